From an optimization exercise on the open Yosys and OpenROAD flow, aimed at small area, a short achievable clock period and few clock cycles; shortcuts taken in it are not production practice.
Only simulation tests tie the RTL to the original design; equivalence was not proved.
The runs stand in the order in which they began. Some may have run side by side, so a run need not build on the results above it, and the first need not be the original design.
The series may have gaps, and a smaller design here may also do less where the tests do not look.
Power figures rest on the tool's default switching activity, not on a simulated workload.

[config.mk]
export PLATFORM = sky130hd
export DESIGN_NAME = systolic_matvec
export DESIGN_NICKNAME = systolic_matvec
export VERILOG_FILES = /design/flow/design.v
export SDC_FILE = /design/flow/constraint.sdc
export NUM_CORES = 4
export LEC_CHECK = 0
export CAP_MARGIN = 20
export CORE_MARGIN = 2
export CORE_UTILIZATION = 40
export SLEW_MARGIN = 20
[constraint.sdc]
create_clock -name core_clock -period 11.0 [get_ports {clk}]
set_input_delay 2.2000 -clock core_clock [delete_from_list [all_inputs] [get_ports {clk}]]
set_output_delay 2.2000 -clock core_clock [all_outputs]
set_load 0.01 [all_outputs]
[design.v]
module systolic_matvec #(
   parameter int PE_NUMBER = 8,
   parameter int WORD_SIZE = 16,
   parameter int ACC_SIZE  = 40,
   parameter int SIGNED    = 1,
   localparam int IDX_W    = (PE_NUMBER > 1) ? $clog2(PE_NUMBER) : 1
) (
   input  logic                           clk,
   input  logic                           reset,
   input  logic                           in_valid,
   output logic                           in_ready,
   input  logic [WORD_SIZE-1:0]           in_data,
   input  logic [PE_NUMBER*WORD_SIZE-1:0] in_weight,
   input  logic                           in_last,
   output logic                           out_valid,
   input  logic                           out_ready,
   output logic [ACC_SIZE-1:0]            out_data,
   output logic [IDX_W-1:0]               out_index,
   output logic                           out_last,
   output logic                           busy
);
   localparam int PW = 2 * WORD_SIZE;
   localparam logic [IDX_W-1:0] LAST_IDX = IDX_W'(PE_NUMBER - 1);
   typedef enum logic [1:0] {
      IDLE  = 2'd0,
      RUN   = 2'd1,
      FLUSH = 2'd2,
      DRAIN = 2'd3
   } state_t;
   state_t                state;
   state_t                next_state;
   logic [IDX_W-1:0]      k;
   logic                  accept;
   logic                  acc_clear;
   logic [ACC_SIZE-1:0]   acc    [PE_NUMBER];
   logic [WORD_SIZE-1:0]  d_pipe [PE_NUMBER-1];
   logic [PE_NUMBER-2:0]  v_pipe;
   logic [WORD_SIZE-1:0]  lane_d [PE_NUMBER];
   logic [WORD_SIZE-1:0]  lane_w [PE_NUMBER];
   logic [PE_NUMBER-1:0]  lane_v;
   function automatic logic [ACC_SIZE-1:0] ext_product(input logic [WORD_SIZE-1:0] d,
                                                       input logic [WORD_SIZE-1:0] w);
      logic [PW-1:0] p;
      if (SIGNED != 0) begin
         p = PW'($signed(d)) * PW'($signed(w));
         ext_product = ACC_SIZE'($signed(p));
      end else begin
         p = PW'(d) * PW'(w);
         ext_product = ACC_SIZE'(p);
      end
   endfunction
   always_comb begin
      in_ready   = 1'b0;
      out_valid  = 1'b0;
      out_data   = '0;
      out_index  = '0;
      out_last   = 1'b0;
      busy       = 1'b0;
      next_state = state;
      if (reset) begin
         in_ready = (state == IDLE) || (state == RUN);
         busy     = (state != IDLE);
         if (state == DRAIN) begin
            out_valid = 1'b1;
            out_index = k;
            out_data  = acc[k];
            out_last  = (k == LAST_IDX);
         end
      end
      accept    = in_valid && in_ready;
      acc_clear = out_valid && out_ready && (k == LAST_IDX);
      case (state)
         IDLE:    if (accept) next_state = in_last ? FLUSH : RUN;
         RUN:     if (accept && in_last) next_state = FLUSH;
         FLUSH:   if (k == LAST_IDX) next_state = DRAIN;
         DRAIN:   if (acc_clear) next_state = IDLE;
         default: next_state = IDLE;
      endcase
   end
   always_ff @(posedge clk) begin
      if (!reset) state <= IDLE;
      else        state <= next_state;
   end
   always_ff @(posedge clk) begin
      if (!reset) begin
         k <= '0;
      end else begin
         case (state)
            FLUSH:   k <= (k == LAST_IDX) ? '0 : k + IDX_W'(1);
            DRAIN:   if (out_ready) k <= (k == LAST_IDX) ? '0 : k + IDX_W'(1);
            default: k <= '0;
         endcase
      end
   end
   always_ff @(posedge clk) begin
      if (!reset) begin
         v_pipe <= '0;
      end else begin
         v_pipe[0] <= accept;
         for (int j = 1; j < PE_NUMBER - 1; j++) v_pipe[j] <= v_pipe[j-1];
      end
   end
   always_ff @(posedge clk) begin
      d_pipe[0] <= in_data;
      for (int j = 1; j < PE_NUMBER - 1; j++) d_pipe[j] <= d_pipe[j-1];
   end
   for (genvar i = 0; i < PE_NUMBER; i++) begin : g_lane
      if (i == 0) begin : g_head
         assign lane_d[0] = in_data;
         assign lane_w[0] = in_weight[0 +: WORD_SIZE];
         assign lane_v[0] = accept;
      end else begin : g_tail
         logic [WORD_SIZE-1:0] w_dly [i];
         always_ff @(posedge clk) begin
            w_dly[0] <= in_weight[i*WORD_SIZE +: WORD_SIZE];
            for (int j = 1; j < i; j++) w_dly[j] <= w_dly[j-1];
         end
         assign lane_d[i] = d_pipe[i-1];
         assign lane_w[i] = w_dly[i-1];
         assign lane_v[i] = v_pipe[i-1];
      end
   end
   always_ff @(posedge clk) begin
      if (!reset || acc_clear) begin
         for (int i = 0; i < PE_NUMBER; i++) acc[i] <= '0;
      end else begin
         for (int i = 0; i < PE_NUMBER; i++)
            if (lane_v[i]) acc[i] <= acc[i] + ext_product(lane_d[i], lane_w[i]);
      end
   end
endmodule
[run.sh]
#!/bin/bash
# synth_recipe.tcl (not shown) runs the flow's synth.tcl, then flattens the netlist and writes it again
# the make line also repeats each setting of config.mk as NAME=value (left out here)
make -C /OpenROAD-flow-scripts/flow DESIGN_CONFIG=/design/flow/config.mk WORK_HOME=/design/flow/orfs CLKGATE_MAP_FILE= SYNTH_SCRIPT=/design/flow/synth_recipe.tcl finish
==> impl_metrics.ini, run 1 <==
[synthesis]
ys_top_cells_by_area = fa_1 (35%), dfxtp_1 (15%), ha_1 (11%)
synth_top_cell_by_area = fa_1
synthDistinctLibCells = 90
synth_edf_count = 0
synth_warnings = 12
netlist_top_cells_count = inv_1 (2389), fa_1 (2104), nand2_1 (1328)
yosysMostFrequentCell = inv_1
synthFlopType = dfxtp_1
synthCells = 12819
yosysTopAreaCellShare_pct = 35.46
synth_area_um2 = 118800
yosys_register_bits = 892
async_reset_ff_share_pct = 0
synth_seq_area_share_pct = 15.03
postSynthAreaPerCell_um2 = 9.266

[timing]
fin_worst_skew_ns = 0.1222
fin_crit_ns = 10.00
timing.final.hold_violations = 0
tightestPinTransition_ns = 1.281
setup_viol = 0
finalMaxSlewViolations = 0
fin_crit_sh_pct = 90.91
finalSetupTns_ns = 0
timing.fmax_mhz = 100.0
rsz0062_at_grt = false
slew_headroom_pct = 14.62

[global_routing]
grt.total_usage_pct = 21.76
grt_pass1_wl_um = 513900
grt_pass1_vias = 88961
antenna_found_initial = 20
grt_max_degree = 148
overflow = 0

[worst_setup_path]
cpPeakStageDelay_ns = 0.93
cp-start-kind = flip-flop
cp_max_fo = 16
crit_arrival_ns = 10.84
cpMostUsedCell = fa_1
required_ns = 11.84
crit_path_end_kind = flip-flop
crit_family = adder cells
critPathSlowestCell = dfxtp_1
crit_buf_inv = 5
crit_type = reg2reg

[detailed_routing]
drt_iter0_markers = 5802
drc = 0
wirelength_um = 322700
ant_nets = 0
wire_per_inst_um = 19.10
routed_via_density = 5.088
dr.pass1.iters = 10
vias = 85958

[floorplanning]
core_area_um2 = 296300
rows = 200
start_util_pct = 40.09
die_y_um = 548.9
die_w_um = 548.9
pin_count = 196
die_area_um2 = 301300

[final_layout]
area_growth_pct = 8.755
fin_nets = 16110
drive_gt1_share_pct = 3.532
utilization_pct = 43.60
fillers = 29147
final_cells = 16895

[run]
cap_violations = 0

[clock_tree]
clk-insertion-delay-late_ns = 0.91
cts_tree = done
cts_buffer_depth = 4
postCtsSetupBuffers = 0
numCtsBuffers = 115
postCtsHoldBufs = 0
cts-htree-levels = 3
cts_sinks = 892
clk_pin_slew_ns = 0.06
clock-root-buffer = clkbuf_16
cts.repair.resized = 0

[status]
outcome = finished clean

[placement]
portBuffers = 195
place_congestion = 0.9360
place_hpwl_um = 260400
dp_cells = 16668

[worst_hold_path]
hold_class = reg2reg
[routing by layer]
layer	share of wire [%]	GRT usage, %	routed length, µm
met5	0.0022	0	7
met4	4.1	7.810	13370
met3	5.2	2.615	16640
met2	47	35.99	151300
met1	44	29.30	141400
[placed cells by master, fill, tap and decap left out, drive strengths merged, types with 290 or more instances in the layout]
cell   instances
a21oi        520
inv         2403
a21o         290
nand2       1328
nor2         617
xnor2        402
fa          2104
ha          1010
and2        1023
dfxtp        892
[layout make-up]
type | count | area [µm²] | area share [%]
timing repair buffer | 321 | 2908 | 2.251
clock inverter | 66 | 817.0 | 0.6325
tap | 3939 | 4928 | 3.815
inverter | 2390 | 8971 | 6.944
multi-input combinational | 9127 | 90480 | 70.04
clock buffer | 144 | 3168 | 2.452
sequential | 892 | 17870 | 13.83
antenna | 16 | 40.04 | 0.03099
[final timing paths]
| path | slack, ns | to | cells past startpoint | from |
|---|---|---|---|---|
| worst max register to register | 1.00 | acc[7][39] | 33 | g_lane[7].g_tail.w_dly[6][1] |
| worst min register to register | 0.26 | g_lane[7].g_tail.w_dly[5][15] | 0 | g_lane[7].g_tail.w_dly[4][15] |
| worst max-delay path | 1.00 | acc[7][39] | 33 | g_lane[7].g_tail.w_dly[6][1] |
| worst min-delay path | 0.26 | g_lane[7].g_tail.w_dly[5][15] | 0 | g_lane[7].g_tail.w_dly[4][15] |
[cells by family after synthesis]
logic type	Yosys count	synth area share [%]
mux	255	2.229
simple gates	3527	14.37
buf+inv	2800	8.848
fa+ha+maj	3114	46.10
flops	892	15.03
xor+xnor	530	3.921
compound gates	1701	9.502
[sequential cells by signal, summed over array words and instances, names as in the netlist]
register and flops:
g_lane.g_tail.w_dly 448, acc 320, d_pipe 112, v_pipe 7, k 3, state 2
[metrics by stage]
stage	hold WS (ns)	instance area, µm²	worst slack, ns
finish	0.2643	129200	1.000
global route	0.2743	129100	0.5671
CTS	0.2609	129100	1.142
detailed placement	0.3121	125100	0.1488
global placement	0.3099	125100	0.2619
floorplan	0.3096	118800	1.152
[worst register-to-register path: cells and delay by family (launching register included)]
kind,cells,cell delay (ns)
flops,1,0.93
mux,1,0.23
compound gates,13,3.15
simple gates,6,1.60
buf+inv,5,0.43
fa+ha+maj,8,3.59
Testbench counts, summed over its fixed seeds: cycles 12,981.
Power of run 1 is left out: the tool's default activity adds up to more than one toggle a clock period on the data nets, which glitch-free logic cannot reach.
==> run 2, diff against run 1 <==
==> design.v (replaced) <==
module smv_lane (
   input  logic          clk,
   input  logic          gate,      
   input  logic [7:0]    one,
   input  logic [7:0]    two,
   input  logic [7:0]    neg,
   input  logic [15:0]   w,
   output logic [39:0]   acc,
   output logic [4-1:0] cy
);
   logic [39:0]     ag;
   logic [4-1:0] cg;
   logic [16:0]     pp [8];
   logic [39:0]     rs, rc;
   logic [39:0]     an;
   logic [4-1:0] cn;
   assign ag = acc & {40{~gate}};
   assign cg = cy & {4{~gate}};
   always_comb begin
      for (int j = 0; j < 8; j++) begin
         for (int b = 0; b < 17; b++) begin
            logic wb, wl, r;
            wb = (b < 16) ? w[b] : w[15];
            wl = (b > 0) ? w[b-1] : 1'b0;
            r  = ((one[j] & wb) | (two[j] & wl)) ^ neg[j];
            pp[j][b] = (b == 16) ? ~r : r;
         end
      end
   end
   logic t_s0;
   logic t_c0;
   logic t_s1;
   logic t_c1;
   logic t_s2;
   logic t_c2;
   logic t_s3;
   logic t_c3;
   logic t_s4;
   logic t_c4;
   logic t_s5;
   logic t_c5;
   logic t_s6;
   logic t_c6;
   logic t_s7;
   logic t_c7;
   logic t_s8;
   logic t_c8;
   logic t_s9;
   logic t_c9;
   logic t_s10;
   logic t_c10;
   logic t_s11;
   logic t_c11;
   logic t_s12;
   logic t_c12;
   logic t_s13;
   logic t_c13;
   logic t_s14;
   logic t_c14;
   logic t_s15;
   logic t_c15;
   logic t_s16;
   logic t_c16;
   logic t_s17;
   logic t_c17;
   logic t_s18;
   logic t_c18;
   logic t_s19;
   logic t_c19;
   logic t_s20;
   logic t_c20;
   logic t_s21;
   logic t_c21;
   logic t_s22;
   logic t_c22;
   logic t_s23;
   logic t_c23;
   logic t_s24;
   logic t_c24;
   logic t_s25;
   logic t_c25;
   logic t_s26;
   logic t_c26;
   logic t_s27;
   logic t_c27;
   logic t_s28;
   logic t_c28;
   logic t_s29;
   logic t_c29;
   logic t_s30;
   logic t_c30;
   logic t_s31;
   logic t_c31;
   logic t_s32;
   logic t_c32;
   logic t_s33;
   logic t_c33;
   logic t_s34;
   logic t_c34;
   logic t_s35;
   logic t_c35;
   logic t_s36;
   logic t_c36;
   logic t_s37;
   logic t_c37;
   logic t_s38;
   logic t_c38;
   logic t_s39;
   logic t_c39;
   logic t_s40;
   logic t_c40;
   logic t_s41;
   logic t_c41;
   logic t_s42;
   logic t_c42;
   logic t_s43;
   logic t_c43;
   logic t_s44;
   logic t_c44;
   logic t_s45;
   logic t_c45;
   logic t_s46;
   logic t_c46;
   logic t_s47;
   logic t_c47;
   logic t_s48;
   logic t_c48;
   logic t_s49;
   logic t_c49;
   logic t_s50;
   logic t_c50;
   logic t_s51;
   logic t_c51;
   logic t_s52;
   logic t_c52;
   logic t_s53;
   logic t_c53;
   logic t_s54;
   logic t_c54;
   logic t_s55;
   logic t_c55;
   logic t_s56;
   logic t_c56;
   logic t_s57;
   logic t_c57;
   logic t_s58;
   logic t_c58;
   logic t_s59;
   logic t_c59;
   logic t_s60;
   logic t_c60;
   logic t_s61;
   logic t_c61;
   logic t_s62;
   logic t_c62;
   logic t_s63;
   logic t_c63;
   logic t_s64;
   logic t_c64;
   logic t_s65;
   logic t_c65;
   logic t_s66;
   logic t_c66;
   logic t_s67;
   logic t_c67;
   logic t_s68;
   logic t_c68;
   logic t_s69;
   logic t_c69;
   logic t_s70;
   logic t_c70;
   logic t_s71;
   logic t_c71;
   logic t_s72;
   logic t_c72;
   logic t_s73;
   logic t_c73;
   logic t_s74;
   logic t_c74;
   logic t_s75;
   logic t_c75;
   logic t_s76;
   logic t_c76;
   logic t_s77;
   logic t_c77;
   logic t_s78;
   logic t_c78;
   logic t_s79;
   logic t_c79;
   logic t_s80;
   logic t_c80;
   logic t_s81;
   logic t_c81;
   logic t_s82;
   logic t_c82;
   logic t_s83;
   logic t_c83;
   logic t_s84;
   logic t_c84;
   logic t_s85;
   logic t_c85;
   logic t_s86;
   logic t_c86;
   logic t_s87;
   logic t_c87;
   logic t_s88;
   logic t_c88;
   logic t_s89;
   logic t_c89;
   logic t_s90;
   logic t_c90;
   logic t_s91;
   logic t_c91;
   logic t_s92;
   logic t_c92;
   logic t_s93;
   logic t_c93;
   logic t_s94;
   logic t_c94;
   logic t_s95;
   logic t_c95;
   logic t_s96;
   logic t_c96;
   logic t_s97;
   logic t_c97;
   logic t_s98;
   logic t_c98;
   logic t_s99;
   logic t_c99;
   logic t_s100;
   logic t_c100;
   logic t_s101;
   logic t_c101;
   logic t_s102;
   logic t_c102;
   logic t_s103;
   logic t_c103;
   logic t_s104;
   logic t_c104;
   logic t_s105;
   logic t_c105;
   logic t_s106;
   logic t_c106;
   logic t_s107;
   logic t_c107;
   logic t_s108;
   logic t_c108;
   logic t_s109;
   logic t_c109;
   logic t_s110;
   logic t_c110;
   logic t_s111;
   logic t_c111;
   logic t_s112;
   logic t_c112;
   logic t_s113;
   logic t_c113;
   logic t_s114;
   logic t_c114;
   logic t_s115;
   logic t_c115;
   logic t_s116;
   logic t_c116;
   logic t_s117;
   logic t_c117;
   logic t_s118;
   logic t_c118;
   logic t_s119;
   logic t_c119;
   logic t_s120;
   logic t_c120;
   logic t_s121;
   logic t_c121;
   logic t_s122;
   logic t_c122;
   logic t_s123;
   logic t_c123;
   logic t_s124;
   logic t_c124;
   logic t_s125;
   logic t_c125;
   logic t_s126;
   logic t_c126;
   logic t_s127;
   logic t_c127;
   logic t_s128;
   logic t_c128;
   logic t_s129;
   logic t_c129;
   logic t_s130;
   logic t_c130;
   logic t_s131;
   logic t_c131;
   logic t_s132;
   logic t_c132;
   logic t_s133;
   logic t_c133;
   logic t_s134;
   logic t_c134;
   logic t_s135;
   logic t_c135;
   logic t_s136;
   logic t_c136;
   logic t_s137;
   logic t_c137;
   logic t_s138;
   logic t_c138;
   logic t_s139;
   logic t_c139;
   logic t_s140;
   logic t_c140;
   logic t_s141;
   logic t_c141;
   logic t_s142;
   logic t_c142;
   logic t_s143;
   logic t_c143;
   logic t_s144;
   logic t_c144;
   logic t_s145;
   logic t_c145;
   logic t_s146;
   logic t_c146;
   logic t_s147;
   logic t_c147;
   logic t_s148;
   logic t_c148;
   logic t_s149;
   logic t_c149;
   logic t_s150;
   logic t_c150;
   logic t_s151;
   logic t_c151;
   logic t_s152;
   logic t_c152;
   logic t_s153;
   logic t_c153;
   assign t_s0 = ag[14] ^ neg[7];
   assign t_c0 = ag[14] & neg[7];
   assign t_s1 = ag[15] ^ pp[0][15];
   assign t_c1 = ag[15] & pp[0][15];
   assign t_s2 = 1'b1 ^ ag[16] ^ cg[1];
   assign t_c2 = (1'b1 & ag[16]) | (1'b1 & cg[1]) | (ag[16] & cg[1]);
   assign t_s3 = pp[0][16] ^ pp[1][14];
   assign t_c3 = pp[0][16] & pp[1][14];
   assign t_s4 = 1'b1 ^ ag[17] ^ pp[1][15];
   assign t_c4 = (1'b1 & ag[17]) | (1'b1 & pp[1][15]) | (ag[17] & pp[1][15]);
   assign t_s5 = ag[8] ^ cg[0] ^ neg[4];
   assign t_c5 = (ag[8] & cg[0]) | (ag[8] & neg[4]) | (cg[0] & neg[4]);
   assign t_s6 = ag[9] ^ pp[0][9];
   assign t_c6 = ag[9] & pp[0][9];
   assign t_s7 = ag[10] ^ neg[5] ^ pp[0][10];
   assign t_c7 = (ag[10] & neg[5]) | (ag[10] & pp[0][10]) | (neg[5] & pp[0][10]);
   assign t_s8 = pp[1][8] ^ pp[2][6];
   assign t_c8 = pp[1][8] & pp[2][6];
   assign t_s9 = ag[11] ^ pp[0][11] ^ pp[1][9];
   assign t_c9 = (ag[11] & pp[0][11]) | (ag[11] & pp[1][9]) | (pp[0][11] & pp[1][9]);
   assign t_s10 = pp[2][7] ^ pp[3][5];
   assign t_c10 = pp[2][7] & pp[3][5];
   assign t_s11 = ag[12] ^ neg[6] ^ pp[0][12];
   assign t_c11 = (ag[12] & neg[6]) | (ag[12] & pp[0][12]) | (neg[6] & pp[0][12]);
   assign t_s12 = pp[1][10] ^ pp[2][8] ^ pp[3][6];
   assign t_c12 = (pp[1][10] & pp[2][8]) | (pp[1][10] & pp[3][6]) | (pp[2][8] & pp[3][6]);
   assign t_s13 = pp[4][4] ^ pp[5][2];
   assign t_c13 = pp[4][4] & pp[5][2];
   assign t_s14 = ag[13] ^ pp[0][13] ^ pp[1][11];
   assign t_c14 = (ag[13] & pp[0][13]) | (ag[13] & pp[1][11]) | (pp[0][13] & pp[1][11]);
   assign t_s15 = pp[2][9] ^ pp[3][7] ^ pp[4][5];
   assign t_c15 = (pp[2][9] & pp[3][7]) | (pp[2][9] & pp[4][5]) | (pp[3][7] & pp[4][5]);
   assign t_s16 = pp[5][3] ^ pp[6][1];
   assign t_c16 = pp[5][3] & pp[6][1];
   assign t_s17 = t_s0 ^ pp[0][14] ^ pp[1][12];
   assign t_c17 = (t_s0 & pp[0][14]) | (t_s0 & pp[1][12]) | (pp[0][14] & pp[1][12]);
   assign t_s18 = pp[2][10] ^ pp[3][8] ^ pp[4][6];
   assign t_c18 = (pp[2][10] & pp[3][8]) | (pp[2][10] & pp[4][6]) | (pp[3][8] & pp[4][6]);
   assign t_s19 = pp[5][4] ^ pp[6][2] ^ pp[7][0];
   assign t_c19 = (pp[5][4] & pp[6][2]) | (pp[5][4] & pp[7][0]) | (pp[6][2] & pp[7][0]);
   assign t_s20 = t_c0 ^ pp[1][13] ^ pp[2][11];
   assign t_c20 = (t_c0 & pp[1][13]) | (t_c0 & pp[2][11]) | (pp[1][13] & pp[2][11]);
   assign t_s21 = pp[3][9] ^ pp[4][7] ^ pp[5][5];
   assign t_c21 = (pp[3][9] & pp[4][7]) | (pp[3][9] & pp[5][5]) | (pp[4][7] & pp[5][5]);
   assign t_s22 = pp[6][3] ^ pp[7][1] ^ t_s1;
   assign t_c22 = (pp[6][3] & pp[7][1]) | (pp[6][3] & t_s1) | (pp[7][1] & t_s1);
   assign t_s23 = pp[2][12] ^ pp[3][10] ^ pp[4][8];
   assign t_c23 = (pp[2][12] & pp[3][10]) | (pp[2][12] & pp[4][8]) | (pp[3][10] & pp[4][8]);
   assign t_s24 = pp[5][6] ^ pp[6][4] ^ pp[7][2];
   assign t_c24 = (pp[5][6] & pp[6][4]) | (pp[5][6] & pp[7][2]) | (pp[6][4] & pp[7][2]);
   assign t_s25 = t_s2 ^ t_c1 ^ t_s3;
   assign t_c25 = (t_s2 & t_c1) | (t_s2 & t_s3) | (t_c1 & t_s3);
   assign t_s26 = t_c2 ^ pp[2][13] ^ pp[3][11];
   assign t_c26 = (t_c2 & pp[2][13]) | (t_c2 & pp[3][11]) | (pp[2][13] & pp[3][11]);
   assign t_s27 = pp[4][9] ^ pp[5][7] ^ pp[6][5];
   assign t_c27 = (pp[4][9] & pp[5][7]) | (pp[4][9] & pp[6][5]) | (pp[5][7] & pp[6][5]);
   assign t_s28 = pp[7][3] ^ t_c3 ^ t_s4;
   assign t_c28 = (pp[7][3] & t_c3) | (pp[7][3] & t_s4) | (t_c3 & t_s4);
   assign t_s29 = ag[18] ^ pp[1][16] ^ pp[2][14];
   assign t_c29 = (ag[18] & pp[1][16]) | (ag[18] & pp[2][14]) | (pp[1][16] & pp[2][14]);
   assign t_s30 = pp[3][12] ^ pp[4][10] ^ pp[5][8];
   assign t_c30 = (pp[3][12] & pp[4][10]) | (pp[3][12] & pp[5][8]) | (pp[4][10] & pp[5][8]);
   assign t_s31 = pp[6][6] ^ pp[7][4] ^ t_c4;
   assign t_c31 = (pp[6][6] & pp[7][4]) | (pp[6][6] & t_c4) | (pp[7][4] & t_c4);
   assign t_s32 = 1'b1 ^ ag[19] ^ pp[2][15];
   assign t_c32 = (1'b1 & ag[19]) | (1'b1 & pp[2][15]) | (ag[19] & pp[2][15]);
   assign t_s33 = pp[3][13] ^ pp[4][11] ^ pp[5][9];
   assign t_c33 = (pp[3][13] & pp[4][11]) | (pp[3][13] & pp[5][9]) | (pp[4][11] & pp[5][9]);
   assign t_s34 = pp[6][7] ^ pp[7][5];
   assign t_c34 = pp[6][7] & pp[7][5];
   assign t_s35 = ag[20] ^ pp[2][16] ^ pp[3][14];
   assign t_c35 = (ag[20] & pp[2][16]) | (ag[20] & pp[3][14]) | (pp[2][16] & pp[3][14]);
   assign t_s36 = pp[4][12] ^ pp[5][10] ^ pp[6][8];
   assign t_c36 = (pp[4][12] & pp[5][10]) | (pp[4][12] & pp[6][8]) | (pp[5][10] & pp[6][8]);
   assign t_s37 = 1'b1 ^ ag[21] ^ pp[3][15];
   assign t_c37 = (1'b1 & ag[21]) | (1'b1 & pp[3][15]) | (ag[21] & pp[3][15]);
   assign t_s38 = pp[4][13] ^ pp[5][11];
   assign t_c38 = pp[4][13] & pp[5][11];
   assign t_s39 = ag[22] ^ pp[3][16] ^ pp[4][14];
   assign t_c39 = (ag[22] & pp[3][16]) | (ag[22] & pp[4][14]) | (pp[3][16] & pp[4][14]);
   assign t_s40 = 1'b1 ^ ag[23];
   assign t_c40 = 1'b1 & ag[23];
   assign t_s41 = ag[24] ^ cg[2];
   assign t_c41 = ag[24] & cg[2];
   assign t_s42 = ag[4] ^ neg[2];
   assign t_c42 = ag[4] & neg[2];
   assign t_s43 = ag[5] ^ pp[0][5];
   assign t_c43 = ag[5] & pp[0][5];
   assign t_s44 = ag[6] ^ neg[3] ^ pp[0][6];
   assign t_c44 = (ag[6] & neg[3]) | (ag[6] & pp[0][6]) | (neg[3] & pp[0][6]);
   assign t_s45 = pp[1][4] ^ pp[2][2];
   assign t_c45 = pp[1][4] & pp[2][2];
   assign t_s46 = ag[7] ^ pp[0][7] ^ pp[1][5];
   assign t_c46 = (ag[7] & pp[0][7]) | (ag[7] & pp[1][5]) | (pp[0][7] & pp[1][5]);
   assign t_s47 = pp[2][3] ^ pp[3][1];
   assign t_c47 = pp[2][3] & pp[3][1];
   assign t_s48 = pp[0][8] ^ pp[1][6] ^ pp[2][4];
   assign t_c48 = (pp[0][8] & pp[1][6]) | (pp[0][8] & pp[2][4]) | (pp[1][6] & pp[2][4]);
   assign t_s49 = pp[3][2] ^ pp[4][0] ^ t_s5;
   assign t_c49 = (pp[3][2] & pp[4][0]) | (pp[3][2] & t_s5) | (pp[4][0] & t_s5);
   assign t_s50 = pp[1][7] ^ pp[2][5] ^ pp[3][3];
   assign t_c50 = (pp[1][7] & pp[2][5]) | (pp[1][7] & pp[3][3]) | (pp[2][5] & pp[3][3]);
   assign t_s51 = pp[4][1] ^ t_c5 ^ t_s6;
   assign t_c51 = (pp[4][1] & t_c5) | (pp[4][1] & t_s6) | (t_c5 & t_s6);
   assign t_s52 = pp[3][4] ^ pp[4][2] ^ pp[5][0];
   assign t_c52 = (pp[3][4] & pp[4][2]) | (pp[3][4] & pp[5][0]) | (pp[4][2] & pp[5][0]);
   assign t_s53 = t_c6 ^ t_s8 ^ t_s7;
   assign t_c53 = (t_c6 & t_s8) | (t_c6 & t_s7) | (t_s8 & t_s7);
   assign t_s54 = pp[4][3] ^ pp[5][1] ^ t_c8;
   assign t_c54 = (pp[4][3] & pp[5][1]) | (pp[4][3] & t_c8) | (pp[5][1] & t_c8);
   assign t_s55 = t_s10 ^ t_c7 ^ t_s9;
   assign t_c55 = (t_s10 & t_c7) | (t_s10 & t_s9) | (t_c7 & t_s9);
   assign t_s56 = pp[6][0] ^ t_c10 ^ t_s13;
   assign t_c56 = (pp[6][0] & t_c10) | (pp[6][0] & t_s13) | (t_c10 & t_s13);
   assign t_s57 = t_c9 ^ t_s11 ^ t_s12;
   assign t_c57 = (t_c9 & t_s11) | (t_c9 & t_s12) | (t_s11 & t_s12);
   assign t_s58 = t_c13 ^ t_s16 ^ t_c11;
   assign t_c58 = (t_c13 & t_s16) | (t_c13 & t_c11) | (t_s16 & t_c11);
   assign t_s59 = t_c12 ^ t_s14 ^ t_s15;
   assign t_c59 = (t_c12 & t_s14) | (t_c12 & t_s15) | (t_s14 & t_s15);
   assign t_s60 = t_c16 ^ t_c14 ^ t_c15;
   assign t_c60 = (t_c16 & t_c14) | (t_c16 & t_c15) | (t_c14 & t_c15);
   assign t_s61 = t_s17 ^ t_s18 ^ t_s19;
   assign t_c61 = (t_s17 & t_s18) | (t_s17 & t_s19) | (t_s18 & t_s19);
   assign t_s62 = t_c17 ^ t_c18 ^ t_c19;
   assign t_c62 = (t_c17 & t_c18) | (t_c17 & t_c19) | (t_c18 & t_c19);
   assign t_s63 = t_s20 ^ t_s21 ^ t_s22;
   assign t_c63 = (t_s20 & t_s21) | (t_s20 & t_s22) | (t_s21 & t_s22);
   assign t_s64 = t_c20 ^ t_c21 ^ t_s23;
   assign t_c64 = (t_c20 & t_c21) | (t_c20 & t_s23) | (t_c21 & t_s23);
   assign t_s65 = t_s24 ^ t_c22 ^ t_s25;
   assign t_c65 = (t_s24 & t_c22) | (t_s24 & t_s25) | (t_c22 & t_s25);
   assign t_s66 = t_c23 ^ t_c24 ^ t_s26;
   assign t_c66 = (t_c23 & t_c24) | (t_c23 & t_s26) | (t_c24 & t_s26);
   assign t_s67 = t_s27 ^ t_c25 ^ t_s28;
   assign t_c67 = (t_s27 & t_c25) | (t_s27 & t_s28) | (t_c25 & t_s28);
   assign t_s68 = t_c26 ^ t_c27 ^ t_s29;
   assign t_c68 = (t_c26 & t_c27) | (t_c26 & t_s29) | (t_c27 & t_s29);
   assign t_s69 = t_s30 ^ t_s31 ^ t_c28;
   assign t_c69 = (t_s30 & t_s31) | (t_s30 & t_c28) | (t_s31 & t_c28);
   assign t_s70 = t_s34 ^ t_c29 ^ t_c30;
   assign t_c70 = (t_s34 & t_c29) | (t_s34 & t_c30) | (t_c29 & t_c30);
   assign t_s71 = t_s32 ^ t_s33 ^ t_c31;
   assign t_c71 = (t_s32 & t_s33) | (t_s32 & t_c31) | (t_s33 & t_c31);
   assign t_s72 = pp[7][6] ^ t_c34 ^ t_c32;
   assign t_c72 = (pp[7][6] & t_c34) | (pp[7][6] & t_c32) | (t_c34 & t_c32);
   assign t_s73 = t_c33 ^ t_s35 ^ t_s36;
   assign t_c73 = (t_c33 & t_s35) | (t_c33 & t_s36) | (t_s35 & t_s36);
   assign t_s74 = pp[6][9] ^ pp[7][7] ^ t_s38;
   assign t_c74 = (pp[6][9] & pp[7][7]) | (pp[6][9] & t_s38) | (pp[7][7] & t_s38);
   assign t_s75 = t_c35 ^ t_c36 ^ t_s37;
   assign t_c75 = (t_c35 & t_c36) | (t_c35 & t_s37) | (t_c36 & t_s37);
   assign t_s76 = pp[5][12] ^ pp[6][10] ^ pp[7][8];
   assign t_c76 = (pp[5][12] & pp[6][10]) | (pp[5][12] & pp[7][8]) | (pp[6][10] & pp[7][8]);
   assign t_s77 = t_c38 ^ t_c37 ^ t_s39;
   assign t_c77 = (t_c38 & t_c37) | (t_c38 & t_s39) | (t_c37 & t_s39);
   assign t_s78 = t_s40 ^ pp[4][15] ^ pp[5][13];
   assign t_c78 = (t_s40 & pp[4][15]) | (t_s40 & pp[5][13]) | (pp[4][15] & pp[5][13]);
   assign t_s79 = pp[6][11] ^ pp[7][9] ^ t_c39;
   assign t_c79 = (pp[6][11] & pp[7][9]) | (pp[6][11] & t_c39) | (pp[7][9] & t_c39);
   assign t_s80 = t_c40 ^ t_s41 ^ pp[4][16];
   assign t_c80 = (t_c40 & t_s41) | (t_c40 & pp[4][16]) | (t_s41 & pp[4][16]);
   assign t_s81 = pp[5][14] ^ pp[6][12] ^ pp[7][10];
   assign t_c81 = (pp[5][14] & pp[6][12]) | (pp[5][14] & pp[7][10]) | (pp[6][12] & pp[7][10]);
   assign t_s82 = 1'b1 ^ ag[25] ^ t_c41;
   assign t_c82 = (1'b1 & ag[25]) | (1'b1 & t_c41) | (ag[25] & t_c41);
   assign t_s83 = pp[5][15] ^ pp[6][13] ^ pp[7][11];
   assign t_c83 = (pp[5][15] & pp[6][13]) | (pp[5][15] & pp[7][11]) | (pp[6][13] & pp[7][11]);
   assign t_s84 = ag[26] ^ pp[5][16] ^ pp[6][14];
   assign t_c84 = (ag[26] & pp[5][16]) | (ag[26] & pp[6][14]) | (pp[5][16] & pp[6][14]);
   assign t_s85 = 1'b1 ^ ag[27];
   assign t_c85 = 1'b1 & ag[27];
   assign t_s86 = ag[2] ^ neg[1];
   assign t_c86 = ag[2] & neg[1];
   assign t_s87 = ag[3] ^ pp[0][3];
   assign t_c87 = ag[3] & pp[0][3];
   assign t_s88 = t_s42 ^ pp[0][4] ^ pp[1][2];
   assign t_c88 = (t_s42 & pp[0][4]) | (t_s42 & pp[1][2]) | (pp[0][4] & pp[1][2]);
   assign t_s89 = t_c42 ^ pp[1][3] ^ pp[2][1];
   assign t_c89 = (t_c42 & pp[1][3]) | (t_c42 & pp[2][1]) | (pp[1][3] & pp[2][1]);
   assign t_s90 = pp[3][0] ^ t_c43 ^ t_s45;
   assign t_c90 = (pp[3][0] & t_c43) | (pp[3][0] & t_s45) | (t_c43 & t_s45);
   assign t_s91 = t_c45 ^ t_s47 ^ t_c44;
   assign t_c91 = (t_c45 & t_s47) | (t_c45 & t_c44) | (t_s47 & t_c44);
   assign t_s92 = t_c47 ^ t_c46 ^ t_s48;
   assign t_c92 = (t_c47 & t_c46) | (t_c47 & t_s48) | (t_c46 & t_s48);
   assign t_s93 = t_c48 ^ t_s50 ^ t_c49;
   assign t_c93 = (t_c48 & t_s50) | (t_c48 & t_c49) | (t_s50 & t_c49);
   assign t_s94 = t_c50 ^ t_s52 ^ t_c51;
   assign t_c94 = (t_c50 & t_s52) | (t_c50 & t_c51) | (t_s52 & t_c51);
   assign t_s95 = t_c52 ^ t_s54 ^ t_c53;
   assign t_c95 = (t_c52 & t_s54) | (t_c52 & t_c53) | (t_s54 & t_c53);
   assign t_s96 = t_c54 ^ t_s56 ^ t_c55;
   assign t_c96 = (t_c54 & t_s56) | (t_c54 & t_c55) | (t_s56 & t_c55);
   assign t_s97 = t_c56 ^ t_s58 ^ t_c57;
   assign t_c97 = (t_c56 & t_s58) | (t_c56 & t_c57) | (t_s58 & t_c57);
   assign t_s98 = t_c58 ^ t_s60 ^ t_c59;
   assign t_c98 = (t_c58 & t_s60) | (t_c58 & t_c59) | (t_s60 & t_c59);
   assign t_s99 = t_c60 ^ t_s62 ^ t_c61;
   assign t_c99 = (t_c60 & t_s62) | (t_c60 & t_c61) | (t_s62 & t_c61);
   assign t_s100 = t_c62 ^ t_s64 ^ t_c63;
   assign t_c100 = (t_c62 & t_s64) | (t_c62 & t_c63) | (t_s64 & t_c63);
   assign t_s101 = t_c64 ^ t_s66 ^ t_c65;
   assign t_c101 = (t_c64 & t_s66) | (t_c64 & t_c65) | (t_s66 & t_c65);
   assign t_s102 = t_c66 ^ t_s68 ^ t_c67;
   assign t_c102 = (t_c66 & t_s68) | (t_c66 & t_c67) | (t_s68 & t_c67);
   assign t_s103 = t_s70 ^ t_c68 ^ t_c69;
   assign t_c103 = (t_s70 & t_c68) | (t_s70 & t_c69) | (t_c68 & t_c69);
   assign t_s104 = t_c70 ^ t_s72 ^ t_s73;
   assign t_c104 = (t_c70 & t_s72) | (t_c70 & t_s73) | (t_s72 & t_s73);
   assign t_s105 = t_s74 ^ t_c72 ^ t_c73;
   assign t_c105 = (t_s74 & t_c72) | (t_s74 & t_c73) | (t_c72 & t_c73);
   assign t_s106 = t_s76 ^ t_c74 ^ t_c75;
   assign t_c106 = (t_s76 & t_c74) | (t_s76 & t_c75) | (t_c74 & t_c75);
   assign t_s107 = t_c76 ^ t_s78 ^ t_s79;
   assign t_c107 = (t_c76 & t_s78) | (t_c76 & t_s79) | (t_s78 & t_s79);
   assign t_s108 = t_c78 ^ t_s80 ^ t_s81;
   assign t_c108 = (t_c78 & t_s80) | (t_c78 & t_s81) | (t_s80 & t_s81);
   assign t_s109 = t_s82 ^ t_c80 ^ t_c81;
   assign t_c109 = (t_s82 & t_c80) | (t_s82 & t_c81) | (t_c80 & t_c81);
   assign t_s110 = pp[7][12] ^ t_c82 ^ t_c83;
   assign t_c110 = (pp[7][12] & t_c82) | (pp[7][12] & t_c83) | (t_c82 & t_c83);
   assign t_s111 = t_s85 ^ pp[6][15] ^ pp[7][13];
   assign t_c111 = (t_s85 & pp[6][15]) | (t_s85 & pp[7][13]) | (pp[6][15] & pp[7][13]);
   assign t_s112 = ag[28] ^ t_c85 ^ pp[6][16];
   assign t_c112 = (ag[28] & t_c85) | (ag[28] & pp[6][16]) | (t_c85 & pp[6][16]);
   assign t_s113 = 1'b1 ^ ag[29];
   assign t_c113 = 1'b1 & ag[29];
   assign t_s114 = ag[0] ^ neg[0];
   assign t_c114 = ag[0] & neg[0];
   assign t_s115 = ag[1] ^ pp[0][1];
   assign t_c115 = ag[1] & pp[0][1];
   assign t_s116 = t_s86 ^ pp[0][2] ^ pp[1][0];
   assign t_c116 = (t_s86 & pp[0][2]) | (t_s86 & pp[1][0]) | (pp[0][2] & pp[1][0]);
   assign t_s117 = t_c86 ^ pp[1][1] ^ t_s87;
   assign t_c117 = (t_c86 & pp[1][1]) | (t_c86 & t_s87) | (pp[1][1] & t_s87);
   assign t_s118 = pp[2][0] ^ t_c87 ^ t_s88;
   assign t_c118 = (pp[2][0] & t_c87) | (pp[2][0] & t_s88) | (t_c87 & t_s88);
   assign t_s119 = t_s43 ^ t_c88 ^ t_s89;
   assign t_c119 = (t_s43 & t_c88) | (t_s43 & t_s89) | (t_c88 & t_s89);
   assign t_s120 = t_c89 ^ t_s44 ^ t_s90;
   assign t_c120 = (t_c89 & t_s44) | (t_c89 & t_s90) | (t_s44 & t_s90);
   assign t_s121 = t_s46 ^ t_c90 ^ t_s91;
   assign t_c121 = (t_s46 & t_c90) | (t_s46 & t_s91) | (t_c90 & t_s91);
   assign t_s122 = t_s49 ^ t_c91 ^ t_s92;
   assign t_c122 = (t_s49 & t_c91) | (t_s49 & t_s92) | (t_c91 & t_s92);
   assign t_s123 = t_s51 ^ t_c92 ^ t_s93;
   assign t_c123 = (t_s51 & t_c92) | (t_s51 & t_s93) | (t_c92 & t_s93);
   assign t_s124 = t_s53 ^ t_c93 ^ t_s94;
   assign t_c124 = (t_s53 & t_c93) | (t_s53 & t_s94) | (t_c93 & t_s94);
   assign t_s125 = t_s55 ^ t_c94 ^ t_s95;
   assign t_c125 = (t_s55 & t_c94) | (t_s55 & t_s95) | (t_c94 & t_s95);
   assign t_s126 = t_s57 ^ t_c95 ^ t_s96;
   assign t_c126 = (t_s57 & t_c95) | (t_s57 & t_s96) | (t_c95 & t_s96);
   assign t_s127 = t_s59 ^ t_c96 ^ t_s97;
   assign t_c127 = (t_s59 & t_c96) | (t_s59 & t_s97) | (t_c96 & t_s97);
   assign t_s128 = t_s61 ^ t_c97 ^ t_s98;
   assign t_c128 = (t_s61 & t_c97) | (t_s61 & t_s98) | (t_c97 & t_s98);
   assign t_s129 = t_s63 ^ t_c98 ^ t_s99;
   assign t_c129 = (t_s63 & t_c98) | (t_s63 & t_s99) | (t_c98 & t_s99);
   assign t_s130 = t_s65 ^ t_c99 ^ t_s100;
   assign t_c130 = (t_s65 & t_c99) | (t_s65 & t_s100) | (t_c99 & t_s100);
   assign t_s131 = t_s67 ^ t_c100 ^ t_s101;
   assign t_c131 = (t_s67 & t_c100) | (t_s67 & t_s101) | (t_c100 & t_s101);
   assign t_s132 = t_s69 ^ t_c101 ^ t_s102;
   assign t_c132 = (t_s69 & t_c101) | (t_s69 & t_s102) | (t_c101 & t_s102);
   assign t_s133 = t_s71 ^ t_c102 ^ t_s103;
   assign t_c133 = (t_s71 & t_c102) | (t_s71 & t_s103) | (t_c102 & t_s103);
   assign t_s134 = t_c71 ^ t_s104 ^ t_c103;
   assign t_c134 = (t_c71 & t_s104) | (t_c71 & t_c103) | (t_s104 & t_c103);
   assign t_s135 = t_s75 ^ t_c104 ^ t_s105;
   assign t_c135 = (t_s75 & t_c104) | (t_s75 & t_s105) | (t_c104 & t_s105);
   assign t_s136 = t_s77 ^ t_c105 ^ t_s106;
   assign t_c136 = (t_s77 & t_c105) | (t_s77 & t_s106) | (t_c105 & t_s106);
   assign t_s137 = t_c77 ^ t_c106 ^ t_s107;
   assign t_c137 = (t_c77 & t_c106) | (t_c77 & t_s107) | (t_c106 & t_s107);
   assign t_s138 = t_c79 ^ t_s108 ^ t_c107;
   assign t_c138 = (t_c79 & t_s108) | (t_c79 & t_c107) | (t_s108 & t_c107);
   assign t_s139 = t_s83 ^ t_s109 ^ t_c108;
   assign t_c139 = (t_s83 & t_s109) | (t_s83 & t_c108) | (t_s109 & t_c108);
   assign t_s140 = t_s84 ^ t_c109 ^ t_s110;
   assign t_c140 = (t_s84 & t_c109) | (t_s84 & t_s110) | (t_c109 & t_s110);
   assign t_s141 = t_c84 ^ t_s111 ^ t_c110;
   assign t_c141 = (t_c84 & t_s111) | (t_c84 & t_c110) | (t_s111 & t_c110);
   assign t_s142 = pp[7][14] ^ t_c111 ^ t_s112;
   assign t_c142 = (pp[7][14] & t_c111) | (pp[7][14] & t_s112) | (t_c111 & t_s112);
   assign t_s143 = t_s113 ^ pp[7][15] ^ t_c112;
   assign t_c143 = (t_s113 & pp[7][15]) | (t_s113 & t_c112) | (pp[7][15] & t_c112);
   assign t_s144 = ag[30] ^ t_c113 ^ pp[7][16];
   assign t_c144 = (ag[30] & t_c113) | (ag[30] & pp[7][16]) | (t_c113 & pp[7][16]);
   assign t_s145 = 1'b1 ^ ag[31];
   assign t_c145 = 1'b1 & ag[31];
   assign t_s146 = 1'b1 ^ ag[32] ^ cg[3];
   assign t_c146 = (1'b1 & ag[32]) | (1'b1 & cg[3]) | (ag[32] & cg[3]);
   assign t_s147 = 1'b1 ^ ag[33];
   assign t_c147 = 1'b1 & ag[33];
   assign t_s148 = 1'b1 ^ ag[34];
   assign t_c148 = 1'b1 & ag[34];
   assign t_s149 = 1'b1 ^ ag[35];
   assign t_c149 = 1'b1 & ag[35];
   assign t_s150 = 1'b1 ^ ag[36];
   assign t_c150 = 1'b1 & ag[36];
   assign t_s151 = 1'b1 ^ ag[37];
   assign t_c151 = 1'b1 & ag[37];
   assign t_s152 = 1'b1 ^ ag[38];
   assign t_c152 = 1'b1 & ag[38];
   assign t_s153 = 1'b1 ^ ag[39];
   assign t_c153 = 1'b1 & ag[39];
   assign rs[0] = pp[0][0];
   assign rc[0] = t_s114;
   assign rs[1] = t_c114;
   assign rc[1] = t_s115;
   assign rs[2] = t_c115;
   assign rc[2] = t_s116;
   assign rs[3] = t_c116;
   assign rc[3] = t_s117;
   assign rs[4] = t_c117;
   assign rc[4] = t_s118;
   assign rs[5] = t_c118;
   assign rc[5] = t_s119;
   assign rs[6] = t_c119;
   assign rc[6] = t_s120;
   assign rs[7] = t_c120;
   assign rc[7] = t_s121;
   assign rs[8] = t_c121;
   assign rc[8] = t_s122;
   assign rs[9] = t_c122;
   assign rc[9] = t_s123;
   assign rs[10] = t_c123;
   assign rc[10] = t_s124;
   assign rs[11] = t_c124;
   assign rc[11] = t_s125;
   assign rs[12] = t_c125;
   assign rc[12] = t_s126;
   assign rs[13] = t_c126;
   assign rc[13] = t_s127;
   assign rs[14] = t_c127;
   assign rc[14] = t_s128;
   assign rs[15] = t_c128;
   assign rc[15] = t_s129;
   assign rs[16] = t_c129;
   assign rc[16] = t_s130;
   assign rs[17] = t_c130;
   assign rc[17] = t_s131;
   assign rs[18] = t_c131;
   assign rc[18] = t_s132;
   assign rs[19] = t_c132;
   assign rc[19] = t_s133;
   assign rs[20] = t_c133;
   assign rc[20] = t_s134;
   assign rs[21] = t_s135;
   assign rc[21] = t_c134;
   assign rs[22] = t_c135;
   assign rc[22] = t_s136;
   assign rs[23] = t_c136;
   assign rc[23] = t_s137;
   assign rs[24] = t_c137;
   assign rc[24] = t_s138;
   assign rs[25] = t_s139;
   assign rc[25] = t_c138;
   assign rs[26] = t_c139;
   assign rc[26] = t_s140;
   assign rs[27] = t_c140;
   assign rc[27] = t_s141;
   assign rs[28] = t_s142;
   assign rc[28] = t_c141;
   assign rs[29] = t_s143;
   assign rc[29] = t_c142;
   assign rs[30] = t_s144;
   assign rc[30] = t_c143;
   assign rs[31] = t_s145;
   assign rc[31] = t_c144;
   assign rs[32] = t_c145;
   assign rc[32] = t_s146;
   assign rs[33] = t_s147;
   assign rc[33] = t_c146;
   assign rs[34] = t_c147;
   assign rc[34] = t_s148;
   assign rs[35] = t_c148;
   assign rc[35] = t_s149;
   assign rs[36] = t_c149;
   assign rc[36] = t_s150;
   assign rs[37] = t_c150;
   assign rc[37] = t_s151;
   assign rs[38] = t_c151;
   assign rc[38] = t_s152;
   assign rs[39] = t_c152;
   assign rc[39] = t_s153;
   assign {cn[0], an[7:0]} = {1'b0, rs[7:0]} + {1'b0, rc[7:0]};
   assign {cn[1], an[15:8]} = {1'b0, rs[15:8]} + {1'b0, rc[15:8]};
   assign {cn[2], an[23:16]} = {1'b0, rs[23:16]} + {1'b0, rc[23:16]};
   assign {cn[3], an[31:24]} = {1'b0, rs[31:24]} + {1'b0, rc[31:24]};
   assign an[39:32] = rs[39:32] + rc[39:32];
   always_ff @(posedge clk) begin
      acc <= an;
      cy  <= cn;
   end
endmodule
module systolic_matvec (
   input  logic         clk,
   input  logic         reset,
   input  logic         in_valid,
   output logic         in_ready,
   input  logic [15:0]  in_data,
   input  logic [127:0] in_weight,
   input  logic         in_last,
   output logic         out_valid,
   input  logic         out_ready,
   output logic [39:0]  out_data,
   output logic [2:0]   out_index,
   output logic         out_last,
   output logic         busy
);
   localparam int NC = 4;
   logic        ir;         
   logic        v1;         
   logic        l1;         
   logic        open_q;     
   logic        done_q;     
   logic        fresh_q;    
   logic        gate_q;     
   logic        bval;       
   logic [2:0]  k;          
   logic        ov;         
   logic        busy_q;
   logic        accept, xfer, mv;
   logic        l1_n, open_n, done_n, fresh_n, bval_n, ov_n;
   assign accept = in_valid & ir & reset;
   assign xfer   = done_q & ~bval;
   assign mv     = bval & (~ov | out_ready);
   always_comb begin
      l1_n    = accept & in_last;
      open_n  = accept ? ~in_last : open_q;
      done_n  = l1 ? 1'b1 : (xfer ? 1'b0 : done_q);
      fresh_n = v1 ? 1'b0 : (fresh_q | xfer);
      bval_n  = xfer ? 1'b1 : ((mv && k == 3'd7) ? 1'b0 : bval);
      ov_n    = mv ? 1'b1 : (out_ready ? 1'b0 : ov);
   end
   logic [7:0]   one1, two1, neg1;
   logic [127:0] w1;
   logic [7:0]   one_e, two_e, neg_e;
   always_comb begin
      for (int j = 0; j < 8; j++) begin
         logic bh, bm, bl;
         bh = in_data[2*j+1];
         bm = in_data[2*j];
         bl = (j > 0) ? in_data[2*j-1] : 1'b0;
         one_e[j] = accept & (bm ^ bl);
         two_e[j] = accept & ((bh & ~bm & ~bl) | (~bh & bm & bl));
         neg_e[j] = accept & bh & ~(bm & bl);
      end
   end
   always_ff @(posedge clk) begin
      w1   <= in_weight;
      one1 <= one_e;
      two1 <= two_e;
      neg1 <= neg_e;
   end
   logic [39:0]   acc [8];
   logic [NC-1:0] cy  [8];
   for (genvar i = 0; i < 8; i++) begin : g_lane
      smv_lane u_lane (
         .clk (clk),
         .gate(gate_q),
         .one (one1),
         .two (two1),
         .neg (neg1),
         .w   (w1[i*16 +: 16]),
         .acc (acc[i]),
         .cy  (cy[i])
      );
   end
   logic [39:0]   b_acc [8];
   logic [NC-1:0] b_cy  [8];
   always_ff @(posedge clk) begin
      if (xfer) begin
         for (int i = 0; i < 8; i++) begin
            b_acc[i] <= acc[i];
            b_cy[i]  <= cy[i];
         end
      end
   end
   logic [39:0] od;
   logic [2:0]  oi;
   logic        ol;
   logic [39:0] sel_acc;
   logic [NC-1:0] sel_cy;
   logic [39:0] res;
   assign sel_acc = b_acc[k];
   assign sel_cy  = b_cy[k];
   always_comb begin
      logic [39:0] cv;
      cv = '0;
      for (int i = 0; i < NC; i++) cv = cv | ({39'd0, sel_cy[i]} << (8 * (i + 1)));
      res = sel_acc + cv;
   end
   always_ff @(posedge clk) begin
      if (mv) begin
         od <= res;
         oi <= k;
         ol <= (k == 3'd7);
      end
   end
   always_ff @(posedge clk) begin
      if (!reset) begin
         ir      <= 1'b1;
         v1      <= 1'b0;
         l1      <= 1'b0;
         open_q  <= 1'b0;
         done_q  <= 1'b0;
         fresh_q <= 1'b1;
         gate_q  <= 1'b1;
         bval    <= 1'b0;
         k       <= 3'd0;
         ov      <= 1'b0;
         busy_q  <= 1'b0;
      end else begin
         v1      <= accept;
         l1      <= l1_n;
         open_q  <= open_n;
         done_q  <= done_n;
         fresh_q <= fresh_n;
         gate_q  <= fresh_n | (done_n & ~bval_n);
         bval    <= bval_n;
         if (xfer) k <= 3'd0;
         else if (mv) k <= k + 3'd1;
         ov      <= ov_n;
         ir      <= ~((done_n & (l1_n | bval_n)) | (l1_n & bval_n));
         busy_q  <= open_n | l1_n | done_n | bval_n | ov_n;
      end
   end
   assign in_ready  = ir;
   assign out_valid = ov;
   assign out_data  = od;
   assign out_index = oi;
   assign out_last  = ol;
   assign busy      = busy_q;
endmodule
==> impl_metrics.ini, run 2 <==
[global_routing]
grt_util_met1_pct = 35.86
grt_use_met2_pct = 40.96
grt_busiest_layer = met2
grt_max_degree = 148
grt_pass1_wl_um = 434500
grt_pass1_vias = 65783
antenna_found_initial = 18
grtUsageMet3_pct = 6.804
overflow = 0
grt.total_usage_pct = 26.89

[synthesis]
yosysTopAreaCellShare_pct = 23.07
yosysMostFrequentCell = inv_1
yosys_register_bits = 913
synthDistinctLibCells = 74
synth_area_um2 = 85400
async_reset_ff_share_pct = 0
synth_warnings = 9
synthCells = 8536
synth_seq_area_share_pct = 26.04
ys_top_cells_by_area = fa_1 (23%), edfxtp_1 (14%), dfxtp_1 (12%)
netlist_top_cells_count = inv_1 (1554), a22oi_1 (995), fa_1 (984)
postSynthAreaPerCell_um2 = 10.00
synth_edf_count = 396
synth_top_cell_by_area = fa_1
synthFlopType = dfxtp_1

[worst_hold_path]
hold_end = b_acc[1][37]
hold_class = reg2reg
hold_depth = 0
hold_start = g_lane[1].u_lane.acc[37]

[final_layout]
mostFrequentLayoutCell = inv_1
largest_registers = b_acc (320), g_lane.u_lane.acc (320), w1 (128)
fin_nets = 9943
drive_gt1_share_pct = 4.859
fillers = 20065
final_cell_mix = inv_1 (1553), a22oi_1 (995), fa_1 (984)
final_cells = 11202
area_growth_pct = 9.353

[clock_tree]
cts.repair.resized = 0
clock-root-buffer = clkbuf_16
cts_tree = done
clk_pin_slew_ns = 0.07
cts_sinks = 913
cts-htree-levels = 3
postCtsSetupBuffers = 0
postCtsHoldBufs = 0
cts_buffer_depth = 3
clk-insertion-delay-late_ns = 0.80
numCtsBuffers = 109

[timing]
fin_crit_sh_pct = 56.55
slew_headroom_pct = 19.39
finalMaxSlewViolations = 0
timing.hold.ws_ns = 0.4156
tightestPinTransition_ns = 1.208
setup_viol = 0
fin_worst_skew_ns = 0.05327
rsz0062_at_grt = false
timing.final.hold_violations = 0
finalSetupTns_ns = 0
fin_crit_ns = 6.221
timing.fmax_mhz = 160.8

[worst_setup_path]
r2r_start = two1[1]
crit_type = reg2reg
reg2reg_depth = 16
cp_max_fo = 46
r2r_end = g_lane[6].u_lane.cy[2]
regToRegSetupSlack_ns = 4.78
crit_path_end_kind = flip-flop
crit_arrival_ns = 6.87
required_ns = 11.65
cp-start-kind = flip-flop

[power_and_ir_drop]
p_per_area_nw_per_um2 = 205.1
max-vdd-ir-drop_mv = 0.1526
finalPower_mw = 19.16
cellLeakagePower_nw = 39.73

[detailed_routing]
drc = 0
routed_via_density = 5.601
wirelength_um = 292700
ant_nets = 0
drt_iter0_markers = 7071
wire_per_inst_um = 26.13
vias = 62737
dr.pass1.iters = 10

[floorplanning]
pin_count = 196
die_y_um = 466.1
die_area_um2 = 217200
core_area_um2 = 212100
start_util_pct = 40.27
die_w_um = 466.1
rows = 169

[placement]
portBuffers = 195
dp_cells = 10987
place_hpwl_um = 204700
place_congestion = 0.9326

[status]
outcome = finished clean

[run]
cap_violations = 0
## run 2: cell types whose count changed after synthesis, moves of 464 or more
| cell | change |
|---|---|
| nor2_1 | -464 |
| xnor2_1 | +551 |
| a22oi_1 | +991 |
| ha_1 | -480 |
| inv_1 | -835 |
| and2_1 | -1012 |
| fa_1 | -1120 |
| nand2_1 | -1114 |
## run 2: kinds of logic after synthesis
logic type	after synthesis	share of synthesized area, %
flops	913	26.04
buf+inv	2251	10.01
compound gates	1616	13.63
mux	25	0.3194
xor+xnor	1337	13.71
fa+ha+maj	1514	30.83
simple gates	880	5.447
## run 2: worst max-delay path by stage
stage / end / start / slack [ns]
final: g_lane[6].u_lane.cy[2] / two1[1] / 4.78
after global routing: g_lane[0].u_lane.cy[2] / two1[1] / 4.63
after CTS: g_lane[0].u_lane.cy[2] / two1[1] / 4.95
after detailed placement: g_lane[0].u_lane.cy[2] / two1[1] / 4.94
after global placement: g_lane[0].u_lane.cy[2] / two1[1] / 5.04
after floorplan: k[2] / done_q / 0.78
## run 2: area by class of cell
| type | instances | area, µm² | share of cell area [%] |
|---|---|---|---|
| clock buffer | 136 | 3015 | 3.229 |
| multi-input combinational | 5372 | 54630 | 58.50 |
| inverter | 1557 | 5854 | 6.269 |
| tap | 2821 | 3530 | 3.780 |
| clock inverter | 71 | 852.1 | 0.9124 |
| sequential | 913 | 22340 | 23.92 |
| antenna | 5 | 12.51 | 0.01340 |
| timing repair buffer | 327 | 3151 | 3.374 |
## run 2: routing by layer
layer	share of wire (%)	vias to the layer above
li1	-	27001
met1	41	31566
met3	11	640
met2	44	3522
met5	0.016	-
met4	4.9	8
## run 2: stage by stage
| stage | cell area (µm²) | setup slack [ns] | utilization (%) |
|---|---|---|---|
| after floorplan | 85400 | 0.7771 | - |
| after global placement | 89470 | 5.037 | 42.19 |
| after detailed placement | 89480 | 4.936 | 42.19 |
| after CTS | 93350 | 4.951 | 44.02 |
| after global routing | 93380 | 4.633 | 44.03 |
| final | 93390 | 4.779 | 44.03 |
## run 2: power breakdown
group          internal [mW]  switching [mW]  leakage, nW
logic                   4.46            5.37         29.9
clock network           2.22            1.71         1.89
registers               4.61           0.789         7.95
## run 2: critical path, stage by stage, from the launching register on
cell and delay [ns]:
dfxtp_4 0.78, buf_4 0.75, or2_2 0.64, nand2_1 0.15, xor2_1 0.22, fa_1 0.59
fa_1 0.44, fa_1 0.53, fa_1 0.42, ha_1 0.35, nor2b_1 0.14, o21ai_0 0.22
a21boi_0 0.16, o21a_1 0.20, o21ai_0 0.16, nand2b_1 0.08, a21o_1 0.18
Testbench counts for the RTL of run 2, summed over its fixed seeds: cycles 7,183.
==> run 3, diff against run 2 <==
==> design.v (replaced) <==
module smv_lane #(
   parameter bit INV = 1'b0         
) (
   input  logic          clk,
   input  logic          gate_i,    
   input  logic [7:0]    one_i,
   input  logic [7:0]    two_i,
   input  logic [7:0]    neg_i,
   input  logic [15:0]   w,
   output logic [39:0]   acc,
   output logic [6-1:0] cy
);
   logic            gate;
   logic [7:0]      one, two, neg;
   logic [39:0]     ag;
   logic [6-1:0] cg;
   logic [16:0]     pp [8];
   logic [39:0]     rs, rc;
   logic [39:0]     an;
   logic [6-1:0] cn;
   assign gate = gate_i ^ INV;
   assign one  = one_i ^ {8{INV}};
   assign two  = two_i ^ {8{INV}};
   assign neg  = neg_i ^ {8{INV}};
   assign ag   = acc & {40{~gate}};
   assign cg = cy & {6{~gate}};
   always_comb begin
      for (int j = 0; j < 8; j++) begin
         for (int b = 0; b < 17; b++) begin
            logic wb, wl, r;
            wb = (b < 16) ? w[b] : w[15];
            wl = (b > 0) ? w[b-1] : 1'b0;
            r  = ((one[j] & wb) | (two[j] & wl)) ^ neg[j];
            pp[j][b] = (b == 16) ? ~r : r;
         end
      end
   end
   logic t_s0;
   logic t_c0;
   logic t_s1;
   logic t_c1;
   logic t_s2;
   logic t_c2;
   logic t_s3;
   logic t_c3;
   logic t_s4;
   logic t_c4;
   logic t_s5;
   logic t_c5;
   logic t_s6;
   logic t_c6;
   logic t_s7;
   logic t_c7;
   logic t_s8;
   logic t_c8;
   logic t_s9;
   logic t_c9;
   logic t_s10;
   logic t_c10;
   logic t_s11;
   logic t_c11;
   logic t_s12;
   logic t_c12;
   logic t_s13;
   logic t_c13;
   logic t_s14;
   logic t_c14;
   logic t_s15;
   logic t_c15;
   logic t_s16;
   logic t_c16;
   logic t_s17;
   logic t_c17;
   logic t_s18;
   logic t_c18;
   logic t_s19;
   logic t_c19;
   logic t_s20;
   logic t_c20;
   logic t_s21;
   logic t_c21;
   logic t_s22;
   logic t_c22;
   logic t_s23;
   logic t_c23;
   logic t_s24;
   logic t_c24;
   logic t_s25;
   logic t_c25;
   logic t_s26;
   logic t_c26;
   logic t_s27;
   logic t_c27;
   logic t_s28;
   logic t_c28;
   logic t_s29;
   logic t_c29;
   logic t_s30;
   logic t_c30;
   logic t_s31;
   logic t_c31;
   logic t_s32;
   logic t_c32;
   logic t_s33;
   logic t_c33;
   logic t_s34;
   logic t_c34;
   logic t_s35;
   logic t_c35;
   logic t_s36;
   logic t_c36;
   logic t_s37;
   logic t_c37;
   logic t_s38;
   logic t_c38;
   logic t_s39;
   logic t_c39;
   logic t_s40;
   logic t_c40;
   logic t_s41;
   logic t_c41;
   logic t_s42;
   logic t_c42;
   logic t_s43;
   logic t_c43;
   logic t_s44;
   logic t_c44;
   logic t_s45;
   logic t_c45;
   logic t_s46;
   logic t_c46;
   logic t_s47;
   logic t_c47;
   logic t_s48;
   logic t_c48;
   logic t_s49;
   logic t_c49;
   logic t_s50;
   logic t_c50;
   logic t_s51;
   logic t_c51;
   logic t_s52;
   logic t_c52;
   logic t_s53;
   logic t_c53;
   logic t_s54;
   logic t_c54;
   logic t_s55;
   logic t_c55;
   logic t_s56;
   logic t_c56;
   logic t_s57;
   logic t_c57;
   logic t_s58;
   logic t_c58;
   logic t_s59;
   logic t_c59;
   logic t_s60;
   logic t_c60;
   logic t_s61;
   logic t_c61;
   logic t_s62;
   logic t_c62;
   logic t_s63;
   logic t_c63;
   logic t_s64;
   logic t_c64;
   logic t_s65;
   logic t_c65;
   logic t_s66;
   logic t_c66;
   logic t_s67;
   logic t_c67;
   logic t_s68;
   logic t_c68;
   logic t_s69;
   logic t_c69;
   logic t_s70;
   logic t_c70;
   logic t_s71;
   logic t_c71;
   logic t_s72;
   logic t_c72;
   logic t_s73;
   logic t_c73;
   logic t_s74;
   logic t_c74;
   logic t_s75;
   logic t_c75;
   logic t_s76;
   logic t_c76;
   logic t_s77;
   logic t_c77;
   logic t_s78;
   logic t_c78;
   logic t_s79;
   logic t_c79;
   logic t_s80;
   logic t_c80;
   logic t_s81;
   logic t_c81;
   logic t_s82;
   logic t_c82;
   logic t_s83;
   logic t_c83;
   logic t_s84;
   logic t_c84;
   logic t_s85;
   logic t_c85;
   logic t_s86;
   logic t_c86;
   logic t_s87;
   logic t_c87;
   logic t_s88;
   logic t_c88;
   logic t_s89;
   logic t_c89;
   logic t_s90;
   logic t_c90;
   logic t_s91;
   logic t_c91;
   logic t_s92;
   logic t_c92;
   logic t_s93;
   logic t_c93;
   logic t_s94;
   logic t_c94;
   logic t_s95;
   logic t_c95;
   logic t_s96;
   logic t_c96;
   logic t_s97;
   logic t_c97;
   logic t_s98;
   logic t_c98;
   logic t_s99;
   logic t_c99;
   logic t_s100;
   logic t_c100;
   logic t_s101;
   logic t_c101;
   logic t_s102;
   logic t_c102;
   logic t_s103;
   logic t_c103;
   logic t_s104;
   logic t_c104;
   logic t_s105;
   logic t_c105;
   logic t_s106;
   logic t_c106;
   logic t_s107;
   logic t_c107;
   logic t_s108;
   logic t_c108;
   logic t_s109;
   logic t_c109;
   logic t_s110;
   logic t_c110;
   logic t_s111;
   logic t_c111;
   logic t_s112;
   logic t_c112;
   logic t_s113;
   logic t_c113;
   logic t_s114;
   logic t_c114;
   logic t_s115;
   logic t_c115;
   logic t_s116;
   logic t_c116;
   logic t_s117;
   logic t_c117;
   logic t_s118;
   logic t_c118;
   assign t_s0 = ag[10] ^ pp[0][10];
   assign t_c0 = ag[10] & pp[0][10];
   assign t_s1 = ag[11] ^ pp[0][11] ^ pp[1][9];
   assign t_c1 = (ag[11] & pp[0][11]) | (ag[11] & pp[1][9]) | (pp[0][11] & pp[1][9]);
   assign t_s2 = ag[12] ^ cg[1] ^ pp[0][12];
   assign t_c2 = (ag[12] & cg[1]) | (ag[12] & pp[0][12]) | (cg[1] & pp[0][12]);
   assign t_s3 = pp[1][10] ^ pp[2][8] ^ pp[3][6];
   assign t_c3 = (pp[1][10] & pp[2][8]) | (pp[1][10] & pp[3][6]) | (pp[2][8] & pp[3][6]);
   assign t_s4 = ag[13] ^ pp[0][13] ^ pp[1][11];
   assign t_c4 = (ag[13] & pp[0][13]) | (ag[13] & pp[1][11]) | (pp[0][13] & pp[1][11]);
   assign t_s5 = pp[2][9] ^ pp[3][7] ^ pp[4][5];
   assign t_c5 = (pp[2][9] & pp[3][7]) | (pp[2][9] & pp[4][5]) | (pp[3][7] & pp[4][5]);
   assign t_s6 = ag[14] ^ pp[0][14] ^ pp[1][12];
   assign t_c6 = (ag[14] & pp[0][14]) | (ag[14] & pp[1][12]) | (pp[0][14] & pp[1][12]);
   assign t_s7 = pp[2][10] ^ pp[3][8] ^ pp[4][6];
   assign t_c7 = (pp[2][10] & pp[3][8]) | (pp[2][10] & pp[4][6]) | (pp[3][8] & pp[4][6]);
   assign t_s8 = pp[5][4] ^ pp[6][2];
   assign t_c8 = pp[5][4] & pp[6][2];
   assign t_s9 = ag[15] ^ pp[0][15] ^ pp[1][13];
   assign t_c9 = (ag[15] & pp[0][15]) | (ag[15] & pp[1][13]) | (pp[0][15] & pp[1][13]);
   assign t_s10 = pp[2][11] ^ pp[3][9] ^ pp[4][7];
   assign t_c10 = (pp[2][11] & pp[3][9]) | (pp[2][11] & pp[4][7]) | (pp[3][9] & pp[4][7]);
   assign t_s11 = pp[5][5] ^ pp[6][3] ^ pp[7][1];
   assign t_c11 = (pp[5][5] & pp[6][3]) | (pp[5][5] & pp[7][1]) | (pp[6][3] & pp[7][1]);
   assign t_s12 = ag[16] ^ pp[0][16] ^ pp[1][14];
   assign t_c12 = (ag[16] & pp[0][16]) | (ag[16] & pp[1][14]) | (pp[0][16] & pp[1][14]);
   assign t_s13 = pp[2][12] ^ pp[3][10] ^ pp[4][8];
   assign t_c13 = (pp[2][12] & pp[3][10]) | (pp[2][12] & pp[4][8]) | (pp[3][10] & pp[4][8]);
   assign t_s14 = pp[5][6] ^ pp[6][4] ^ pp[7][2];
   assign t_c14 = (pp[5][6] & pp[6][4]) | (pp[5][6] & pp[7][2]) | (pp[6][4] & pp[7][2]);
   assign t_s15 = ag[17] ^ pp[1][15] ^ pp[2][13];
   assign t_c15 = (ag[17] & pp[1][15]) | (ag[17] & pp[2][13]) | (pp[1][15] & pp[2][13]);
   assign t_s16 = pp[3][11] ^ pp[4][9] ^ pp[5][7];
   assign t_c16 = (pp[3][11] & pp[4][9]) | (pp[3][11] & pp[5][7]) | (pp[4][9] & pp[5][7]);
   assign t_s17 = pp[6][5] ^ pp[7][3];
   assign t_c17 = pp[6][5] & pp[7][3];
   assign t_s18 = ag[18] ^ cg[2] ^ pp[1][16];
   assign t_c18 = (ag[18] & cg[2]) | (ag[18] & pp[1][16]) | (cg[2] & pp[1][16]);
   assign t_s19 = pp[2][14] ^ pp[3][12] ^ pp[4][10];
   assign t_c19 = (pp[2][14] & pp[3][12]) | (pp[2][14] & pp[4][10]) | (pp[3][12] & pp[4][10]);
   assign t_s20 = pp[5][8] ^ pp[6][6] ^ pp[7][4];
   assign t_c20 = (pp[5][8] & pp[6][6]) | (pp[5][8] & pp[7][4]) | (pp[6][6] & pp[7][4]);
   assign t_s21 = ag[19] ^ pp[2][15] ^ pp[3][13];
   assign t_c21 = (ag[19] & pp[2][15]) | (ag[19] & pp[3][13]) | (pp[2][15] & pp[3][13]);
   assign t_s22 = pp[4][11] ^ pp[5][9] ^ pp[6][7];
   assign t_c22 = (pp[4][11] & pp[5][9]) | (pp[4][11] & pp[6][7]) | (pp[5][9] & pp[6][7]);
   assign t_s23 = ag[20] ^ pp[2][16] ^ pp[3][14];
   assign t_c23 = (ag[20] & pp[2][16]) | (ag[20] & pp[3][14]) | (pp[2][16] & pp[3][14]);
   assign t_s24 = pp[4][12] ^ pp[5][10];
   assign t_c24 = pp[4][12] & pp[5][10];
   assign t_s25 = ag[21] ^ pp[3][15] ^ pp[4][13];
   assign t_c25 = (ag[21] & pp[3][15]) | (ag[21] & pp[4][13]) | (pp[3][15] & pp[4][13]);
   assign t_s26 = ag[22] ^ pp[3][16];
   assign t_c26 = ag[22] & pp[3][16];
   assign t_s27 = ag[6] ^ cg[0] ^ pp[0][6];
   assign t_c27 = (ag[6] & cg[0]) | (ag[6] & pp[0][6]) | (cg[0] & pp[0][6]);
   assign t_s28 = ag[7] ^ pp[0][7] ^ pp[1][5];
   assign t_c28 = (ag[7] & pp[0][7]) | (ag[7] & pp[1][5]) | (pp[0][7] & pp[1][5]);
   assign t_s29 = ag[8] ^ pp[0][8] ^ pp[1][6];
   assign t_c29 = (ag[8] & pp[0][8]) | (ag[8] & pp[1][6]) | (pp[0][8] & pp[1][6]);
   assign t_s30 = pp[2][4] ^ pp[3][2];
   assign t_c30 = pp[2][4] & pp[3][2];
   assign t_s31 = ag[9] ^ pp[0][9] ^ pp[1][7];
   assign t_c31 = (ag[9] & pp[0][9]) | (ag[9] & pp[1][7]) | (pp[0][9] & pp[1][7]);
   assign t_s32 = pp[2][5] ^ pp[3][3] ^ pp[4][1];
   assign t_c32 = (pp[2][5] & pp[3][3]) | (pp[2][5] & pp[4][1]) | (pp[3][3] & pp[4][1]);
   assign t_s33 = pp[1][8] ^ pp[2][6] ^ pp[3][4];
   assign t_c33 = (pp[1][8] & pp[2][6]) | (pp[1][8] & pp[3][4]) | (pp[2][6] & pp[3][4]);
   assign t_s34 = pp[4][2] ^ pp[5][0] ^ t_s0;
   assign t_c34 = (pp[4][2] & pp[5][0]) | (pp[4][2] & t_s0) | (pp[5][0] & t_s0);
   assign t_s35 = pp[2][7] ^ pp[3][5] ^ pp[4][3];
   assign t_c35 = (pp[2][7] & pp[3][5]) | (pp[2][7] & pp[4][3]) | (pp[3][5] & pp[4][3]);
   assign t_s36 = pp[5][1] ^ t_c0 ^ t_s1;
   assign t_c36 = (pp[5][1] & t_c0) | (pp[5][1] & t_s1) | (t_c0 & t_s1);
   assign t_s37 = pp[4][4] ^ pp[5][2] ^ pp[6][0];
   assign t_c37 = (pp[4][4] & pp[5][2]) | (pp[4][4] & pp[6][0]) | (pp[5][2] & pp[6][0]);
   assign t_s38 = t_c1 ^ t_s2 ^ t_s3;
   assign t_c38 = (t_c1 & t_s2) | (t_c1 & t_s3) | (t_s2 & t_s3);
   assign t_s39 = pp[5][3] ^ pp[6][1] ^ t_c2;
   assign t_c39 = (pp[5][3] & pp[6][1]) | (pp[5][3] & t_c2) | (pp[6][1] & t_c2);
   assign t_s40 = t_c3 ^ t_s4 ^ t_s5;
   assign t_c40 = (t_c3 & t_s4) | (t_c3 & t_s5) | (t_s4 & t_s5);
   assign t_s41 = pp[7][0] ^ t_s8 ^ t_c4;
   assign t_c41 = (pp[7][0] & t_s8) | (pp[7][0] & t_c4) | (t_s8 & t_c4);
   assign t_s42 = t_c5 ^ t_s6 ^ t_s7;
   assign t_c42 = (t_c5 & t_s6) | (t_c5 & t_s7) | (t_s6 & t_s7);
   assign t_s43 = t_c8 ^ t_c6 ^ t_c7;
   assign t_c43 = (t_c8 & t_c6) | (t_c8 & t_c7) | (t_c6 & t_c7);
   assign t_s44 = t_s9 ^ t_s10 ^ t_s11;
   assign t_c44 = (t_s9 & t_s10) | (t_s9 & t_s11) | (t_s10 & t_s11);
   assign t_s45 = t_c9 ^ t_c10 ^ t_c11;
   assign t_c45 = (t_c9 & t_c10) | (t_c9 & t_c11) | (t_c10 & t_c11);
   assign t_s46 = t_s12 ^ t_s13 ^ t_s14;
   assign t_c46 = (t_s12 & t_s13) | (t_s12 & t_s14) | (t_s13 & t_s14);
   assign t_s47 = t_s17 ^ t_c12 ^ t_c13;
   assign t_c47 = (t_s17 & t_c12) | (t_s17 & t_c13) | (t_c12 & t_c13);
   assign t_s48 = t_c14 ^ t_s15 ^ t_s16;
   assign t_c48 = (t_c14 & t_s15) | (t_c14 & t_s16) | (t_s15 & t_s16);
   assign t_s49 = t_c17 ^ t_c15 ^ t_c16;
   assign t_c49 = (t_c17 & t_c15) | (t_c17 & t_c16) | (t_c15 & t_c16);
   assign t_s50 = t_s18 ^ t_s19 ^ t_s20;
   assign t_c50 = (t_s18 & t_s19) | (t_s18 & t_s20) | (t_s19 & t_s20);
   assign t_s51 = pp[7][5] ^ t_c18 ^ t_c19;
   assign t_c51 = (pp[7][5] & t_c18) | (pp[7][5] & t_c19) | (t_c18 & t_c19);
   assign t_s52 = t_c20 ^ t_s21 ^ t_s22;
   assign t_c52 = (t_c20 & t_s21) | (t_c20 & t_s22) | (t_s21 & t_s22);
   assign t_s53 = pp[6][8] ^ pp[7][6] ^ t_s24;
   assign t_c53 = (pp[6][8] & pp[7][6]) | (pp[6][8] & t_s24) | (pp[7][6] & t_s24);
   assign t_s54 = t_c21 ^ t_c22 ^ t_s23;
   assign t_c54 = (t_c21 & t_c22) | (t_c21 & t_s23) | (t_c22 & t_s23);
   assign t_s55 = pp[5][11] ^ pp[6][9] ^ pp[7][7];
   assign t_c55 = (pp[5][11] & pp[6][9]) | (pp[5][11] & pp[7][7]) | (pp[6][9] & pp[7][7]);
   assign t_s56 = t_c24 ^ t_c23 ^ t_s25;
   assign t_c56 = (t_c24 & t_c23) | (t_c24 & t_s25) | (t_c23 & t_s25);
   assign t_s57 = pp[4][14] ^ pp[5][12] ^ pp[6][10];
   assign t_c57 = (pp[4][14] & pp[5][12]) | (pp[4][14] & pp[6][10]) | (pp[5][12] & pp[6][10]);
   assign t_s58 = pp[7][8] ^ t_s26 ^ t_c25;
   assign t_c58 = (pp[7][8] & t_s26) | (pp[7][8] & t_c25) | (t_s26 & t_c25);
   assign t_s59 = ag[23] ^ pp[4][15] ^ pp[5][13];
   assign t_c59 = (ag[23] & pp[4][15]) | (ag[23] & pp[5][13]) | (pp[4][15] & pp[5][13]);
   assign t_s60 = pp[6][11] ^ pp[7][9] ^ t_c26;
   assign t_c60 = (pp[6][11] & pp[7][9]) | (pp[6][11] & t_c26) | (pp[7][9] & t_c26);
   assign t_s61 = ag[24] ^ cg[3] ^ pp[4][16];
   assign t_c61 = (ag[24] & cg[3]) | (ag[24] & pp[4][16]) | (cg[3] & pp[4][16]);
   assign t_s62 = pp[5][14] ^ pp[6][12] ^ pp[7][10];
   assign t_c62 = (pp[5][14] & pp[6][12]) | (pp[5][14] & pp[7][10]) | (pp[6][12] & pp[7][10]);
   assign t_s63 = ag[25] ^ pp[5][15] ^ pp[6][13];
   assign t_c63 = (ag[25] & pp[5][15]) | (ag[25] & pp[6][13]) | (pp[5][15] & pp[6][13]);
   assign t_s64 = ag[26] ^ pp[5][16];
   assign t_c64 = ag[26] & pp[5][16];
   assign t_s65 = ag[4] ^ pp[0][4];
   assign t_c65 = ag[4] & pp[0][4];
   assign t_s66 = ag[5] ^ pp[0][5] ^ pp[1][3];
   assign t_c66 = (ag[5] & pp[0][5]) | (ag[5] & pp[1][3]) | (pp[0][5] & pp[1][3]);
   assign t_s67 = pp[1][4] ^ pp[2][2] ^ pp[3][0];
   assign t_c67 = (pp[1][4] & pp[2][2]) | (pp[1][4] & pp[3][0]) | (pp[2][2] & pp[3][0]);
   assign t_s68 = pp[2][3] ^ pp[3][1] ^ t_c27;
   assign t_c68 = (pp[2][3] & pp[3][1]) | (pp[2][3] & t_c27) | (pp[3][1] & t_c27);
   assign t_s69 = pp[4][0] ^ t_s30 ^ t_c28;
   assign t_c69 = (pp[4][0] & t_s30) | (pp[4][0] & t_c28) | (t_s30 & t_c28);
   assign t_s70 = t_c30 ^ t_c29 ^ t_s31;
   assign t_c70 = (t_c30 & t_c29) | (t_c30 & t_s31) | (t_c29 & t_s31);
   assign t_s71 = t_c31 ^ t_c32 ^ t_s33;
   assign t_c71 = (t_c31 & t_c32) | (t_c31 & t_s33) | (t_c32 & t_s33);
   assign t_s72 = t_c33 ^ t_s35 ^ t_c34;
   assign t_c72 = (t_c33 & t_s35) | (t_c33 & t_c34) | (t_s35 & t_c34);
   assign t_s73 = t_c35 ^ t_s37 ^ t_c36;
   assign t_c73 = (t_c35 & t_s37) | (t_c35 & t_c36) | (t_s37 & t_c36);
   assign t_s74 = t_c37 ^ t_s39 ^ t_c38;
   assign t_c74 = (t_c37 & t_s39) | (t_c37 & t_c38) | (t_s39 & t_c38);
   assign t_s75 = t_c39 ^ t_s41 ^ t_c40;
   assign t_c75 = (t_c39 & t_s41) | (t_c39 & t_c40) | (t_s41 & t_c40);
   assign t_s76 = t_c41 ^ t_s43 ^ t_c42;
   assign t_c76 = (t_c41 & t_s43) | (t_c41 & t_c42) | (t_s43 & t_c42);
   assign t_s77 = t_c43 ^ t_s45 ^ t_c44;
   assign t_c77 = (t_c43 & t_s45) | (t_c43 & t_c44) | (t_s45 & t_c44);
   assign t_s78 = t_c45 ^ t_s47 ^ t_c46;
   assign t_c78 = (t_c45 & t_s47) | (t_c45 & t_c46) | (t_s47 & t_c46);
   assign t_s79 = t_c47 ^ t_s49 ^ t_c48;
   assign t_c79 = (t_c47 & t_s49) | (t_c47 & t_c48) | (t_s49 & t_c48);
   assign t_s80 = t_c49 ^ t_s51 ^ t_c50;
   assign t_c80 = (t_c49 & t_s51) | (t_c49 & t_c50) | (t_s51 & t_c50);
   assign t_s81 = t_s53 ^ t_c51 ^ t_c52;
   assign t_c81 = (t_s53 & t_c51) | (t_s53 & t_c52) | (t_c51 & t_c52);
   assign t_s82 = t_s55 ^ t_c53 ^ t_c54;
   assign t_c82 = (t_s55 & t_c53) | (t_s55 & t_c54) | (t_c53 & t_c54);
   assign t_s83 = t_c55 ^ t_s57 ^ t_s58;
   assign t_c83 = (t_c55 & t_s57) | (t_c55 & t_s58) | (t_s57 & t_s58);
   assign t_s84 = t_c57 ^ t_s59 ^ t_s60;
   assign t_c84 = (t_c57 & t_s59) | (t_c57 & t_s60) | (t_s59 & t_s60);
   assign t_s85 = t_c59 ^ t_s61 ^ t_s62;
   assign t_c85 = (t_c59 & t_s61) | (t_c59 & t_s62) | (t_s61 & t_s62);
   assign t_s86 = pp[7][11] ^ t_c61 ^ t_c62;
   assign t_c86 = (pp[7][11] & t_c61) | (pp[7][11] & t_c62) | (t_c61 & t_c62);
   assign t_s87 = pp[6][14] ^ pp[7][12] ^ t_s64;
   assign t_c87 = (pp[6][14] & pp[7][12]) | (pp[6][14] & t_s64) | (pp[7][12] & t_s64);
   assign t_s88 = ag[27] ^ pp[6][15] ^ pp[7][13];
   assign t_c88 = (ag[27] & pp[6][15]) | (ag[27] & pp[7][13]) | (pp[6][15] & pp[7][13]);
   assign t_s89 = ag[28] ^ pp[6][16];
   assign t_c89 = ag[28] & pp[6][16];
   assign t_s90 = ag[2] ^ pp[0][2];
   assign t_c90 = ag[2] & pp[0][2];
   assign t_s91 = ag[3] ^ pp[0][3] ^ pp[1][1];
   assign t_c91 = (ag[3] & pp[0][3]) | (ag[3] & pp[1][1]) | (pp[0][3] & pp[1][1]);
   assign t_s92 = pp[1][2] ^ pp[2][0] ^ t_s65;
   assign t_c92 = (pp[1][2] & pp[2][0]) | (pp[1][2] & t_s65) | (pp[2][0] & t_s65);
   assign t_s93 = pp[2][1] ^ t_c65 ^ t_s66;
   assign t_c93 = (pp[2][1] & t_c65) | (pp[2][1] & t_s66) | (t_c65 & t_s66);
   assign t_s94 = t_c66 ^ t_s67 ^ t_s27;
   assign t_c94 = (t_c66 & t_s67) | (t_c66 & t_s27) | (t_s67 & t_s27);
   assign t_s95 = t_c67 ^ t_s28 ^ t_s68;
   assign t_c95 = (t_c67 & t_s28) | (t_c67 & t_s68) | (t_s28 & t_s68);
   assign t_s96 = t_s29 ^ t_c68 ^ t_s69;
   assign t_c96 = (t_s29 & t_c68) | (t_s29 & t_s69) | (t_c68 & t_s69);
   assign t_s97 = t_s32 ^ t_c69 ^ t_s70;
   assign t_c97 = (t_s32 & t_c69) | (t_s32 & t_s70) | (t_c69 & t_s70);
   assign t_s98 = t_s34 ^ t_c70 ^ t_s71;
   assign t_c98 = (t_s34 & t_c70) | (t_s34 & t_s71) | (t_c70 & t_s71);
   assign t_s99 = t_c71 ^ t_s36 ^ t_s72;
   assign t_c99 = (t_c71 & t_s36) | (t_c71 & t_s72) | (t_s36 & t_s72);
   assign t_s100 = t_s38 ^ t_c72 ^ t_s73;
   assign t_c100 = (t_s38 & t_c72) | (t_s38 & t_s73) | (t_c72 & t_s73);
   assign t_s101 = t_s40 ^ t_c73 ^ t_s74;
   assign t_c101 = (t_s40 & t_c73) | (t_s40 & t_s74) | (t_c73 & t_s74);
   assign t_s102 = t_s42 ^ t_c74 ^ t_s75;
   assign t_c102 = (t_s42 & t_c74) | (t_s42 & t_s75) | (t_c74 & t_s75);
   assign t_s103 = t_s44 ^ t_c75 ^ t_s76;
   assign t_c103 = (t_s44 & t_c75) | (t_s44 & t_s76) | (t_c75 & t_s76);
   assign t_s104 = t_s46 ^ t_c76 ^ t_s77;
   assign t_c104 = (t_s46 & t_c76) | (t_s46 & t_s77) | (t_c76 & t_s77);
   assign t_s105 = t_s48 ^ t_c77 ^ t_s78;
   assign t_c105 = (t_s48 & t_c77) | (t_s48 & t_s78) | (t_c77 & t_s78);
   assign t_s106 = t_s50 ^ t_c78 ^ t_s79;
   assign t_c106 = (t_s50 & t_c78) | (t_s50 & t_s79) | (t_c78 & t_s79);
   assign t_s107 = t_s52 ^ t_c79 ^ t_s80;
   assign t_c107 = (t_s52 & t_c79) | (t_s52 & t_s80) | (t_c79 & t_s80);
   assign t_s108 = t_s54 ^ t_c80 ^ t_s81;
   assign t_c108 = (t_s54 & t_c80) | (t_s54 & t_s81) | (t_c80 & t_s81);
   assign t_s109 = t_s56 ^ t_c81 ^ t_s82;
   assign t_c109 = (t_s56 & t_c81) | (t_s56 & t_s82) | (t_c81 & t_s82);
   assign t_s110 = t_c56 ^ t_c82 ^ t_s83;
   assign t_c110 = (t_c56 & t_c82) | (t_c56 & t_s83) | (t_c82 & t_s83);
   assign t_s111 = t_c58 ^ t_s84 ^ t_c83;
   assign t_c111 = (t_c58 & t_s84) | (t_c58 & t_c83) | (t_s84 & t_c83);
   assign t_s112 = t_c60 ^ t_s85 ^ t_c84;
   assign t_c112 = (t_c60 & t_s85) | (t_c60 & t_c84) | (t_s85 & t_c84);
   assign t_s113 = t_s63 ^ t_s86 ^ t_c85;
   assign t_c113 = (t_s63 & t_s86) | (t_s63 & t_c85) | (t_s86 & t_c85);
   assign t_s114 = t_c63 ^ t_s87 ^ t_c86;
   assign t_c114 = (t_c63 & t_s87) | (t_c63 & t_c86) | (t_s87 & t_c86);
   assign t_s115 = t_c64 ^ t_s88 ^ t_c87;
   assign t_c115 = (t_c64 & t_s88) | (t_c64 & t_c87) | (t_s88 & t_c87);
   assign t_s116 = pp[7][14] ^ t_s89 ^ t_c88;
   assign t_c116 = (pp[7][14] & t_s89) | (pp[7][14] & t_c88) | (t_s89 & t_c88);
   assign t_s117 = ag[29] ^ pp[7][15] ^ t_c89;
   assign t_c117 = (ag[29] & pp[7][15]) | (ag[29] & t_c89) | (pp[7][15] & t_c89);
   assign t_s118 = ag[30] ^ cg[4] ^ pp[7][16];
   assign t_c118 = (ag[30] & cg[4]) | (ag[30] & pp[7][16]) | (cg[4] & pp[7][16]);
   assign rs[0] = ag[0];
   assign rc[0] = pp[0][0];
   assign rs[1] = ag[1];
   assign rc[1] = pp[0][1];
   assign rs[2] = pp[1][0];
   assign rc[2] = t_s90;
   assign rs[3] = t_c90;
   assign rc[3] = t_s91;
   assign rs[4] = t_c91;
   assign rc[4] = t_s92;
   assign rs[5] = t_c92;
   assign rc[5] = t_s93;
   assign rs[6] = t_c93;
   assign rc[6] = t_s94;
   assign rs[7] = t_c94;
   assign rc[7] = t_s95;
   assign rs[8] = t_c95;
   assign rc[8] = t_s96;
   assign rs[9] = t_c96;
   assign rc[9] = t_s97;
   assign rs[10] = t_c97;
   assign rc[10] = t_s98;
   assign rs[11] = t_c98;
   assign rc[11] = t_s99;
   assign rs[12] = t_c99;
   assign rc[12] = t_s100;
   assign rs[13] = t_c100;
   assign rc[13] = t_s101;
   assign rs[14] = t_c101;
   assign rc[14] = t_s102;
   assign rs[15] = t_c102;
   assign rc[15] = t_s103;
   assign rs[16] = t_c103;
   assign rc[16] = t_s104;
   assign rs[17] = t_c104;
   assign rc[17] = t_s105;
   assign rs[18] = t_c105;
   assign rc[18] = t_s106;
   assign rs[19] = t_c106;
   assign rc[19] = t_s107;
   assign rs[20] = t_c107;
   assign rc[20] = t_s108;
   assign rs[21] = t_c108;
   assign rc[21] = t_s109;
   assign rs[22] = t_c109;
   assign rc[22] = t_s110;
   assign rs[23] = t_c110;
   assign rc[23] = t_s111;
   assign rs[24] = t_s112;
   assign rc[24] = t_c111;
   assign rs[25] = t_s113;
   assign rc[25] = t_c112;
   assign rs[26] = t_c113;
   assign rc[26] = t_s114;
   assign rs[27] = t_s115;
   assign rc[27] = t_c114;
   assign rs[28] = t_s116;
   assign rc[28] = t_c115;
   assign rs[29] = t_s117;
   assign rc[29] = t_c116;
   assign rs[30] = t_s118;
   assign rc[30] = t_c117;
   assign rs[31] = ag[31];
   assign rc[31] = t_c118;
   assign rs[32] = ag[32];
   assign rc[32] = 1'b0;
   assign rs[33] = ag[33];
   assign rc[33] = 1'b0;
   assign rs[34] = ag[34];
   assign rc[34] = 1'b0;
   assign rs[35] = ag[35];
   assign rc[35] = 1'b0;
   assign rs[36] = ag[36];
   assign rc[36] = cg[5];
   assign rs[37] = ag[37];
   assign rc[37] = 1'b0;
   assign rs[38] = ag[38];
   assign rc[38] = 1'b0;
   assign rs[39] = ag[39];
   assign rc[39] = 1'b0;
   assign {cn[0], an[5:0]} = {1'b0, rs[5:0]} + {1'b0, rc[5:0]};
   assign {cn[1], an[11:6]} = {1'b0, rs[11:6]} + {1'b0, rc[11:6]};
   assign {cn[2], an[17:12]} = {1'b0, rs[17:12]} + {1'b0, rc[17:12]};
   assign {cn[3], an[23:18]} = {1'b0, rs[23:18]} + {1'b0, rc[23:18]};
   assign {cn[4], an[29:24]} = {1'b0, rs[29:24]} + {1'b0, rc[29:24]};
   assign {cn[5], an[35:30]} = {1'b0, rs[35:30]} + {1'b0, rc[35:30]};
   assign an[39:36] = rs[39:36] + rc[39:36];
   always_ff @(posedge clk) begin
      acc <= an;
      cy  <= cn;
   end
endmodule
module systolic_matvec (
   input  logic         clk,
   input  logic         reset,
   input  logic         in_valid,
   output logic         in_ready,
   input  logic [15:0]  in_data,
   input  logic [127:0] in_weight,
   input  logic         in_last,
   output logic         out_valid,
   input  logic         out_ready,
   output logic [39:0]  out_data,
   output logic [2:0]   out_index,
   output logic         out_last,
   output logic         busy
);
   localparam int NC = 6;
   logic        ir;         
   logic        v1;         
   logic        l1;         
   logic        open_q;     
   logic        done_q;     
   logic        fresh_q;    
   logic        gate_q;     
   logic        bval;       
   logic [2:0]  k;          
   logic        ov;         
   logic        busy_q;
   logic        accept, xfer, mv;
   logic        l1_n, open_n, done_n, fresh_n, bval_n, ov_n;
   assign accept = in_valid & ir & reset;
   assign xfer   = done_q & ~bval;
   assign mv     = bval & (~ov | out_ready);
   always_comb begin
      l1_n    = accept & in_last;
      open_n  = accept ? ~in_last : open_q;
      done_n  = l1 ? 1'b1 : (xfer ? 1'b0 : done_q);
      fresh_n = v1 ? 1'b0 : (fresh_q | xfer);
      bval_n  = xfer ? 1'b1 : ((mv && k == 3'd7) ? 1'b0 : bval);
      ov_n    = mv ? 1'b1 : (out_ready ? 1'b0 : ov);
   end
   logic [7:0]   one1, two1, neg1;
   logic [7:0]   one1n, two1n, neg1n;
   logic         gate_qn;
   logic [127:0] w1;
   logic [7:0]   one_e, two_e, neg_e;
   always_comb begin
      for (int j = 0; j < 8; j++) begin
         logic bh, bm, bl;
         bh = in_data[2*j+1];
         bm = in_data[2*j];
         bl = (j > 0) ? in_data[2*j-1] : 1'b0;
         one_e[j] = accept & (bm ^ bl);
         two_e[j] = accept & ((bh & ~bm & ~bl) | (~bh & bm & bl));
         neg_e[j] = accept & bh & ~(bm & bl);
      end
   end
   always_ff @(posedge clk) begin
      w1   <= in_weight;
      one1 <= one_e;
      two1 <= two_e;
      neg1 <= neg_e;
      one1n <= ~one_e;
      two1n <= ~two_e;
      neg1n <= ~neg_e;
   end
   logic [39:0]   acc [8];
   logic [NC-1:0] cy  [8];
   for (genvar i = 0; i < 8; i++) begin : g_lane
      smv_lane #(.INV(i >= 4)) u_lane (
         .clk   (clk),
         .gate_i(i >= 4 ? gate_qn : gate_q),
         .one_i (i >= 4 ? one1n : one1),
         .two_i (i >= 4 ? two1n : two1),
         .neg_i (i >= 4 ? neg1n : neg1),
         .w     (w1[i*16 +: 16]),
         .acc   (acc[i]),
         .cy    (cy[i])
      );
   end
   localparam logic [39:0] KCONST = 40'hffaaab0000;
   logic [39:0] c_acc;
   logic [39:0] kn;
   always_comb begin
      kn = KCONST;
      for (int j = 0; j < 8; j++) kn[2*j] = neg1[j];
   end
   always_ff @(posedge clk) begin
      c_acc <= (gate_q ? 40'd0 : c_acc) + kn;
   end
   logic [39:0]   b_acc [8];
   logic [NC-1:0] b_cy  [8];
   logic [39:0]   b_c;
   always_ff @(posedge clk) begin
      if (xfer) begin
         for (int i = 0; i < 8; i++) begin
            b_acc[i] <= acc[i];
            b_cy[i]  <= cy[i];
         end
         b_c <= c_acc;
      end
   end
   logic [39:0] od;
   logic [2:0]  oi;
   logic        ol;
   logic [39:0] sel_acc;
   logic [NC-1:0] sel_cy;
   logic [39:0] res;
   assign sel_acc = b_acc[k];
   assign sel_cy  = b_cy[k];
   always_comb begin
      logic [39:0] cv;
      cv = '0;
      cv[6] = sel_cy[0];
      cv[12] = sel_cy[1];
      cv[18] = sel_cy[2];
      cv[24] = sel_cy[3];
      cv[30] = sel_cy[4];
      cv[36] = sel_cy[5];
      res = sel_acc + cv + b_c;
   end
   always_ff @(posedge clk) begin
      if (mv) begin
         od <= res;
         oi <= k;
         ol <= (k == 3'd7);
      end
   end
   always_ff @(posedge clk) begin
      if (!reset) begin
         ir      <= 1'b1;
         v1      <= 1'b0;
         l1      <= 1'b0;
         open_q  <= 1'b0;
         done_q  <= 1'b0;
         fresh_q <= 1'b1;
         gate_q  <= 1'b1;
         gate_qn <= 1'b0;
         bval    <= 1'b0;
         k       <= 3'd0;
         ov      <= 1'b0;
         busy_q  <= 1'b0;
      end else begin
         v1      <= accept;
         l1      <= l1_n;
         open_q  <= open_n;
         done_q  <= done_n;
         fresh_q <= fresh_n;
         gate_q  <= fresh_n | (done_n & ~bval_n);
         gate_qn <= ~(fresh_n | (done_n & ~bval_n));
         bval    <= bval_n;
         if (xfer) k <= 3'd0;
         else if (mv) k <= k + 3'd1;
         ov      <= ov_n;
         ir      <= ~((done_n & (l1_n | bval_n)) | (l1_n & bval_n));
         busy_q  <= open_n | l1_n | done_n | bval_n | ov_n;
      end
   end
   assign in_ready  = ir;
   assign out_valid = ov;
   assign out_data  = od;
   assign out_index = oi;
   assign out_last  = ol;
   assign busy      = busy_q;
endmodule
==> impl_metrics.ini, run 3 <==
[floorplanning]
die_w_um = 467.1
core_area_um2 = 212700
die_area_um2 = 218200
start_util_pct = 40.32
die_y_um = 467.1
pin_count = 196
rows = 169

[placement]
portBuffers = 195
place_congestion = 1.035
place_hpwl_um = 204600
place_area_um2 = 89800
dp_cells = 10874

[timing]
rsz0062_at_grt = false
fin_crit_ns = 5.994
timing.fmax_mhz = 166.8
setup_viol = 0
timing.final.hold_violations = 0
fin_crit_sh_pct = 54.49
slew_headroom_pct = 21.62
finalSetupTns_ns = 0
tightestPinTransition_ns = 1.174
fin_worst_skew_ns = 0.05145
finalMaxSlewViolations = 0

[synthesis]
synth_area_um2 = 85780
synthDistinctLibCells = 80
async_reset_ff_share_pct = 0
netlist_top_cells_count = inv_1 (1252), fa_1 (927), xnor2_1 (731)
ys_top_cells_by_area = fa_1 (22%), edfxtp_1 (16%), dfxtp_1 (14%)
synthFlopType = dfxtp_1
yosysMostFrequentCell = inv_1
synth_edf_count = 452
synth_warnings = 11
yosys_register_bits = 1050
postSynthAreaPerCell_um2 = 10.20
yosysTopAreaCellShare_pct = 21.64
synth_seq_area_share_pct = 29.78
synth_top_cell_by_area = fa_1
synthCells = 8409

[detailed_routing]
wirelength_um = 285000
drc = 0
routed_via_density = 5.651
ant_nets = 0
vias = 62863
drt_iter0_markers = 6625
dr.pass1.iters = 13
wire_per_inst_um = 25.62

[worst_setup_path]
crit_arrival_ns = 6.52
crit_buf_inv = 3
cp-endpoint = od[39]
regToRegSetupSlack_ns = 5.01
cpPeakStageDelay_ns = 0.72
crit_start = k[0]
crit_family = compound AO/OA/AOI/OAI gates
path_cells = inv_1, ha_1, and2_1, buf_4, nand2b_2, buf_4, nor2_1, a41oi_1, fa_1, ha_1, and3_1, o211ai_1, a211oi_1, o211ai_1, a31oi_1, o221ai_1, mux2i_1, nand4_1
cp_max_fo = 47
worst-path-stages = 18
r2r_start = k[0]
reg2reg_depth = 18
required_ns = 11.53
crit_type = reg2reg
r2r_end = od[39]
crit_path_end_kind = flip-flop
cp-start-kind = flip-flop
critPathSlowestCell = nand2b_2

[clock_tree]
postCtsHoldBufs = 0
clk-insertion-delay-late_ns = 0.81
postCtsSetupBuffers = 0
clock-root-buffer = clkbuf_16
cts_tree = done
cts_sinks = 1050
cts_buffer_depth = 3
numCtsBuffers = 130
cts.repair.resized = 0
cts-htree-levels = 4
clk_pin_slew_ns = 0.06

[final_layout]
area_growth_pct = 10.43
mostFrequentLayoutCell = inv_1
final_cell_mix = inv_1 (1252), fa_1 (927), xnor2_1 (731)
drive_gt1_share_pct = 6.028
fillers = 20021
largest_registers = b_acc (320), g_lane.u_lane.acc (320), w1 (128)
final_cells = 11124
fin_area_um2 = 94720
fin_nets = 9706

[status]
outcome = finished clean

[power_and_ir_drop]
max-vdd-ir-drop_mv = 0.2004
p_per_area_nw_per_um2 = 188.6
finalPower_mw = 17.86
cellLeakagePower_nw = 39.43

[global_routing]
overflow = 0
grt_pass1_wl_um = 423000
antenna_found_initial = 19
grt.total_usage_pct = 25.95
grt_pass1_vias = 64625
grt_max_degree = 174

[run]
cap_violations = 0

[worst_hold_path]
hold_class = reg2reg
hold_depth = 0
run 3: where the power goes:
group | total, mW | leakage (nW) | internal [mW] | switching, mW
registers | 5.77 | 9.11 | 4.92 | 0.848
logic | 7.17 | 28.0 | 3.22 | 3.95
clock network | 4.92 | 2.37 | 2.99 | 1.93
total | 17.9 | 39.4 | 11.1 | 6.73
run 3: kinds of logic (layout without fill, tap and decap cells):
kind of cell	after synthesis	in the layout	synth area share [%]
AND/OR/NAND/NOR	976	976	5.625
XOR/XNOR	1348	1348	13.76
multiplexers	84	84	1.097
flip-flops	1050	1050	29.78
adder cells (fa/ha/maj)	1372	1372	28.13
other	0	9	0
buffers and inverters	1922	1807	8.421
AO/OA/AOI/OAI	1657	1657	13.19
run 3: final cells by class:
| cell class | instances | area [µm²] | share of cell area, % |
|---|---|---|---|
| Multi-Input combinational cell | 5437 | 53040 | 56.00 |
| Timing Repair Buffer | 311 | 2860 | 3.020 |
| Antenna cell | 9 | 22.52 | 0.02378 |
| Clock inverter | 84 | 1369 | 1.445 |
| Tap cell | 2821 | 3530 | 3.726 |
| Clock buffer | 157 | 3532 | 3.729 |
| Inverter | 1255 | 4712 | 4.975 |
| Sequential cell | 1050 | 25660 | 27.09 |
run 3: worst min-delay path by stage:
stage | slack, ns | startpoint | to
after detailed placement | 0.41 | g_lane[0].u_lane.acc[31] | b_acc[0][31]
after CTS | 0.42 | g_lane[4].u_lane.acc[12] | b_acc[4][12]
final | 0.42 | g_lane[3].u_lane.acc[27] | b_acc[3][27]
after floorplan | 0.40 | g_lane[0].u_lane.acc[0] | b_acc[0][0]
after global routing | 0.43 | g_lane[6].u_lane.acc[18] | b_acc[6][18]
after global placement | 0.40 | g_lane[1].u_lane.acc[36] | b_acc[1][36]
run 3: metrics by stage:
step	utilization [%]	setup slack (ns)	hold WS, ns
after CTS	44.52	5.088	0.4215
after floorplan	-	3.865	0.4005
after global placement	42.21	5.164	0.4049
final	44.53	5.006	0.4189
after detailed placement	42.21	5.089	0.4075
after global routing	44.52	4.611	0.4284
run 3: per-layer routing:
layer / track usage, % / vias up / part of all wire, %
met1: 33.66 / 31836 / 40
met5: 0 / - / 0.027
met3: 5.738 / 697 / 9.1
met2: 41.06 / 3048 / 46
li1: - / 27270 / -
met4: 12.41 / 12 / 5.2
Testbench counts for the RTL of run 3, summed over its fixed seeds: cycles 7,183.
==> run 4, diff against run 3 <==
==> design.v (replaced) <==
module smv_enc (
   input  logic [2:0] db,
   output logic       one,
   output logic       two,
   output logic       neg
);
   assign one = db[1] ^ db[0];
   assign two = (db[2] & ~db[1] & ~db[0]) | (~db[2] & db[1] & db[0]);
   assign neg = db[2] & ~(db[1] & db[0]);
endmodule
module smv_lane (
   input  logic              clk,
   input  logic              take,      
   input  logic [15:0]       in_d,
   input  logic [15:0]       in_w,
   input  logic              gate_n,    
   output logic [15:0]       d,         
   output logic [39:0]       acc,
   output logic [9-1:0]   cy
);
   logic [15:0]     w;
   logic            gate;
   logic [39:0]     ag;
   logic [9-1:0] cg;
   logic [16:0]     pp [8];
   logic [39:0]     rs, rc;
   logic [39:0]     an;
   logic [9-1:0] cn;
   always_ff @(posedge clk) begin
      d    <= take ? in_d : 16'd0;
      w    <= in_w;
      gate <= gate_n;
   end
   logic [7:0] one_l, two_l, neg_l, one_h, two_h, neg_h;
   for (genvar j = 0; j < 8; j++) begin : g_enc
      logic [2:0] db;
      assign db = {d[2*j+1], d[2*j], (j > 0) ? d[(j > 0) ? 2*j-1 : 0] : 1'b0};
      smv_enc u_lo (.db(db), .one(one_l[j]), .two(two_l[j]), .neg(neg_l[j]));
      smv_enc u_hi (.db(db), .one(one_h[j]), .two(two_h[j]), .neg(neg_h[j]));
   end
   assign ag = acc & {40{~gate}};
   assign cg = cy & {9{~gate}};
   always_comb begin
      for (int j = 0; j < 8; j++) begin
         for (int b = 0; b < 17; b++) begin
            logic wb, wl, r;
            wb = (b < 16) ? w[b] : w[15];
            wl = (b > 0) ? w[b-1] : 1'b0;
            if (b < 9) r = ((one_l[j] & wb) | (two_l[j] & wl)) ^ neg_l[j];
            else       r = ((one_h[j] & wb) | (two_h[j] & wl)) ^ neg_h[j];
            pp[j][b] = (b == 16) ? ~r : r;
         end
      end
   end
   logic t_s0;
   logic t_c0;
   logic t_s1;
   logic t_c1;
   logic t_s2;
   logic t_c2;
   logic t_s3;
   logic t_c3;
   logic t_s4;
   logic t_c4;
   logic t_s5;
   logic t_c5;
   logic t_s6;
   logic t_c6;
   logic t_s7;
   logic t_c7;
   logic t_s8;
   logic t_c8;
   logic t_s9;
   logic t_c9;
   logic t_s10;
   logic t_c10;
   logic t_s11;
   logic t_c11;
   logic t_s12;
   logic t_c12;
   logic t_s13;
   logic t_c13;
   logic t_s14;
   logic t_c14;
   logic t_s15;
   logic t_c15;
   logic t_s16;
   logic t_c16;
   logic t_s17;
   logic t_c17;
   logic t_s18;
   logic t_c18;
   logic t_s19;
   logic t_c19;
   logic t_s20;
   logic t_c20;
   logic t_s21;
   logic t_c21;
   logic t_s22;
   logic t_c22;
   logic t_s23;
   logic t_c23;
   logic t_s24;
   logic t_c24;
   logic t_s25;
   logic t_c25;
   logic t_s26;
   logic t_c26;
   logic t_s27;
   logic t_c27;
   logic t_s28;
   logic t_c28;
   logic t_s29;
   logic t_c29;
   logic t_s30;
   logic t_c30;
   logic t_s31;
   logic t_c31;
   logic t_s32;
   logic t_c32;
   logic t_s33;
   logic t_c33;
   logic t_s34;
   logic t_c34;
   logic t_s35;
   logic t_c35;
   logic t_s36;
   logic t_c36;
   logic t_s37;
   logic t_c37;
   logic t_s38;
   logic t_c38;
   logic t_s39;
   logic t_c39;
   logic t_s40;
   logic t_c40;
   logic t_s41;
   logic t_c41;
   logic t_s42;
   logic t_c42;
   logic t_s43;
   logic t_c43;
   logic t_s44;
   logic t_c44;
   logic t_s45;
   logic t_c45;
   logic t_s46;
   logic t_c46;
   logic t_s47;
   logic t_c47;
   logic t_s48;
   logic t_c48;
   logic t_s49;
   logic t_c49;
   logic t_s50;
   logic t_c50;
   logic t_s51;
   logic t_c51;
   logic t_s52;
   logic t_c52;
   logic t_s53;
   logic t_c53;
   logic t_s54;
   logic t_c54;
   logic t_s55;
   logic t_c55;
   logic t_s56;
   logic t_c56;
   logic t_s57;
   logic t_c57;
   logic t_s58;
   logic t_c58;
   logic t_s59;
   logic t_c59;
   logic t_s60;
   logic t_c60;
   logic t_s61;
   logic t_c61;
   logic t_s62;
   logic t_c62;
   logic t_s63;
   logic t_c63;
   logic t_s64;
   logic t_c64;
   logic t_s65;
   logic t_c65;
   logic t_s66;
   logic t_c66;
   logic t_s67;
   logic t_c67;
   logic t_s68;
   logic t_c68;
   logic t_s69;
   logic t_c69;
   logic t_s70;
   logic t_c70;
   logic t_s71;
   logic t_c71;
   logic t_s72;
   logic t_c72;
   logic t_s73;
   logic t_c73;
   logic t_s74;
   logic t_c74;
   logic t_s75;
   logic t_c75;
   logic t_s76;
   logic t_c76;
   logic t_s77;
   logic t_c77;
   logic t_s78;
   logic t_c78;
   logic t_s79;
   logic t_c79;
   logic t_s80;
   logic t_c80;
   logic t_s81;
   logic t_c81;
   logic t_s82;
   logic t_c82;
   logic t_s83;
   logic t_c83;
   logic t_s84;
   logic t_c84;
   logic t_s85;
   logic t_c85;
   logic t_s86;
   logic t_c86;
   logic t_s87;
   logic t_c87;
   logic t_s88;
   logic t_c88;
   logic t_s89;
   logic t_c89;
   logic t_s90;
   logic t_c90;
   logic t_s91;
   logic t_c91;
   logic t_s92;
   logic t_c92;
   logic t_s93;
   logic t_c93;
   logic t_s94;
   logic t_c94;
   logic t_s95;
   logic t_c95;
   logic t_s96;
   logic t_c96;
   logic t_s97;
   logic t_c97;
   logic t_s98;
   logic t_c98;
   logic t_s99;
   logic t_c99;
   logic t_s100;
   logic t_c100;
   logic t_s101;
   logic t_c101;
   logic t_s102;
   logic t_c102;
   logic t_s103;
   logic t_c103;
   logic t_s104;
   logic t_c104;
   logic t_s105;
   logic t_c105;
   logic t_s106;
   logic t_c106;
   logic t_s107;
   logic t_c107;
   logic t_s108;
   logic t_c108;
   logic t_s109;
   logic t_c109;
   logic t_s110;
   logic t_c110;
   logic t_s111;
   logic t_c111;
   logic t_s112;
   logic t_c112;
   logic t_s113;
   logic t_c113;
   logic t_s114;
   logic t_c114;
   logic t_s115;
   logic t_c115;
   logic t_s116;
   logic t_c116;
   logic t_s117;
   logic t_c117;
   logic t_s118;
   logic t_c118;
   logic t_s119;
   logic t_c119;
   logic t_s120;
   logic t_c120;
   logic t_s121;
   logic t_c121;
   logic t_s122;
   logic t_c122;
   logic t_s123;
   logic t_c123;
   logic t_s124;
   logic t_c124;
   logic t_s125;
   logic t_c125;
   assign t_s0 = ag[8] ^ cg[1];
   assign t_c0 = ag[8] & cg[1];
   assign t_s1 = ag[9] ^ pp[0][9];
   assign t_c1 = ag[9] & pp[0][9];
   assign t_s2 = ag[10] ^ pp[0][10] ^ pp[1][8];
   assign t_c2 = (ag[10] & pp[0][10]) | (ag[10] & pp[1][8]) | (pp[0][10] & pp[1][8]);
   assign t_s3 = ag[11] ^ pp[0][11] ^ pp[1][9];
   assign t_c3 = (ag[11] & pp[0][11]) | (ag[11] & pp[1][9]) | (pp[0][11] & pp[1][9]);
   assign t_s4 = ag[12] ^ cg[2] ^ pp[0][12];
   assign t_c4 = (ag[12] & cg[2]) | (ag[12] & pp[0][12]) | (cg[2] & pp[0][12]);
   assign t_s5 = pp[1][10] ^ pp[2][8] ^ pp[3][6];
   assign t_c5 = (pp[1][10] & pp[2][8]) | (pp[1][10] & pp[3][6]) | (pp[2][8] & pp[3][6]);
   assign t_s6 = ag[13] ^ pp[0][13] ^ pp[1][11];
   assign t_c6 = (ag[13] & pp[0][13]) | (ag[13] & pp[1][11]) | (pp[0][13] & pp[1][11]);
   assign t_s7 = pp[2][9] ^ pp[3][7] ^ pp[4][5];
   assign t_c7 = (pp[2][9] & pp[3][7]) | (pp[2][9] & pp[4][5]) | (pp[3][7] & pp[4][5]);
   assign t_s8 = ag[14] ^ pp[0][14] ^ pp[1][12];
   assign t_c8 = (ag[14] & pp[0][14]) | (ag[14] & pp[1][12]) | (pp[0][14] & pp[1][12]);
   assign t_s9 = pp[2][10] ^ pp[3][8] ^ pp[4][6];
   assign t_c9 = (pp[2][10] & pp[3][8]) | (pp[2][10] & pp[4][6]) | (pp[3][8] & pp[4][6]);
   assign t_s10 = pp[5][4] ^ pp[6][2];
   assign t_c10 = pp[5][4] & pp[6][2];
   assign t_s11 = ag[15] ^ pp[0][15] ^ pp[1][13];
   assign t_c11 = (ag[15] & pp[0][15]) | (ag[15] & pp[1][13]) | (pp[0][15] & pp[1][13]);
   assign t_s12 = pp[2][11] ^ pp[3][9] ^ pp[4][7];
   assign t_c12 = (pp[2][11] & pp[3][9]) | (pp[2][11] & pp[4][7]) | (pp[3][9] & pp[4][7]);
   assign t_s13 = pp[5][5] ^ pp[6][3] ^ pp[7][1];
   assign t_c13 = (pp[5][5] & pp[6][3]) | (pp[5][5] & pp[7][1]) | (pp[6][3] & pp[7][1]);
   assign t_s14 = ag[16] ^ pp[0][16] ^ pp[1][14];
   assign t_c14 = (ag[16] & pp[0][16]) | (ag[16] & pp[1][14]) | (pp[0][16] & pp[1][14]);
   assign t_s15 = pp[2][12] ^ pp[3][10] ^ pp[4][8];
   assign t_c15 = (pp[2][12] & pp[3][10]) | (pp[2][12] & pp[4][8]) | (pp[3][10] & pp[4][8]);
   assign t_s16 = pp[5][6] ^ pp[6][4] ^ pp[7][2];
   assign t_c16 = (pp[5][6] & pp[6][4]) | (pp[5][6] & pp[7][2]) | (pp[6][4] & pp[7][2]);
   assign t_s17 = ag[17] ^ cg[3] ^ pp[1][15];
   assign t_c17 = (ag[17] & cg[3]) | (ag[17] & pp[1][15]) | (cg[3] & pp[1][15]);
   assign t_s18 = pp[2][13] ^ pp[3][11] ^ pp[4][9];
   assign t_c18 = (pp[2][13] & pp[3][11]) | (pp[2][13] & pp[4][9]) | (pp[3][11] & pp[4][9]);
   assign t_s19 = pp[5][7] ^ pp[6][5] ^ pp[7][3];
   assign t_c19 = (pp[5][7] & pp[6][5]) | (pp[5][7] & pp[7][3]) | (pp[6][5] & pp[7][3]);
   assign t_s20 = ag[18] ^ pp[1][16] ^ pp[2][14];
   assign t_c20 = (ag[18] & pp[1][16]) | (ag[18] & pp[2][14]) | (pp[1][16] & pp[2][14]);
   assign t_s21 = pp[3][12] ^ pp[4][10] ^ pp[5][8];
   assign t_c21 = (pp[3][12] & pp[4][10]) | (pp[3][12] & pp[5][8]) | (pp[4][10] & pp[5][8]);
   assign t_s22 = pp[6][6] ^ pp[7][4];
   assign t_c22 = pp[6][6] & pp[7][4];
   assign t_s23 = ag[19] ^ pp[2][15] ^ pp[3][13];
   assign t_c23 = (ag[19] & pp[2][15]) | (ag[19] & pp[3][13]) | (pp[2][15] & pp[3][13]);
   assign t_s24 = pp[4][11] ^ pp[5][9] ^ pp[6][7];
   assign t_c24 = (pp[4][11] & pp[5][9]) | (pp[4][11] & pp[6][7]) | (pp[5][9] & pp[6][7]);
   assign t_s25 = ag[20] ^ pp[2][16] ^ pp[3][14];
   assign t_c25 = (ag[20] & pp[2][16]) | (ag[20] & pp[3][14]) | (pp[2][16] & pp[3][14]);
   assign t_s26 = pp[4][12] ^ pp[5][10];
   assign t_c26 = pp[4][12] & pp[5][10];
   assign t_s27 = ag[21] ^ cg[4] ^ pp[3][15];
   assign t_c27 = (ag[21] & cg[4]) | (ag[21] & pp[3][15]) | (cg[4] & pp[3][15]);
   assign t_s28 = pp[4][13] ^ pp[5][11];
   assign t_c28 = pp[4][13] & pp[5][11];
   assign t_s29 = ag[22] ^ pp[3][16] ^ pp[4][14];
   assign t_c29 = (ag[22] & pp[3][16]) | (ag[22] & pp[4][14]) | (pp[3][16] & pp[4][14]);
   assign t_s30 = ag[4] ^ cg[0];
   assign t_c30 = ag[4] & cg[0];
   assign t_s31 = ag[5] ^ pp[0][5];
   assign t_c31 = ag[5] & pp[0][5];
   assign t_s32 = ag[6] ^ pp[0][6] ^ pp[1][4];
   assign t_c32 = (ag[6] & pp[0][6]) | (ag[6] & pp[1][4]) | (pp[0][6] & pp[1][4]);
   assign t_s33 = ag[7] ^ pp[0][7] ^ pp[1][5];
   assign t_c33 = (ag[7] & pp[0][7]) | (ag[7] & pp[1][5]) | (pp[0][7] & pp[1][5]);
   assign t_s34 = t_s0 ^ pp[0][8] ^ pp[1][6];
   assign t_c34 = (t_s0 & pp[0][8]) | (t_s0 & pp[1][6]) | (pp[0][8] & pp[1][6]);
   assign t_s35 = pp[2][4] ^ pp[3][2];
   assign t_c35 = pp[2][4] & pp[3][2];
   assign t_s36 = t_c0 ^ pp[1][7] ^ pp[2][5];
   assign t_c36 = (t_c0 & pp[1][7]) | (t_c0 & pp[2][5]) | (pp[1][7] & pp[2][5]);
   assign t_s37 = pp[3][3] ^ pp[4][1] ^ t_s1;
   assign t_c37 = (pp[3][3] & pp[4][1]) | (pp[3][3] & t_s1) | (pp[4][1] & t_s1);
   assign t_s38 = pp[2][6] ^ pp[3][4] ^ pp[4][2];
   assign t_c38 = (pp[2][6] & pp[3][4]) | (pp[2][6] & pp[4][2]) | (pp[3][4] & pp[4][2]);
   assign t_s39 = pp[5][0] ^ t_c1 ^ t_s2;
   assign t_c39 = (pp[5][0] & t_c1) | (pp[5][0] & t_s2) | (t_c1 & t_s2);
   assign t_s40 = pp[2][7] ^ pp[3][5] ^ pp[4][3];
   assign t_c40 = (pp[2][7] & pp[3][5]) | (pp[2][7] & pp[4][3]) | (pp[3][5] & pp[4][3]);
   assign t_s41 = pp[5][1] ^ t_c2 ^ t_s3;
   assign t_c41 = (pp[5][1] & t_c2) | (pp[5][1] & t_s3) | (t_c2 & t_s3);
   assign t_s42 = pp[4][4] ^ pp[5][2] ^ pp[6][0];
   assign t_c42 = (pp[4][4] & pp[5][2]) | (pp[4][4] & pp[6][0]) | (pp[5][2] & pp[6][0]);
   assign t_s43 = t_c3 ^ t_s4 ^ t_s5;
   assign t_c43 = (t_c3 & t_s4) | (t_c3 & t_s5) | (t_s4 & t_s5);
   assign t_s44 = pp[5][3] ^ pp[6][1] ^ t_c4;
   assign t_c44 = (pp[5][3] & pp[6][1]) | (pp[5][3] & t_c4) | (pp[6][1] & t_c4);
   assign t_s45 = t_c5 ^ t_s6 ^ t_s7;
   assign t_c45 = (t_c5 & t_s6) | (t_c5 & t_s7) | (t_s6 & t_s7);
   assign t_s46 = pp[7][0] ^ t_s10 ^ t_c6;
   assign t_c46 = (pp[7][0] & t_s10) | (pp[7][0] & t_c6) | (t_s10 & t_c6);
   assign t_s47 = t_c7 ^ t_s8 ^ t_s9;
   assign t_c47 = (t_c7 & t_s8) | (t_c7 & t_s9) | (t_s8 & t_s9);
   assign t_s48 = t_c10 ^ t_c8 ^ t_c9;
   assign t_c48 = (t_c10 & t_c8) | (t_c10 & t_c9) | (t_c8 & t_c9);
   assign t_s49 = t_s11 ^ t_s12 ^ t_s13;
   assign t_c49 = (t_s11 & t_s12) | (t_s11 & t_s13) | (t_s12 & t_s13);
   assign t_s50 = t_c11 ^ t_c12 ^ t_c13;
   assign t_c50 = (t_c11 & t_c12) | (t_c11 & t_c13) | (t_c12 & t_c13);
   assign t_s51 = t_s14 ^ t_s15 ^ t_s16;
   assign t_c51 = (t_s14 & t_s15) | (t_s14 & t_s16) | (t_s15 & t_s16);
   assign t_s52 = t_c14 ^ t_c15 ^ t_c16;
   assign t_c52 = (t_c14 & t_c15) | (t_c14 & t_c16) | (t_c15 & t_c16);
   assign t_s53 = t_s17 ^ t_s18 ^ t_s19;
   assign t_c53 = (t_s17 & t_s18) | (t_s17 & t_s19) | (t_s18 & t_s19);
   assign t_s54 = t_s22 ^ t_c17 ^ t_c18;
   assign t_c54 = (t_s22 & t_c17) | (t_s22 & t_c18) | (t_c17 & t_c18);
   assign t_s55 = t_c19 ^ t_s20 ^ t_s21;
   assign t_c55 = (t_c19 & t_s20) | (t_c19 & t_s21) | (t_s20 & t_s21);
   assign t_s56 = pp[7][5] ^ t_c22 ^ t_c20;
   assign t_c56 = (pp[7][5] & t_c22) | (pp[7][5] & t_c20) | (t_c22 & t_c20);
   assign t_s57 = t_c21 ^ t_s23 ^ t_s24;
   assign t_c57 = (t_c21 & t_s23) | (t_c21 & t_s24) | (t_s23 & t_s24);
   assign t_s58 = pp[6][8] ^ pp[7][6] ^ t_s26;
   assign t_c58 = (pp[6][8] & pp[7][6]) | (pp[6][8] & t_s26) | (pp[7][6] & t_s26);
   assign t_s59 = t_c23 ^ t_c24 ^ t_s25;
   assign t_c59 = (t_c23 & t_c24) | (t_c23 & t_s25) | (t_c24 & t_s25);
   assign t_s60 = pp[6][9] ^ pp[7][7] ^ t_c26;
   assign t_c60 = (pp[6][9] & pp[7][7]) | (pp[6][9] & t_c26) | (pp[7][7] & t_c26);
   assign t_s61 = t_s28 ^ t_c25 ^ t_s27;
   assign t_c61 = (t_s28 & t_c25) | (t_s28 & t_s27) | (t_c25 & t_s27);
   assign t_s62 = pp[5][12] ^ pp[6][10] ^ pp[7][8];
   assign t_c62 = (pp[5][12] & pp[6][10]) | (pp[5][12] & pp[7][8]) | (pp[6][10] & pp[7][8]);
   assign t_s63 = t_c28 ^ t_c27 ^ t_s29;
   assign t_c63 = (t_c28 & t_c27) | (t_c28 & t_s29) | (t_c27 & t_s29);
   assign t_s64 = ag[23] ^ pp[4][15] ^ pp[5][13];
   assign t_c64 = (ag[23] & pp[4][15]) | (ag[23] & pp[5][13]) | (pp[4][15] & pp[5][13]);
   assign t_s65 = pp[6][11] ^ pp[7][9] ^ t_c29;
   assign t_c65 = (pp[6][11] & pp[7][9]) | (pp[6][11] & t_c29) | (pp[7][9] & t_c29);
   assign t_s66 = ag[24] ^ pp[4][16] ^ pp[5][14];
   assign t_c66 = (ag[24] & pp[4][16]) | (ag[24] & pp[5][14]) | (pp[4][16] & pp[5][14]);
   assign t_s67 = pp[6][12] ^ pp[7][10];
   assign t_c67 = pp[6][12] & pp[7][10];
   assign t_s68 = ag[25] ^ cg[5] ^ pp[5][15];
   assign t_c68 = (ag[25] & cg[5]) | (ag[25] & pp[5][15]) | (cg[5] & pp[5][15]);
   assign t_s69 = pp[6][13] ^ pp[7][11];
   assign t_c69 = pp[6][13] & pp[7][11];
   assign t_s70 = ag[26] ^ pp[5][16] ^ pp[6][14];
   assign t_c70 = (ag[26] & pp[5][16]) | (ag[26] & pp[6][14]) | (pp[5][16] & pp[6][14]);
   assign t_s71 = t_s30 ^ pp[0][4];
   assign t_c71 = t_s30 & pp[0][4];
   assign t_s72 = t_c30 ^ pp[1][3] ^ pp[2][1];
   assign t_c72 = (t_c30 & pp[1][3]) | (t_c30 & pp[2][1]) | (pp[1][3] & pp[2][1]);
   assign t_s73 = pp[2][2] ^ pp[3][0] ^ t_c31;
   assign t_c73 = (pp[2][2] & pp[3][0]) | (pp[2][2] & t_c31) | (pp[3][0] & t_c31);
   assign t_s74 = pp[2][3] ^ pp[3][1] ^ t_c32;
   assign t_c74 = (pp[2][3] & pp[3][1]) | (pp[2][3] & t_c32) | (pp[3][1] & t_c32);
   assign t_s75 = pp[4][0] ^ t_s35 ^ t_c33;
   assign t_c75 = (pp[4][0] & t_s35) | (pp[4][0] & t_c33) | (t_s35 & t_c33);
   assign t_s76 = t_c35 ^ t_c34 ^ t_s36;
   assign t_c76 = (t_c35 & t_c34) | (t_c35 & t_s36) | (t_c34 & t_s36);
   assign t_s77 = t_c36 ^ t_s38 ^ t_c37;
   assign t_c77 = (t_c36 & t_s38) | (t_c36 & t_c37) | (t_s38 & t_c37);
   assign t_s78 = t_c38 ^ t_s40 ^ t_c39;
   assign t_c78 = (t_c38 & t_s40) | (t_c38 & t_c39) | (t_s40 & t_c39);
   assign t_s79 = t_c40 ^ t_s42 ^ t_c41;
   assign t_c79 = (t_c40 & t_s42) | (t_c40 & t_c41) | (t_s42 & t_c41);
   assign t_s80 = t_c42 ^ t_s44 ^ t_c43;
   assign t_c80 = (t_c42 & t_s44) | (t_c42 & t_c43) | (t_s44 & t_c43);
   assign t_s81 = t_c44 ^ t_s46 ^ t_c45;
   assign t_c81 = (t_c44 & t_s46) | (t_c44 & t_c45) | (t_s46 & t_c45);
   assign t_s82 = t_c46 ^ t_s48 ^ t_c47;
   assign t_c82 = (t_c46 & t_s48) | (t_c46 & t_c47) | (t_s48 & t_c47);
   assign t_s83 = t_c48 ^ t_s50 ^ t_c49;
   assign t_c83 = (t_c48 & t_s50) | (t_c48 & t_c49) | (t_s50 & t_c49);
   assign t_s84 = t_c50 ^ t_s52 ^ t_c51;
   assign t_c84 = (t_c50 & t_s52) | (t_c50 & t_c51) | (t_s52 & t_c51);
   assign t_s85 = t_c52 ^ t_s54 ^ t_c53;
   assign t_c85 = (t_c52 & t_s54) | (t_c52 & t_c53) | (t_s54 & t_c53);
   assign t_s86 = t_c54 ^ t_s56 ^ t_c55;
   assign t_c86 = (t_c54 & t_s56) | (t_c54 & t_c55) | (t_s56 & t_c55);
   assign t_s87 = t_s58 ^ t_c56 ^ t_c57;
   assign t_c87 = (t_s58 & t_c56) | (t_s58 & t_c57) | (t_c56 & t_c57);
   assign t_s88 = t_s60 ^ t_c58 ^ t_c59;
   assign t_c88 = (t_s60 & t_c58) | (t_s60 & t_c59) | (t_c58 & t_c59);
   assign t_s89 = t_s62 ^ t_c60 ^ t_c61;
   assign t_c89 = (t_s62 & t_c60) | (t_s62 & t_c61) | (t_c60 & t_c61);
   assign t_s90 = t_c62 ^ t_s64 ^ t_s65;
   assign t_c90 = (t_c62 & t_s64) | (t_c62 & t_s65) | (t_s64 & t_s65);
   assign t_s91 = t_s67 ^ t_c64 ^ t_s66;
   assign t_c91 = (t_s67 & t_c64) | (t_s67 & t_s66) | (t_c64 & t_s66);
   assign t_s92 = t_c67 ^ t_s69 ^ t_c66;
   assign t_c92 = (t_c67 & t_s69) | (t_c67 & t_c66) | (t_s69 & t_c66);
   assign t_s93 = pp[7][12] ^ t_c69 ^ t_c68;
   assign t_c93 = (pp[7][12] & t_c69) | (pp[7][12] & t_c68) | (t_c69 & t_c68);
   assign t_s94 = ag[27] ^ pp[6][15] ^ pp[7][13];
   assign t_c94 = (ag[27] & pp[6][15]) | (ag[27] & pp[7][13]) | (pp[6][15] & pp[7][13]);
   assign t_s95 = ag[28] ^ pp[6][16];
   assign t_c95 = ag[28] & pp[6][16];
   assign t_s96 = ag[29] ^ cg[6];
   assign t_c96 = ag[29] & cg[6];
   assign t_s97 = ag[2] ^ pp[0][2];
   assign t_c97 = ag[2] & pp[0][2];
   assign t_s98 = ag[3] ^ pp[0][3] ^ pp[1][1];
   assign t_c98 = (ag[3] & pp[0][3]) | (ag[3] & pp[1][1]) | (pp[0][3] & pp[1][1]);
   assign t_s99 = pp[1][2] ^ pp[2][0] ^ t_s71;
   assign t_c99 = (pp[1][2] & pp[2][0]) | (pp[1][2] & t_s71) | (pp[2][0] & t_s71);
   assign t_s100 = t_c71 ^ t_s31 ^ t_s72;
   assign t_c100 = (t_c71 & t_s31) | (t_c71 & t_s72) | (t_s31 & t_s72);
   assign t_s101 = t_c72 ^ t_s32 ^ t_s73;
   assign t_c101 = (t_c72 & t_s32) | (t_c72 & t_s73) | (t_s32 & t_s73);
   assign t_s102 = t_s33 ^ t_c73 ^ t_s74;
   assign t_c102 = (t_s33 & t_c73) | (t_s33 & t_s74) | (t_c73 & t_s74);
   assign t_s103 = t_s34 ^ t_c74 ^ t_s75;
   assign t_c103 = (t_s34 & t_c74) | (t_s34 & t_s75) | (t_c74 & t_s75);
   assign t_s104 = t_s37 ^ t_c75 ^ t_s76;
   assign t_c104 = (t_s37 & t_c75) | (t_s37 & t_s76) | (t_c75 & t_s76);
   assign t_s105 = t_c76 ^ t_s39 ^ t_s77;
   assign t_c105 = (t_c76 & t_s39) | (t_c76 & t_s77) | (t_s39 & t_s77);
   assign t_s106 = t_s41 ^ t_c77 ^ t_s78;
   assign t_c106 = (t_s41 & t_c77) | (t_s41 & t_s78) | (t_c77 & t_s78);
   assign t_s107 = t_s43 ^ t_c78 ^ t_s79;
   assign t_c107 = (t_s43 & t_c78) | (t_s43 & t_s79) | (t_c78 & t_s79);
   assign t_s108 = t_s45 ^ t_c79 ^ t_s80;
   assign t_c108 = (t_s45 & t_c79) | (t_s45 & t_s80) | (t_c79 & t_s80);
   assign t_s109 = t_s47 ^ t_c80 ^ t_s81;
   assign t_c109 = (t_s47 & t_c80) | (t_s47 & t_s81) | (t_c80 & t_s81);
   assign t_s110 = t_s49 ^ t_c81 ^ t_s82;
   assign t_c110 = (t_s49 & t_c81) | (t_s49 & t_s82) | (t_c81 & t_s82);
   assign t_s111 = t_s51 ^ t_c82 ^ t_s83;
   assign t_c111 = (t_s51 & t_c82) | (t_s51 & t_s83) | (t_c82 & t_s83);
   assign t_s112 = t_s53 ^ t_c83 ^ t_s84;
   assign t_c112 = (t_s53 & t_c83) | (t_s53 & t_s84) | (t_c83 & t_s84);
   assign t_s113 = t_s55 ^ t_c84 ^ t_s85;
   assign t_c113 = (t_s55 & t_c84) | (t_s55 & t_s85) | (t_c84 & t_s85);
   assign t_s114 = t_s57 ^ t_c85 ^ t_s86;
   assign t_c114 = (t_s57 & t_c85) | (t_s57 & t_s86) | (t_c85 & t_s86);
   assign t_s115 = t_s59 ^ t_c86 ^ t_s87;
   assign t_c115 = (t_s59 & t_c86) | (t_s59 & t_s87) | (t_c86 & t_s87);
   assign t_s116 = t_s61 ^ t_c87 ^ t_s88;
   assign t_c116 = (t_s61 & t_c87) | (t_s61 & t_s88) | (t_c87 & t_s88);
   assign t_s117 = t_s63 ^ t_c88 ^ t_s89;
   assign t_c117 = (t_s63 & t_c88) | (t_s63 & t_s89) | (t_c88 & t_s89);
   assign t_s118 = t_c63 ^ t_c89 ^ t_s90;
   assign t_c118 = (t_c63 & t_c89) | (t_c63 & t_s90) | (t_c89 & t_s90);
   assign t_s119 = t_c65 ^ t_s91 ^ t_c90;
   assign t_c119 = (t_c65 & t_s91) | (t_c65 & t_c90) | (t_s91 & t_c90);
   assign t_s120 = t_s68 ^ t_s92 ^ t_c91;
   assign t_c120 = (t_s68 & t_s92) | (t_s68 & t_c91) | (t_s92 & t_c91);
   assign t_s121 = t_s70 ^ t_c92 ^ t_s93;
   assign t_c121 = (t_s70 & t_c92) | (t_s70 & t_s93) | (t_c92 & t_s93);
   assign t_s122 = t_c70 ^ t_s94 ^ t_c93;
   assign t_c122 = (t_c70 & t_s94) | (t_c70 & t_c93) | (t_s94 & t_c93);
   assign t_s123 = pp[7][14] ^ t_s95 ^ t_c94;
   assign t_c123 = (pp[7][14] & t_s95) | (pp[7][14] & t_c94) | (t_s95 & t_c94);
   assign t_s124 = t_s96 ^ pp[7][15] ^ t_c95;
   assign t_c124 = (t_s96 & pp[7][15]) | (t_s96 & t_c95) | (pp[7][15] & t_c95);
   assign t_s125 = ag[30] ^ t_c96 ^ pp[7][16];
   assign t_c125 = (ag[30] & t_c96) | (ag[30] & pp[7][16]) | (t_c96 & pp[7][16]);
   assign rs[0] = ag[0];
   assign rc[0] = pp[0][0];
   assign rs[1] = ag[1];
   assign rc[1] = pp[0][1];
   assign rs[2] = pp[1][0];
   assign rc[2] = t_s97;
   assign rs[3] = t_c97;
   assign rc[3] = t_s98;
   assign rs[4] = t_c98;
   assign rc[4] = t_s99;
   assign rs[5] = t_c99;
   assign rc[5] = t_s100;
   assign rs[6] = t_c100;
   assign rc[6] = t_s101;
   assign rs[7] = t_c101;
   assign rc[7] = t_s102;
   assign rs[8] = t_c102;
   assign rc[8] = t_s103;
   assign rs[9] = t_c103;
   assign rc[9] = t_s104;
   assign rs[10] = t_c104;
   assign rc[10] = t_s105;
   assign rs[11] = t_c105;
   assign rc[11] = t_s106;
   assign rs[12] = t_c106;
   assign rc[12] = t_s107;
   assign rs[13] = t_c107;
   assign rc[13] = t_s108;
   assign rs[14] = t_c108;
   assign rc[14] = t_s109;
   assign rs[15] = t_c109;
   assign rc[15] = t_s110;
   assign rs[16] = t_c110;
   assign rc[16] = t_s111;
   assign rs[17] = t_c111;
   assign rc[17] = t_s112;
   assign rs[18] = t_c112;
   assign rc[18] = t_s113;
   assign rs[19] = t_c113;
   assign rc[19] = t_s114;
   assign rs[20] = t_c114;
   assign rc[20] = t_s115;
   assign rs[21] = t_c115;
   assign rc[21] = t_s116;
   assign rs[22] = t_c116;
   assign rc[22] = t_s117;
   assign rs[23] = t_c117;
   assign rc[23] = t_s118;
   assign rs[24] = t_c118;
   assign rc[24] = t_s119;
   assign rs[25] = t_s120;
   assign rc[25] = t_c119;
   assign rs[26] = t_c120;
   assign rc[26] = t_s121;
   assign rs[27] = t_c121;
   assign rc[27] = t_s122;
   assign rs[28] = t_s123;
   assign rc[28] = t_c122;
   assign rs[29] = t_s124;
   assign rc[29] = t_c123;
   assign rs[30] = t_s125;
   assign rc[30] = t_c124;
   assign rs[31] = ag[31];
   assign rc[31] = t_c125;
   assign rs[32] = ag[32];
   assign rc[32] = 1'b0;
   assign rs[33] = ag[33];
   assign rc[33] = cg[7];
   assign rs[34] = ag[34];
   assign rc[34] = 1'b0;
   assign rs[35] = ag[35];
   assign rc[35] = 1'b0;
   assign rs[36] = ag[36];
   assign rc[36] = 1'b0;
   assign rs[37] = ag[37];
   assign rc[37] = cg[8];
   assign rs[38] = ag[38];
   assign rc[38] = 1'b0;
   assign rs[39] = ag[39];
   assign rc[39] = 1'b0;
   assign {cn[0], an[3:0]} = {1'b0, rs[3:0]} + {1'b0, rc[3:0]};
   assign {cn[1], an[7:4]} = {1'b0, rs[7:4]} + {1'b0, rc[7:4]};
   assign {cn[2], an[11:8]} = {1'b0, rs[11:8]} + {1'b0, rc[11:8]};
   assign {cn[3], an[16:12]} = {1'b0, rs[16:12]} + {1'b0, rc[16:12]};
   assign {cn[4], an[20:17]} = {1'b0, rs[20:17]} + {1'b0, rc[20:17]};
   assign {cn[5], an[24:21]} = {1'b0, rs[24:21]} + {1'b0, rc[24:21]};
   assign {cn[6], an[28:25]} = {1'b0, rs[28:25]} + {1'b0, rc[28:25]};
   assign {cn[7], an[32:29]} = {1'b0, rs[32:29]} + {1'b0, rc[32:29]};
   assign {cn[8], an[36:33]} = {1'b0, rs[36:33]} + {1'b0, rc[36:33]};
   assign an[39:37] = rs[39:37] + rc[39:37];
   always_ff @(posedge clk) begin
      acc <= an;
      cy  <= cn;
   end
endmodule
module systolic_matvec (
   input  logic         clk,
   input  logic         reset,
   input  logic         in_valid,
   output logic         in_ready,
   input  logic [15:0]  in_data,
   input  logic [127:0] in_weight,
   input  logic         in_last,
   output logic         out_valid,
   input  logic         out_ready,
   output logic [39:0]  out_data,
   output logic [2:0]   out_index,
   output logic         out_last,
   output logic         busy
);
   localparam int NC = 9;
   logic        ir;         
   logic        v1;         
   logic        l1;         
   logic        open_q;     
   logic        done_q;     
   logic        fresh_q;    
   logic        gate_q;     
   logic        bval;       
   logic [2:0]  k;          
   logic [7:0]  ksel;       
   logic        sv;         
   logic        ov;         
   logic        busy_q;
   logic        accept, xfer, take_o, fill_s;
   logic        l1_n, open_n, done_n, fresh_n, bval_n, sv_n, ov_n, gate_n;
   assign accept = in_valid & ir & reset;
   assign xfer   = done_q & ~bval;
   assign take_o = sv & (~ov | out_ready);
   assign fill_s = bval & (~sv | take_o);
   always_comb begin
      l1_n    = accept & in_last;
      open_n  = accept ? ~in_last : open_q;
      done_n  = l1 ? 1'b1 : (xfer ? 1'b0 : done_q);
      fresh_n = v1 ? 1'b0 : (fresh_q | xfer);
      bval_n  = xfer ? 1'b1 : ((fill_s && k == 3'd7) ? 1'b0 : bval);
      sv_n    = fill_s ? 1'b1 : (take_o ? 1'b0 : sv);
      ov_n    = take_o ? 1'b1 : (out_ready ? 1'b0 : ov);
      gate_n  = ~reset | fresh_n | (done_n & ~bval_n);
   end
   logic [15:0]   d0;
   logic [39:0]   acc [8];
   logic [NC-1:0] cy  [8];
   for (genvar i = 0; i < 8; i++) begin : g_lane
      logic [15:0] d_l;
      smv_lane u_lane (
         .clk   (clk),
         .take  (accept),
         .in_d  (in_data),
         .in_w  (in_weight[i*16 +: 16]),
         .gate_n(gate_n),
         .d     (d_l),
         .acc   (acc[i]),
         .cy    (cy[i])
      );
      if (i == 0) begin : g_d0
         assign d0 = d_l;
      end
   end
   localparam logic [39:0] KCONST = 40'hffaaab0000;
   logic [39:0] c_acc;
   logic [39:0] kn;
   always_comb begin
      kn = KCONST;
      for (int j = 0; j < 8; j++)
         kn[2*j] = d0[2*j+1] & ~(d0[2*j] & ((j > 0) ? d0[2*j-1] : 1'b0));
   end
   always_ff @(posedge clk) begin
      c_acc <= (gate_q ? 40'd0 : c_acc) + kn;
   end
   logic [39:0]   b_acc [8];
   logic [NC-1:0] b_cy  [8];
   logic [39:0]   b_c;
   always_ff @(posedge clk) begin
      if (xfer) begin
         for (int i = 0; i < 8; i++) begin
            b_acc[i] <= acc[i];
            b_cy[i]  <= cy[i];
         end
         b_c <= c_acc;
      end
   end
   logic [39:0]   sa;
   logic [NC-1:0] sc;
   logic [2:0]    si;
   logic          sl;
   logic [39:0]   od;
   logic [2:0]    oi;
   logic          ol;
   logic [39:0]   cv;
   logic [39:0]   m_acc;
   logic [NC-1:0] m_cy;
   always_comb begin
      m_acc = '0;
      m_cy  = '0;
      for (int i = 0; i < 8; i++) begin
         m_acc = m_acc | (b_acc[i] & {40{ksel[i]}});
         m_cy  = m_cy  | (b_cy[i]  & {NC{ksel[i]}});
      end
   end
   always_ff @(posedge clk) begin
      if (fill_s) begin
         sa <= m_acc + b_c;
         sc <= m_cy;
         si <= k;
         sl <= (k == 3'd7);
      end
   end
   always_comb begin
      cv = '0;
      cv[4] = sc[0];
      cv[8] = sc[1];
      cv[12] = sc[2];
      cv[17] = sc[3];
      cv[21] = sc[4];
      cv[25] = sc[5];
      cv[29] = sc[6];
      cv[33] = sc[7];
      cv[37] = sc[8];
   end
   always_ff @(posedge clk) begin
      if (take_o) begin
         od <= sa + cv;
         oi <= si;
         ol <= sl;
      end
   end
   always_ff @(posedge clk) begin
      if (!reset) begin
         ir      <= 1'b1;
         v1      <= 1'b0;
         l1      <= 1'b0;
         open_q  <= 1'b0;
         done_q  <= 1'b0;
         fresh_q <= 1'b1;
         gate_q  <= 1'b1;
         bval    <= 1'b0;
         k       <= 3'd0;
         ksel    <= 8'd1;
         sv      <= 1'b0;
         ov      <= 1'b0;
         busy_q  <= 1'b0;
      end else begin
         v1      <= accept;
         l1      <= l1_n;
         open_q  <= open_n;
         done_q  <= done_n;
         fresh_q <= fresh_n;
         gate_q  <= gate_n;
         bval    <= bval_n;
         if (xfer) begin
            k    <= 3'd0;
            ksel <= 8'd1;
         end else if (fill_s) begin
            k    <= k + 3'd1;
            ksel <= {ksel[6:0], ksel[7]};
         end
         sv      <= sv_n;
         ov      <= ov_n;
         ir      <= ~((done_n & (l1_n | bval_n)) | (l1_n & bval_n));
         busy_q  <= open_n | l1_n | done_n | bval_n | sv_n | ov_n;
      end
   end
   assign in_ready  = ir;
   assign out_valid = ov;
   assign out_data  = od;
   assign out_index = oi;
   assign out_last  = ol;
   assign busy      = busy_q;
endmodule
==> flow/run.sh (new file) <==
#!/bin/bash
# The standard layout (standard.sh: standard synthesis, floorplan, place,
# CTS, route, finish), with the timing-repair steps asked to leave 7 ns of setup
# slack at the design's 11 ns clock, so that they work on the slow paths.
# make's full output goes to flow_standard.log; each ORFS step also keeps its
# own log under orfs/logs/.
set -euo pipefail
bash standard.sh SETUP_SLACK_MARGIN=7 finish > flow_standard.log 2>&1
==> standard.sh (new file) <==
#!/bin/bash
# synth_recipe.tcl (not shown) runs the flow's synth.tcl, then flattens the netlist and writes it again
# the make line also repeats each setting of config.mk as NAME=value (left out here)
make -C /OpenROAD-flow-scripts/flow DESIGN_CONFIG=/design/flow/config.mk WORK_HOME=/design/flow/orfs CLKGATE_MAP_FILE= SYNTH_SCRIPT=/design/flow/synth_recipe.tcl "${@:-finish}"
--- a/config.mk
+++ b/config.mk
@@ -9,3 +9,4 @@
 export CORE_MARGIN = 2
 export CORE_UTILIZATION = 40
-export SLEW_MARGIN = 20
+export SLEW_MARGIN = 60
+export SYNTH_HIERARCHICAL = 1
removed: run.sh
==> impl_metrics.ini, run 4 <==
[global_routing]
grt.total_usage_pct = 23.58
overflow = 0
antenna_found_initial = 44
grt_pass1_wl_um = 457600
grt_pass1_vias = 70758
grt_max_degree = 76

[synthesis]
yosysTopAreaCellShare_pct = 18.80
synthDistinctLibCells = 83
ys_top_cells_by_area = fa_1 (19%), edfxtp_1 (16%), dfxtp_1 (14%)
synth_top_cell_by_area = fa_1
postSynthAreaPerCell_um2 = 10.86
synth_seq_area_share_pct = 29.81
netlist_top_cells_count = inv_1 (1168), fa_1 (953), xnor2_1 (817)
async_reset_ff_share_pct = 0
synth_warnings = 15
yosysMostFrequentCell = inv_1
synth_area_um2 = 101500
synthFlopType = dfxtp_1
synthCells = 9346
yosys_register_bits = 1247
synth_edf_count = 529

[placement]
place_area_um2 = 103900
place_hpwl_um = 229900
place_ws_ns = 6.056
portBuffers = 195
place_congestion = 0.9716

[worst_hold_path]
hold_class = reg2reg
hold_depth = 0
hold_start = g_lane[6].u_lane.acc[30]
hold_end = b_acc[6][30]

[timing]
timing.fmax_mhz = 239.3
finalMaxSlewViolations = 0
slew_headroom_pct = 58.40
rsz0062_at_grt = true
fin_worst_skew_ns = 0.05231
worst_slack_ns = 6.821
timing.final.hold_violations = 0
setup_viol = 0
fin_crit_sh_pct = 37.99
fin_crit_ns = 4.179
tightestPinTransition_ns = 0.6195
finalSetupTns_ns = 0

[clock_tree]
clk_pin_slew_ns = 0.06
cts_sinks = 1247
cts_tree = done
cts_buffer_depth = 3
clk-insertion-delay-late_ns = 0.84
clock-root-buffer = clkbuf_16
numCtsBuffers = 150
cts-htree-levels = 4

[worst_setup_path]
crit_arrival_ns = 4.93
crit_path_end_kind = flip-flop
reg2reg_depth = 16
r2r_end = g_lane[2].u_lane.acc[16]
required_ns = 11.75
cp_max_fo = 4
cp-start-kind = flip-flop
crit_type = reg2reg
r2r_start = g_lane[2].u_lane.d[1]
regToRegSetupSlack_ns = 6.82

[floorplanning]
die_w_um = 507.7
pin_count = 196
start_util_pct = 40.30
core_area_um2 = 251900
die_y_um = 507.7
rows = 184
die_area_um2 = 257800

[final_layout]
largest_registers = b_acc (320), g_lane.u_lane.acc (320)
mostFrequentLayoutCell = inv_1
utilization_pct = 47.76
fin_area_um2 = 120300
area_growth_pct = 18.53
final_cell_mix = inv_1 (1066), fa_1 (761), xnor2_1 (731)
fin_nets = 11335
drive_gt1_share_pct = 25.97

[detailed_routing]
ant_nets = 0
drc = 0
wirelength_um = 312100
wire_per_inst_um = 23.70
dr.pass1.iters = 6
vias = 70639
drt_iter0_markers = 6544
routed_via_density = 5.364

[status]
outcome = finished clean

[power_and_ir_drop]
p_per_area_nw_per_um2 = 201.9
cellLeakagePower_nw = 47.61
max-vdd-ir-drop_mv = 0.1511

[run]
cap_violations = 0
-- run 4: changes by cell type in the layout (fill, tap and decap cells not counted), sizes merged, moves of 86 or more --
cell / before / now
ha: 445 / 598
o22ai: 486 / 129
a22oi: 480 / 1158
xor2: 617 / 526
buf: 116 / 664
xnor2: 731 / 817
inv: 1266 / 1180
dfxtp: 598 / 718
nand2b: 54 / 269
nor2b: 163 / 496
-- run 4: layout make-up --
cell class	count	area [µm²]
fill	22491	131600
multi-input combinational	6217	67260
sequential	1247	30800
timing repair buffer	851	8148
inverter	1168	4389
clock buffer	199	4203
tap	3348	4189
clock inverter	81	1166
antenna	57	142.6
-- run 4: power breakdown --
group | total (mW) | internal (mW) | leakage (nW) | switching (mW)
Combinational | 11.9 | 5.85 | 34.1 | 6.09
Sequential | 6.97 | 5.86 | 11.0 | 1.11
Clock | 5.37 | 3.11 | 2.58 | 2.27
-- run 4: critical path, stage by stage (launching register included) --
cell     delay, ns
dfxtp_4       0.35
buf_6         0.12
buf_6         0.11
o22ai_4       0.20
buf_6         0.13
a22oi_2       0.07
xor2_2        0.21
fa_1          0.54
fa_2          0.38
inv_2         0.07
fa_1          0.40
fa_1          0.48
ha_2          0.21
fa_2          0.35
a21o_1        0.19
a21oi_2       0.14
xnor2_1       0.14
-- run 4: worst max-delay path by stage --
stage | depth (start not counted) | slack, ns | start | to
CTS | 15 | 6.88 | g_lane[7].u_lane.d[1] | g_lane[7].u_lane.cy[4]
global route | 16 | 6.71 | g_lane[2].u_lane.d[3] | g_lane[2].u_lane.acc[16]
finish | 16 | 6.82 | g_lane[2].u_lane.d[1] | g_lane[2].u_lane.acc[16]
global placement | 8 | 6.01 | out_ready | g_lane[3].u_lane.gate
detailed placement | 8 | 6.06 | out_ready | g_lane[6].u_lane.gate
floorplan | 4 | 3.58 | done_q | k[1]
-- run 4: Yosys stat by module, one instance, submodules excluded --
| module | cells | cell area (µm²) |
|---|---|---|
| smv_enc | 5 | 41.29 |
| smv_lane | 882 | 9014 |
| systolic_matvec | 1650 | 24100 |
-- run 4: cells by family after synthesis --
kind of cell / count (synthesis) / synth area share [%]
xor gates and xnor gates: 1343 / 11.59
other: 8 / 0.02959
and+or+nand+nor: 1466 / 7.999
AOI/OAI and AO/OA: 1806 / 15.11
adders and majority gates: 1551 / 26.17
DFF: 1247 / 29.81
muxes: 3 / 0.03082
buffers and inverters: 1922 / 9.258
-- run 4: routing by layer --
metal | global-route usage [%] | part of all wire (%) | vias to the layer above
li1 | - | - | 31620
met5 | 0 | 0.018 | -
met1 | 32.24 | 42 | 35588
met3 | 4.902 | 8.1 | 594
met2 | 36.56 | 45 | 2829
met4 | 9.109 | 4.2 | 8
-- run 4: what timing repair did --
| item | in CTS | in global routing |
|---|---|---|
| cloned | 0 | 3 |
| hold buffers | 0 | 0 |
| hold endpoints to repair | 0 | 0 |
| resized for setup | 696 | 692 |
| setup buffers | 309 | 282 |
| endpoints found under the setup margin | 151 | 144 |
| pin swaps | 217 | 431 |
-- run 4: stage by stage --
| stage | power (mW) | cells | hold slack [ns] |
|---|---|---|---|
| 6_report | 24.29 | 13168 | 0.3995 |
| 3_3_place_gp | 17.01 | 12226 | 0.4043 |
| 4_1_cts | 23.36 | 12820 | 0.4072 |
| 5_1_grt | 26.23 | 13128 | 0.4268 |
| 3_5_place_dp | 17.34 | 12231 | 0.4045 |
| 2_1_floorplan | 14.40 | 9386 | 0.3983 |
Testbench counts for the RTL of run 4, summed over its fixed seeds: cycles 7,191.
==> run 5, diff against run 4 <==
--- a/design.v
+++ b/design.v
@@ -1,19 +1,10 @@
-module smv_enc (
-   input  logic [2:0] db,
-   output logic       one,
-   output logic       two,
-   output logic       neg
-);
-   assign one = db[1] ^ db[0];
-   assign two = (db[2] & ~db[1] & ~db[0]) | (~db[2] & db[1] & db[0]);
-   assign neg = db[2] & ~(db[1] & db[0]);
-endmodule
 module smv_lane (
    input  logic              clk,
-   input  logic              take,      
-   input  logic [15:0]       in_d,
+   input  logic [7:0]        one_n,     
+   input  logic [7:0]        two_n,     
+   input  logic [7:0]        neg_n,
    input  logic [15:0]       in_w,
    input  logic              gate_n,    
-   output logic [15:0]       d,         
+   output logic [7:0]        neg,       
    output logic [39:0]       acc,
    output logic [9-1:0]   cy
@@ -21,4 +12,5 @@
    logic [15:0]     w;
    logic            gate;
+   logic [7:0]      one, two;
    logic [39:0]     ag;
    logic [9-1:0] cg;
@@ -28,15 +20,10 @@
    logic [9-1:0] cn;
    always_ff @(posedge clk) begin
-      d    <= take ? in_d : 16'd0;
+      one  <= one_n;
+      two  <= two_n;
+      neg  <= neg_n;
       w    <= in_w;
       gate <= gate_n;
    end
-   logic [7:0] one_l, two_l, neg_l, one_h, two_h, neg_h;
-   for (genvar j = 0; j < 8; j++) begin : g_enc
-      logic [2:0] db;
-      assign db = {d[2*j+1], d[2*j], (j > 0) ? d[(j > 0) ? 2*j-1 : 0] : 1'b0};
-      smv_enc u_lo (.db(db), .one(one_l[j]), .two(two_l[j]), .neg(neg_l[j]));
-      smv_enc u_hi (.db(db), .one(one_h[j]), .two(two_h[j]), .neg(neg_h[j]));
-   end
    assign ag = acc & {40{~gate}};
    assign cg = cy & {9{~gate}};
@@ -47,6 +34,5 @@
             wb = (b < 16) ? w[b] : w[15];
             wl = (b > 0) ? w[b-1] : 1'b0;
-            if (b < 9) r = ((one_l[j] & wb) | (two_l[j] & wl)) ^ neg_l[j];
-            else       r = ((one_h[j] & wb) | (two_h[j] & wl)) ^ neg_h[j];
+            r  = ((one[j] & wb) | (two[j] & wl)) ^ neg[j];
             pp[j][b] = (b == 16) ? ~r : r;
          end
@@ -697,21 +683,34 @@
       gate_n  = ~reset | fresh_n | (done_n & ~bval_n);
    end
-   logic [15:0]   d0;
+   logic [7:0] one_e, two_e, neg_e;
+   always_comb begin
+      for (int j = 0; j < 8; j++) begin
+         logic bh, bm, bl;
+         bh = in_data[2*j+1];
+         bm = in_data[2*j];
+         bl = (j > 0) ? in_data[2*j-1] : 1'b0;
+         one_e[j] = accept & (bm ^ bl);
+         two_e[j] = accept & ((bh & ~bm & ~bl) | (~bh & bm & bl));
+         neg_e[j] = accept & bh & ~(bm & bl);
+      end
+   end
+   logic [7:0]    neg0;
    logic [39:0]   acc [8];
    logic [NC-1:0] cy  [8];
    for (genvar i = 0; i < 8; i++) begin : g_lane
-      logic [15:0] d_l;
+      logic [7:0] neg_l;
       smv_lane u_lane (
          .clk   (clk),
-         .take  (accept),
-         .in_d  (in_data),
+         .one_n (one_e),
+         .two_n (two_e),
+         .neg_n (neg_e),
          .in_w  (in_weight[i*16 +: 16]),
          .gate_n(gate_n),
-         .d     (d_l),
+         .neg   (neg_l),
          .acc   (acc[i]),
          .cy    (cy[i])
       );
-      if (i == 0) begin : g_d0
-         assign d0 = d_l;
+      if (i == 0) begin : g_neg0
+         assign neg0 = neg_l;
       end
    end
@@ -722,5 +721,5 @@
       kn = KCONST;
       for (int j = 0; j < 8; j++)
-         kn[2*j] = d0[2*j+1] & ~(d0[2*j] & ((j > 0) ? d0[2*j-1] : 1'b0));
+         kn[2*j] = neg0[j];
    end
    always_ff @(posedge clk) begin
==> run.sh (new file) <==
#!/bin/bash
# synth_recipe.tcl (not shown) runs the flow's synth.tcl, then flattens the netlist and writes it again
# the make line also repeats each setting of config.mk as NAME=value (left out here)
make -C /OpenROAD-flow-scripts/flow DESIGN_CONFIG=/design/flow/config.mk WORK_HOME=/design/flow/orfs CLKGATE_MAP_FILE= SYNTH_SCRIPT=/design/flow/synth_recipe.tcl finish
removed: flow/run.sh
removed: standard.sh
==> impl_metrics.ini, run 5 <==
[global_routing]
grt_pass1_wl_um = 443600
grt_max_degree = 70
overflow = 0
antenna_found_initial = 28
grt_pass1_vias = 66300
grt.total_usage_pct = 23.87

[worst_setup_path]
crit_type = reg2reg
cp-start-kind = flip-flop
crit_start = ksel[2]
cp_max_fo = 30
required_ns = 11.57
r2r_start = ksel[2]
crit_path_end_kind = flip-flop
crit_arrival_ns = 4.96

[clock_tree]
clk_pin_slew_ns = 0.06
cts-htree-levels = 4
postCtsSetupBuffers = 0
postCtsHoldBufs = 0
numCtsBuffers = 151
cts.repair.resized = 0
clock-root-buffer = clkbuf_16
clk-insertion-delay-late_ns = 0.84
cts_buffer_depth = 3
cts_tree = done
cts_sinks = 1311

[timing]
fin_crit_sh_pct = 39.86
timing.final.hold_violations = 0
tightestPinTransition_ns = 0.6589
finalSetupTns_ns = 0
slew_headroom_pct = 56.07
rsz0062_at_grt = false
timing.hold.ws_ns = 0.4174
timing.fmax_mhz = 228.1
setup_viol = 0
fin_worst_skew_ns = 0.03813
fin_crit_ns = 4.385
finalMaxSlewViolations = 0

[final_layout]
area_growth_pct = 7.650
largest_registers = b_acc (320), g_lane.u_lane.acc (320), g_lane.u_lane.w (128)
drive_gt1_share_pct = 12.41
mostFrequentLayoutCell = inv_1
final_cell_mix = inv_1 (1039), fa_1 (953), xnor2_1 (797)
fin_nets = 9887

[detailed_routing]
ant_nets = 0
wire_per_inst_um = 25.32
wirelength_um = 295300
drt_iter0_markers = 6617
drc = 0
dr.pass1.iters = 6
routed_via_density = 5.483
vias = 63937

[synthesis]
synth_edf_count = 529
async_reset_ff_share_pct = 0
postSynthAreaPerCell_um2 = 11.45
synthDistinctLibCells = 72
yosys_register_bits = 1311
yosysMostFrequentCell = inv_1
synthCells = 8500
ys_top_cells_by_area = fa_1 (20%), edfxtp_1 (16%), dfxtp_1 (16%)
yosysTopAreaCellShare_pct = 19.60
synth_seq_area_share_pct = 32.40
synth_warnings = 15
synth_top_cell_by_area = fa_1
synthFlopType = dfxtp_1
netlist_top_cells_count = inv_1 (1041), fa_1 (953), xnor2_1 (797)
synth_area_um2 = 97340

[placement]
place_hpwl_um = 222600
place_congestion = 1.045
portBuffers = 195

[floorplanning]
die_area_um2 = 247300
die_w_um = 497.3
die_y_um = 497.3
start_util_pct = 40.13
core_area_um2 = 242500
pin_count = 196
rows = 181

[status]
outcome = finished clean

[power_and_ir_drop]
p_per_area_nw_per_um2 = 180.9
finalPower_mw = 18.95
cellLeakagePower_nw = 41.25
max-vdd-ir-drop_mv = 0.1647

[run]
cap_violations = 0

[worst_hold_path]
hold_start = g_lane[0].u_lane.acc[8]
hold_class = reg2reg
[run 5: cell types whose count changed after synthesis, sizes merged, moves of 64 or more]
| cell | delta |
|---|---|
| inv | -127 |
| ha | -121 |
| clkbuf | -208 |
| nand2b | -114 |
| and2 | -119 |
| nand2 | -136 |
| dfxtp | +64 |
| o22ai | -127 |
| buf | +143 |
| nor2b | -158 |
[run 5: through the flow]
| stage | area, µm² | worst slack (ns) | util [%] | instances |
|---|---|---|---|---|
| finish | 104800 | 6.615 | 43.20 | 11662 |
| global route | 104800 | 6.480 | 43.19 | 11650 |
| floorplan | 97340 | 3.303 | - | 8500 |
| CTS | 104700 | 6.737 | 43.15 | 11636 |
| detailed placement | 99390 | 6.457 | 40.98 | 11354 |
| global placement | 98740 | 5.939 | 40.71 | 11341 |
[run 5: worst max-delay path: stages, from the launching register on]
cell and delay, ns:
dfxtp_2 0.67, buf_4 0.51, a22oi_1 0.13, nand4_1 0.29, ha_1 0.26, inv_1 0.07
fa_1 0.43, nor2b_1 0.20, o2111ai_1 0.15, a21oi_1 0.41, o2111ai_1 0.24, a21oi_1 0.30
o21ai_1 0.18, o21ai_1 0.18, xor2_1 0.08
[run 5: kinds of logic after synthesis]
family | count (synthesis) | synth area share [%]
AO/OA/AOI/OAI | 1711 | 14.38
XOR/XNOR | 1350 | 12.15
adder cells (fa/ha/maj) | 1430 | 25.73
buffers and inverters | 1731 | 9.832
flip-flops | 1311 | 32.40
multiplexers | 4 | 0.04114
AND/OR/NAND/NOR | 963 | 5.459
[run 5: modules after synthesis, one instance, submodules excluded]
| module | cells | flip-flops and latches | area, µm² | times used |
|---|---|---|---|---|
| smv_lane | 848 | 90 | 9102 | 8 |
| systolic_matvec | 1716 | 591 | 24520 | 1 |
[run 5: power breakdown]
part / switching (mW) / internal, mW / total [mW]
clock network: 2.26 / 3.08 / 5.35
registers: 1.04 / 5.96 / 7.00
logic: 3.50 / 3.10 / 6.61
[run 5: area by class of cell]
cell class | count | area (µm²)
Fill cell | 22421 | 137800
Multi-Input combinational cell | 5458 | 56390
Sequential cell | 1311 | 31890
Clock buffer | 189 | 4119
Tap cell | 3202 | 4006
Inverter | 1042 | 3911
Timing Repair Buffer | 344 | 3261
Clock inverter | 93 | 1152
Antenna cell | 23 | 57.56
[run 5: path summary, 6_finish.rpt]
kind	endpoint	slack (ns)	cells after the start
worst max register to register	sa[36]	6.62	14
worst max-delay path	sa[36]	6.62	14
worst min register to register	b_acc[0][8]	0.42	0
worst min-delay path	b_acc[0][8]	0.42	0
[run 5: metal layers]
metal  vias to the layer above  track usage, %  part of all wire, %
li1                      27930               -                    -
met3                       550           4.399                  8.3
met1                     32594           32.17                   41
met5                         -               0                0.039
met2                      2847           37.18                   45
met4                        16           11.06                  4.9
Testbench counts for the RTL of run 5, summed over its fixed seeds: cycles 7,191.
==> run 6, diff against run 5 <==
==> flow/run.sh (new file) <==
#!/bin/bash
# The standard layout (standard.sh: standard synthesis, floorplan, place,
# CTS, route, finish), with the timing-repair steps asked to leave 7 ns of setup
# slack at the design's 11 ns clock, so that they work on the slow paths.
# make's full output goes to flow_standard.log; each ORFS step also keeps its
# own log under orfs/logs/.
set -euo pipefail
bash standard.sh SETUP_SLACK_MARGIN=7 finish > flow_standard.log 2>&1
==> standard.sh (new file) <==
#!/bin/bash
# synth_recipe.tcl (not shown) runs the flow's synth.tcl, then flattens the netlist and writes it again
# the make line also repeats each setting of config.mk as NAME=value (left out here)
make -C /OpenROAD-flow-scripts/flow DESIGN_CONFIG=/design/flow/config.mk WORK_HOME=/design/flow/orfs CLKGATE_MAP_FILE= SYNTH_SCRIPT=/design/flow/synth_recipe.tcl "${@:-finish}"
removed: run.sh
==> impl_metrics.ini, run 6 <==
[final_layout]
final_cell_mix = inv_1 (1039), fa_1 (936), xnor2_1 (793)
fillers = 22174
drive_gt1_share_pct = 15.94
mostFrequentLayoutCell = inv_1
multi_input_area_um2 = 56660
largest_registers = b_acc (320), g_lane.u_lane.acc (320), g_lane.u_lane.w (128)
final-seq-area_um2 = 32400
fin_nets = 10142
area_growth_pct = 11.25

[power_and_ir_drop]
p_seq_share_pct = 36.5
switchingPower_mw = 6.874
finalPower_mw = 19.03
cellLeakagePower_nw = 42.91
max-vdd-ir-drop_mv = 0.1783
p_comb_share_pct = 35.7
p_per_area_nw_per_um2 = 175.7
swShare_pct = 36.12
p_clk_share_pct = 27.8
p_int_mw = 12.15

[clock_tree]
postCtsHoldBufs = 0
cts-htree-levels = 4
cts_tree = done
cts_sinks = 1311
clk-insertion-delay-late_ns = 0.84
clock-root-buffer = clkbuf_16
clk_pin_slew_ns = 0.06
numCtsBuffers = 152
cts_buffer_depth = 3

[floorplanning]
rows = 181
die_y_um = 497.3
start_util_pct = 40.13
pin_count = 196
core_area_um2 = 242500
die_area_um2 = 247300
die_w_um = 497.3

[placement]
place_congestion = 0.9927
portBuffers = 195
place_hpwl_um = 216300

[worst_setup_path]
r2r_start = ksel[5]
crit_type = reg2reg
crit_arrival_ns = 4.53
crit_path_end_kind = flip-flop
critPathSlowestCell = ha_1
r2r_end = sa[38]
crit_family = compound AO/OA/AOI/OAI gates
path_cells = buf_4, buf_4, a22oi_1, nand4_1, ha_1, a21oi_1, o21ai_1, a221o_1, a21o_1, o2bb2ai_1, a311o_1, a21oi_2, xnor2_1
cpPeakStageDelay_ns = 0.53
cp-start-kind = flip-flop
cpMostUsedCell = buf_4
cp_max_fo = 32
regToRegSetupSlack_ns = 7.04
crit_buf_inv = 2
required_ns = 11.57
reg2reg_depth = 13

[detailed_routing]
dr.pass1.iters = 5
wirelength_um = 295700
route.met2.wl_um = 134300
wl_met1_um = 122000
ant_nets = 0
top_layer = met5
drc = 0
drt_iter0_markers = 6744
routed_via_density = 5.459
route.met3.wl_um = 23100
wire_per_inst_um = 24.80
vias = 65086

[timing]
timing.fmax_mhz = 252.4
rsz0062_at_grt = true
slew_headroom_pct = 58.90
setup_viol = 0
fin_crit_ns = 3.963
finalSetupTns_ns = 0
tightestPinTransition_ns = 0.6165
timing.final.hold_violations = 0
timing.hold.ws_ns = 0.4075
fin_crit_sh_pct = 36.02
fin_worst_skew_ns = 0.05518
finalMaxSlewViolations = 0

[global_routing]
grt_max_degree = 70
overflow = 0
grt_pass1_vias = 66560
grt_pass1_wl_um = 435200
grt.total_usage_pct = 23.36
antenna_found_initial = 43

[worst_hold_path]
hold_end = b_c[0]
hold_class = reg2reg
hold_depth = 0
hold_start = c_acc[0]

[synthesis]
synthDistinctLibCells = 72
synth_warnings = 15
synthFlopType = dfxtp_1
synth_area_um2 = 97340
yosysTopAreaCellShare_pct = 19.60
yosysMostFrequentCell = inv_1
netlist_top_cells_count = inv_1 (1041), fa_1 (953), xnor2_1 (797)
yosys_register_bits = 1311
synth_edf_count = 529
async_reset_ff_share_pct = 0
postSynthAreaPerCell_um2 = 11.45
synth_top_cell_by_area = fa_1
ys_top_cells_by_area = fa_1 (20%), edfxtp_1 (16%), dfxtp_1 (16%)
synth_seq_area_share_pct = 32.40
synthCells = 8500

[run]
cap_violations = 0

[status]
outcome = finished clean
==> run 6: routing by layer <==
metal,vias up,global-route usage (%)
li1,28483,-
met1,33040,31.08
met2,2901,36.55
met3,632,4.032
met4,30,11.93
met5,-,0
==> run 6: power by group through the flow <==
stage          logic, mW  clock network, mW  registers (mW)
2_1_floorplan       5.43                  0            6.24
3_3_place_gp        6.39                  0            7.07
3_5_place_dp        6.61                  0            7.07
4_1_cts             6.70               5.39            6.98
5_1_grt             7.83               5.57            6.98
6_report            6.79               5.29            6.95
==> run 6: cells by family (layout without fill, tap and decap cells) <==
group	count (synthesis)	in the layout	share of synthesized area [%]
muxes	4	4	0.04114
AOI/OAI and AO/OA	1711	1711	14.38
DFF	1311	1311	32.40
adders and majority gates	1430	1430	25.73
other	0	27	0
xor gates and xnor gates	1350	1350	12.15
and+or+nand+nor	963	963	5.459
buffers and inverters	1731	1924	9.832
==> run 6: final cells by class <==
cell class                 instances  share of cell area [%]
antenna                           27                 0.06239
clock buffer                     201                   3.956
clock inverter                    83                  0.8712
inverter                        1042                   3.612
multi-input combinational       5458                   52.33
sequential                      1311                   29.92
tap                             3202                   3.700
timing repair buffer             598                   5.549
==> run 6: per-stage QoR <==
step | setup slack (ns) | cells | utilization, % | cell area [µm²]
after global placement | 5.718 | 11343 | 40.72 | 98760
after global routing | 6.860 | 11901 | 44.63 | 108200
after floorplan | 3.515 | 8500 | - | 97360
after CTS | 6.957 | 11670 | 43.43 | 105300
after detailed placement | 6.261 | 11378 | 41.04 | 99540
final | 7.037 | 11922 | 44.65 | 108300
==> run 6: Yosys stat by module (local to each module, per instance) <==
| module | times used | area (µm²) | cells inside |
|---|---|---|---|
| systolic_matvec | 1 | 24520 | 1716 |
| smv_lane | 8 | 9102 | 848 |
==> run 6: worst register-to-register path, stage by stage (launching register included) <==
cell       delay (ns)
dfxtp_2          0.32
buf_4            0.24
buf_4            0.33
a22oi_1          0.41
nand4_1          0.38
ha_1             0.53
a21oi_1          0.17
o21ai_1          0.08
a221o_1          0.34
a21o_1           0.20
o2bb2ai_1        0.14
a311o_1          0.34
a21oi_2          0.15
xnor2_1          0.07
==> run 6: how the worst max path moves through the flow <==
stage / start / endpoint / slack [ns] / depth (start not counted)
floorplan: done_q / k[1] / 3.51 / 4
global route: ksel[3] / sa[35] / 6.86 / 13
global placement: reset / g_lane[3].u_lane.one[5] / 5.72 / 5
finish: ksel[5] / sa[38] / 7.04 / 13
CTS: ksel[3] / sa[36] / 6.96 / 15
detailed placement: reset / g_lane[0].u_lane.two[0] / 6.26 / 7
==> run 6: timing repair <==
item | CTS | global route
pin swaps | 4 | 24
gates cloned | 3 | 10
gates resized for setup | 141 | 281
setup endpoints to repair | 53 | 79
setup buffers | 5 | 211
==> run 7, diff against run 6 <==
--- a/design.v
+++ b/design.v
@@ -7,16 +7,16 @@
    input  logic              gate_n,    
    output logic [7:0]        neg,       
-   output logic [39:0]       acc,
-   output logic [9-1:0]   cy
+   output logic [39:0]       an,        
+   output logic [9-1:0]   cn
 );
    logic [15:0]     w;
-   logic            gate;
-   logic [7:0]      one, two;
+   logic            gate, gate_x;   
    logic [39:0]     ag;
    logic [9-1:0] cg;
+   logic [39:0]     acc;
+   logic [9-1:0] cy;
+   logic [7:0]      one, two;
    logic [16:0]     pp [8];
    logic [39:0]     rs, rc;
-   logic [39:0]     an;
-   logic [9-1:0] cn;
    always_ff @(posedge clk) begin
       one  <= one_n;
@@ -24,8 +24,7 @@
       neg  <= neg_n;
       w    <= in_w;
-      gate <= gate_n;
+      gate   <= gate_n;
+      gate_x <= ~gate_n;
    end
-   assign ag = acc & {40{~gate}};
-   assign cg = cy & {9{~gate}};
    always_comb begin
       for (int j = 0; j < 8; j++) begin
@@ -633,4 +632,6 @@
    assign {cn[8], an[36:33]} = {1'b0, rs[36:33]} + {1'b0, rc[36:33]};
    assign an[39:37] = rs[39:37] + rc[39:37];
+   assign ag = {acc[39:20] & {20{gate_x}}, acc[19:0] & {20{~gate}}};
+   assign cg = cy & {9{gate_x}};
    always_ff @(posedge clk) begin
       acc <= an;
@@ -655,10 +656,8 @@
    localparam int NC = 9;
    logic        ir;         
-   logic        v1;         
    logic        l1;         
    logic        open_q;     
    logic        done_q;     
-   logic        fresh_q;    
-   logic        gate_q;     
+   logic        xfer;       
    logic        bval;       
    logic [2:0]  k;          
@@ -667,8 +666,8 @@
    logic        ov;         
    logic        busy_q;
-   logic        accept, xfer, take_o, fill_s;
-   logic        l1_n, open_n, done_n, fresh_n, bval_n, sv_n, ov_n, gate_n;
+   logic        accept, take_o, fill_s;
+   logic        l1_n, open_n, done_n, bval_n, sv_n, ov_n, xfer_n;
+   logic        gate_n;     
    assign accept = in_valid & ir & reset;
-   assign xfer   = done_q & ~bval;
    assign take_o = sv & (~ov | out_ready);
    assign fill_s = bval & (~sv | take_o);
@@ -676,10 +675,10 @@
       l1_n    = accept & in_last;
       open_n  = accept ? ~in_last : open_q;
-      done_n  = l1 ? 1'b1 : (xfer ? 1'b0 : done_q);
-      fresh_n = v1 ? 1'b0 : (fresh_q | xfer);
+      done_n  = xfer ? 1'b0 : (done_q | l1);
       bval_n  = xfer ? 1'b1 : ((fill_s && k == 3'd7) ? 1'b0 : bval);
       sv_n    = fill_s ? 1'b1 : (take_o ? 1'b0 : sv);
       ov_n    = take_o ? 1'b1 : (out_ready ? 1'b0 : ov);
-      gate_n  = ~reset | fresh_n | (done_n & ~bval_n);
+      xfer_n  = reset & (l1_n | done_n) & ~bval_n;
+      gate_n  = ~reset | xfer;
    end
    logic [7:0] one_e, two_e, neg_e;
@@ -696,6 +695,6 @@
    end
    logic [7:0]    neg0;
-   logic [39:0]   acc [8];
-   logic [NC-1:0] cy  [8];
+   logic [39:0]   an [8];
+   logic [NC-1:0] cn [8];
    for (genvar i = 0; i < 8; i++) begin : g_lane
       logic [7:0] neg_l;
@@ -708,6 +707,6 @@
          .gate_n(gate_n),
          .neg   (neg_l),
-         .acc   (acc[i]),
-         .cy    (cy[i])
+         .an    (an[i]),
+         .cn    (cn[i])
       );
       if (i == 0) begin : g_neg0
@@ -717,5 +716,7 @@
    localparam logic [39:0] KCONST = 40'hffaaab0000;
    logic [39:0] c_acc;
+   logic [39:0] c_next;
    logic [39:0] kn;
+   logic        c_clr;
    always_comb begin
       kn = KCONST;
@@ -723,6 +724,8 @@
          kn[2*j] = neg0[j];
    end
+   assign c_next = (c_clr ? 40'd0 : c_acc) + kn;
    always_ff @(posedge clk) begin
-      c_acc <= (gate_q ? 40'd0 : c_acc) + kn;
+      c_clr <= gate_n;
+      c_acc <= c_next;
    end
    logic [39:0]   b_acc [8];
@@ -732,8 +735,8 @@
       if (xfer) begin
          for (int i = 0; i < 8; i++) begin
-            b_acc[i] <= acc[i];
-            b_cy[i]  <= cy[i];
+            b_acc[i] <= an[i];
+            b_cy[i]  <= cn[i];
          end
-         b_c <= c_acc;
+         b_c <= c_next;
       end
    end
@@ -786,10 +789,8 @@
       if (!reset) begin
          ir      <= 1'b1;
-         v1      <= 1'b0;
          l1      <= 1'b0;
          open_q  <= 1'b0;
          done_q  <= 1'b0;
-         fresh_q <= 1'b1;
-         gate_q  <= 1'b1;
+         xfer    <= 1'b0;
          bval    <= 1'b0;
          k       <= 3'd0;
@@ -799,10 +800,8 @@
          busy_q  <= 1'b0;
       end else begin
-         v1      <= accept;
          l1      <= l1_n;
          open_q  <= open_n;
          done_q  <= done_n;
-         fresh_q <= fresh_n;
-         gate_q  <= gate_n;
+         xfer    <= xfer_n;
          bval    <= bval_n;
          if (xfer) begin
@@ -815,5 +814,5 @@
          sv      <= sv_n;
          ov      <= ov_n;
-         ir      <= ~((done_n & (l1_n | bval_n)) | (l1_n & bval_n));
+         ir      <= ~((l1_n | done_n) & bval_n);
          busy_q  <= open_n | l1_n | done_n | bval_n | sv_n | ov_n;
       end
==> impl_metrics.ini, run 7 <==
[status]
outcome = finished clean

[synthesis]
yosysTopAreaCellShare_pct = 19.65
yosys_register_bits = 1318
ys_top_cells_by_area = fa_1 (20%), edfxtp_1 (16%), dfxtp_1 (16%)
synthFlopType = dfxtp_1
yosysMostFrequentCell = inv_1
synth_edf_count = 529
postSynthAreaPerCell_um2 = 11.23
synthDistinctLibCells = 83
synth_area_um2 = 97070
netlist_top_cells_count = inv_1 (1181), fa_1 (953), a22oi_1 (925)
synth_warnings = 15
synth_top_cell_by_area = fa_1
async_reset_ff_share_pct = 0
synthCells = 8648
synth_seq_area_share_pct = 32.64

[final_layout]
final-seq-area_um2 = 32700
final_cell_mix = inv_1 (1155), fa_1 (882), a22oi_1 (844)
fillers = 21779
fin_nets = 10555
multi_input_area_um2 = 57100
largest_registers = b_acc (320), g_lane.u_lane.acc (320), g_lane.u_lane.w (128)
area_growth_pct = 15.17
mostFrequentLayoutCell = inv_1
drive_gt1_share_pct = 19.75

[detailed_routing]
ant_nets = 0
drt_iter0_markers = 7144
drc = 0
route.met2.wl_um = 138800
route.met3.wl_um = 27850
vias = 67485
wirelength_um = 310200
wl_met1_um = 127100
routed_via_density = 5.475
top_layer = met5
wire_per_inst_um = 25.17
dr.pass1.iters = 7

[floorplanning]
die_w_um = 496.6
start_util_pct = 40.28
die_y_um = 496.6
die_area_um2 = 246600
rows = 180
core_area_um2 = 241000
pin_count = 196

[power_and_ir_drop]
cellLeakagePower_nw = 45.77
p_per_area_nw_per_um2 = 239.3
max-vdd-ir-drop_mv = 0.2285
finalPower_mw = 26.76

[clock_tree]
numCtsBuffers = 156
cts_sinks = 1318
clk-insertion-delay-late_ns = 0.84
clock-root-buffer = clkbuf_16
cts-htree-levels = 4
clk_pin_slew_ns = 0.06
cts_buffer_depth = 3
cts_tree = done
postCtsHoldBufs = 0

[global_routing]
grt_pass1_vias = 67071
grt.total_usage_pct = 24.48
grt_max_degree = 60
antenna_found_initial = 28
overflow = 0
grt_pass1_wl_um = 447800

[worst_setup_path]
crit_buf_inv = 7
cpMostUsedCell = fa_2
reg2reg_depth = 14
crit_path_end_kind = flip-flop
required_ns = 11.58
crit_arrival_ns = 4.63
path_cells = buf_8, xor2_1, fa_2, inv_1, fa_2, inv_2, fa_1, fa_1, inv_1, ha_2, inv_2, fa_2, clkinvlp_4, buf_12
crit_family = adder cells
cp-start-kind = flip-flop
crit_type = reg2reg
cpPeakStageDelay_ns = 0.56
critPathSlowestCell = fa_1
cp_max_fo = 17
worst-path-stages = 14

[placement]
place_hpwl_um = 223200
portBuffers = 195
place_congestion = 0.9901

[timing]
fin_crit_ns = 4.051
finalMaxSlewViolations = 0
finalSetupTns_ns = 0
rsz0062_at_grt = true
tightestPinTransition_ns = 0.6484
fin_worst_skew_ns = 0.06101
timing.final.hold_violations = 0
setup_viol = 0
slew_headroom_pct = 56.64
timing.fmax_mhz = 246.8
fin_crit_sh_pct = 36.83

[run]
cap_violations = 0

[worst_hold_path]
hold_class = reg2reg
hold_depth = 0
==> run 7: area by class of cell <==
type / count / area share, %
antenna: 28 / 0.06267
multi-input combinational: 5471 / 51.07
sequential: 1318 / 29.25
clock inverter: 101 / 1.052
clock buffer: 193 / 3.932
inverter: 1181 / 3.968
tap: 3185 / 3.564
timing repair buffer: 848 / 7.102
==> run 7: power breakdown <==
| part | switching (mW) | total (mW) | internal (mW) |
|---|---|---|---|
| Combinational | 7.92 | 13.5 | 5.55 |
| Clock | 2.39 | 5.56 | 3.17 |
| Sequential | 0.818 | 7.73 | 6.91 |
| Total | 11.1 | 26.8 | 15.6 |
==> run 7: repair_timing <==
item / 4_1_cts / 5_1_grt
cloned: 0 / 1
pin swaps: 17 / 135
setup buffers: 114 / 414
setup endpoints to repair: 195 / 141
resized for setup: 340 / 449
==> run 7: path summary, 6_finish.rpt <==
path	to	from	slack, ns
max	b_acc[1][18]	g_lane[1].u_lane.neg[1]	6.95
min	od[2]	sa[2]	0.42
max reg2reg	b_acc[1][18]	g_lane[1].u_lane.neg[1]	6.95
min reg2reg	od[2]	sa[2]	0.42
==> run 7: stage by stage <==
stage          utilization [%]  area, µm²  hold WS (ns)  instances  setup slack, ns
5_1_grt                  46.38     111800        0.4510      12315            6.810
4_1_cts                  44.23     106600        0.4282      11876            6.944
3_3_place_gp             40.84      98420        0.4185      11455            4.799
6_report                 46.39     111800        0.4237      12325            6.949
3_5_place_dp             41.15      99160        0.4144      11468            6.561
2_1_floorplan                -      97100        0.4003       8648            6.967
==> run 7: cell families (layout without fill, tap and decap cells) <==
kind of cell    count (synthesis)  after routing  synth area share [%]
other cells                     0             28                     0
flops                        1318           1318                 32.64
compound gates               1720           1720                 13.78
fa+ha+maj                    1430           1430                 25.80
mux                             3              3               0.03222
xor+xnor                     1342           1342                 12.11
buf+inv                      1859           2323                 10.24
simple gates                  976            976                 5.407
==> run 7: layer usage <==
layer	vias to the layer above	track usage [%]
li1	29327	-
met1	34174	32.94
met2	3301	37.54
met3	671	5.392
met4	12	11.41
met5	-	0
==> run 7: modules after synthesis (local to each module, per instance) <==
| module | flip-flops and latches | cells inside |
|---|---|---|
| smv_lane | 91 | 865 |
| systolic_matvec | 590 | 1728 |
Testbench counts for the RTL of run 7, summed over its fixed seeds: cycles 7,119.
==> run 8, diff against run 7 <==
==> design.v (replaced) <==
module smv_lane (
   input  logic              clk,
   input  logic [7:0]        one_n,     
   input  logic [7:0]        two_n,     
   input  logic [7:0]        neg_n,
   input  logic [15:0]       in_w,
   input  logic              gate_n,    
   output logic [7:0]        neg,       
   output logic [39:0]       acc,
   output logic [5-1:0]   cy
);
   logic [15:0]     w;
   logic            gate;
   logic [7:0]      one, two;
   logic [39:0]     ag;
   logic [5-1:0] cg;
   logic [16:0]     pp [8];
   logic [39:0]     rs, rc;
   logic [39:0]     an;
   logic [5-1:0] cn;
   always_ff @(posedge clk) begin
      one  <= one_n;
      two  <= two_n;
      neg  <= neg_n;
      w    <= in_w;
      gate <= gate_n;
   end
   assign ag = acc & {40{~gate}};
   assign cg = cy & {5{~gate}};
   always_comb begin
      for (int j = 0; j < 8; j++) begin
         for (int b = 0; b < 17; b++) begin
            logic wb, wl, r;
            wb = (b < 16) ? w[b] : w[15];
            wl = (b > 0) ? w[b-1] : 1'b0;
            r  = ((one[j] & wb) | (two[j] & wl)) ^ neg[j];
            pp[j][b] = (b == 16) ? ~r : r;
         end
      end
   end
   logic t_s0;
   logic t_c0;
   logic t_s1;
   logic t_c1;
   logic t_s2;
   logic t_c2;
   logic t_s3;
   logic t_c3;
   logic t_s4;
   logic t_c4;
   logic t_s5;
   logic t_c5;
   logic t_s6;
   logic t_c6;
   logic t_s7;
   logic t_c7;
   logic t_s8;
   logic t_c8;
   logic t_s9;
   logic t_c9;
   logic t_s10;
   logic t_c10;
   logic t_s11;
   logic t_c11;
   logic t_s12;
   logic t_c12;
   logic t_s13;
   logic t_c13;
   logic t_s14;
   logic t_c14;
   logic t_s15;
   logic t_c15;
   logic t_s16;
   logic t_c16;
   logic t_s17;
   logic t_c17;
   logic t_s18;
   logic t_c18;
   logic t_s19;
   logic t_c19;
   logic t_s20;
   logic t_c20;
   logic t_s21;
   logic t_c21;
   logic t_s22;
   logic t_c22;
   logic t_s23;
   logic t_c23;
   logic t_s24;
   logic t_c24;
   logic t_s25;
   logic t_c25;
   logic t_s26;
   logic t_c26;
   logic t_s27;
   logic t_c27;
   logic t_s28;
   logic t_c28;
   logic t_s29;
   logic t_c29;
   logic t_s30;
   logic t_c30;
   logic t_s31;
   logic t_c31;
   logic t_s32;
   logic t_c32;
   logic t_s33;
   logic t_c33;
   logic t_s34;
   logic t_c34;
   logic t_s35;
   logic t_c35;
   logic t_s36;
   logic t_c36;
   logic t_s37;
   logic t_c37;
   logic t_s38;
   logic t_c38;
   logic t_s39;
   logic t_c39;
   logic t_s40;
   logic t_c40;
   logic t_s41;
   logic t_c41;
   logic t_s42;
   logic t_c42;
   logic t_s43;
   logic t_c43;
   logic t_s44;
   logic t_c44;
   logic t_s45;
   logic t_c45;
   logic t_s46;
   logic t_c46;
   logic t_s47;
   logic t_c47;
   logic t_s48;
   logic t_c48;
   logic t_s49;
   logic t_c49;
   logic t_s50;
   logic t_c50;
   logic t_s51;
   logic t_c51;
   logic t_s52;
   logic t_c52;
   logic t_s53;
   logic t_c53;
   logic t_s54;
   logic t_c54;
   logic t_s55;
   logic t_c55;
   logic t_s56;
   logic t_c56;
   logic t_s57;
   logic t_c57;
   logic t_s58;
   logic t_c58;
   logic t_s59;
   logic t_c59;
   logic t_s60;
   logic t_c60;
   logic t_s61;
   logic t_c61;
   logic t_s62;
   logic t_c62;
   logic t_s63;
   logic t_c63;
   logic t_s64;
   logic t_c64;
   logic t_s65;
   logic t_c65;
   logic t_s66;
   logic t_c66;
   logic t_s67;
   logic t_c67;
   logic t_s68;
   logic t_c68;
   logic t_s69;
   logic t_c69;
   logic t_s70;
   logic t_c70;
   logic t_s71;
   logic t_c71;
   logic t_s72;
   logic t_c72;
   logic t_s73;
   logic t_c73;
   logic t_s74;
   logic t_c74;
   logic t_s75;
   logic t_c75;
   logic t_s76;
   logic t_c76;
   logic t_s77;
   logic t_c77;
   logic t_s78;
   logic t_c78;
   logic t_s79;
   logic t_c79;
   logic t_s80;
   logic t_c80;
   logic t_s81;
   logic t_c81;
   logic t_s82;
   logic t_c82;
   logic t_s83;
   logic t_c83;
   logic t_s84;
   logic t_c84;
   logic t_s85;
   logic t_c85;
   logic t_s86;
   logic t_c86;
   logic t_s87;
   logic t_c87;
   logic t_s88;
   logic t_c88;
   logic t_s89;
   logic t_c89;
   logic t_s90;
   logic t_c90;
   logic t_s91;
   logic t_c91;
   logic t_s92;
   logic t_c92;
   logic t_s93;
   logic t_c93;
   logic t_s94;
   logic t_c94;
   logic t_s95;
   logic t_c95;
   logic t_s96;
   logic t_c96;
   logic t_s97;
   logic t_c97;
   logic t_s98;
   logic t_c98;
   logic t_s99;
   logic t_c99;
   logic t_s100;
   logic t_c100;
   logic t_s101;
   logic t_c101;
   logic t_s102;
   logic t_c102;
   logic t_s103;
   logic t_c103;
   logic t_s104;
   logic t_c104;
   logic t_s105;
   logic t_c105;
   logic t_s106;
   logic t_c106;
   logic t_s107;
   logic t_c107;
   logic t_s108;
   logic t_c108;
   logic t_s109;
   logic t_c109;
   logic t_s110;
   logic t_c110;
   logic t_s111;
   logic t_c111;
   logic t_s112;
   logic t_c112;
   logic t_s113;
   logic t_c113;
   logic t_s114;
   logic t_c114;
   logic t_s115;
   logic t_c115;
   logic t_s116;
   logic t_c116;
   logic t_s117;
   logic t_c117;
   logic t_s118;
   logic t_c118;
   logic t_s119;
   logic t_c119;
   logic t_s120;
   logic t_c120;
   logic t_s121;
   logic t_c121;
   assign t_s0 = ag[10] ^ pp[0][10];
   assign t_c0 = ag[10] & pp[0][10];
   assign t_s1 = ag[11] ^ pp[0][11] ^ pp[1][9];
   assign t_c1 = (ag[11] & pp[0][11]) | (ag[11] & pp[1][9]) | (pp[0][11] & pp[1][9]);
   assign t_s2 = ag[12] ^ pp[0][12] ^ pp[1][10];
   assign t_c2 = (ag[12] & pp[0][12]) | (ag[12] & pp[1][10]) | (pp[0][12] & pp[1][10]);
   assign t_s3 = pp[2][8] ^ pp[3][6];
   assign t_c3 = pp[2][8] & pp[3][6];
   assign t_s4 = ag[13] ^ cg[1] ^ pp[0][13];
   assign t_c4 = (ag[13] & cg[1]) | (ag[13] & pp[0][13]) | (cg[1] & pp[0][13]);
   assign t_s5 = pp[1][11] ^ pp[2][9] ^ pp[3][7];
   assign t_c5 = (pp[1][11] & pp[2][9]) | (pp[1][11] & pp[3][7]) | (pp[2][9] & pp[3][7]);
   assign t_s6 = pp[4][5] ^ pp[5][3];
   assign t_c6 = pp[4][5] & pp[5][3];
   assign t_s7 = ag[14] ^ pp[0][14] ^ pp[1][12];
   assign t_c7 = (ag[14] & pp[0][14]) | (ag[14] & pp[1][12]) | (pp[0][14] & pp[1][12]);
   assign t_s8 = pp[2][10] ^ pp[3][8] ^ pp[4][6];
   assign t_c8 = (pp[2][10] & pp[3][8]) | (pp[2][10] & pp[4][6]) | (pp[3][8] & pp[4][6]);
   assign t_s9 = pp[5][4] ^ pp[6][2] ^ pp[7][0];
   assign t_c9 = (pp[5][4] & pp[6][2]) | (pp[5][4] & pp[7][0]) | (pp[6][2] & pp[7][0]);
   assign t_s10 = ag[15] ^ pp[0][15] ^ pp[1][13];
   assign t_c10 = (ag[15] & pp[0][15]) | (ag[15] & pp[1][13]) | (pp[0][15] & pp[1][13]);
   assign t_s11 = pp[2][11] ^ pp[3][9] ^ pp[4][7];
   assign t_c11 = (pp[2][11] & pp[3][9]) | (pp[2][11] & pp[4][7]) | (pp[3][9] & pp[4][7]);
   assign t_s12 = pp[5][5] ^ pp[6][3] ^ pp[7][1];
   assign t_c12 = (pp[5][5] & pp[6][3]) | (pp[5][5] & pp[7][1]) | (pp[6][3] & pp[7][1]);
   assign t_s13 = ag[16] ^ pp[0][16] ^ pp[1][14];
   assign t_c13 = (ag[16] & pp[0][16]) | (ag[16] & pp[1][14]) | (pp[0][16] & pp[1][14]);
   assign t_s14 = pp[2][12] ^ pp[3][10] ^ pp[4][8];
   assign t_c14 = (pp[2][12] & pp[3][10]) | (pp[2][12] & pp[4][8]) | (pp[3][10] & pp[4][8]);
   assign t_s15 = pp[5][6] ^ pp[6][4] ^ pp[7][2];
   assign t_c15 = (pp[5][6] & pp[6][4]) | (pp[5][6] & pp[7][2]) | (pp[6][4] & pp[7][2]);
   assign t_s16 = ag[17] ^ pp[1][15] ^ pp[2][13];
   assign t_c16 = (ag[17] & pp[1][15]) | (ag[17] & pp[2][13]) | (pp[1][15] & pp[2][13]);
   assign t_s17 = pp[3][11] ^ pp[4][9] ^ pp[5][7];
   assign t_c17 = (pp[3][11] & pp[4][9]) | (pp[3][11] & pp[5][7]) | (pp[4][9] & pp[5][7]);
   assign t_s18 = pp[6][5] ^ pp[7][3];
   assign t_c18 = pp[6][5] & pp[7][3];
   assign t_s19 = ag[18] ^ pp[1][16] ^ pp[2][14];
   assign t_c19 = (ag[18] & pp[1][16]) | (ag[18] & pp[2][14]) | (pp[1][16] & pp[2][14]);
   assign t_s20 = pp[3][12] ^ pp[4][10] ^ pp[5][8];
   assign t_c20 = (pp[3][12] & pp[4][10]) | (pp[3][12] & pp[5][8]) | (pp[4][10] & pp[5][8]);
   assign t_s21 = pp[6][6] ^ pp[7][4];
   assign t_c21 = pp[6][6] & pp[7][4];
   assign t_s22 = ag[19] ^ pp[2][15] ^ pp[3][13];
   assign t_c22 = (ag[19] & pp[2][15]) | (ag[19] & pp[3][13]) | (pp[2][15] & pp[3][13]);
   assign t_s23 = pp[4][11] ^ pp[5][9] ^ pp[6][7];
   assign t_c23 = (pp[4][11] & pp[5][9]) | (pp[4][11] & pp[6][7]) | (pp[5][9] & pp[6][7]);
   assign t_s24 = ag[20] ^ cg[2] ^ pp[2][16];
   assign t_c24 = (ag[20] & cg[2]) | (ag[20] & pp[2][16]) | (cg[2] & pp[2][16]);
   assign t_s25 = pp[3][14] ^ pp[4][12] ^ pp[5][10];
   assign t_c25 = (pp[3][14] & pp[4][12]) | (pp[3][14] & pp[5][10]) | (pp[4][12] & pp[5][10]);
   assign t_s26 = ag[21] ^ pp[3][15] ^ pp[4][13];
   assign t_c26 = (ag[21] & pp[3][15]) | (ag[21] & pp[4][13]) | (pp[3][15] & pp[4][13]);
   assign t_s27 = ag[22] ^ pp[3][16];
   assign t_c27 = ag[22] & pp[3][16];
   assign t_s28 = ag[6] ^ pp[0][6];
   assign t_c28 = ag[6] & pp[0][6];
   assign t_s29 = ag[7] ^ cg[0] ^ pp[0][7];
   assign t_c29 = (ag[7] & cg[0]) | (ag[7] & pp[0][7]) | (cg[0] & pp[0][7]);
   assign t_s30 = pp[1][5] ^ pp[2][3];
   assign t_c30 = pp[1][5] & pp[2][3];
   assign t_s31 = ag[8] ^ pp[0][8] ^ pp[1][6];
   assign t_c31 = (ag[8] & pp[0][8]) | (ag[8] & pp[1][6]) | (pp[0][8] & pp[1][6]);
   assign t_s32 = pp[2][4] ^ pp[3][2] ^ pp[4][0];
   assign t_c32 = (pp[2][4] & pp[3][2]) | (pp[2][4] & pp[4][0]) | (pp[3][2] & pp[4][0]);
   assign t_s33 = ag[9] ^ pp[0][9] ^ pp[1][7];
   assign t_c33 = (ag[9] & pp[0][9]) | (ag[9] & pp[1][7]) | (pp[0][9] & pp[1][7]);
   assign t_s34 = pp[2][5] ^ pp[3][3] ^ pp[4][1];
   assign t_c34 = (pp[2][5] & pp[3][3]) | (pp[2][5] & pp[4][1]) | (pp[3][3] & pp[4][1]);
   assign t_s35 = pp[1][8] ^ pp[2][6] ^ pp[3][4];
   assign t_c35 = (pp[1][8] & pp[2][6]) | (pp[1][8] & pp[3][4]) | (pp[2][6] & pp[3][4]);
   assign t_s36 = pp[4][2] ^ pp[5][0] ^ t_s0;
   assign t_c36 = (pp[4][2] & pp[5][0]) | (pp[4][2] & t_s0) | (pp[5][0] & t_s0);
   assign t_s37 = pp[2][7] ^ pp[3][5] ^ pp[4][3];
   assign t_c37 = (pp[2][7] & pp[3][5]) | (pp[2][7] & pp[4][3]) | (pp[3][5] & pp[4][3]);
   assign t_s38 = pp[5][1] ^ t_c0 ^ t_s1;
   assign t_c38 = (pp[5][1] & t_c0) | (pp[5][1] & t_s1) | (t_c0 & t_s1);
   assign t_s39 = pp[4][4] ^ pp[5][2] ^ pp[6][0];
   assign t_c39 = (pp[4][4] & pp[5][2]) | (pp[4][4] & pp[6][0]) | (pp[5][2] & pp[6][0]);
   assign t_s40 = t_s3 ^ t_c1 ^ t_s2;
   assign t_c40 = (t_s3 & t_c1) | (t_s3 & t_s2) | (t_c1 & t_s2);
   assign t_s41 = pp[6][1] ^ t_c3 ^ t_s6;
   assign t_c41 = (pp[6][1] & t_c3) | (pp[6][1] & t_s6) | (t_c3 & t_s6);
   assign t_s42 = t_c2 ^ t_s4 ^ t_s5;
   assign t_c42 = (t_c2 & t_s4) | (t_c2 & t_s5) | (t_s4 & t_s5);
   assign t_s43 = t_c6 ^ t_c4 ^ t_c5;
   assign t_c43 = (t_c6 & t_c4) | (t_c6 & t_c5) | (t_c4 & t_c5);
   assign t_s44 = t_s7 ^ t_s8 ^ t_s9;
   assign t_c44 = (t_s7 & t_s8) | (t_s7 & t_s9) | (t_s8 & t_s9);
   assign t_s45 = t_c7 ^ t_c8 ^ t_c9;
   assign t_c45 = (t_c7 & t_c8) | (t_c7 & t_c9) | (t_c8 & t_c9);
   assign t_s46 = t_s10 ^ t_s11 ^ t_s12;
   assign t_c46 = (t_s10 & t_s11) | (t_s10 & t_s12) | (t_s11 & t_s12);
   assign t_s47 = t_c10 ^ t_c11 ^ t_c12;
   assign t_c47 = (t_c10 & t_c11) | (t_c10 & t_c12) | (t_c11 & t_c12);
   assign t_s48 = t_s13 ^ t_s14 ^ t_s15;
   assign t_c48 = (t_s13 & t_s14) | (t_s13 & t_s15) | (t_s14 & t_s15);
   assign t_s49 = t_s18 ^ t_c13 ^ t_c14;
   assign t_c49 = (t_s18 & t_c13) | (t_s18 & t_c14) | (t_c13 & t_c14);
   assign t_s50 = t_c15 ^ t_s16 ^ t_s17;
   assign t_c50 = (t_c15 & t_s16) | (t_c15 & t_s17) | (t_s16 & t_s17);
   assign t_s51 = t_c18 ^ t_s21 ^ t_c16;
   assign t_c51 = (t_c18 & t_s21) | (t_c18 & t_c16) | (t_s21 & t_c16);
   assign t_s52 = t_c17 ^ t_s19 ^ t_s20;
   assign t_c52 = (t_c17 & t_s19) | (t_c17 & t_s20) | (t_s19 & t_s20);
   assign t_s53 = pp[7][5] ^ t_c21 ^ t_c19;
   assign t_c53 = (pp[7][5] & t_c21) | (pp[7][5] & t_c19) | (t_c21 & t_c19);
   assign t_s54 = t_c20 ^ t_s22 ^ t_s23;
   assign t_c54 = (t_c20 & t_s22) | (t_c20 & t_s23) | (t_s22 & t_s23);
   assign t_s55 = pp[6][8] ^ pp[7][6] ^ t_c22;
   assign t_c55 = (pp[6][8] & pp[7][6]) | (pp[6][8] & t_c22) | (pp[7][6] & t_c22);
   assign t_s56 = t_c23 ^ t_s24 ^ t_s25;
   assign t_c56 = (t_c23 & t_s24) | (t_c23 & t_s25) | (t_s24 & t_s25);
   assign t_s57 = pp[5][11] ^ pp[6][9] ^ pp[7][7];
   assign t_c57 = (pp[5][11] & pp[6][9]) | (pp[5][11] & pp[7][7]) | (pp[6][9] & pp[7][7]);
   assign t_s58 = t_c24 ^ t_c25 ^ t_s26;
   assign t_c58 = (t_c24 & t_c25) | (t_c24 & t_s26) | (t_c25 & t_s26);
   assign t_s59 = pp[4][14] ^ pp[5][12] ^ pp[6][10];
   assign t_c59 = (pp[4][14] & pp[5][12]) | (pp[4][14] & pp[6][10]) | (pp[5][12] & pp[6][10]);
   assign t_s60 = pp[7][8] ^ t_s27 ^ t_c26;
   assign t_c60 = (pp[7][8] & t_s27) | (pp[7][8] & t_c26) | (t_s27 & t_c26);
   assign t_s61 = ag[23] ^ pp[4][15] ^ pp[5][13];
   assign t_c61 = (ag[23] & pp[4][15]) | (ag[23] & pp[5][13]) | (pp[4][15] & pp[5][13]);
   assign t_s62 = pp[6][11] ^ pp[7][9] ^ t_c27;
   assign t_c62 = (pp[6][11] & pp[7][9]) | (pp[6][11] & t_c27) | (pp[7][9] & t_c27);
   assign t_s63 = ag[24] ^ pp[4][16] ^ pp[5][14];
   assign t_c63 = (ag[24] & pp[4][16]) | (ag[24] & pp[5][14]) | (pp[4][16] & pp[5][14]);
   assign t_s64 = pp[6][12] ^ pp[7][10];
   assign t_c64 = pp[6][12] & pp[7][10];
   assign t_s65 = ag[25] ^ pp[5][15] ^ pp[6][13];
   assign t_c65 = (ag[25] & pp[5][15]) | (ag[25] & pp[6][13]) | (pp[5][15] & pp[6][13]);
   assign t_s66 = ag[26] ^ pp[5][16];
   assign t_c66 = ag[26] & pp[5][16];
   assign t_s67 = ag[27] ^ cg[3];
   assign t_c67 = ag[27] & cg[3];
   assign t_s68 = ag[4] ^ pp[0][4];
   assign t_c68 = ag[4] & pp[0][4];
   assign t_s69 = ag[5] ^ pp[0][5] ^ pp[1][3];
   assign t_c69 = (ag[5] & pp[0][5]) | (ag[5] & pp[1][3]) | (pp[0][5] & pp[1][3]);
   assign t_s70 = pp[1][4] ^ pp[2][2] ^ pp[3][0];
   assign t_c70 = (pp[1][4] & pp[2][2]) | (pp[1][4] & pp[3][0]) | (pp[2][2] & pp[3][0]);
   assign t_s71 = pp[3][1] ^ t_c28 ^ t_s30;
   assign t_c71 = (pp[3][1] & t_c28) | (pp[3][1] & t_s30) | (t_c28 & t_s30);
   assign t_s72 = t_c30 ^ t_c29 ^ t_s31;
   assign t_c72 = (t_c30 & t_c29) | (t_c30 & t_s31) | (t_c29 & t_s31);
   assign t_s73 = t_c31 ^ t_c32 ^ t_s33;
   assign t_c73 = (t_c31 & t_c32) | (t_c31 & t_s33) | (t_c32 & t_s33);
   assign t_s74 = t_c33 ^ t_c34 ^ t_s35;
   assign t_c74 = (t_c33 & t_c34) | (t_c33 & t_s35) | (t_c34 & t_s35);
   assign t_s75 = t_c35 ^ t_s37 ^ t_c36;
   assign t_c75 = (t_c35 & t_s37) | (t_c35 & t_c36) | (t_s37 & t_c36);
   assign t_s76 = t_c37 ^ t_s39 ^ t_c38;
   assign t_c76 = (t_c37 & t_s39) | (t_c37 & t_c38) | (t_s39 & t_c38);
   assign t_s77 = t_c39 ^ t_s41 ^ t_c40;
   assign t_c77 = (t_c39 & t_s41) | (t_c39 & t_c40) | (t_s41 & t_c40);
   assign t_s78 = t_c41 ^ t_s43 ^ t_c42;
   assign t_c78 = (t_c41 & t_s43) | (t_c41 & t_c42) | (t_s43 & t_c42);
   assign t_s79 = t_c43 ^ t_s45 ^ t_c44;
   assign t_c79 = (t_c43 & t_s45) | (t_c43 & t_c44) | (t_s45 & t_c44);
   assign t_s80 = t_c45 ^ t_s47 ^ t_c46;
   assign t_c80 = (t_c45 & t_s47) | (t_c45 & t_c46) | (t_s47 & t_c46);
   assign t_s81 = t_c47 ^ t_s49 ^ t_c48;
   assign t_c81 = (t_c47 & t_s49) | (t_c47 & t_c48) | (t_s49 & t_c48);
   assign t_s82 = t_c49 ^ t_s51 ^ t_c50;
   assign t_c82 = (t_c49 & t_s51) | (t_c49 & t_c50) | (t_s51 & t_c50);
   assign t_s83 = t_c51 ^ t_s53 ^ t_c52;
   assign t_c83 = (t_c51 & t_s53) | (t_c51 & t_c52) | (t_s53 & t_c52);
   assign t_s84 = t_c53 ^ t_s55 ^ t_c54;
   assign t_c84 = (t_c53 & t_s55) | (t_c53 & t_c54) | (t_s55 & t_c54);
   assign t_s85 = t_s57 ^ t_c55 ^ t_c56;
   assign t_c85 = (t_s57 & t_c55) | (t_s57 & t_c56) | (t_c55 & t_c56);
   assign t_s86 = t_c57 ^ t_s59 ^ t_s60;
   assign t_c86 = (t_c57 & t_s59) | (t_c57 & t_s60) | (t_s59 & t_s60);
   assign t_s87 = t_c59 ^ t_s61 ^ t_s62;
   assign t_c87 = (t_c59 & t_s61) | (t_c59 & t_s62) | (t_s61 & t_s62);
   assign t_s88 = t_s64 ^ t_c61 ^ t_s63;
   assign t_c88 = (t_s64 & t_c61) | (t_s64 & t_s63) | (t_c61 & t_s63);
   assign t_s89 = pp[7][11] ^ t_c64 ^ t_c63;
   assign t_c89 = (pp[7][11] & t_c64) | (pp[7][11] & t_c63) | (t_c64 & t_c63);
   assign t_s90 = pp[6][14] ^ pp[7][12] ^ t_s66;
   assign t_c90 = (pp[6][14] & pp[7][12]) | (pp[6][14] & t_s66) | (pp[7][12] & t_s66);
   assign t_s91 = t_s67 ^ pp[6][15] ^ pp[7][13];
   assign t_c91 = (t_s67 & pp[6][15]) | (t_s67 & pp[7][13]) | (pp[6][15] & pp[7][13]);
   assign t_s92 = ag[28] ^ t_c67 ^ pp[6][16];
   assign t_c92 = (ag[28] & t_c67) | (ag[28] & pp[6][16]) | (t_c67 & pp[6][16]);
   assign t_s93 = ag[2] ^ pp[0][2];
   assign t_c93 = ag[2] & pp[0][2];
   assign t_s94 = ag[3] ^ pp[0][3] ^ pp[1][1];
   assign t_c94 = (ag[3] & pp[0][3]) | (ag[3] & pp[1][1]) | (pp[0][3] & pp[1][1]);
   assign t_s95 = pp[1][2] ^ pp[2][0] ^ t_s68;
   assign t_c95 = (pp[1][2] & pp[2][0]) | (pp[1][2] & t_s68) | (pp[2][0] & t_s68);
   assign t_s96 = pp[2][1] ^ t_c68 ^ t_s69;
   assign t_c96 = (pp[2][1] & t_c68) | (pp[2][1] & t_s69) | (t_c68 & t_s69);
   assign t_s97 = t_s28 ^ t_c69 ^ t_s70;
   assign t_c97 = (t_s28 & t_c69) | (t_s28 & t_s70) | (t_c69 & t_s70);
   assign t_s98 = t_c70 ^ t_s29 ^ t_s71;
   assign t_c98 = (t_c70 & t_s29) | (t_c70 & t_s71) | (t_s29 & t_s71);
   assign t_s99 = t_s32 ^ t_c71 ^ t_s72;
   assign t_c99 = (t_s32 & t_c71) | (t_s32 & t_s72) | (t_c71 & t_s72);
   assign t_s100 = t_s34 ^ t_c72 ^ t_s73;
   assign t_c100 = (t_s34 & t_c72) | (t_s34 & t_s73) | (t_c72 & t_s73);
   assign t_s101 = t_s36 ^ t_c73 ^ t_s74;
   assign t_c101 = (t_s36 & t_c73) | (t_s36 & t_s74) | (t_c73 & t_s74);
   assign t_s102 = t_c74 ^ t_s38 ^ t_s75;
   assign t_c102 = (t_c74 & t_s38) | (t_c74 & t_s75) | (t_s38 & t_s75);
   assign t_s103 = t_s40 ^ t_c75 ^ t_s76;
   assign t_c103 = (t_s40 & t_c75) | (t_s40 & t_s76) | (t_c75 & t_s76);
   assign t_s104 = t_s42 ^ t_c76 ^ t_s77;
   assign t_c104 = (t_s42 & t_c76) | (t_s42 & t_s77) | (t_c76 & t_s77);
   assign t_s105 = t_s44 ^ t_c77 ^ t_s78;
   assign t_c105 = (t_s44 & t_c77) | (t_s44 & t_s78) | (t_c77 & t_s78);
   assign t_s106 = t_s46 ^ t_c78 ^ t_s79;
   assign t_c106 = (t_s46 & t_c78) | (t_s46 & t_s79) | (t_c78 & t_s79);
   assign t_s107 = t_s48 ^ t_c79 ^ t_s80;
   assign t_c107 = (t_s48 & t_c79) | (t_s48 & t_s80) | (t_c79 & t_s80);
   assign t_s108 = t_s50 ^ t_c80 ^ t_s81;
   assign t_c108 = (t_s50 & t_c80) | (t_s50 & t_s81) | (t_c80 & t_s81);
   assign t_s109 = t_s52 ^ t_c81 ^ t_s82;
   assign t_c109 = (t_s52 & t_c81) | (t_s52 & t_s82) | (t_c81 & t_s82);
   assign t_s110 = t_s54 ^ t_c82 ^ t_s83;
   assign t_c110 = (t_s54 & t_c82) | (t_s54 & t_s83) | (t_c82 & t_s83);
   assign t_s111 = t_s56 ^ t_c83 ^ t_s84;
   assign t_c111 = (t_s56 & t_c83) | (t_s56 & t_s84) | (t_c83 & t_s84);
   assign t_s112 = t_s58 ^ t_c84 ^ t_s85;
   assign t_c112 = (t_s58 & t_c84) | (t_s58 & t_s85) | (t_c84 & t_s85);
   assign t_s113 = t_c58 ^ t_c85 ^ t_s86;
   assign t_c113 = (t_c58 & t_c85) | (t_c58 & t_s86) | (t_c85 & t_s86);
   assign t_s114 = t_c60 ^ t_s87 ^ t_c86;
   assign t_c114 = (t_c60 & t_s87) | (t_c60 & t_c86) | (t_s87 & t_c86);
   assign t_s115 = t_c62 ^ t_s88 ^ t_c87;
   assign t_c115 = (t_c62 & t_s88) | (t_c62 & t_c87) | (t_s88 & t_c87);
   assign t_s116 = t_s65 ^ t_s89 ^ t_c88;
   assign t_c116 = (t_s65 & t_s89) | (t_s65 & t_c88) | (t_s89 & t_c88);
   assign t_s117 = t_c65 ^ t_s90 ^ t_c89;
   assign t_c117 = (t_c65 & t_s90) | (t_c65 & t_c89) | (t_s90 & t_c89);
   assign t_s118 = t_c66 ^ t_s91 ^ t_c90;
   assign t_c118 = (t_c66 & t_s91) | (t_c66 & t_c90) | (t_s91 & t_c90);
   assign t_s119 = pp[7][14] ^ t_c91 ^ t_s92;
   assign t_c119 = (pp[7][14] & t_c91) | (pp[7][14] & t_s92) | (t_c91 & t_s92);
   assign t_s120 = ag[29] ^ pp[7][15] ^ t_c92;
   assign t_c120 = (ag[29] & pp[7][15]) | (ag[29] & t_c92) | (pp[7][15] & t_c92);
   assign t_s121 = ag[30] ^ pp[7][16];
   assign t_c121 = ag[30] & pp[7][16];
   assign rs[0] = ag[0];
   assign rc[0] = pp[0][0];
   assign rs[1] = ag[1];
   assign rc[1] = pp[0][1];
   assign rs[2] = pp[1][0];
   assign rc[2] = t_s93;
   assign rs[3] = t_c93;
   assign rc[3] = t_s94;
   assign rs[4] = t_c94;
   assign rc[4] = t_s95;
   assign rs[5] = t_c95;
   assign rc[5] = t_s96;
   assign rs[6] = t_c96;
   assign rc[6] = t_s97;
   assign rs[7] = t_c97;
   assign rc[7] = t_s98;
   assign rs[8] = t_c98;
   assign rc[8] = t_s99;
   assign rs[9] = t_c99;
   assign rc[9] = t_s100;
   assign rs[10] = t_c100;
   assign rc[10] = t_s101;
   assign rs[11] = t_c101;
   assign rc[11] = t_s102;
   assign rs[12] = t_c102;
   assign rc[12] = t_s103;
   assign rs[13] = t_c103;
   assign rc[13] = t_s104;
   assign rs[14] = t_c104;
   assign rc[14] = t_s105;
   assign rs[15] = t_c105;
   assign rc[15] = t_s106;
   assign rs[16] = t_c106;
   assign rc[16] = t_s107;
   assign rs[17] = t_c107;
   assign rc[17] = t_s108;
   assign rs[18] = t_c108;
   assign rc[18] = t_s109;
   assign rs[19] = t_c109;
   assign rc[19] = t_s110;
   assign rs[20] = t_c110;
   assign rc[20] = t_s111;
   assign rs[21] = t_c111;
   assign rc[21] = t_s112;
   assign rs[22] = t_c112;
   assign rc[22] = t_s113;
   assign rs[23] = t_c113;
   assign rc[23] = t_s114;
   assign rs[24] = t_s115;
   assign rc[24] = t_c114;
   assign rs[25] = t_s116;
   assign rc[25] = t_c115;
   assign rs[26] = t_c116;
   assign rc[26] = t_s117;
   assign rs[27] = t_s118;
   assign rc[27] = t_c117;
   assign rs[28] = t_s119;
   assign rc[28] = t_c118;
   assign rs[29] = t_s120;
   assign rc[29] = t_c119;
   assign rs[30] = t_s121;
   assign rc[30] = t_c120;
   assign rs[31] = ag[31];
   assign rc[31] = t_c121;
   assign rs[32] = ag[32];
   assign rc[32] = 1'b0;
   assign rs[33] = ag[33];
   assign rc[33] = 1'b0;
   assign rs[34] = ag[34];
   assign rc[34] = cg[4];
   assign rs[35] = ag[35];
   assign rc[35] = 1'b0;
   assign rs[36] = ag[36];
   assign rc[36] = 1'b0;
   assign rs[37] = ag[37];
   assign rc[37] = 1'b0;
   assign rs[38] = ag[38];
   assign rc[38] = 1'b0;
   assign rs[39] = ag[39];
   assign rc[39] = 1'b0;
   assign {cn[0], an[6:0]} = {1'b0, rs[6:0]} + {1'b0, rc[6:0]};
   assign {cn[1], an[12:7]} = {1'b0, rs[12:7]} + {1'b0, rc[12:7]};
   assign {cn[2], an[19:13]} = {1'b0, rs[19:13]} + {1'b0, rc[19:13]};
   assign {cn[3], an[26:20]} = {1'b0, rs[26:20]} + {1'b0, rc[26:20]};
   assign {cn[4], an[33:27]} = {1'b0, rs[33:27]} + {1'b0, rc[33:27]};
   assign an[39:34] = rs[39:34] + rc[39:34];
   always_ff @(posedge clk) begin
      acc <= an;
      cy  <= cn;
   end
endmodule
module systolic_matvec (
   input  logic         clk,
   input  logic         reset,
   input  logic         in_valid,
   output logic         in_ready,
   input  logic [15:0]  in_data,
   input  logic [127:0] in_weight,
   input  logic         in_last,
   output logic         out_valid,
   input  logic         out_ready,
   output logic [39:0]  out_data,
   output logic [2:0]   out_index,
   output logic         out_last,
   output logic         busy
);
   localparam int NC = 5;
   logic        ir;         
   logic        v1;         
   logic        l1;         
   logic        open_q;     
   logic        done_q;     
   logic        fresh_q;    
   logic        gate_q;     
   logic        bval;       
   logic [2:0]  k;          
   logic [7:0]  ksel;       
   logic        sv;         
   logic        ov;         
   logic        busy_q;
   logic        accept, xfer, take_o, fill_s;
   logic        l1_n, open_n, done_n, fresh_n, bval_n, sv_n, ov_n, gate_n;
   assign accept = in_valid & ir & reset;
   assign xfer   = done_q & ~bval;
   assign take_o = sv & (~ov | out_ready);
   assign fill_s = bval & (~sv | take_o);
   always_comb begin
      l1_n    = accept & in_last;
      open_n  = accept ? ~in_last : open_q;
      done_n  = l1 ? 1'b1 : (xfer ? 1'b0 : done_q);
      fresh_n = v1 ? 1'b0 : (fresh_q | xfer);
      bval_n  = xfer ? 1'b1 : ((fill_s && k == 3'd7) ? 1'b0 : bval);
      sv_n    = fill_s ? 1'b1 : (take_o ? 1'b0 : sv);
      ov_n    = take_o ? 1'b1 : (out_ready ? 1'b0 : ov);
      gate_n  = ~reset | fresh_n | (done_n & ~bval_n);
   end
   logic [7:0] one_e, two_e, neg_e;
   always_comb begin
      for (int j = 0; j < 8; j++) begin
         logic bh, bm, bl;
         bh = in_data[2*j+1];
         bm = in_data[2*j];
         bl = (j > 0) ? in_data[2*j-1] : 1'b0;
         one_e[j] = accept & (bm ^ bl);
         two_e[j] = accept & ((bh & ~bm & ~bl) | (~bh & bm & bl));
         neg_e[j] = accept & bh & ~(bm & bl);
      end
   end
   logic [7:0]    neg0;
   logic [39:0]   acc [8];
   logic [NC-1:0] cy  [8];
   for (genvar i = 0; i < 8; i++) begin : g_lane
      logic [7:0] neg_l;
      smv_lane u_lane (
         .clk   (clk),
         .one_n (one_e),
         .two_n (two_e),
         .neg_n (neg_e),
         .in_w  (in_weight[i*16 +: 16]),
         .gate_n(gate_n),
         .neg   (neg_l),
         .acc   (acc[i]),
         .cy    (cy[i])
      );
      if (i == 0) begin : g_neg0
         assign neg0 = neg_l;
      end
   end
   localparam logic [39:0] KCONST = 40'hffaaab0000;
   logic [39:0] c_acc;
   logic [39:0] kn;
   always_comb begin
      kn = KCONST;
      for (int j = 0; j < 8; j++)
         kn[2*j] = neg0[j];
   end
   always_ff @(posedge clk) begin
      c_acc <= (gate_q ? 40'd0 : c_acc) + kn;
   end
   logic [39:0]   b_acc [8];
   logic [NC-1:0] b_cy  [8];
   logic [39:0]   b_c;
   always_ff @(posedge clk) begin
      if (xfer) begin
         for (int i = 0; i < 8; i++) begin
            b_acc[i] <= acc[i];
            b_cy[i]  <= cy[i];
         end
         b_c <= c_acc;
      end
   end
   logic [39:0]   sa;
   logic [NC-1:0] sc;
   logic [2:0]    si;
   logic          sl;
   logic [39:0]   od;
   logic [2:0]    oi;
   logic          ol;
   logic [39:0]   cv;
   logic [39:0]   m_acc;
   logic [NC-1:0] m_cy;
   always_comb begin
      m_acc = '0;
      m_cy  = '0;
      for (int i = 0; i < 8; i++) begin
         m_acc = m_acc | (b_acc[i] & {40{ksel[i]}});
         m_cy  = m_cy  | (b_cy[i]  & {NC{ksel[i]}});
      end
   end
   always_ff @(posedge clk) begin
      if (fill_s) begin
         sa <= m_acc + b_c;
         sc <= m_cy;
         si <= k;
         sl <= (k == 3'd7);
      end
   end
   always_comb begin
      cv = '0;
      cv[7] = sc[0];
      cv[13] = sc[1];
      cv[20] = sc[2];
      cv[27] = sc[3];
      cv[34] = sc[4];
   end
   always_ff @(posedge clk) begin
      if (take_o) begin
         od <= sa + cv;
         oi <= si;
         ol <= sl;
      end
   end
   always_ff @(posedge clk) begin
      if (!reset) begin
         ir      <= 1'b1;
         v1      <= 1'b0;
         l1      <= 1'b0;
         open_q  <= 1'b0;
         done_q  <= 1'b0;
         fresh_q <= 1'b1;
         gate_q  <= 1'b1;
         bval    <= 1'b0;
         k       <= 3'd0;
         ksel    <= 8'd1;
         sv      <= 1'b0;
         ov      <= 1'b0;
         busy_q  <= 1'b0;
      end else begin
         v1      <= accept;
         l1      <= l1_n;
         open_q  <= open_n;
         done_q  <= done_n;
         fresh_q <= fresh_n;
         gate_q  <= gate_n;
         bval    <= bval_n;
         if (xfer) begin
            k    <= 3'd0;
            ksel <= 8'd1;
         end else if (fill_s) begin
            k    <= k + 3'd1;
            ksel <= {ksel[6:0], ksel[7]};
         end
         sv      <= sv_n;
         ov      <= ov_n;
         ir      <= ~((done_n & (l1_n | bval_n)) | (l1_n & bval_n));
         busy_q  <= open_n | l1_n | done_n | bval_n | sv_n | ov_n;
      end
   end
   assign in_ready  = ir;
   assign out_valid = ov;
   assign out_data  = od;
   assign out_index = oi;
   assign out_last  = ol;
   assign busy      = busy_q;
endmodule
==> impl_metrics.ini, run 8 <==
[final_layout]
largest_registers = b_acc (320), g_lane.u_lane.acc (320), g_lane.u_lane.w (128)
area_growth_pct = 16.04
fin_nets = 10207
drive_gt1_share_pct = 15.37
final_cell_mix = a22oi_1 (1047), inv_1 (883), fa_1 (853)
final_cells = 11877
mostFrequentLayoutCell = a22oi_1

[clock_tree]
clock-root-buffer = clkbuf_16
postCtsHoldBufs = 0
cts_buffer_depth = 3
clk-insertion-delay-late_ns = 0.83
cts_sinks = 1243
cts_tree = done
cts-htree-levels = 4
clk_pin_slew_ns = 0.06
numCtsBuffers = 147

[synthesis]
synthCells = 8536
yosys_register_bits = 1243
postSynthAreaPerCell_um2 = 10.72
synth_edf_count = 493
synth_area_um2 = 91480
yosysTopAreaCellShare_pct = 19.80
async_reset_ff_share_pct = 0
synth_warnings = 15
netlist_top_cells_count = a22oi_1 (1140), fa_1 (905), inv_1 (890)
synthFlopType = dfxtp_1
yosysMostFrequentCell = a22oi_1
synthDistinctLibCells = 78
ys_top_cells_by_area = fa_1 (20%), dfxtp_1 (16%), edfxtp_1 (16%)
synth_top_cell_by_area = fa_1
synth_seq_area_share_pct = 32.60

[timing]
slew_headroom_pct = 56.46
rsz0062_at_grt = true
finalMaxSlewViolations = 0
setup_viol = 0
timing.final.hold_violations = 0
timing.fmax_mhz = 247.2
fin_crit_sh_pct = 36.78
tightestPinTransition_ns = 0.6531
fin_crit_ns = 4.045
fin_worst_skew_ns = 0.05058
finalSetupTns_ns = 0

[worst_hold_path]
hold_class = reg2reg
hold_start = g_lane[3].u_lane.acc[30]

[placement]
place_congestion = 0.9804
place_hpwl_um = 208800
portBuffers = 195
dp_cells = 11178

[floorplanning]
core_area_um2 = 227300
start_util_pct = 40.25
die_y_um = 482.2
rows = 175
die_area_um2 = 232500
pin_count = 196
die_w_um = 482.2

[power_and_ir_drop]
cellLeakagePower_nw = 41.89
max-vdd-ir-drop_mv = 0.1758
p_per_area_nw_per_um2 = 189.4

[global_routing]
overflow = 0
grt.total_usage_pct = 24.65
grt_max_degree = 74
grt_pass1_wl_um = 429900
grt_pass1_vias = 66025
antenna_found_initial = 28

[worst_setup_path]
required_ns = 11.56
r2r_start = ksel[5]
crit_path_end_kind = flip-flop
crit_arrival_ns = 4.61
crit_start = ksel[5]
cp-start-kind = flip-flop
crit_type = reg2reg
cp_max_fo = 19

[detailed_routing]
ant_nets = 0
vias = 66626
dr.pass1.iters = 6
drt_iter0_markers = 6903
wirelength_um = 295500
drc = 0
wire_per_inst_um = 24.88
routed_via_density = 5.610

[status]
outcome = finished clean

[run]
cap_violations = 0
run 8: cell types whose count changed in the layout (fill, tap and decap cells not counted), sizes merged, moves of 43 or more:
| cell | change |
|---|---|
| and2 | -182 |
| fa | -48 |
| o21ai | +43 |
| xnor2 | +163 |
| a21o | -70 |
| a21oi | +68 |
| xor2 | -132 |
| nor2 | +65 |
| nor2b | +188 |
| inv | -301 |
| nor3 | +50 |
| buf | -173 |
run 8: where the power goes:
group	internal, mW	total, mW	switching [mW]
clock	2.97	5.15	2.19
sequential	5.65	6.59	0.946
combinational	3.93	8.36	4.43
run 8: area by class of cell:
class	count	area, µm²
Antenna cell	39	97.59
Tap cell	3009	3765
Timing Repair Buffer	689	6649
Sequential cell	1243	30830
Clock inverter	81	1049
Inverter	891	3344
Clock buffer	193	4035
Multi-Input combinational cell	5732	56390
Fill cell	20719	121100
run 8: path summary, 6_finish.rpt:
kind / endpoint / slack, ns / depth (start not counted)
max: sa[39] / 6.95 / 11
min: b_acc[3][30] / 0.41 / 0
max reg2reg: sa[39] / 6.95 / 11
min reg2reg: b_acc[3][30] / 0.41 / 0
run 8: per-module statistics from Yosys, one instance, submodules excluded:
module,cells,flops+latches,cell area [µm²],times used
smv_lane,860,86,8528,8
systolic_matvec,1656,555,23260,1
run 8: cells by family after synthesis:
logic type	after synthesis	synth area share, %
AOI/OAI and AO/OA	1886	14.43
buffers and inverters	1561	7.391
xor gates and xnor gates	1373	13.15
adders and majority gates	1354	25.95
DFF	1243	32.60
and+or+nand+nor	1117	6.476
muxes	2	0.02188
run 8: routing by layer:
layer / part of all wire, % / vias to the layer above / GRT usage, %
met4: 5.4 / 6 / 12.00
li1: - / 29287 / -
met3: 8.8 / 611 / 4.333
met1: 40 / 33508 / 33.14
met2: 45 / 3214 / 38.42
met5: 0.014 / - / 0
run 8: what timing repair did:
item | CTS | global route
gates resized for setup | 357 | 330
endpoints found under the setup margin | 82 | 66
pin swaps | 15 | 107
setup buffers | 109 | 257
cloned | 8 | 5
run 8: through the flow:
stage          hold slack (ns)  setup WS (ns)  power (mW)  instance area, µm²  utilization [%]
4_1_cts                 0.4029          6.967       19.54              102400            45.07
3_3_place_gp            0.4044          6.021       13.91               94580            41.61
6_report                0.4095          6.955       20.11              106200            46.71
5_1_grt                 0.4254          6.903       21.46              106100            46.68
3_5_place_dp            0.4061          6.350       14.16               95160            41.87
2_1_floorplan           0.4003          3.998       11.99               91500                -
run 8: worst max-delay path: stages, from the launching register on:
cell       delay, ns
dfxtp_4         0.40
bufbuf_16       0.33
a22oi_1         0.46
nand4_1         0.57
ha_1            0.61
a21o_1          0.25
a2111oi_2       0.31
nor4b_2         0.14
a2111oi_4       0.31
o21ai_1         0.11
a21oi_1         0.18
xnor2_1         0.08
Testbench counts for the RTL of run 8, summed over its fixed seeds: cycles 7,191.
==> run 9, diff against run 8 <==
--- a/design.v
+++ b/design.v
@@ -644,13 +644,11 @@
    logic [2:0]  k;          
    logic [7:0]  ksel;       
-   logic        sv;         
    logic        ov;         
    logic        busy_q;
-   logic        accept, xfer, take_o, fill_s;
-   logic        l1_n, open_n, done_n, fresh_n, bval_n, sv_n, ov_n, gate_n;
+   logic        accept, xfer, mv;
+   logic        l1_n, open_n, done_n, fresh_n, bval_n, ov_n, gate_n;
    assign accept = in_valid & ir & reset;
    assign xfer   = done_q & ~bval;
-   assign take_o = sv & (~ov | out_ready);
-   assign fill_s = bval & (~sv | take_o);
+   assign mv     = bval & (~ov | out_ready);
    always_comb begin
       l1_n    = accept & in_last;
@@ -658,7 +656,6 @@
       done_n  = l1 ? 1'b1 : (xfer ? 1'b0 : done_q);
       fresh_n = v1 ? 1'b0 : (fresh_q | xfer);
-      bval_n  = xfer ? 1'b1 : ((fill_s && k == 3'd7) ? 1'b0 : bval);
-      sv_n    = fill_s ? 1'b1 : (take_o ? 1'b0 : sv);
-      ov_n    = take_o ? 1'b1 : (out_ready ? 1'b0 : ov);
+      bval_n  = xfer ? 1'b1 : ((mv && ksel[7]) ? 1'b0 : bval);
+      ov_n    = mv ? 1'b1 : (out_ready ? 1'b0 : ov);
       gate_n  = ~reset | fresh_n | (done_n & ~bval_n);
    end
@@ -718,14 +715,10 @@
       end
    end
-   logic [39:0]   sa;
-   logic [NC-1:0] sc;
-   logic [2:0]    si;
-   logic          sl;
    logic [39:0]   od;
    logic [2:0]    oi;
    logic          ol;
-   logic [39:0]   cv;
    logic [39:0]   m_acc;
    logic [NC-1:0] m_cy;
+   logic [39:0]   cv;
    always_comb begin
       m_acc = '0;
@@ -736,25 +729,17 @@
       end
    end
-   always_ff @(posedge clk) begin
-      if (fill_s) begin
-         sa <= m_acc + b_c;
-         sc <= m_cy;
-         si <= k;
-         sl <= (k == 3'd7);
-      end
-   end
    always_comb begin
       cv = '0;
-      cv[7] = sc[0];
-      cv[13] = sc[1];
-      cv[20] = sc[2];
-      cv[27] = sc[3];
-      cv[34] = sc[4];
+      cv[7] = m_cy[0];
+      cv[13] = m_cy[1];
+      cv[20] = m_cy[2];
+      cv[27] = m_cy[3];
+      cv[34] = m_cy[4];
    end
    always_ff @(posedge clk) begin
-      if (take_o) begin
-         od <= sa + cv;
-         oi <= si;
-         ol <= sl;
+      if (mv) begin
+         od <= m_acc + cv + b_c;
+         oi <= k;
+         ol <= ksel[7];
       end
    end
@@ -771,5 +756,4 @@
          k       <= 3'd0;
          ksel    <= 8'd1;
-         sv      <= 1'b0;
          ov      <= 1'b0;
          busy_q  <= 1'b0;
@@ -785,12 +769,11 @@
             k    <= 3'd0;
             ksel <= 8'd1;
-         end else if (fill_s) begin
+         end else if (mv) begin
             k    <= k + 3'd1;
             ksel <= {ksel[6:0], ksel[7]};
          end
-         sv      <= sv_n;
          ov      <= ov_n;
          ir      <= ~((done_n & (l1_n | bval_n)) | (l1_n & bval_n));
-         busy_q  <= open_n | l1_n | done_n | bval_n | sv_n | ov_n;
+         busy_q  <= open_n | l1_n | done_n | bval_n | ov_n;
       end
    end
==> impl_metrics.ini, run 9 <==
[status]
outcome = finished clean

[synthesis]
synthFlopType = dfxtp_1
synth_seq_area_share_pct = 31.60
ys_top_cells_by_area = fa_1 (20%), dfxtp_1 (17%), edfxtp_1 (15%)
postSynthAreaPerCell_um2 = 10.68
async_reset_ff_share_pct = 0
synth_top_cell_by_area = fa_1
synthCells = 8396
synthDistinctLibCells = 78
yosysMostFrequentCell = a22oi_1
yosysTopAreaCellShare_pct = 20.32
synth_warnings = 15
yosys_register_bits = 1193
netlist_top_cells_count = a22oi_1 (1143), fa_1 (910), inv_1 (888)
synth_edf_count = 444
synth_area_um2 = 89640

[timing]
timing.hold.ws_ns = 0.4202
slew_headroom_pct = 60.79
setup_viol = 0
timing.fmax_mhz = 240.2
tightestPinTransition_ns = 0.5834
timing.final.hold_violations = 0
finalMaxSlewViolations = 0
fin_worst_skew_ns = 0.04306
fin_crit_ns = 4.163
finalSetupTns_ns = 0
rsz0062_at_grt = true
fin_crit_sh_pct = 37.84

[placement]
place_hpwl_um = 209500
dp_cells = 10997
place_area_um2 = 93420
place_congestion = 1.021
portBuffers = 195

[clock_tree]
clk-insertion-delay-late_ns = 0.81
numCtsBuffers = 140
cts_buffer_depth = 3
cts_tree = done
cts-htree-levels = 4
clk_pin_slew_ns = 0.06
cts_sinks = 1193
clock-root-buffer = clkbuf_16

[detailed_routing]
ant_nets = 0
wirelength_um = 297300
vias = 66299
wire_per_inst_um = 25.11
routed_via_density = 5.600
drt_iter0_markers = 7444
dr.pass1.iters = 9
drc = 0

[power_and_ir_drop]
cellLeakagePower_nw = 42.27
p_per_area_nw_per_um2 = 188.5
finalPower_mw = 20.05
max-vdd-ir-drop_mv = 0.1661

[final_layout]
mostFrequentLayoutCell = a22oi_1
area_growth_pct = 18.62
final_cell_mix = a22oi_1 (980), inv_1 (862), fa_1 (838)
fin_area_um2 = 106300
final_cells = 11840
largest_registers = b_acc (320), g_lane.u_lane.acc (320), g_lane.u_lane.w (128)
drive_gt1_share_pct = 19.17
fin_nets = 10260

[worst_setup_path]
cpMostUsedCell = fa_1
path_cells = a22oi_1, xnor2_1, fa_1, fa_2, fa_1, fa_1, ha_2, inv_1, fa_2, nor2b_4, o31a_1, nor4_1, a311o_1
r2r_start = g_lane[1].u_lane.one[3]
crit_arrival_ns = 4.86
crit_start = g_lane[1].u_lane.one[3]
cp-start-kind = flip-flop
required_ns = 11.69
cp_max_fo = 8
critPathSlowestCell = fa_1
crit_path_end_kind = flip-flop
crit_type = reg2reg
cpPeakStageDelay_ns = 0.53

[global_routing]
grt.total_usage_pct = 25.43
grt_pass1_wl_um = 436900
antenna_found_initial = 28
overflow = 0
grt_max_degree = 76
grt_pass1_vias = 66919

[floorplanning]
die_y_um = 477.4
die_w_um = 477.4
die_area_um2 = 227900
start_util_pct = 40.29
pin_count = 196
rows = 173
core_area_um2 = 222500

[worst_hold_path]
hold_start = g_lane[5].u_lane.acc[10]
hold_class = reg2reg

[run]
cap_violations = 0
==> run 9: cell types whose count changed after synthesis, sizes merged, moves of 24 or more <==
cell    delta
buf       +88
clkbuf    -87
edfxtp    -49
ha        +24
nor2      -35
nor3      -35
==> run 9: Yosys stat by module (local to each module, per instance) <==
module	area [µm²]	flops+latches	cells inside
smv_lane	8526	86	858
systolic_matvec	21440	505	1532
==> run 9: power by group <==
| part | total [mW] | internal, mW | switching, mW | leakage (nW) |
|---|---|---|---|---|
| Combinational | 8.76 | 4.22 | 4.54 | 29.5 |
| Clock | 4.94 | 2.88 | 2.06 | 2.38 |
| Sequential | 6.34 | 5.44 | 0.904 | 10.4 |
==> run 9: layer usage <==
layer	global-route usage [%]	wire, µm	part of all wire, %
met2	39.10	132000	44
met3	4.635	26300	8.8
met4	12.89	17810	6.0
met1	34.29	121100	41
met5	0	46	0.015
==> run 9: cell type report <==
type	count	area [µm²]
Antenna cell	18	45.04
Clock buffer	188	4004
Clock inverter	73	912.1
Fill cell	20129	116200
Inverter	889	3341
Multi-Input combinational cell	5643	56930
Sequential cell	1193	29340
Tap cell	2975	3722
Timing Repair Buffer	861	8040
==> run 9: final timing paths <==
| kind | endpoint | slack, ns | depth (start not counted) |
|---|---|---|---|
| worst min register to register | b_acc[5][10] | 0.42 | 0 |
| worst max register to register | g_lane[1].u_lane.acc[26] | 6.84 | 13 |
| worst min-delay path | b_acc[5][10] | 0.42 | 0 |
| worst max-delay path | g_lane[1].u_lane.acc[26] | 6.84 | 13 |
==> run 9: what timing repair did <==
item	4_1_cts	5_1_grt
setup endpoints to repair	116	77
resized for setup	446	432
hold buffers	0	0
pin swaps	64	231
cloned	9	2
setup buffers	362	187
==> run 9: stage by stage <==
step	utilization [%]	setup slack [ns]
6_report	47.79	6.837
5_1_grt	47.77	6.730
4_1_cts	46.24	6.763
3_5_place_dp	41.98	6.191
3_3_place_gp	41.75	4.826
2_1_floorplan	-	4.319
==> run 9: kinds of logic after synthesis <==
group,after synthesis,synth area share (%)
and+or+nand+nor,1016,6.158
DFF,1193,31.60
adders and majority gates,1383,26.92
xor gates and xnor gates,1346,13.15
buffers and inverters,1560,7.399
muxes,3,0.03768
AOI/OAI and AO/OA,1895,14.73
==> run 9: worst max-delay path, delay by kind of cell (launching register included) <==
| kind | cells | cell delay [ns] |
|---|---|---|
| AND/OR/NAND/NOR | 2 | 0.20 |
| adder cells (fa/ha/maj) | 6 | 2.47 |
| XOR/XNOR | 1 | 0.16 |
| buffers and inverters | 1 | 0.06 |
| AO/OA/AOI/OAI | 3 | 0.63 |
| flip-flops | 1 | 0.51 |
Testbench counts for the RTL of run 9, summed over its fixed seeds: cycles 7,183.
==> run 10, diff against run 9 <==
==> design.v: back to that of run 8 <==
--- a/config.mk
+++ b/config.mk
@@ -8,5 +8,5 @@
 export CAP_MARGIN = 20
 export CORE_MARGIN = 2
-export CORE_UTILIZATION = 40
+export CORE_UTILIZATION = 55
 export SLEW_MARGIN = 60
 export SYNTH_HIERARCHICAL = 1
==> impl_metrics.ini, run 10 <==
[status]
outcome = finished clean

[floorplanning]
start_util_pct = 55.45
rows = 149
die_y_um = 411.8
die_area_um2 = 169600
core_area_um2 = 165000
die_w_um = 411.8
pin_count = 196

[global_routing]
grt.total_usage_pct = 33.63
overflow = 0
grt_pass1_wl_um = 423400
grt_max_degree = 71
antenna_found_initial = 29
grt_pass1_vias = 64465

[worst_setup_path]
crit_path_end_kind = flip-flop
cp-endpoint = sa[38]
cpPeakStageDelay_ns = 0.54
required_ns = 11.53
r2r_end = sa[38]
crit_arrival_ns = 4.61
r2r_start = ksel[7]
crit_start = ksel[7]
crit_type = reg2reg
cp-start-kind = flip-flop
critPathSlowestCell = ha_1
cp_max_fo = 39
path_cells = buf_8, a22oi_1, nand4_1, ha_1, a21o_1, a31oi_1, o211ai_1, a221oi_1, nand2_1, o21ai_1, a41oi_1, xor2_1
reg2reg_depth = 12
regToRegSetupSlack_ns = 6.92

[timing]
finalMaxSlewViolations = 0
finalSetupTns_ns = 0
fin_crit_sh_pct = 37.08
setup_viol = 0
tightestPinTransition_ns = 0.6299
fin_crit_ns = 4.079
rsz0062_at_grt = true
timing.hold.ws_ns = 0.4148
timing.fmax_mhz = 245.2
slew_headroom_pct = 58.01
worst_slack_ns = 6.921
fin_worst_skew_ns = 0.04007
timing.final.hold_violations = 0

[synthesis]
ys_top_cells_by_area = fa_1 (20%), dfxtp_1 (16%), edfxtp_1 (16%)
synth_top_cell_by_area = fa_1
synth_seq_area_share_pct = 32.60
synthDistinctLibCells = 78
yosysMostFrequentCell = a22oi_1
synthFlopType = dfxtp_1
postSynthAreaPerCell_um2 = 10.72
async_reset_ff_share_pct = 0
synth_area_um2 = 91480
netlist_top_cells_count = a22oi_1 (1140), fa_1 (905), inv_1 (890)
synth_warnings = 15
yosys_register_bits = 1243
yosysTopAreaCellShare_pct = 19.80
synthCells = 8536
synth_edf_count = 493

[placement]
place_congestion = 1.004
place_hpwl_um = 208100
place_ws_ns = 6.393
portBuffers = 195

[final_layout]
final-seq-area_um2 = 30820
final_cell_mix = a22oi_1 (1054), inv_1 (876), fa_1 (845)
fillers = 13228
drive_gt1_share_pct = 15.37
fin_nets = 10194
area_growth_pct = 14.93
largest_registers = b_acc (320), g_lane.u_lane.acc (320), g_lane.u_lane.w (128)
mostFrequentLayoutCell = a22oi_1
multi_input_area_um2 = 56380

[power_and_ir_drop]
max-vdd-ir-drop_mv = 0.2741
p_comb_share_pct = 41.4
switchingPower_mw = 7.478
p_int_mw = 12.62
p_seq_share_pct = 32.7
p_clk_share_pct = 25.9
p_per_area_nw_per_um2 = 191.1
cellLeakagePower_nw = 41.98
swShare_pct = 37.21

[detailed_routing]
wirelength_um = 289700
vias = 66438
wire_per_inst_um = 26.23
routed_via_density = 6.015
drt_iter0_markers = 7681
drc = 0
ant_nets = 0
dr.pass1.iters = 6

[clock_tree]
clock-root-buffer = clkbuf_16
cts-htree-levels = 4
cts_sinks = 1243
clk-insertion-delay-late_ns = 0.81
cts_tree = done
clk_pin_slew_ns = 0.06
cts_buffer_depth = 3
numCtsBuffers = 146

[worst_hold_path]
hold_class = reg2reg

[run]
cap_violations = 0
run 10: changes by cell type after synthesis, sizes merged, moves of 9 or more:
| cell | delta |
|---|---|
| nand3 | +10 |
| xnor2 | +16 |
| o21ai | -9 |
| xor2 | +11 |
| o2111ai | +9 |
| a21oi | -10 |
| edfxtp | +49 |
| clkbuf | +87 |
| ha | -24 |
| nor3 | +35 |
| buf | -88 |
| nor2 | +35 |
run 10: per-stage QoR:
stage	utilization [%]	std cells	cell area [µm²]	power, mW
after detailed placement	57.07	10366	94160	14.12
final	63.72	11045	105100	20.10
after CTS	61.52	10751	101500	19.61
after floorplan	-	8536	91500	11.99
after global placement	56.73	10353	93600	13.93
after global routing	63.68	11016	105100	21.50
run 10: worst max-delay path: cells and delay by family (launching register included):
kind                     cells  cell delay (ns)
adder cells (fa/ha/maj)      1             0.54
XOR/XNOR                     1             0.17
AO/OA/AOI/OAI                7             1.81
buffers and inverters        1             0.25
flip-flops                   1             0.44
AND/OR/NAND/NOR              2             0.57
run 10: per-module statistics from Yosys (local to each module, per instance):
| module | cells | copies in the design | cell area (µm²) | flops+latches |
|---|---|---|---|---|
| systolic_matvec | 1656 | 1 | 23260 | 555 |
| smv_lane | 860 | 8 | 8528 | 86 |
run 10: area by class of cell:
cell class	count	share of cell area [%]
Multi-Input combinational cell	5732	53.63
Clock inverter	76	0.9854
Clock buffer	196	3.918
Timing Repair Buffer	677	6.275
Antenna cell	41	0.09759
Inverter	891	3.181
Sequential cell	1243	29.31
Tap cell	2189	2.605
run 10: worst min-delay path by stage:
| stage | from | cells after the start | slack, ns | to |
|---|---|---|---|---|
| after floorplan | sa[0] | 0 | 0.40 | od[0] |
| after global placement | g_lane[0].u_lane.acc[20] | 0 | 0.40 | b_acc[0][20] |
| after detailed placement | g_lane[4].u_lane.acc[29] | 0 | 0.40 | b_acc[4][29] |
| after CTS | g_lane[7].u_lane.acc[34] | 0 | 0.42 | b_acc[7][34] |
| after global routing | sa[1] | 0 | 0.43 | od[1] |
| final | g_lane[4].u_lane.acc[3] | 0 | 0.41 | b_acc[4][3] |
run 10: kinds of logic (layout without fill, tap and decap cells):
kind of cell / after synthesis / in the layout / synth area share, %
multiplexers: 2 / 2 / 0.02188
buffers and inverters: 1561 / 1840 / 7.391
AO/OA/AOI/OAI: 1886 / 1886 / 14.43
adder cells (fa/ha/maj): 1354 / 1354 / 25.95
XOR/XNOR: 1373 / 1373 / 13.15
AND/OR/NAND/NOR: 1117 / 1117 / 6.476
other: 0 / 41 / 0
flip-flops: 1243 / 1243 / 32.60
run 10: repair_timing:
item,CTS,global route
pin swaps,25,132
endpoints found under the setup margin,78,70
resized for setup,363,372
cloned,10,2
setup buffers,103,247
hold buffers,0,0
run 10: per-layer routing:
| layer | vias to the layer above | share of wire (%) | global-route usage [%] |
|---|---|---|---|
| met5 | - | 0.024 | 0 |
| met4 | 10 | 4.8 | 13.96 |
| met3 | 629 | 9.2 | 7.103 |
| met2 | 3187 | 44 | 50.60 |
| met1 | 33346 | 42 | 47.21 |
| li1 | 29266 | - | - |
run 10: power by group through the flow:
stage                     Clock, mW  Sequential [mW]  Combinational (mW)
after global placement            0             6.70                7.23
after detailed placement          0             6.70                7.42
after global routing           5.46             6.60                9.44
final                          5.21             6.57                8.31
after floorplan                   0             5.95                6.04
after CTS                      5.27             6.58                7.75
Testbench counts for the RTL of run 10, summed over its fixed seeds: cycles 7,191.

-- re-timing with driven ports --
How much do the figures lean on ideal ports? The routed layouts below were timed once more, with nothing changed but the port constraints.
Step 1 sets driving cells, clkbuf_16 on the clock port and buf_2 on the other inputs (assumed; they add their load-dependent delay and slew).
Step 2 moves the port delays by t, midway between the first and last clock arrival at a register: inputs arrive t later, outputs are due t later. That takes back most of the time a late clock gives input paths.
Slacks: no drivers / after step 1 / after step 2; pairs: no drivers / after step 1.
run	shift t [ns]	setup WS [ns]	worst data-port slew with drivers (ns)	pins driven straight from the clock port
run 1	0.958	1.000 / 1.000 / 0.192	0.09	1
run 2	0.873	4.779 / 4.779 / 4.779	0.06	1
run 3	0.874	5.006 / 5.006 / 5.006	0.23	1
run 4	0.910	6.821 / 6.821 / 6.308	0.08	1
run 5	0.921	6.615 / 6.615 / 6.394	0.19	1
run 6	0.910	7.037 / 6.982 / 6.296	0.16	1
run 7	0.897	6.949 / 6.949 / 6.561	0.08	1
run 8	0.899	6.955 / 6.955 / 6.402	0.18	1
run 9	0.893	6.837 / 6.837 / 6.215	0.06	1
run 10	0.883	6.921 / 6.921 / 6.295	0.11	1
After both steps every run listed still meets setup and hold. For run 1, which loses most, drivers alone change the setup slack by 0.000 ns; drivers and shift together by -0.808 ns.
